This design comes from an exercise in tuning for small area, a short achievable clock period and few clock cycles per item on the open sky130 flow, not from production work.
Function was checked by simulation only, so behaviour that the tests miss may differ from the original.
Order is by start time. A run may have started before the one above it ended, and the first run may already hold edits.
Not every run is shown, and edits may drop behaviour that the tests do not exercise.
Power is estimated from default activity; no workload was simulated.

==> flow/design.v <==
package pwb_pkg;
   localparam int CSR_INDEX_WIDTH = 3;
   localparam int CSR_DATA_WIDTH  = 32;
   localparam logic [CSR_INDEX_WIDTH-1:0] CSR_WIPE_MODE     = 3'd0;
   localparam logic [CSR_INDEX_WIDTH-1:0] CSR_RATE          = 3'd1;
   localparam logic [CSR_INDEX_WIDTH-1:0] CSR_FRAME_WIDTH   = 3'd2;
   localparam logic [CSR_INDEX_WIDTH-1:0] CSR_FRAME_HEIGHT  = 3'd3;
   localparam logic [CSR_INDEX_WIDTH-1:0] CSR_DISSOLVE_SEED = 3'd4;
   localparam logic [6:0] MODE_SOFT_DOWN   = 7'd2;
   localparam logic [6:0] MODE_SOFT_UP     = 7'd3;
   localparam logic [6:0] MODE_SOFT_RIGHT  = 7'd4;
   localparam logic [6:0] MODE_SOFT_LEFT   = 7'd5;
   localparam logic [6:0] MODE_SPLIT_OPEN  = 7'd6;
   localparam logic [6:0] MODE_SPLIT_CLOSE = 7'd7;
   localparam logic [6:0] MODE_DIAMOND_64  = 7'd8;
   localparam logic [6:0] MODE_DIAMOND_32  = 7'd9;
   localparam logic [6:0] MODE_DIAMOND_16  = 7'd10;
   localparam logic [6:0] MODE_DISSOLVE    = 7'd21;
   localparam logic [8:0]  WEIGHT_FULL   = 9'd256;
   localparam logic [8:0]  DIAMOND_FLOOR = 9'd16;
   localparam int          SOFT_OFFSET   = 255;
   localparam int          SPLIT_OFFSET  = 127;
   localparam int          SPLIT_HALF    = 64;
   localparam logic [5:0]  DIAMOND_MASK  = 6'h3f;
   localparam logic [5:0]  DIAMOND_HALF  = 6'd32;
   localparam logic [6:0]  DIAMOND_SPAN  = 7'd96;
   localparam logic [31:0] HASH_MUL_A    = 32'h9e3779b9;
   localparam logic [31:0] HASH_MUL_B    = 32'h7feb352d;
   typedef enum logic [2:0] {
      CLS_FADE,
      CLS_SOFT_LEAD,
      CLS_SOFT_TRAIL,
      CLS_SPLIT_OPEN,
      CLS_SPLIT_CLOSE,
      CLS_DIAMOND,
      CLS_DISSOLVE
   } pwb_class_type;
   typedef struct packed {
      logic [6:0]  wipe_mode;
      logic [8:0]  rate;
      logic [11:0] frame_width;
      logic [11:0] frame_height;
      logic [31:0] dissolve_seed;
   } pwb_cfg_type;
   localparam pwb_cfg_type CFG_RESET = {7'd0, 9'd0, 12'd800, 12'd600, 32'd0};
   typedef struct packed {
      logic [7:0] old_red;
      logic [7:0] old_green;
      logic [7:0] old_blue;
      logic [7:0] new_red;
      logic [7:0] new_green;
      logic [7:0] new_blue;
   } pwb_pix_type;
endpackage
module pwb_weight #(
   parameter int COORD_WIDTH = 12
) (
   input  logic                   clock,
   input  logic                   reset,
   input  pwb_pkg::pwb_cfg_type   cfg,
   input  logic                   in_valid,
   output logic                   in_ready,
   input  logic [COORD_WIDTH-1:0] in_x,
   input  logic [COORD_WIDTH-1:0] in_y,
   input  pwb_pkg::pwb_pix_type   in_pix,
   output logic                   out_valid,
   input  logic                   out_ready,
   output logic [8:0]             out_weight,
   output pwb_pkg::pwb_pix_type   out_pix
);
   localparam int TW = ((COORD_WIDTH > 13) ? COORD_WIDTH : 13) + 2;
   localparam int YW = COORD_WIDTH + 12;
   logic adv1, adv2, adv3, adv4;
   logic [10:0] hw;
   logic [8:0]                r_in;
   pwb_pkg::pwb_class_type    cls_in;
   logic                      use_y_in;
   logic                      rise_in;
   logic [12:0]               base;
   logic [8:0]                factor;
   logic [21:0]               edge_prod;
   logic [12:0]               edge_in;
   logic signed [TW-1:0]      xd;
   logic signed [TW-1:0]      a_in;
   logic [YW-1:0]             yw_in;
   logic [31:0]               seedk_in;
   logic [1:0]                sh;
   logic [5:0]                dmask;
   logic [5:0]                dhalf;
   logic [6:0]                dspan;
   logic [5:0]                xm;
   logic [5:0]                ym;
   logic signed [6:0]         dx;
   logic signed [6:0]         dy;
   logic [5:0]                dax_in;
   logic [5:0]                day_in;
   logic [15:0]               ext_prod;
   logic signed [7:0]         ext_in;
   logic [17:0]               sq_prod;
   logic [8:0]                dw_in;
   logic                      s1_valid_ff;
   logic [COORD_WIDTH-1:0]    s1_x_ff;
   logic [8:0]                s1_r_ff;
   pwb_pkg::pwb_class_type    s1_cls_ff;
   logic [12:0]               s1_edge_ff;
   logic signed [TW-1:0]      s1_a_ff;
   logic [YW-1:0]             s1_yw_ff;
   logic [31:0]               s1_seedk_ff;
   logic [5:0]                s1_dax_ff;
   logic [5:0]                s1_day_ff;
   logic signed [7:0]         s1_ext_ff;
   logic [8:0]                s1_dw_ff;
   pwb_pkg::pwb_pix_type      s1_pix_ff;
   logic signed [TW-1:0]      edge_s;
   logic signed [TW-1:0]      hw_s;
   logic signed [TW-1:0]      b_in;
   logic [31:0]               hash_v0;
   logic [31:0]               hash_v1;
   logic [22:0]               hash_in;
   logic signed [8:0]         drhs;
   logic                      inside_in;
   logic                      s2_valid_ff;
   logic [8:0]                s2_r_ff;
   pwb_pkg::pwb_class_type    s2_cls_ff;
   logic signed [TW-1:0]      s2_a_ff;
   logic signed [TW-1:0]      s2_b_ff;
   logic [22:0]               s2_hash_ff;
   logic                      s2_inside_ff;
   logic [8:0]                s2_dw_ff;
   pwb_pkg::pwb_pix_type      s2_pix_ff;
   logic signed [TW-1:0]      t;
   logic                      neg;
   logic [8:0]                wipe_in;
   logic [22:0]               p_in;
   logic [8:0]                dsel_in;
   logic                      s3_valid_ff;
   logic [8:0]                s3_r_ff;
   pwb_pkg::pwb_class_type    s3_cls_ff;
   logic [8:0]                s3_wipe_ff;
   logic [22:0]               s3_p_ff;
   logic [8:0]                s3_dsel_ff;
   pwb_pkg::pwb_pix_type      s3_pix_ff;
   logic [7:0]                hbyte;
   logic [8:0]                w_in;
   logic                      s4_valid_ff;
   logic [8:0]                s4_w_ff;
   pwb_pkg::pwb_pix_type      s4_pix_ff;
   assign adv4     = !s4_valid_ff || out_ready;
   assign adv3     = !s3_valid_ff || adv4;
   assign adv2     = !s2_valid_ff || adv3;
   assign adv1     = !s1_valid_ff || adv2;
   assign in_ready = adv1;
   assign hw = cfg.frame_width[11:1];
   always_comb begin
      r_in     = (cfg.rate > pwb_pkg::WEIGHT_FULL) ? pwb_pkg::WEIGHT_FULL : cfg.rate;
      cls_in   = pwb_pkg::CLS_FADE;
      use_y_in = 1'b0;
      rise_in  = 1'b0;
      unique case (cfg.wipe_mode)
         pwb_pkg::MODE_SOFT_DOWN: begin
            cls_in   = pwb_pkg::CLS_SOFT_LEAD;
            use_y_in = 1'b1;
         end
         pwb_pkg::MODE_SOFT_UP: begin
            cls_in   = pwb_pkg::CLS_SOFT_TRAIL;
            use_y_in = 1'b1;
            rise_in  = 1'b1;
         end
         pwb_pkg::MODE_SOFT_RIGHT: begin
            cls_in = pwb_pkg::CLS_SOFT_LEAD;
         end
         pwb_pkg::MODE_SOFT_LEFT: begin
            cls_in  = pwb_pkg::CLS_SOFT_TRAIL;
            rise_in = 1'b1;
         end
         pwb_pkg::MODE_SPLIT_OPEN: begin
            cls_in = pwb_pkg::CLS_SPLIT_OPEN;
         end
         pwb_pkg::MODE_SPLIT_CLOSE: begin
            cls_in  = pwb_pkg::CLS_SPLIT_CLOSE;
            rise_in = 1'b1;
         end
         pwb_pkg::MODE_DIAMOND_64, pwb_pkg::MODE_DIAMOND_32,
         pwb_pkg::MODE_DIAMOND_16: begin
            cls_in = pwb_pkg::CLS_DIAMOND;
         end
         pwb_pkg::MODE_DISSOLVE: begin
            cls_in = pwb_pkg::CLS_DISSOLVE;
         end
         default: begin
            cls_in = pwb_pkg::CLS_FADE;
         end
      endcase
      if (cls_in == pwb_pkg::CLS_SPLIT_OPEN || cls_in == pwb_pkg::CLS_SPLIT_CLOSE) begin
         base = {2'b00, hw} + 13'(pwb_pkg::SPLIT_OFFSET);
      end else if (use_y_in) begin
         base = {1'b0, cfg.frame_height} + 13'(pwb_pkg::SOFT_OFFSET);
      end else begin
         base = {1'b0, cfg.frame_width} + 13'(pwb_pkg::SOFT_OFFSET);
      end
      factor    = rise_in ? r_in : (pwb_pkg::WEIGHT_FULL - r_in);
      edge_prod = 22'(base) * 22'(factor);
      edge_in   = edge_prod[20:8];
      xd = $signed({{(TW-COORD_WIDTH){1'b0}}, in_x}) - $signed({{(TW-11){1'b0}}, hw});
      if (cls_in == pwb_pkg::CLS_SPLIT_OPEN || cls_in == pwb_pkg::CLS_SPLIT_CLOSE) begin
         a_in = (xd < 0) ? -xd : xd;
      end else if (use_y_in) begin
         a_in = $signed({{(TW-COORD_WIDTH){1'b0}}, in_y});
      end else begin
         a_in = $signed({{(TW-COORD_WIDTH){1'b0}}, in_x});
      end
      yw_in    = YW'(in_y) * YW'(cfg.frame_width);
      seedk_in = cfg.dissolve_seed * pwb_pkg::HASH_MUL_A;
      sh       = 2'(cfg.wipe_mode - pwb_pkg::MODE_DIAMOND_64);
      dmask    = pwb_pkg::DIAMOND_MASK >> sh;
      dhalf    = pwb_pkg::DIAMOND_HALF >> sh;
      dspan    = pwb_pkg::DIAMOND_SPAN >> sh;
      xm       = in_x[5:0] & dmask;
      ym       = in_y[5:0] & dmask;
      dx       = $signed({1'b0, xm}) - $signed({1'b0, dhalf});
      dy       = $signed({1'b0, ym}) - $signed({1'b0, dhalf});
      dax_in   = 6'((dx < 0) ? -dx : dx);
      day_in   = 6'((dy < 0) ? -dy : dy);
      ext_prod = 16'(dspan) * 16'(r_in);
      ext_in   = $signed({1'b0, ext_prod[14:8]}) - $signed({2'b00, dhalf});
      sq_prod  = 18'(r_in) * 18'(r_in);
      dw_in    = pwb_pkg::DIAMOND_FLOOR + sq_prod[17:9];
   end
   always_ff @(posedge clock) begin
      if (reset) begin
         s1_valid_ff <= 1'b0;
      end else if (adv1) begin
         s1_valid_ff <= in_valid;
      end
   end
   always_ff @(posedge clock) begin
      if (adv1) begin
         s1_x_ff     <= in_x;
         s1_r_ff     <= r_in;
         s1_cls_ff   <= cls_in;
         s1_edge_ff  <= edge_in;
         s1_a_ff     <= a_in;
         s1_yw_ff    <= yw_in;
         s1_seedk_ff <= seedk_in;
         s1_dax_ff   <= dax_in;
         s1_day_ff   <= day_in;
         s1_ext_ff   <= ext_in;
         s1_dw_ff    <= dw_in;
         s1_pix_ff   <= in_pix;
      end
   end
   always_comb begin
      edge_s = $signed({{(TW-13){1'b0}}, s1_edge_ff});
      hw_s   = $signed({{(TW-11){1'b0}}, hw});
      case (s1_cls_ff)
         pwb_pkg::CLS_SOFT_LEAD:   b_in = TW'(pwb_pkg::SOFT_OFFSET) - edge_s;
         pwb_pkg::CLS_SOFT_TRAIL:  b_in = edge_s;
         pwb_pkg::CLS_SPLIT_OPEN:  b_in = hw_s - edge_s + TW'(pwb_pkg::SPLIT_OFFSET);
         pwb_pkg::CLS_SPLIT_CLOSE: b_in = edge_s - hw_s;
         default:                  b_in = '0;
      endcase
      hash_v0   = 32'(s1_x_ff) + 32'(s1_yw_ff) + s1_seedk_ff;
      hash_v1   = hash_v0 ^ (hash_v0 >> 16);
      hash_in   = hash_v1[22:0];
      drhs      = $signed({3'b000, s1_day_ff}) + $signed({s1_ext_ff[7], s1_ext_ff});
      inside_in = $signed({3'b000, s1_dax_ff}) < drhs;
   end
   always_ff @(posedge clock) begin
      if (reset) begin
         s2_valid_ff <= 1'b0;
      end else if (adv2) begin
         s2_valid_ff <= s1_valid_ff;
      end
   end
   always_ff @(posedge clock) begin
      if (adv2) begin
         s2_r_ff      <= s1_r_ff;
         s2_cls_ff    <= s1_cls_ff;
         s2_a_ff      <= s1_a_ff;
         s2_b_ff      <= b_in;
         s2_hash_ff   <= hash_in;
         s2_inside_ff <= inside_in;
         s2_dw_ff     <= s1_dw_ff;
         s2_pix_ff    <= s1_pix_ff;
      end
   end
   always_comb begin
      neg = (s2_cls_ff == pwb_pkg::CLS_SOFT_TRAIL) || (s2_cls_ff == pwb_pkg::CLS_SPLIT_OPEN);
      t   = neg ? (s2_b_ff - s2_a_ff) : (s2_b_ff + s2_a_ff);
      case (s2_cls_ff)
         pwb_pkg::CLS_SOFT_LEAD, pwb_pkg::CLS_SOFT_TRAIL: begin
            if (t <= 0) begin
               wipe_in = 9'd0;
            end else if (t >= pwb_pkg::SOFT_OFFSET) begin
               wipe_in = pwb_pkg::WEIGHT_FULL;
            end else begin
               wipe_in = 9'(t);
            end
         end
         default: begin
            if (t <= 0) begin
               wipe_in = 9'd0;
            end else if (t >= pwb_pkg::SPLIT_OFFSET) begin
               wipe_in = pwb_pkg::WEIGHT_FULL;
            end else begin
               wipe_in = {t[7:0], 1'b0} + {8'd0, (t >= pwb_pkg::SPLIT_HALF)};
            end
         end
      endcase
      p_in    = s2_hash_ff * pwb_pkg::HASH_MUL_B[22:0];
      dsel_in = s2_inside_ff ? s2_dw_ff : 9'd0;
   end
   always_ff @(posedge clock) begin
      if (reset) begin
         s3_valid_ff <= 1'b0;
      end else if (adv3) begin
         s3_valid_ff <= s2_valid_ff;
      end
   end
   always_ff @(posedge clock) begin
      if (adv3) begin
         s3_r_ff    <= s2_r_ff;
         s3_cls_ff  <= s2_cls_ff;
         s3_wipe_ff <= wipe_in;
         s3_p_ff    <= p_in;
         s3_dsel_ff <= dsel_in;
         s3_pix_ff  <= s2_pix_ff;
      end
   end
   always_comb begin
      hbyte = s3_p_ff[7:0] ^ s3_p_ff[22:15];
      case (s3_cls_ff)
         pwb_pkg::CLS_SOFT_LEAD, pwb_pkg::CLS_SOFT_TRAIL,
         pwb_pkg::CLS_SPLIT_OPEN, pwb_pkg::CLS_SPLIT_CLOSE: w_in = s3_wipe_ff;
         pwb_pkg::CLS_DIAMOND:  w_in = s3_dsel_ff;
         pwb_pkg::CLS_DISSOLVE: w_in = ({1'b0, hbyte} < s3_r_ff) ? pwb_pkg::WEIGHT_FULL : 9'd0;
         default:               w_in = s3_r_ff;
      endcase
   end
   always_ff @(posedge clock) begin
      if (reset) begin
         s4_valid_ff <= 1'b0;
      end else if (adv4) begin
         s4_valid_ff <= s3_valid_ff;
      end
   end
   always_ff @(posedge clock) begin
      if (adv4) begin
         s4_w_ff   <= w_in;
         s4_pix_ff <= s3_pix_ff;
      end
   end
   assign out_valid  = s4_valid_ff;
   assign out_weight = s4_w_ff;
   assign out_pix    = s4_pix_ff;
endmodule
module pwb_blend (
   input  logic                 clock,
   input  logic                 reset,
   input  logic                 in_valid,
   output logic                 in_ready,
   input  logic [8:0]           in_weight,
   input  pwb_pkg::pwb_pix_type in_pix,
   output logic                 out_valid,
   input  logic                 out_ready,
   output logic [7:0]           out_red,
   output logic [7:0]           out_green,
   output logic [7:0]           out_blue,
   output logic [8:0]           out_weight
);
   logic             adv5, adv6;
   logic [8:0]       inv_w;
   logic [2:0][7:0]  old_ch;
   logic [2:0][7:0]  new_ch;
   logic [2:0][15:0] po_in;
   logic [2:0][15:0] pn_in;
   logic [2:0][16:0] sum;
   logic [2:0][7:0]  mix_in;
   logic             s5_valid_ff;
   logic [2:0][15:0] s5_po_ff;
   logic [2:0][15:0] s5_pn_ff;
   logic [8:0]       s5_w_ff;
   logic             s6_valid_ff;
   logic [2:0][7:0]  s6_mix_ff;
   logic [8:0]       s6_w_ff;
   assign adv6     = !s6_valid_ff || out_ready;
   assign adv5     = !s5_valid_ff || adv6;
   assign in_ready = adv5;
   always_comb begin
      inv_w     = pwb_pkg::WEIGHT_FULL - in_weight;
      old_ch[0] = in_pix.old_red;
      old_ch[1] = in_pix.old_green;
      old_ch[2] = in_pix.old_blue;
      new_ch[0] = in_pix.new_red;
      new_ch[1] = in_pix.new_green;
      new_ch[2] = in_pix.new_blue;
      for (int i = 0; i < 3; i++) begin
         po_in[i] = 16'(old_ch[i]) * 16'(inv_w);
         pn_in[i] = 16'(new_ch[i]) * 16'(in_weight);
      end
   end
   always_ff @(posedge clock) begin
      if (reset) begin
         s5_valid_ff <= 1'b0;
      end else if (adv5) begin
         s5_valid_ff <= in_valid;
      end
   end
   always_ff @(posedge clock) begin
      if (adv5) begin
         s5_po_ff <= po_in;
         s5_pn_ff <= pn_in;
         s5_w_ff  <= in_weight;
      end
   end
   always_comb begin
      for (int i = 0; i < 3; i++) begin
         sum[i]    = {1'b0, s5_po_ff[i]} + {1'b0, s5_pn_ff[i]};
         mix_in[i] = sum[i][15:8];
      end
   end
   always_ff @(posedge clock) begin
      if (reset) begin
         s6_valid_ff <= 1'b0;
      end else if (adv6) begin
         s6_valid_ff <= s5_valid_ff;
      end
   end
   always_ff @(posedge clock) begin
      if (adv6) begin
         s6_mix_ff <= mix_in;
         s6_w_ff   <= s5_w_ff;
      end
   end
   assign out_valid  = s6_valid_ff;
   assign out_red    = s6_mix_ff[0];
   assign out_green  = s6_mix_ff[1];
   assign out_blue   = s6_mix_ff[2];
   assign out_weight = s6_w_ff;
endmodule
module procedural_wipe_blend (
   input  logic        clock,
   input  logic        reset,
   input  logic        csr_valid,
   output logic        csr_ready,
   input  logic [2:0]  csr_index,
   input  logic [31:0] csr_data,
   input  logic        req_valid,
   output logic        req_ready,
   input  logic [11:0] req_pixel_x,
   input  logic [11:0] req_pixel_y,
   input  logic [7:0]  req_old_red,
   input  logic [7:0]  req_old_green,
   input  logic [7:0]  req_old_blue,
   input  logic [7:0]  req_new_red,
   input  logic [7:0]  req_new_green,
   input  logic [7:0]  req_new_blue,
   output logic        rsp_valid,
   input  logic        rsp_ready,
   output logic [7:0]  rsp_out_red,
   output logic [7:0]  rsp_out_green,
   output logic [7:0]  rsp_out_blue,
   output logic [8:0]  rsp_mix_weight
);
   localparam int COORD_WIDTH = 12;
   pwb_pkg::pwb_cfg_type cfg_ff;
   pwb_pkg::pwb_cfg_type cfg_in;
   pwb_pkg::pwb_pix_type req_pix;
   pwb_pkg::pwb_pix_type mid_pix;
   logic                 mid_valid;
   logic                 mid_ready;
   logic [8:0]           mid_weight;
   assign csr_ready = 1'b1;
   always_comb begin
      cfg_in = cfg_ff;
      if (csr_valid) begin
         unique case (csr_index)
            pwb_pkg::CSR_WIPE_MODE:     cfg_in.wipe_mode     = csr_data[6:0];
            pwb_pkg::CSR_RATE:          cfg_in.rate          = csr_data[8:0];
            pwb_pkg::CSR_FRAME_WIDTH:   cfg_in.frame_width   = csr_data[11:0];
            pwb_pkg::CSR_FRAME_HEIGHT:  cfg_in.frame_height  = csr_data[11:0];
            pwb_pkg::CSR_DISSOLVE_SEED: cfg_in.dissolve_seed = csr_data[31:0];
            default: begin
               cfg_in = cfg_ff;
            end
         endcase
      end
   end
   always_ff @(posedge clock) begin
      if (reset) begin
         cfg_ff <= pwb_pkg::CFG_RESET;
      end else begin
         cfg_ff <= cfg_in;
      end
   end
   assign req_pix.old_red   = req_old_red;
   assign req_pix.old_green = req_old_green;
   assign req_pix.old_blue  = req_old_blue;
   assign req_pix.new_red   = req_new_red;
   assign req_pix.new_green = req_new_green;
   assign req_pix.new_blue  = req_new_blue;
   pwb_weight #(
      .COORD_WIDTH (COORD_WIDTH)
   ) u_weight (
      .clock      (clock),
      .reset      (reset),
      .cfg        (cfg_ff),
      .in_valid   (req_valid),
      .in_ready   (req_ready),
      .in_x       (req_pixel_x),
      .in_y       (req_pixel_y),
      .in_pix     (req_pix),
      .out_valid  (mid_valid),
      .out_ready  (mid_ready),
      .out_weight (mid_weight),
      .out_pix    (mid_pix)
   );
   pwb_blend u_blend (
      .clock      (clock),
      .reset      (reset),
      .in_valid   (mid_valid),
      .in_ready   (mid_ready),
      .in_weight  (mid_weight),
      .in_pix     (mid_pix),
      .out_valid  (rsp_valid),
      .out_ready  (rsp_ready),
      .out_red    (rsp_out_red),
      .out_green  (rsp_out_green),
      .out_blue   (rsp_out_blue),
      .out_weight (rsp_mix_weight)
   );
endmodule
==> flow/run.sh <==
#!/bin/bash
# synth_recipe.tcl (not shown) runs the flow's synth.tcl, then flattens the netlist and writes it again
# the make line also repeats each setting of config.mk as NAME=value (left out here)
make -C /OpenROAD-flow-scripts/flow DESIGN_CONFIG=/design/flow/config.mk WORK_HOME=/design/flow/orfs CLKGATE_MAP_FILE= SYNTH_SCRIPT=/design/flow/synth_recipe.tcl finish
==> flow/config.mk <==
export PLATFORM = sky130hd
export DESIGN_NAME = procedural_wipe_blend
export DESIGN_NICKNAME = procedural_wipe_blend
export VERILOG_FILES = /design/flow/design.v
export SDC_FILE = /design/flow/constraint.sdc
export NUM_CORES = 4
export LEC_CHECK = 0
export CAP_MARGIN = 20
export CORE_MARGIN = 2
export CORE_UTILIZATION = 40
export SLEW_MARGIN = 20
==> flow/constraint.sdc <==
create_clock -name core_clock -period 7.0 [get_ports {clock}]
set_input_delay 1.4000 -clock core_clock [delete_from_list [all_inputs] [get_ports {clock}]]
set_output_delay 1.4000 -clock core_clock [all_outputs]
set_load 0.01 [all_outputs]
==> flow_metrics.py, run 1 <==
metrics = {
    "outcome": {
        "outcome": "no timing/DRC/antenna violations",
    },
    "synthesis": {
        "synth-main-ff-cell": "edfxtp_1",
        "synth-seq-area-share_pct": 28.8,
        "avgSynthCellArea_sq_um": 10.4,
        "synth.cell_area_sq_um": 68000,
        "synth-seq-cells": 679,
        "yosysWarningCount": 3,
        "synth_cell_type_count": 87,
        "synth_area_leader_cell": "edfxtp_1",
        "synth_edf_count": 596,
        "netlist_top_cells_area": "edfxtp_1 (26%), fa_1 (24%), ha_1 (16%), inv_1 (6.7%), xnor2_1 (4.1%)",
        "synth_top_area_share_pct": 26.3,
        "syn-instance-count": 6545,
        "async_reset_ff_share_pct": 0,
    },
    "sta": {
        "setup_viol": 0,
        "fin_ws_ns": 0.302,
        "fin_tns_setup_ns": 0,
        "clock_skew_ns": 0.0332,
        "hold_viol_final": 0,
        "slew_violations": 0,
        "fmax_mhz": 149,
        "period_needed_ns": 6.70,
        "slew_headroom_pct": 28.1,
        "hold_ws_ns": 0.387,
        "period_share_pct": 95.7,
        "tightest_slew_ns": 1.08,
        "rsz0062_at_grt": "true",
    },
    "critical_path": {
        "crit_fanout": 5,
        "endpoint_kind": "flip-flop",
        "cp.arrival_ns": 7.13,
        "cp_slowest_stage_delay_ns": 0.57,
        "critPathLaunchType": "flip-flop",
        "crit_slowest_cell": "fa_1",
        "crit_chain": "inv_1 -> fa_1 -> fa_1 -> inv_1 -> fa_1 -> inv_1 -> fa_1 -> inv_1 -> fa_1 -> fa_1 -> fa_1 -> fa_1 -> ha_1 -> and3_1 -> and2_1 -> nor3b_1 -> o21ai_1 -> a211oi_2 -> a211o_1 -> a21oi_1 -> xnor2_1",
        "crit_type": "reg -> reg",
        "cp.required_ns": 7.44,
        "cpMostUsedCell": "fa_1",
    },
    "routing": {
        "drtIter0Drc": 2517,
        "vias_per_cell": 4.97,
        "wirelength_mm": 163,
        "drt-pass1-iter-count": 5,
        "wl_per_cell_um": 18.1,
        "vias": 45000,
        "drc_errors": 0,
        "ant_nets": 0,
    },
    "die": {
        "die_area_sq_um": 173000,
        "ios": 148,
        "start_util_pct": 40.2,
        "rows": 151,
        "die_h_um": 416,
        "core_sq_um": 169000,
        "dieWidth_um": 416,
    },
    "layout": {
        "post-route-util_pct": 44.8,
        "fin_nets": 8552,
        "post_route_cells_drive_above_1_share_pct": 5.44,
        "areaGrowthSynthToFinish_pct": 11.3,
    },
    "worst_hold_path": {
        "hold_class": "reg -> reg",
    },
    "cts": {
        "holdBufCountCts": 0,
        "clock_sinks": 679,
        "cts-buffers-inserted": 81,
        "clock_latency_ns": 0.70,
        "clk_pin_slew_worst_paths_ns": 0.07,
        "cts_tree": "built",
        "ctsHtreeMaxLevel": 3,
        "cts.root.buffer_cell": "clkbuf_16",
        "clk_path_buf_depth": 3,
    },
    "grt": {
        "grtUsageTotal_pct": 19.2,
        "grt_pass1_wl_mm": 261,
        "grt_max_degree": 152,
        "grt_pass1_vias": 47600,
        "antenna_found_initial": 2,
        "overflow": 0,
    },
    "place": {
        "dpl_worst_slack_ns": -0.204,
        "place.gp.congestion": 0.892,
        "io_buffers": 146,
        "post-dp-hpwl_mm": 133,
    },
    "job": {
        "drv_cap": 0,
    },
}
==> worst max-delay path: cells and delay by family, from the launching register on <==
| family | cells | cell delay (ns) |
|---|---|---|
| adder cells (fa/ha/maj) | 9 | 4.17 |
| AO/OA/AOI/OAI | 4 | 0.73 |
| AND/OR/NAND/NOR | 3 | 0.58 |
| buffers and inverters | 4 | 0.49 |
| flip-flops | 1 | 0.31 |
| XOR/XNOR | 1 | 0.14 |
==> sequential cells by signal, summed over array words and instances (netlist names), 11 cells and up, named ones only <==
signal,count
u_weight.s1_yw_ff,24
u_weight.s2_hash_ff,23
u_weight.s3_pix_ff,48
u_weight.s1_x_ff,11
u_weight.s1_a_ff,15
u_weight.s2_pix_ff,48
u_weight.s3_p_ff,16
u_weight.s4_pix_ff,48
u_weight.s1_edge_ff,13
u_blend.s5_pn_ff,48
u_weight.s2_b_ff,15
u_weight.s1_pix_ff,48
u_weight.s2_a_ff,15
cfg_ff,72
u_blend.s6_mix_ff,24
u_weight.s1_seedk_ff,32
u_blend.s5_po_ff,48
==> Yosys cell counts (all sizes together) (7+ instances only) <==
master / n
nor3b: 8
a21oi: 258
a211oi: 24
a31oi: 30
nor2: 348
buf: 28
nor3: 62
o211ai: 14
ha: 865
o221ai: 9
a21boi: 32
mux2i: 20
a221o: 7
fa: 805
nand2: 603
nor2b: 62
or3: 24
a211o: 9
xor2: 89
o21bai: 24
or4: 8
xnor2: 318
a21o: 58
and2: 302
nand3b: 9
nand3: 46
or2: 28
nand2b: 42
a2111oi: 9
o21a: 32
nor4: 13
o21ai: 176
o22ai: 12
clkbuf: 147
dfxtp: 83
inv: 1222
o31ai: 16
nand4: 12
and3: 23
edfxtp: 596
==> worst paths after layout <==
path / start / end / slack (ns) / depth (start not counted)
hold reg to reg: u_weight.s1_a_ff[14] / u_weight.s2_a_ff[14] / 0.39 / 0
setup / recovery: cfg_ff[11] / u_weight.s1_seedk_ff[31] / 0.30 / 21
setup reg to reg: cfg_ff[11] / u_weight.s1_seedk_ff[31] / 0.30 / 21
hold / removal: u_weight.s1_a_ff[14] / u_weight.s2_a_ff[14] / 0.39 / 0
==> metrics by stage <==
| step | instances | cell area [sq um] |
|---|---|---|
| floorplan | 6557 | 68000 |
| global placement | 8903 | 72900 |
| detailed placement | 8903 | 72900 |
| CTS | 9051 | 75600 |
| global route | 9053 | 75700 |
| finish | 9054 | 75700 |
==> logic make-up after synthesis <==
group | after synthesis | synth area share, %
adder cells (fa/ha/maj) | 1671 | 39.6
AND/OR/NAND/NOR | 1600 | 11.1
buffers and inverters | 1402 | 7.76
AO/OA/AOI/OAI | 759 | 7.05
flip-flops | 679 | 28.8
XOR/XNOR | 407 | 5.24
multiplexers | 25 | 0.401
other | 2 | 0.0110
==> layout by cell type, fill, tap and decap left out, drive strengths merged, types with 28 or more instances in the layout <==
cell type and count:
or2 28, nand3 46, xnor2 318, nand2b 42
xor2 89, clkinv 36, a21oi 258, a31oi 30
inv 1231, o21ai 176, ha 865, edfxtp 596
nor3 62, clkbuf 94, nand2 603, o21a 32
and2 302, a21boi 32, nor2b 62, dfxtp 83
nor2 348, clkdlybuf4s50 145, fa 805, buf 160
a21o 58
==> repair_timing <==
action,in CTS,in global routing
resized for setup,0,16
setup endpoints to repair,0,10
setup buffers,0,1
==> routing by layer <==
metal | GRT usage, % | up-vias | share of wire, %
li1 | - | 21600 | -
met5 | 0 | - | 0
met3 | 2.59 | 217 | 3.9
met4 | 5.59 | 0 | 2.9
met2 | 33.1 | 833 | 49
met1 | 25.1 | 22300 | 44
==> area by class of cell <==
type	instances	area, sq um
sequential	679	19600
clock buffer	94	2160
clock inverter	54	576
multi-input combinational	4476	43300
fill	15800	93400
antenna	1	2.50
tap	2218	2780
inverter	1227	4610
timing repair buffer	305	2680
Testbench counts, summed over its fixed seeds: cycles 16,768, items 16,384.
Power of run 1 is not shown: the default activity estimate is doubtful for this run.
==> run 2: changes to the inputs <==
==> flow/design.v (replaced) <==
package pwb_pkg;
   localparam logic [2:0] CLS_FADE        = 3'd0;
   localparam logic [2:0] CLS_SOFT_LEAD   = 3'd1;
   localparam logic [2:0] CLS_SOFT_TRAIL  = 3'd2;
   localparam logic [2:0] CLS_SPLIT_OPEN  = 3'd3;
   localparam logic [2:0] CLS_SPLIT_CLOSE = 3'd4;
   localparam logic [2:0] CLS_DIAMOND     = 3'd5;
   localparam logic [2:0] CLS_DISSOLVE    = 3'd6;
   localparam logic [31:0] HASH_MUL_A = 32'h9e3779b9;
   localparam logic [22:0] HASH_MUL_B = 23'h6b352d;
endpackage
module pwb_weight (
   input  logic [2:0]         cls,
   input  logic               use_y,
   input  logic [1:0]         sh,
   input  logic [8:0]         r,
   input  logic [10:0]        hw,
   input  logic signed [14:0] cp,
   input  logic signed [14:0] cm,
   input  logic signed [7:0]  ext,
   input  logic [8:0]         dw,
   input  logic [11:0]        x,
   input  logic [11:0]        y,
   output logic [8:0]         w
);
   logic [11:0]        u;
   logic signed [14:0] tp, tm, t;
   logic               xge, use_p;
   logic [8:0]         w_soft, w_split, w_diam;
   logic [5:0]         dmask, dhalf, xm, ym, dax, day;
   logic signed [6:0]  dx, dy;
   logic signed [8:0]  drhs;
   always_comb begin
      u     = use_y ? y : x;
      tp    = cp + $signed({3'b000, u});
      tm    = cm - $signed({3'b000, u});
      xge   = x >= {1'b0, hw};
      case (cls)
         pwb_pkg::CLS_SOFT_LEAD:  use_p = 1'b1;
         pwb_pkg::CLS_SPLIT_OPEN: use_p = !xge;
         pwb_pkg::CLS_SPLIT_CLOSE: use_p = xge;
         default:                 use_p = 1'b0;
      endcase
      t = use_p ? tp : tm;
      if (t <= 0)        w_soft = 9'd0;
      else if (t >= 255) w_soft = 9'd256;
      else               w_soft = 9'(t);
      if (t <= 0)        w_split = 9'd0;
      else if (t >= 127) w_split = 9'd256;
      else               w_split = {t[7:0], 1'b0} + {8'd0, (t >= 64)};
      dmask = 6'h3f >> sh;
      dhalf = 6'd32 >> sh;
      xm    = x[5:0] & dmask;
      ym    = y[5:0] & dmask;
      dx    = $signed({1'b0, xm}) - $signed({1'b0, dhalf});
      dy    = $signed({1'b0, ym}) - $signed({1'b0, dhalf});
      dax   = 6'((dx < 0) ? -dx : dx);
      day   = 6'((dy < 0) ? -dy : dy);
      drhs  = $signed({3'b000, day}) + $signed({ext[7], ext});
      w_diam = ($signed({3'b000, dax}) < drhs) ? dw : 9'd0;
      case (cls)
         pwb_pkg::CLS_SOFT_LEAD, pwb_pkg::CLS_SOFT_TRAIL:   w = w_soft;
         pwb_pkg::CLS_SPLIT_OPEN, pwb_pkg::CLS_SPLIT_CLOSE: w = w_split;
         pwb_pkg::CLS_DIAMOND:                              w = w_diam;
         default:                                           w = r;
      endcase
   end
endmodule
module pwb_blend_cs (
   input  logic [7:0]  old_c,
   input  logic [7:0]  new_c,
   input  logic [8:0]  w,
   output logic [15:0] s,
   output logic [15:0] c
);
   logic [8:0][15:0] row;
   logic [5:0][15:0] a1;
   logic [3:0][15:0] a2;
   logic [2:0][15:0] a3;
   function automatic logic [31:0] csa(input logic [15:0] x, input logic [15:0] y,
                                       input logic [15:0] z);
      logic [15:0] sm, cy;
      sm = x ^ y ^ z;
      cy = ((x & y) | (x & z) | (y & z)) << 1;
      csa = {sm, cy};
   endfunction
   always_comb begin
      row[8] = {8'd0, (w[8] ? new_c : old_c)};
      for (int i = 0; i < 8; i++) begin
         row[i] = {8'd0, ((w[i] | w[8]) ? new_c : old_c)} << i;
      end
      {a1[0], a1[1]} = csa(row[8], row[0], row[1]);
      {a1[2], a1[3]} = csa(row[2], row[3], row[4]);
      {a1[4], a1[5]} = csa(row[5], row[6], row[7]);
      {a2[0], a2[1]} = csa(a1[0], a1[1], a1[2]);
      {a2[2], a2[3]} = csa(a1[3], a1[4], a1[5]);
      {a3[0], a3[1]} = csa(a2[0], a2[1], a2[2]);
      a3[2] = a2[3];
      {s, c} = csa(a3[0], a3[1], a3[2]);
   end
endmodule
module procedural_wipe_blend (
   input  logic        clock,
   input  logic        reset,
   input  logic        csr_valid,
   output logic        csr_ready,
   input  logic [2:0]  csr_index,
   input  logic [31:0] csr_data,
   input  logic        req_valid,
   output logic        req_ready,
   input  logic [11:0] req_pixel_x,
   input  logic [11:0] req_pixel_y,
   input  logic [7:0]  req_old_red,
   input  logic [7:0]  req_old_green,
   input  logic [7:0]  req_old_blue,
   input  logic [7:0]  req_new_red,
   input  logic [7:0]  req_new_green,
   input  logic [7:0]  req_new_blue,
   output logic        rsp_valid,
   input  logic        rsp_ready,
   output logic [7:0]  rsp_out_red,
   output logic [7:0]  rsp_out_green,
   output logic [7:0]  rsp_out_blue,
   output logic [8:0]  rsp_mix_weight
);
   assign csr_ready = 1'b1;
   logic [2:0]  cls;
   logic        use_y;
   logic [1:0]  sh;
   logic [8:0]  r;
   logic [11:0] fw, fh;
   logic [31:0] seed;
   logic [2:0]  dec_cls;
   logic        dec_use_y;
   always_comb begin
      dec_use_y = 1'b0;
      case (csr_data[6:0])
         7'd2:          begin dec_cls = pwb_pkg::CLS_SOFT_LEAD;   dec_use_y = 1'b1; end
         7'd3:          begin dec_cls = pwb_pkg::CLS_SOFT_TRAIL;  dec_use_y = 1'b1; end
         7'd4:                dec_cls = pwb_pkg::CLS_SOFT_LEAD;
         7'd5:                dec_cls = pwb_pkg::CLS_SOFT_TRAIL;
         7'd6:                dec_cls = pwb_pkg::CLS_SPLIT_OPEN;
         7'd7:                dec_cls = pwb_pkg::CLS_SPLIT_CLOSE;
         7'd8, 7'd9, 7'd10:   dec_cls = pwb_pkg::CLS_DIAMOND;
         7'd21:               dec_cls = pwb_pkg::CLS_DISSOLVE;
         default:             dec_cls = pwb_pkg::CLS_FADE;
      endcase
   end
   always_ff @(posedge clock) begin
      if (reset) begin
         cls   <= pwb_pkg::CLS_FADE;
         use_y <= 1'b0;
         sh    <= 2'd0;
         r     <= 9'd0;
         fw    <= 12'd800;
         fh    <= 12'd600;
         seed  <= 32'd0;
      end else if (csr_valid) begin
         case (csr_index)
            3'd0: begin
               cls   <= dec_cls;
               use_y <= dec_use_y;
               sh    <= csr_data[1:0];
            end
            3'd1: r    <= (csr_data[8:0] > 9'd256) ? 9'd256 : csr_data[8:0];
            3'd2: fw   <= csr_data[11:0];
            3'd3: fh   <= csr_data[11:0];
            3'd4: seed <= csr_data;
            default: ;
         endcase
      end
   end
   logic        is_soft, is_diss, is_diam, needs_eng;
   logic        restart, start_diss;
   logic        busy;
   logic [4:0]  cnt;
   logic [31:0] acc;
   logic [10:0] hw;
   logic [12:0] base;
   logic [8:0]  factor;
   logic        mbit;
   logic [31:0] opnd;
   assign hw = fw[11:1];
   assign is_soft = (cls == pwb_pkg::CLS_SOFT_LEAD) || (cls == pwb_pkg::CLS_SOFT_TRAIL) ||
                    (cls == pwb_pkg::CLS_SPLIT_OPEN) || (cls == pwb_pkg::CLS_SPLIT_CLOSE);
   assign is_diss = (cls == pwb_pkg::CLS_DISSOLVE);
   assign is_diam = (cls == pwb_pkg::CLS_DIAMOND);
   assign needs_eng = is_soft || is_diss || is_diam;
   always_comb begin
      restart = 1'b0;
      if (csr_valid) begin
         case (csr_index)
            3'd0: restart = 1'b1;
            3'd1: restart = is_soft || is_diam;
            3'd2, 3'd3: restart = is_soft;
            3'd4: restart = is_diss;
            default: restart = 1'b0;
         endcase
      end
      start_diss = (csr_index == 3'd0) ? (dec_cls == pwb_pkg::CLS_DISSOLVE) : is_diss;
      if (cls == pwb_pkg::CLS_SPLIT_OPEN || cls == pwb_pkg::CLS_SPLIT_CLOSE) base = {2'b00, hw} + 13'd127;
      else if (use_y)                                       base = {1'b0, fh} + 13'd255;
      else                                                  base = {1'b0, fw} + 13'd255;
      factor = (cls == pwb_pkg::CLS_SOFT_TRAIL || cls == pwb_pkg::CLS_SPLIT_CLOSE) ? r : (9'd256 - r);
      if (is_diss) begin
         mbit = pwb_pkg::HASH_MUL_A[cnt];
         opnd = seed;
      end else if (is_diam) begin
         mbit = r[cnt[3:0]];
         opnd = {23'd0, r};
      end else begin
         mbit = factor[cnt[3:0]];
         opnd = {19'd0, base};
      end
   end
   always_ff @(posedge clock) begin
      if (reset) begin
         busy <= 1'b0;
         cnt  <= 5'd0;
         acc  <= 32'd0;
      end else if (restart) begin
         busy <= 1'b1;
         cnt  <= start_diss ? 5'd31 : 5'd8;
         acc  <= 32'd0;
      end else if (busy) begin
         acc <= {acc[30:0], 1'b0} + (mbit ? opnd : 32'd0);
         cnt <= cnt - 5'd1;
         if (cnt == 5'd0) busy <= 1'b0;
      end
   end
   logic [12:0]        edge_v;
   logic [11:0]        hw2;
   logic signed [14:0] cp_n, cm_n, cp, cm;
   logic [10:0]        r3;
   logic [7:0]         ext_n, ext;
   logic [13:0]        fw3_n, fw3;
   logic [8:0]         dw;
   always_comb begin
      edge_v = acc[20:8];
      hw2    = {hw, 1'b0};
      if (cls == pwb_pkg::CLS_SPLIT_CLOSE) cp_n = $signed({2'b00, edge_v}) - $signed({3'b000, hw2});
      else if (cls == pwb_pkg::CLS_SOFT_LEAD) cp_n = 15'sd255 - $signed({2'b00, edge_v});
      else cp_n = 15'sd127 - $signed({2'b00, edge_v});
      if (cls == pwb_pkg::CLS_SPLIT_OPEN) cm_n = $signed({3'b000, hw2}) + 15'sd127 - $signed({2'b00, edge_v});
      else cm_n = $signed({2'b00, edge_v});
      r3    = {2'b00, r} + {1'b0, r, 1'b0};
      ext_n = 8'(r3 >> (3 + sh)) - 8'(6'd32 >> sh);
      fw3_n = {2'b00, fw} + {1'b0, fw, 1'b0};
      dw    = 9'd16 + acc[17:9];
   end
   always_ff @(posedge clock) begin
      cp  <= cp_n;
      cm  <= cm_n;
      ext <= ext_n;
      fw3 <= fw3_n;
   end
   logic        go;
   logic        rr_q;
   logic        ov, kv;
   logic [32:0] od, kd;
   assign go        = !kv;
   assign req_ready = rr_q;
   logic        v0;
   logic [11:0] x0, y0;
   logic [47:0] p0;    
   always_ff @(posedge clock) begin
      if (reset) v0 <= 1'b0;
      else if (go) v0 <= req_valid && rr_q;
   end
   always_ff @(posedge clock) begin
      if (go) begin
         x0 <= req_pixel_x;
         y0 <= req_pixel_y;
         p0 <= {req_old_red, req_old_green, req_old_blue,
                req_new_red, req_new_green, req_new_blue};
      end
   end
   logic [8:0] w1_n;
   pwb_weight u_weight (
      .cls   (cls),
      .use_y (use_y),
      .sh    (sh),
      .r     (r),
      .hw    (hw),
      .cp    (cp),
      .cm    (cm),
      .ext   (ext),
      .dw    (dw),
      .x     (x0),
      .y     (y0),
      .w     (w1_n)
   );
   function automatic logic [51:0] csa26(input logic [25:0] a, input logic [25:0] b,
                                         input logic [25:0] c);
      logic [25:0] sm, cy;
      sm = a ^ b ^ c;
      cy = ((a & b) | (a & c) | (b & c)) << 1;
      csa26 = {sm, cy};
   endfunction
   function automatic logic [45:0] csa23(input logic [22:0] a, input logic [22:0] b,
                                         input logic [22:0] c);
      logic [22:0] sm, cy;
      sm = a ^ b ^ c;
      cy = ((a & b) | (a & c) | (b & c)) << 1;
      csa23 = {sm, cy};
   endfunction
   logic [7:0][25:0] ir;
   logic [5:0][25:0] il1;
   logic [3:0][25:0] il2;
   logic [2:0][25:0] il3;
   logic [25:0] is_n, ic_n;
   logic [13:0] m;
   always_comb begin
      for (int j = 0; j < 6; j++) begin
         case (y0[2*j +: 2])
            2'd0: m = 14'd0;
            2'd1: m = {2'b00, fw};
            2'd2: m = {1'b0, fw, 1'b0};
            default: m = fw3;
         endcase
         ir[j] = {12'd0, m} << (2 * j);
      end
      ir[6] = {14'd0, x0};
      ir[7] = {2'b00, acc[23:0]};
      {il1[0], il1[1]} = csa26(ir[0], ir[1], ir[2]);
      {il1[2], il1[3]} = csa26(ir[3], ir[4], ir[5]);
      il1[4] = ir[6];
      il1[5] = ir[7];
      {il2[0], il2[1]} = csa26(il1[0], il1[1], il1[2]);
      {il2[2], il2[3]} = csa26(il1[3], il1[4], il1[5]);
      {il3[0], il3[1]} = csa26(il2[0], il2[1], il2[2]);
      il3[2] = il2[3];
      {is_n, ic_n} = csa26(il3[0], il3[1], il3[2]);
   end
   logic        v1;
   logic [8:0]  w1;
   logic [47:0] p1;
   logic [25:0] is1, ic1;
   always_ff @(posedge clock) begin
      if (reset) v1 <= 1'b0;
      else if (go) v1 <= v0;
   end
   always_ff @(posedge clock) begin
      if (go) begin
         w1  <= w1_n;
         p1  <= p0;
         is1 <= is_n;
         ic1 <= ic_n;
      end
   end
   logic [2:0][15:0] bs_n;
   logic [2:0][15:0] bc_n;
   for (genvar ch = 0; ch < 3; ch++) begin : g_blend
      pwb_blend_cs u_bl (
         .old_c (p1[47 - 8*ch -: 8]),
         .new_c (p1[23 - 8*ch -: 8]),
         .w     (w1),
         .s     (bs_n[ch]),
         .c     (bc_n[ch])
      );
   end
   logic [25:0] isum;
   logic [31:0] hv0;
   logic [22:0] h_n;
   always_comb begin
      isum = is1 + ic1;
      hv0  = {6'd0, isum} + {acc[31:24], 24'd0};
      h_n  = hv0[22:0] ^ {7'd0, hv0[31:16]};
   end
   logic        v2;
   logic [8:0]  w2;
   logic [2:0][15:0] bs2;
   logic [2:0][15:0] bc2;
   logic [22:0] h2;
   logic [47:0] p2;
   always_ff @(posedge clock) begin
      if (reset) v2 <= 1'b0;
      else if (go) v2 <= v1;
   end
   always_ff @(posedge clock) begin
      if (go) begin
         w2  <= w1;
         bs2 <= bs_n;
         bc2 <= bc_n;
         h2  <= h_n;
         p2  <= p1;
      end
   end
   logic [2:0][7:0] mix;
   logic [2:0][15:0] bsum;
   always_comb begin
      for (int ch = 0; ch < 3; ch++) begin
         bsum[ch] = bs2[ch] + bc2[ch];
         mix[ch]  = bsum[ch][15:8];
      end
   end
   logic [12:0][22:0] hr;
   logic [8:0][22:0] hl1;
   logic [5:0][22:0] hl2;
   logic [3:0][22:0] hl3;
   logic [2:0][22:0] hl4;
   logic [22:0] hs_n, hc_n;
   always_comb begin
      hr[0]  = h2;
      hr[1]  = h2 << 2;
      hr[2]  = h2 << 3;
      hr[3]  = h2 << 5;
      hr[4]  = h2 << 8;
      hr[5]  = h2 << 10;
      hr[6]  = h2 << 12;
      hr[7]  = h2 << 13;
      hr[8]  = h2 << 16;
      hr[9]  = h2 << 17;
      hr[10] = h2 << 19;
      hr[11] = h2 << 21;
      hr[12] = h2 << 22;
      {hl1[0], hl1[1]} = csa23(hr[0], hr[1], hr[2]);
      {hl1[2], hl1[3]} = csa23(hr[3], hr[4], hr[5]);
      {hl1[4], hl1[5]} = csa23(hr[6], hr[7], hr[8]);
      {hl1[6], hl1[7]} = csa23(hr[9], hr[10], hr[11]);
      hl1[8] = hr[12];
      {hl2[0], hl2[1]} = csa23(hl1[0], hl1[1], hl1[2]);
      {hl2[2], hl2[3]} = csa23(hl1[3], hl1[4], hl1[5]);
      {hl2[4], hl2[5]} = csa23(hl1[6], hl1[7], hl1[8]);
      {hl3[0], hl3[1]} = csa23(hl2[0], hl2[1], hl2[2]);
      {hl3[2], hl3[3]} = csa23(hl2[3], hl2[4], hl2[5]);
      {hl4[0], hl4[1]} = csa23(hl3[0], hl3[1], hl3[2]);
      hl4[2] = hl3[3];
      {hs_n, hc_n} = csa23(hl4[0], hl4[1], hl4[2]);
   end
   logic        v3;
   logic [22:0] hs3, hc3;
   logic [47:0] p3;
   always_ff @(posedge clock) begin
      if (reset) v3 <= 1'b0;
      else if (go) v3 <= v2;
   end
   always_ff @(posedge clock) begin
      if (go) begin
         hs3 <= hs_n;
         hc3 <= hc_n;
         p3  <= p2;
      end
   end
   logic [22:0] hp;
   logic [7:0]  hbyte;
   logic        dsel;
   always_comb begin
      hp    = hs3 + hc3;
      hbyte = hp[7:0] ^ hp[22:15];
      dsel  = {1'b0, hbyte} < r;
   end
   logic [32:0] xd;
   logic        xv;
   logic        ofree;
   always_comb begin
      if (is_diss) begin
         xv = v3;
         xd = dsel ? {p3[23:0], 9'd256} : {p3[47:24], 9'd0};
      end else begin
         xv = v2;
         xd = {mix[0], mix[1], mix[2], w2};
      end
      ofree = !ov || rsp_ready;
   end
   always_ff @(posedge clock) begin
      if (reset) begin
         ov <= 1'b0;
         kv <= 1'b0;
      end else if (go) begin
         if (ofree) ov <= xv;
         else       kv <= xv;
      end else if (ofree) begin
         ov <= 1'b1;
         kv <= 1'b0;
      end
   end
   always_ff @(posedge clock) begin
      if (ofree) od <= kv ? kd : xd;
      if (go && !ofree) kd <= xd;
   end
   logic kv_n, busy_n, needs_n;
   always_comb begin
      if (go) kv_n = !ofree && xv;
      else    kv_n = !ofree;
      busy_n  = restart || (busy && (cnt != 5'd0));
      needs_n = (csr_valid && csr_index == 3'd0) ? (dec_cls != pwb_pkg::CLS_FADE) : needs_eng;
   end
   always_ff @(posedge clock) begin
      if (reset) rr_q <= 1'b0;
      else       rr_q <= !kv_n && !(needs_n && busy_n);
   end
   assign rsp_valid      = ov;
   assign rsp_out_red    = od[32:25];
   assign rsp_out_green  = od[24:17];
   assign rsp_out_blue   = od[16:9];
   assign rsp_mix_weight = od[8:0];
endmodule
--- a/flow/config.mk
+++ b/flow/config.mk
@@ -7,5 +7,6 @@
 export LEC_CHECK = 0
 export CAP_MARGIN = 20
 export CORE_MARGIN = 2
-export CORE_UTILIZATION = 40
+export CORE_UTILIZATION = 50
+export SETUP_SLACK_MARGIN = 2.0
 export SLEW_MARGIN = 20
==> run 2 against run 1 <==
Effect of this change: critical path depth is 8 lower; first-iteration DRC count is 1.5% lower; synthesized area down 34%; utilization increased by 12 points; sequential share of layout area rose by 9.3 points; die area fell by 47%; synthesized cell count fell by 39%; worst setup slack gained 1.8 ns; via count down 32%.
==> flow_metrics.py, run 2 <==
metrics = {
    "outcome": {
        "outcome": "no timing/DRC/antenna violations",
    },
    "synthesis": {
        "synth_cell_type_count": 92,
        "yosysWarningCount": 3,
        "synth_comb_area_leader": "adder cells",
        "synth.cell_area_sq_um": 44900,
        "synth_mux_area_share_pct": 8.16,
        "synth-seq-area-share_pct": 39.6,
        "synth_fa_ha_area_share_pct": 24.2,
        "synth.most_common_cell": "edfxtp_1",
        "synth_xor_area_share_pct": 3.96,
        "synth_commonest_cells": "edfxtp_1 (482), ha_1 (383), inv_1 (334)",
        "synth-main-ff-cell": "edfxtp_1",
        "netlist_top_cells_area": "edfxtp_1 (32%), fa_1 (14%), ha_1 (11%), dfxtp_1 (7.4%), mux2i_1 (4.3%)",
        "synth-seq-cells": 648,
        "synth_area_leader_cell": "edfxtp_1",
        "synth-simple-area-share_pct": 8.43,
        "avgSynthCellArea_sq_um": 11.2,
        "synth_compound_area_share_pct": 11.1,
        "synth_top_area_share_pct": 32.2,
        "syn-instance-count": 4006,
        "synth_edf_count": 482,
        "async_reset_ff_share_pct": 0,
    },
    "grt": {
        "use_met1_pct": 38.4,
        "met2_usage_pct": 38.0,
        "grt_max_degree": 148,
        "grtUsageTotal_pct": 25.8,
        "antenna_found_initial": 3,
        "grt_util_met3_pct": 5.59,
        "grt_pass1_vias": 30100,
        "grt.busiest_layer": "met1",
        "overflow": 0,
        "grt_pass1_wl_mm": 183,
    },
    "critical_path": {
        "cp.arrival_ns": 5.26,
        "cp.required_ns": 7.38,
        "reg2reg_depth": 13,
        "endpoint_kind": "flip-flop",
        "crit_fanout": 19,
        "endpoint": "w1[1]",
        "rrSetupSlack_ns": 2.12,
        "critPathLaunchType": "flip-flop",
        "reg2reg_from": "fw[8]",
        "critPathLaunch": "fw[8]",
        "crit_type": "reg -> reg",
        "reg2reg_to": "w1[1]",
    },
    "sta": {
        "slew_headroom_pct": 28.4,
        "clock_skew_ns": 0.0322,
        "hold_ws_ns": 0.403,
        "fin_tns_setup_ns": 0,
        "rsz0062_at_grt": "true",
        "period_share_pct": 69.7,
        "period_needed_ns": 4.88,
        "tightest_slew_ns": 1.07,
        "setup_viol": 0,
        "slew_violations": 0,
        "hold_viol_final": 0,
        "fmax_mhz": 205,
    },
    "die": {
        "die_h_um": 304,
        "rows": 109,
        "die_area_sq_um": 92300,
        "ios": 148,
        "start_util_pct": 50.7,
        "dieWidth_um": 304,
        "core_sq_um": 88600,
    },
    "job": {
        "drv_cap": 0,
    },
    "routing": {
        "drtIter0Drc": 2478,
        "drt-pass1-iter-count": 6,
        "drc_errors": 0,
        "ant_nets": 0,
        "wl_per_cell_um": 22.4,
        "wirelength_mm": 120,
        "vias_per_cell": 5.70,
        "vias": 30400,
    },
    "place": {
        "place.gp.congestion": 0.952,
        "post-dp-hpwl_mm": 87.2,
        "io_buffers": 146,
        "placed_cell_area_sq_um": 47600,
    },
    "cts": {
        "clock_latency_ns": 0.66,
        "cts.root.buffer_cell": "clkbuf_16",
        "clock_sinks": 648,
        "clk_pin_slew_worst_paths_ns": 0.06,
        "holdBufCountCts": 0,
        "ctsHtreeMaxLevel": 3,
        "clk_path_buf_depth": 3,
        "cts_tree": "built",
        "cts-buffers-inserted": 74,
    },
    "layout": {
        "post-route-util_pct": 57.2,
        "final_common_cell": "edfxtp_1",
        "seq_area_sq_um": 17800,
        "antennaDiodeCount": 0,
        "layout_common_cells": "edfxtp_1 (482), ha_1 (382), inv_1 (328), nand2_1 (326), fa_1 (302)",
        "areaGrowthSynthToFinish_pct": 12.8,
        "fin_nets": 4915,
        "multi_input_area_sq_um": 25500,
        "final.fill_count": 7598,
        "design_area_sq_um": 50700,
        "post_route_cells_drive_above_1_share_pct": 11.1,
    },
    "worst_hold_path": {
        "hold_class": "reg -> reg",
        "min_from": "p0[45]",
    },
    "power_and_ir_drop": {
        "p_leak_nw": 21.8,
        "total_power_w": 0.0230,
        "ir_worst_vdd_mv": 1.11,
        "power_density_nw_per_um2": 454,
    },
}
[run 2: layout make-up]
class,count,share of cell area (%)
Clock buffer,95,4.09
Clock inverter,40,0.753
Inverter,342,2.56
Multi-Input combinational cell,2827,50.3
Sequential cell,648,35.2
Tap cell,1165,2.88
Timing Repair Buffer,224,4.26
[run 2: through the flow]
step                      setup WS (ns)  cells
after floorplan                    2.02   4006
after global placement             1.54   5178
after detailed placement           1.44   5178
after CTS                          2.00   5317
after global routing               1.91   5341
final                              2.12   5341
[run 2: power by group]
group / internal, W / total, W / switching, W / leakage (nW)
sequential: 0.00578 / 0.00628 / 0.000498 / 6.56
combinational: 0.00589 / 0.0128 / 0.00692 / 14.1
clock: 0.00229 / 0.00394 / 0.00164 / 1.21
total: 0.0140 / 0.0230 / 0.00905 / 21.8
[run 2: cells by family (layout without fill, tap and decap cells)]
group           Yosys count  after routing
other cells               1              1
compound gates          767            767
xor+xnor                203            203
flops                   648            648
buf+inv                 531            701
simple gates            827            827
fa+ha+maj               686            686
mux                     343            343
[run 2: repair_timing]
| item | CTS | global route |
|---|---|---|
| pin swaps | 5 | 36 |
| endpoints found under the setup margin | 73 | 58 |
| gates resized for setup | 41 | 65 |
| setup buffers | 3 | 21 |
| endpoints found under the hold margin | 0 | 0 |
| gates cloned | 1 | 3 |
[run 2: layer usage]
metal	vias to the layer above	wire length [um]
met5	-	0
met4	0	3000
met3	157	9330
met2	1015	51100
met1	14900	56300
li1	14300	-
[run 2: how the worst min path moves through the flow]
stage,to,slack [ns],depth (start not counted)
2_1_floorplan,fw3[0],0.40,0
3_3_place_gp,p3[16],0.40,0
3_5_place_dp,p1[0],0.40,0
4_1_cts,p1[45],0.41,0
5_1_grt,p3[25],0.42,0
6_report,p1[45],0.40,0
[run 2: worst max-delay path, cell delays in order, from the launching register on]
cell,delay [ns]
dfxtp_1,0.88
clkinv_1,0.29
buf_4,0.27
ha_1,0.31
nand2_1,0.06
o21ai_0,0.34
nor3_1,0.10
a21oi_1,0.43
nand2_2,0.37
or4_4,0.64
a21oi_2,0.29
a21o_2,0.20
nor2_2,0.08
a221o_1,0.33
Testbench counts for the RTL of run 2, summed over its fixed seeds: cycles 17,142, items 16,384.
==> run 3: changes to the inputs <==
--- a/flow/design.v
+++ b/flow/design.v
@@ -12,7 +12,7 @@
 module pwb_weight (
    input  logic [2:0]         cls,
    input  logic               use_y,
-   input  logic [1:0]         sh,
+   input  logic [2:0]         shoh,    
    input  logic [8:0]         r,
    input  logic [10:0]        hw,
    input  logic signed [14:0] cp,
@@ -27,11 +27,12 @@
    logic signed [14:0] tp, tm, t;
    logic               xge, use_p;
    logic [8:0]         w_soft, w_split, w_diam;
-   logic [5:0]         dmask, dhalf, xm, ym, dax, day;
-   logic signed [6:0]  dx, dy;
+   logic [5:0]         dhalf, dax, day;
+   logic [4:0]         lmask, xl, yl;
+   logic               xt, yt;
    logic signed [8:0]  drhs;
    always_comb begin
-      u     = use_y ? y : x;
+      u     = x;   
       tp    = cp + $signed({3'b000, u});
       tm    = cm - $signed({3'b000, u});
       xge   = x >= {1'b0, hw};
@@ -48,14 +49,14 @@
       if (t <= 0)        w_split = 9'd0;
       else if (t >= 127) w_split = 9'd256;
       else               w_split = {t[7:0], 1'b0} + {8'd0, (t >= 64)};
-      dmask = 6'h3f >> sh;
-      dhalf = 6'd32 >> sh;
-      xm    = x[5:0] & dmask;
-      ym    = y[5:0] & dmask;
-      dx    = $signed({1'b0, xm}) - $signed({1'b0, dhalf});
-      dy    = $signed({1'b0, ym}) - $signed({1'b0, dhalf});
-      dax   = 6'((dx < 0) ? -dx : dx);
-      day   = 6'((dy < 0) ? -dy : dy);
+      dhalf = shoh[0] ? 6'd32 : (shoh[1] ? 6'd16 : 6'd8);
+      lmask = shoh[0] ? 5'd31 : (shoh[1] ? 5'd15 : 5'd7);
+      xt    = shoh[0] ? x[5] : (shoh[1] ? x[4] : x[3]);
+      yt    = shoh[0] ? y[5] : (shoh[1] ? y[4] : y[3]);
+      xl    = x[4:0] & lmask;
+      yl    = y[4:0] & lmask;
+      dax   = xt ? {1'b0, xl} : dhalf - {1'b0, xl};
+      day   = yt ? {1'b0, yl} : dhalf - {1'b0, yl};
       drhs  = $signed({3'b000, day}) + $signed({ext[7], ext});
       w_diam = ($signed({3'b000, dax}) < drhs) ? dw : 9'd0;
       case (cls)
@@ -126,7 +127,7 @@
    assign csr_ready = 1'b1;
    logic [2:0]  cls;
    logic        use_y;
-   logic [1:0]  sh;
+   logic [2:0]  shoh;
    logic [8:0]  r;
    logic [11:0] fw, fh;
    logic [31:0] seed;
@@ -150,7 +151,7 @@
       if (reset) begin
          cls   <= pwb_pkg::CLS_FADE;
          use_y <= 1'b0;
-         sh    <= 2'd0;
+         shoh  <= 3'b001;
          r     <= 9'd0;
          fw    <= 12'd800;
          fh    <= 12'd600;
@@ -160,7 +161,7 @@
             3'd0: begin
                cls   <= dec_cls;
                use_y <= dec_use_y;
-               sh    <= csr_data[1:0];
+               shoh  <= {csr_data[1], csr_data[1:0] == 2'd1, csr_data[1:0] == 2'd0};
             end
             3'd1: r    <= (csr_data[8:0] > 9'd256) ? 9'd256 : csr_data[8:0];
             3'd2: fw   <= csr_data[11:0];
@@ -202,30 +203,43 @@
       else if (use_y)                                       base = {1'b0, fh} + 13'd255;
       else                                                  base = {1'b0, fw} + 13'd255;
       factor = (cls == pwb_pkg::CLS_SOFT_TRAIL || cls == pwb_pkg::CLS_SPLIT_CLOSE) ? r : (9'd256 - r);
-      if (is_diss) begin
-         mbit = pwb_pkg::HASH_MUL_A[cnt];
-         opnd = seed;
-      end else if (is_diam) begin
-         mbit = r[cnt[3:0]];
-         opnd = {23'd0, r};
-      end else begin
-         mbit = factor[cnt[3:0]];
-         opnd = {19'd0, base};
-      end
+      if (is_diss)      opnd = seed;
+      else if (is_diam) opnd = {23'd0, r};
+      else              opnd = {19'd0, base};
+   end
+   logic [4:0]  cnt_n;
+   logic        pend, mbit_q;
+   logic [31:0] opnd_q;
+   always_comb begin
+      if (restart)            cnt_n = start_diss ? 5'd31 : 5'd8;
+      else if (busy && !pend) cnt_n = cnt - 5'd1;
+      else                    cnt_n = cnt;
+      if (is_diss)      mbit = pwb_pkg::HASH_MUL_A[cnt_n];
+      else if (is_diam) mbit = r[cnt_n[3:0]];
+      else              mbit = factor[cnt_n[3:0]];
+   end
+   always_ff @(posedge clock) begin
+      mbit_q <= mbit;
+      opnd_q <= opnd;
    end
    always_ff @(posedge clock) begin
       if (reset) begin
          busy <= 1'b0;
+         pend <= 1'b0;
          cnt  <= 5'd0;
          acc  <= 32'd0;
-      end else if (restart) begin
-         busy <= 1'b1;
-         cnt  <= start_diss ? 5'd31 : 5'd8;
-         acc  <= 32'd0;
-      end else if (busy) begin
-         acc <= {acc[30:0], 1'b0} + (mbit ? opnd : 32'd0);
-         cnt <= cnt - 5'd1;
-         if (cnt == 5'd0) busy <= 1'b0;
+      end else begin
+         cnt <= cnt_n;
+         if (restart) begin
+            busy <= 1'b1;
+            pend <= 1'b1;
+            acc  <= 32'd0;
+         end else if (pend) begin
+            pend <= 1'b0;
+         end else if (busy) begin
+            acc <= {acc[30:0], 1'b0} + (mbit_q ? opnd_q : 32'd0);
+            if (cnt == 5'd0) busy <= 1'b0;
+         end
       end
    end
    logic [12:0]        edge_v;
@@ -244,7 +258,9 @@
       if (cls == pwb_pkg::CLS_SPLIT_OPEN) cm_n = $signed({3'b000, hw2}) + 15'sd127 - $signed({2'b00, edge_v});
       else cm_n = $signed({2'b00, edge_v});
       r3    = {2'b00, r} + {1'b0, r, 1'b0};
-      ext_n = 8'(r3 >> (3 + sh)) - 8'(6'd32 >> sh);
+      if (shoh[0])      ext_n = 8'(r3 >> 3) - 8'd32;
+      else if (shoh[1]) ext_n = 8'(r3 >> 4) - 8'd16;
+      else              ext_n = 8'(r3 >> 5) - 8'd8;
       fw3_n = {2'b00, fw} + {1'b0, fw, 1'b0};
       dw    = 9'd16 + acc[17:9];
    end
@@ -256,9 +272,10 @@
    end
    logic        go;
    logic        rr_q;
-   logic        ov, kv;
-   logic [32:0] od, kd;
-   assign go        = !kv;
+   logic [1:0]  ocnt;       
+   logic        owp, orp;   
+   logic [32:0] oq0, oq1;
+   assign go        = !ocnt[1];
    assign req_ready = rr_q;
    logic        v0;
    logic [11:0] x0, y0;
@@ -269,7 +286,7 @@
    end
    always_ff @(posedge clock) begin
       if (go) begin
-         x0 <= req_pixel_x;
+         x0 <= use_y ? req_pixel_y : req_pixel_x;   
          y0 <= req_pixel_y;
          p0 <= {req_old_red, req_old_green, req_old_blue,
                 req_new_red, req_new_green, req_new_blue};
@@ -279,7 +296,7 @@
    pwb_weight u_weight (
       .cls   (cls),
       .use_y (use_y),
-      .sh    (sh),
+      .shoh  (shoh),
       .r     (r),
       .hw    (hw),
       .cp    (cp),
@@ -452,7 +469,8 @@
    end
    logic [32:0] xd;
    logic        xv;
-   logic        ofree;
+   logic        owr, ord;
+   logic [1:0]  ocnt_n;
    always_comb begin
       if (is_diss) begin
          xv = v3;
@@ -461,36 +479,37 @@
          xv = v2;
          xd = {mix[0], mix[1], mix[2], w2};
       end
-      ofree = !ov || rsp_ready;
+      owr    = go && xv;
+      ord    = (ocnt != 2'd0) && rsp_ready;
+      ocnt_n = ocnt + {1'b0, owr} - {1'b0, ord};
    end
    always_ff @(posedge clock) begin
       if (reset) begin
-         ov <= 1'b0;
-         kv <= 1'b0;
-      end else if (go) begin
-         if (ofree) ov <= xv;
-         else       kv <= xv;
-      end else if (ofree) begin
-         ov <= 1'b1;
-         kv <= 1'b0;
+         ocnt <= 2'd0;
+         owp  <= 1'b0;
+         orp  <= 1'b0;
+      end else begin
+         ocnt <= ocnt_n;
+         if (owr) owp <= !owp;
+         if (ord) orp <= !orp;
       end
    end
    always_ff @(posedge clock) begin
-      if (ofree) od <= kv ? kd : xd;
-      if (go && !ofree) kd <= xd;
+      if (owr && !owp) oq0 <= xd;
+      if (owr && owp)  oq1 <= xd;
    end
-   logic kv_n, busy_n, needs_n;
+   logic busy_n, needs_n;
    always_comb begin
-      if (go) kv_n = !ofree && xv;
-      else    kv_n = !ofree;
-      busy_n  = restart || (busy && (cnt != 5'd0));
+      busy_n  = restart || (busy && (pend || cnt != 5'd0));
       needs_n = (csr_valid && csr_index == 3'd0) ? (dec_cls != pwb_pkg::CLS_FADE) : needs_eng;
    end
    always_ff @(posedge clock) begin
       if (reset) rr_q <= 1'b0;
-      else       rr_q <= !kv_n && !(needs_n && busy_n);
+      else       rr_q <= !ocnt_n[1] && !(needs_n && busy_n);
    end
-   assign rsp_valid      = ov;
+   logic [32:0] od;
+   assign od             = orp ? oq1 : oq0;
+   assign rsp_valid      = (ocnt != 2'd0);
    assign rsp_out_red    = od[32:25];
    assign rsp_out_green  = od[24:17];
    assign rsp_out_blue   = od[16:9];
--- a/flow/config.mk
+++ b/flow/config.mk
@@ -8,5 +8,5 @@
 export CAP_MARGIN = 20
 export CORE_MARGIN = 2
 export CORE_UTILIZATION = 50
-export SETUP_SLACK_MARGIN = 2.0
+export SETUP_SLACK_MARGIN = 2.8
 export SLEW_MARGIN = 20
==> run 3 against run 2 <==
Effect of this change: global-route usage grew 0.33 points; die area grew 1.6%; clock skew is essentially flat; final cell count grew 1.7%; final area grew 1.4%; clock-buffer cell count grew 3; routed wire length grew 1.5%; utilization shrank 0.28 points; register-to-register slack gained 0.47 ns; still clean; non-clock buffer count grew 13; highest routed layer is now met5; flip-flop and latch count grew 36.
==> flow_metrics.py, run 3 <==
metrics = {
    "outcome": {
        "outcome": "no timing/DRC/antenna violations",
    },
    "grt": {
        "grt_pass1_wl_mm": 188,
        "antenna_found_initial": 2,
        "grtUsageTotal_pct": 26.2,
        "grt_max_degree": 77,
        "overflow": 0,
        "grt_pass1_vias": 31400,
    },
    "die": {
        "start_util_pct": 50.6,
        "dieWidth_um": 306,
        "rows": 110,
        "core_sq_um": 90300,
        "die_h_um": 306,
        "die_area_sq_um": 93700,
        "ios": 148,
    },
    "synthesis": {
        "netlist_top_cells_area": "edfxtp_1 (32%), fa_1 (13%), ha_1 (10%), dfxtp_1 (8.9%), mux2i_1 (4.1%)",
        "synth_cell_type_count": 90,
        "async_reset_ff_share_pct": 0,
        "syn-instance-count": 4070,
        "synth-main-ff-cell": "edfxtp_1",
        "synth.cell_area_sq_um": 45700,
        "synth_edf_count": 482,
        "synth_area_leader_cell": "edfxtp_1",
        "synth_commonest_cells": "edfxtp_1 (482), ha_1 (379), inv_1 (352)",
        "yosysWarningCount": 3,
        "synth-seq-cells": 684,
        "synth-seq-area-share_pct": 40.6,
        "synth_top_area_share_pct": 31.7,
        "synth.most_common_cell": "edfxtp_1",
        "avgSynthCellArea_sq_um": 11.2,
    },
    "sta": {
        "period_needed_ns": 4.41,
        "setup_viol": 0,
        "hold_viol_final": 0,
        "clock_skew_ns": 0.0319,
        "hold_ws_ns": 0.416,
        "slew_headroom_pct": 34.4,
        "tightest_slew_ns": 0.984,
        "period_share_pct": 63.0,
        "rsz0062_at_grt": "true",
        "fmax_mhz": 227,
        "slew_violations": 0,
    },
    "layout": {
        "post_route_cells_drive_above_1_share_pct": 11.1,
        "layout_common_cells": "edfxtp_1 (482), ha_1 (374), inv_1 (349), nand2_1 (333), fa_1 (301)",
        "areaGrowthSynthToFinish_pct": 12.5,
        "final.fill_count": 7746,
        "seq_area_sq_um": 18500,
        "design_area_sq_um": 51400,
        "fin_nets": 4987,
        "multi_input_area_sq_um": 25300,
        "final_common_cell": "edfxtp_1",
    },
    "place": {
        "post-dp-hpwl_mm": 88.0,
        "io_buffers": 146,
        "place.gp.congestion": 0.900,
        "placed_cell_area_sq_um": 48300,
    },
    "worst_hold_path": {
        "min_delay_path_depth": 0,
        "min_from": "p2[22]",
        "min_delay_worst_endpoint": "p3[22]",
        "hold_class": "reg -> reg",
    },
    "critical_path": {
        "cp.required_ns": 7.38,
        "crit_fanout": 5,
        "crit_type": "reg -> reg",
        "reg2reg_from": "hc3[8]",
        "cp.arrival_ns": 4.79,
        "reg2reg_to": "oq1[16]",
        "endpoint_kind": "flip-flop",
        "critPathLaunchType": "flip-flop",
        "rrSetupSlack_ns": 2.59,
        "reg2reg_depth": 20,
    },
    "cts": {
        "ctsHtreeMaxLevel": 3,
        "clk_pin_slew_worst_paths_ns": 0.06,
        "clk_path_buf_depth": 3,
        "cts.root.buffer_cell": "clkbuf_16",
        "cts_tree": "built",
        "clock_latency_ns": 0.65,
        "holdBufCountCts": 0,
        "cts-buffers-inserted": 78,
        "clock_sinks": 684,
    },
    "routing": {
        "ant_nets": 0,
        "wirelength_mm": 121,
        "drc_errors": 0,
        "vias": 31000,
        "wl_per_cell_um": 22.3,
        "vias_per_cell": 5.70,
        "drt-pass1-iter-count": 5,
        "drtIter0Drc": 2609,
    },
    "job": {
        "drv_cap": 0,
    },
}
## run 3: changes by cell type after synthesis, sizes merged, moves of 15 or more
cell	change
a21o	-20
a21oi	+24
and2	+34
dfxtp	+36
inv	+15
nor2	-19
o21ai	+18
## run 3: layer usage
layer,global-route usage [%],vias to the layer above,share of wire (%)
met5,0,-,0.0099
met4,6.73,2,2.4
met3,3.95,180,5.9
met2,41.7,902,46
met1,37.5,15400,46
li1,-,14500,-
## run 3: logic make-up after synthesis
group | Yosys count | share of synthesized area [%]
compound gates | 770 | 10.7
xor+xnor | 200 | 3.84
fa+ha+maj | 682 | 23.7
buf+inv | 550 | 4.65
flops | 684 | 40.6
mux | 342 | 7.93
other cells | 1 | 0.00821
simple gates | 841 | 8.63
## run 3: final cells by class
class	count	area share, %
diodes	2	0.00974
repair buffers	237	4.28
clock buffers	98	4.10
inverters	356	2.63
clock inverters	45	0.877
well taps	1176	2.86
multi-input cells	2836	49.2
flip-flops and latches	684	36.1
## run 3: timing repair
action                                  CTS  global route
endpoints found under the hold margin     0             0
resized for setup                        25            34
setup buffers                            12            27
endpoints found under the setup margin  113           105
pin swaps                                26            22
## run 3: per-stage QoR
stage | TNS, ns | setup slack (ns) | instances | utilization, %
global route | 0 | 2.32 | 5432 | 56.9
finish | 0 | 2.59 | 5434 | 56.9
global placement | 0 | 1.99 | 5250 | 53.5
CTS | 0 | 2.54 | 5405 | 56.5
floorplan | -39.12 | -0.0940 | 4070 | -
detailed placement | 0 | 1.99 | 5250 | 53.5
## run 3: worst max-delay path by stage
stage,startpoint,slack (ns),to,depth (start not counted)
6_report,hc3[8],2.59,oq1[16],20
5_1_grt,hc3[8],2.32,oq1[16],20
4_1_cts,hc3[8],2.54,oq1[16],20
3_5_place_dp,hs3[8],1.99,oq0[26],20
3_3_place_gp,hs3[8],1.99,oq0[26],20
2_1_floorplan,ocnt[1],-0.09,bc2[10],2
## run 3: critical path: stages, from the launching register on
cell and delay (ns):
edfxtp_1 0.36, ha_1 0.29, a21o_1 0.15, a21o_1 0.17, a21oi_2 0.15, o21ai_2 0.08
a211oi_2 0.24, o21bai_1 0.12, a21oi_1 0.17, xnor2_1 0.15, ha_1 0.28, a21o_1 0.18
a221o_1 0.31, a21o_1 0.17, a21o_1 0.16, a21oi_2 0.13, nor2_2 0.06, a31oi_4 0.22
buf_12 0.18, mux2_4 0.30, a211o_1 0.27
Testbench counts for the RTL of run 3, summed over its fixed seeds: cycles 17,197, items 16,384.
Power of run 3 is not shown: default switching activity piles up to over one toggle a cycle in this logic, so the estimate is an artifact.
==> run 4: changes to the inputs <==
--- a/flow/design.v
+++ b/flow/design.v
@@ -193,7 +193,8 @@
          case (csr_index)
             3'd0: restart = 1'b1;
             3'd1: restart = is_soft || is_diam;
-            3'd2, 3'd3: restart = is_soft;
+            3'd2: restart = is_soft && !use_y;
+            3'd3: restart = is_soft && use_y;
             3'd4: restart = is_diss;
             default: restart = 1'b0;
          endcase
@@ -209,14 +210,16 @@
    end
    logic [4:0]  cnt_n;
    logic        pend, mbit_q;
+   logic [4:0]  cnt_m;
    logic [31:0] opnd_q;
    always_comb begin
       if (restart)            cnt_n = start_diss ? 5'd31 : 5'd8;
       else if (busy && !pend) cnt_n = cnt - 5'd1;
       else                    cnt_n = cnt;
-      if (is_diss)      mbit = pwb_pkg::HASH_MUL_A[cnt_n];
-      else if (is_diam) mbit = r[cnt_n[3:0]];
-      else              mbit = factor[cnt_n[3:0]];
+      cnt_m = (busy && !pend) ? cnt - 5'd1 : cnt;
+      if (is_diss)      mbit = pwb_pkg::HASH_MUL_A[cnt_m];
+      else if (is_diam) mbit = r[cnt_m[3:0]];
+      else              mbit = factor[cnt_m[3:0]];
    end
    always_ff @(posedge clock) begin
       mbit_q <= mbit;
@@ -272,10 +275,9 @@
    end
    logic        go;
    logic        rr_q;
-   logic [1:0]  ocnt;       
-   logic        owp, orp;   
-   logic [32:0] oq0, oq1;
-   assign go        = !ocnt[1];
+   logic        ov, kv;     
+   logic [32:0] od, kd;
+   assign go        = !kv;
    assign req_ready = rr_q;
    logic        v0;
    logic [11:0] x0, y0;
@@ -307,12 +309,12 @@
       .y     (y0),
       .w     (w1_n)
    );
-   function automatic logic [51:0] csa26(input logic [25:0] a, input logic [25:0] b,
-                                         input logic [25:0] c);
-      logic [25:0] sm, cy;
+   function automatic logic [63:0] csa32(input logic [31:0] a, input logic [31:0] b,
+                                         input logic [31:0] c);
+      logic [31:0] sm, cy;
       sm = a ^ b ^ c;
       cy = ((a & b) | (a & c) | (b & c)) << 1;
-      csa26 = {sm, cy};
+      csa32 = {sm, cy};
    endfunction
    function automatic logic [45:0] csa23(input logic [22:0] a, input logic [22:0] b,
                                          input logic [22:0] c);
@@ -321,11 +323,11 @@
       cy = ((a & b) | (a & c) | (b & c)) << 1;
       csa23 = {sm, cy};
    endfunction
-   logic [7:0][25:0] ir;
-   logic [5:0][25:0] il1;
-   logic [3:0][25:0] il2;
-   logic [2:0][25:0] il3;
-   logic [25:0] is_n, ic_n;
+   logic [7:0][31:0] ir;
+   logic [5:0][31:0] il1;
+   logic [3:0][31:0] il2;
+   logic [2:0][31:0] il3;
+   logic [31:0] is_n, ic_n;
    logic [13:0] m;
    always_comb begin
       for (int j = 0; j < 6; j++) begin
@@ -335,24 +337,24 @@
             2'd2: m = {1'b0, fw, 1'b0};
             default: m = fw3;
          endcase
-         ir[j] = {12'd0, m} << (2 * j);
+         ir[j] = {18'd0, m} << (2 * j);
       end
-      ir[6] = {14'd0, x0};
-      ir[7] = {2'b00, acc[23:0]};
-      {il1[0], il1[1]} = csa26(ir[0], ir[1], ir[2]);
-      {il1[2], il1[3]} = csa26(ir[3], ir[4], ir[5]);
+      ir[6] = {20'd0, x0};
+      ir[7] = acc;
+      {il1[0], il1[1]} = csa32(ir[0], ir[1], ir[2]);
+      {il1[2], il1[3]} = csa32(ir[3], ir[4], ir[5]);
       il1[4] = ir[6];
       il1[5] = ir[7];
-      {il2[0], il2[1]} = csa26(il1[0], il1[1], il1[2]);
-      {il2[2], il2[3]} = csa26(il1[3], il1[4], il1[5]);
-      {il3[0], il3[1]} = csa26(il2[0], il2[1], il2[2]);
+      {il2[0], il2[1]} = csa32(il1[0], il1[1], il1[2]);
+      {il2[2], il2[3]} = csa32(il1[3], il1[4], il1[5]);
+      {il3[0], il3[1]} = csa32(il2[0], il2[1], il2[2]);
       il3[2] = il2[3];
-      {is_n, ic_n} = csa26(il3[0], il3[1], il3[2]);
+      {is_n, ic_n} = csa32(il3[0], il3[1], il3[2]);
    end
    logic        v1;
    logic [8:0]  w1;
    logic [47:0] p1;
-   logic [25:0] is1, ic1;
+   logic [31:0] is1, ic1;
    always_ff @(posedge clock) begin
       if (reset) v1 <= 1'b0;
       else if (go) v1 <= v0;
@@ -376,12 +378,10 @@
          .c     (bc_n[ch])
       );
    end
-   logic [25:0] isum;
    logic [31:0] hv0;
    logic [22:0] h_n;
    always_comb begin
-      isum = is1 + ic1;
-      hv0  = {6'd0, isum} + {acc[31:24], 24'd0};
+      hv0  = is1 + ic1;
       h_n  = hv0[22:0] ^ {7'd0, hv0[31:16]};
    end
    logic        v2;
@@ -459,44 +459,39 @@
          p3  <= p2;
       end
    end
-   logic [22:0] hp;
-   logic [7:0]  hbyte;
-   logic        dsel;
+   logic [7:0]  hp_lo, hp_h0, hp_h1;
+   logic [15:0] hp_c;
+   logic        dsel0, dsel1, dsel;
    always_comb begin
-      hp    = hs3 + hc3;
-      hbyte = hp[7:0] ^ hp[22:15];
-      dsel  = {1'b0, hbyte} < r;
+      hp_lo = hs3[7:0] + hc3[7:0];
+      hp_c  = {1'b0, hs3[14:0]} + {1'b0, hc3[14:0]};
+      hp_h0 = hs3[22:15] + hc3[22:15];
+      hp_h1 = hs3[22:15] + hc3[22:15] + 8'd1;
+      dsel0 = {1'b0, hp_lo ^ hp_h0} < r;
+      dsel1 = {1'b0, hp_lo ^ hp_h1} < r;
+      dsel  = hp_c[15] ? dsel1 : dsel0;
    end
    logic [32:0] xd;
-   logic        xv;
-   logic        owr, ord;
-   logic [1:0]  ocnt_n;
+   logic        xv, ofree, kv_n;
    always_comb begin
-      if (is_diss) begin
-         xv = v3;
-         xd = dsel ? {p3[23:0], 9'd256} : {p3[47:24], 9'd0};
-      end else begin
-         xv = v2;
-         xd = {mix[0], mix[1], mix[2], w2};
-      end
-      owr    = go && xv;
-      ord    = (ocnt != 2'd0) && rsp_ready;
-      ocnt_n = ocnt + {1'b0, owr} - {1'b0, ord};
+      xv = is_diss ? v3 : v2;
+      xd = (!is_diss || dsel) ? (is_diss ? {p3[23:0], 9'd256} : {mix[0], mix[1], mix[2], w2})
+                              : {p3[47:24], 9'd0};
+      ofree = !ov || rsp_ready;
+      kv_n  = go ? (!ofree && xv) : !ofree;
    end
    always_ff @(posedge clock) begin
       if (reset) begin
-         ocnt <= 2'd0;
-         owp  <= 1'b0;
-         orp  <= 1'b0;
+         ov <= 1'b0;
+         kv <= 1'b0;
       end else begin
-         ocnt <= ocnt_n;
-         if (owr) owp <= !owp;
-         if (ord) orp <= !orp;
+         kv <= kv_n;
+         if (ofree) ov <= go ? xv : 1'b1;
       end
    end
    always_ff @(posedge clock) begin
-      if (owr && !owp) oq0 <= xd;
-      if (owr && owp)  oq1 <= xd;
+      if (ofree) od <= kv ? kd : xd;
+      if (go && !ofree) kd <= xd;
    end
    logic busy_n, needs_n;
    always_comb begin
@@ -505,11 +500,9 @@
    end
    always_ff @(posedge clock) begin
       if (reset) rr_q <= 1'b0;
-      else       rr_q <= !ocnt_n[1] && !(needs_n && busy_n);
+      else       rr_q <= !kv_n && !(needs_n && busy_n);
    end
-   logic [32:0] od;
-   assign od             = orp ? oq1 : oq0;
-   assign rsp_valid      = (ocnt != 2'd0);
+   assign rsp_valid      = ov;
    assign rsp_out_red    = od[32:25];
    assign rsp_out_green  = od[24:17];
    assign rsp_out_blue   = od[16:9];
--- a/flow/config.mk
+++ b/flow/config.mk
@@ -7,6 +7,6 @@
 export LEC_CHECK = 0
 export CAP_MARGIN = 20
 export CORE_MARGIN = 2
-export CORE_UTILIZATION = 50
-export SETUP_SLACK_MARGIN = 2.8
+export CORE_UTILIZATION = 55
+export SETUP_SLACK_MARGIN = 3.0
 export SLEW_MARGIN = 20
==> run 4 against run 3 <==
Effect of this change: via count increased by 2.9%; clock-buffer cell count increased by 3; die area decreased by 8.2%; largest cell class unchanged.
==> flow_metrics.py, run 4 <==
metrics = {
    "critical_path": {
        "cp_top_family": "compound AO/OA/AOI/OAI gates",
        "reg2reg_from": "hs3[15]",
        "reg2reg_to": "od[18]",
        "endpoint_kind": "flip-flop",
        "crit_type": "reg -> reg",
        "worstSetupPathDepth": 19,
        "critPathLaunchType": "flip-flop",
        "crit_fanout": 6,
        "rrSetupSlack_ns": 2.79,
        "worst-path-buf-inv": 3,
        "reg2reg_depth": 19,
        "cp.required_ns": 7.38,
        "crit_chain": "ha_2 -> fa_2 -> a21o_1 -> a21oi_2 -> o21bai_1 -> a21oi_1 -> xnor2_1 -> buf_4 -> nand3_2 -> xnor2_1 -> ha_2 -> a2111oi_4 -> a211oi_2 -> mux2i_4 -> buf_6 -> buf_12 -> mux2i_2 -> o21ai_2 -> mux2_4",
        "cp_slowest_stage_delay_ns": 0.38,
        "cp.arrival_ns": 4.59,
        "endpoint": "od[18]",
        "crit_slowest_cell": "edfxtp_1",
        "critPathLaunch": "hs3[15]",
    },
    "routing": {
        "ant_nets": 0,
        "drt-pass1-iter-count": 6,
        "wirelength_mm": 127,
        "vias": 31900,
        "vias_per_cell": 5.92,
        "drc_errors": 0,
        "wl_per_cell_um": 23.5,
        "drtIter0Drc": 2665,
    },
    "grt": {
        "overflow": 0,
        "grtUsageTotal_pct": 29.7,
        "grt_max_degree": 143,
        "grt_pass1_vias": 32700,
        "grt_pass1_wl_mm": 195,
        "antenna_found_initial": 2,
    },
    "synthesis": {
        "synth.most_common_cell": "edfxtp_1",
        "synth-seq-cells": 690,
        "synth_top_area_share_pct": 32.0,
        "synth-seq-area-share_pct": 40.7,
        "netlist_top_cells_area": "edfxtp_1 (32%), fa_1 (13%), ha_1 (10%), dfxtp_1 (8.7%), mux2i_1 (3.8%)",
        "synth.cell_area_sq_um": 46000,
        "synth_edf_count": 490,
        "synth-main-ff-cell": "edfxtp_1",
        "synth_cell_type_count": 96,
        "async_reset_ff_share_pct": 0,
        "synth_area_leader_cell": "edfxtp_1",
        "synth_commonest_cells": "edfxtp_1 (490), ha_1 (386), nand2_1 (348)",
        "avgSynthCellArea_sq_um": 11.3,
        "syn-instance-count": 4072,
        "yosysWarningCount": 3,
    },
    "layout": {
        "multi_input_area_sq_um": 25700,
        "final_common_cell": "edfxtp_1",
        "seq_area_sq_um": 18700,
        "final_cells": 5384,
        "post_route_cells_drive_above_1_share_pct": 12.2,
        "fin_nets": 5039,
        "layout_common_cells": "edfxtp_1 (490), ha_1 (381), nand2_1 (347), inv_1 (337), fa_1 (302)",
        "design_area_sq_um": 52400,
        "final.fill_count": 6513,
        "areaGrowthSynthToFinish_pct": 13.9,
    },
    "cts": {
        "ctsHtreeMaxLevel": 3,
        "clk_path_buf_depth": 3,
        "cts-buffers-inserted": 78,
        "cts.root.buffer_cell": "clkbuf_16",
        "clock_sinks": 690,
        "cts_tree": "built",
        "clk_pin_slew_worst_paths_ns": 0.06,
        "clock_latency_ns": 0.64,
        "holdBufCountCts": 0,
    },
    "sta": {
        "setup_viol": 0,
        "fmax_mhz": 237,
        "rsz0062_at_grt": "true",
        "slew_headroom_pct": 30.4,
        "hold_viol_final": 0,
        "tightest_slew_ns": 1.04,
        "clock_skew_ns": 0.0338,
        "hold_ws_ns": 0.417,
        "fin_tns_setup_ns": 0,
        "slew_violations": 0,
        "period_share_pct": 60.2,
        "period_needed_ns": 4.21,
    },
    "die": {
        "dieWidth_um": 293,
        "core_sq_um": 83300,
        "start_util_pct": 55.3,
        "rows": 106,
        "die_h_um": 293,
        "ios": 148,
        "die_area_sq_um": 86000,
    },
    "place": {
        "place.gp.congestion": 0.951,
        "post-dp-hpwl_mm": 91.2,
        "placed_cell_area_sq_um": 48600,
        "io_buffers": 146,
        "placed_cells": 5161,
    },
    "power_and_ir_drop": {
        "p_leak_nw": 23.1,
        "ir_worst_vdd_mv": 0.592,
        "seqPwrFrac_pct": 26.9,
        "power_density_nw_per_um2": 464,
        "p_clk_share_pct": 17.7,
        "comb_power_share_pct": 55.5,
        "total_power_w": 0.0243,
        "internal-power_w": 0.0151,
        "p_sw_w": 0.00928,
        "swShare_pct": 38.1,
    },
    "outcome": {
        "outcome": "no timing/DRC/antenna violations",
    },
    "worst_hold_path": {
        "hold_class": "reg -> reg",
    },
    "job": {
        "drv_cap": 0,
    },
}
## run 4: cell types whose count changed in the layout (fill, tap and decap cells not counted), moves of 14 or more
cell | previous run | this run
a21o_1 | 37 | 51
a21oi_1 | 244 | 209
and2_1 | 63 | 44
and3_1 | 20 | 48
buf_4 | 84 | 108
mux2_2 | 154 | 140
mux2_4 | 2 | 19
mux2i_1 | 186 | 172
nand2_1 | 333 | 347
nor2_1 | 172 | 147
o21ai_0 | 177 | 155
o21ai_1 | 1 | 30
xor2_1 | 53 | 69
## run 4: power by group through the flow
stage	sequential (W)	combinational, W	clock (W)
after global routing	0.00661	0.0155	0.00454
after CTS	0.00659	0.0131	0.00438
after floorplan	0.00644	0.00870	0
final	0.00654	0.0135	0.00430
after detailed placement	0.00667	0.0119	0
after global placement	0.00666	0.0116	0
## run 4: routing by layer
metal,share of wire (%),GRT usage [%],up-vias
met5,0,0,-
met4,2.7,8.37,0
met3,7.1,4.33,188
met2,46,47.1,1098
met1,44,42.6,15900
li1,-,-,14700
## run 4: area by class of cell
| type | count | share of cell area [%] |
|---|---|---|
| flip-flops and latches | 690 | 35.7 |
| well taps | 1080 | 2.58 |
| clock buffers | 101 | 4.23 |
| multi-input cells | 2843 | 48.9 |
| diodes | 1 | 0.00477 |
| clock inverters | 44 | 0.966 |
| inverters | 347 | 2.54 |
| repair buffers | 278 | 5.03 |
## run 4: worst min-delay path by stage
| stage | endpoint | cells past startpoint | slack, ns | from |
|---|---|---|---|---|
| floorplan | fw3[0] | 0 | 0.39 | fw[0] |
| global placement | p1[8] | 0 | 0.40 | p0[8] |
| detailed placement | p1[27] | 0 | 0.40 | p0[27] |
| CTS | p3[31] | 0 | 0.42 | p2[31] |
| global route | p1[32] | 0 | 0.42 | p0[32] |
| finish | p3[17] | 0 | 0.42 | p2[17] |
## run 4: stage by stage
stage / util (%) / setup WS (ns)
3_3_place_gp: 58.3 / 2.02
6_report: 63.0 / 2.79
2_1_floorplan: - / 3.01
5_1_grt: 63.0 / 2.58
4_1_cts: 62.2 / 2.82
3_5_place_dp: 58.3 / 1.89
## run 4: logic make-up (layout without fill, tap and decap cells)
kind of cell / count (synthesis) / count (layout) / share of synthesized area [%]
buf+inv: 540 / 770 / 4.47
xor+xnor: 212 / 212 / 4.03
mux: 340 / 340 / 7.93
flops: 690 / 690 / 40.7
simple gates: 850 / 851 / 8.74
other cells: 1 / 2 / 0.00815
compound gates: 750 / 750 / 10.5
fa+ha+maj: 689 / 689 / 23.7
## run 4: what timing repair did
action                     CTS  global route
setup endpoints to repair  144           111
hold endpoints to repair     0             0
pin swaps                   13            21
resized for setup           51            77
gates cloned                 2             0
setup buffers               27            48
Testbench counts for the RTL of run 4, summed over its fixed seeds: cycles 17,177, items 16,384.
==> run 5: changes to the inputs <==
--- a/flow/design.v
+++ b/flow/design.v
@@ -44,10 +44,10 @@
       endcase
       t = use_p ? tp : tm;
       if (t <= 0)        w_soft = 9'd0;
-      else if (t >= 255) w_soft = 9'd256;
+      else if (t >= 255) w_soft = 9'h1ff;
       else               w_soft = 9'(t);
       if (t <= 0)        w_split = 9'd0;
-      else if (t >= 127) w_split = 9'd256;
+      else if (t >= 127) w_split = 9'h1ff;
       else               w_split = {t[7:0], 1'b0} + {8'd0, (t >= 64)};
       dhalf = shoh[0] ? 6'd32 : (shoh[1] ? 6'd16 : 6'd8);
       lmask = shoh[0] ? 5'd31 : (shoh[1] ? 5'd15 : 5'd7);
@@ -63,14 +63,14 @@
          pwb_pkg::CLS_SOFT_LEAD, pwb_pkg::CLS_SOFT_TRAIL:   w = w_soft;
          pwb_pkg::CLS_SPLIT_OPEN, pwb_pkg::CLS_SPLIT_CLOSE: w = w_split;
          pwb_pkg::CLS_DIAMOND:                              w = w_diam;
-         default:                                           w = r;
+         default:                                           w = {r[8], r[7:0] | {8{r[8]}}};
       endcase
    end
 endmodule
 module pwb_blend_cs (
    input  logic [7:0]  old_c,
    input  logic [7:0]  new_c,
-   input  logic [8:0]  w,
+   input  logic [8:0]  sel,     
    output logic [15:0] s,
    output logic [15:0] c
 );
@@ -86,9 +86,9 @@
       csa = {sm, cy};
    endfunction
    always_comb begin
-      row[8] = {8'd0, (w[8] ? new_c : old_c)};
+      row[8] = {8'd0, (sel[8] ? new_c : old_c)};
       for (int i = 0; i < 8; i++) begin
-         row[i] = {8'd0, ((w[i] | w[8]) ? new_c : old_c)} << i;
+         row[i] = {8'd0, (sel[i] ? new_c : old_c)} << i;
       end
       {a1[0], a1[1]} = csa(row[8], row[0], row[1]);
       {a1[2], a1[3]} = csa(row[2], row[3], row[4]);
@@ -180,7 +180,7 @@
    logic [12:0] base;
    logic [8:0]  factor;
    logic        mbit;
-   logic [31:0] opnd;
+   logic [12:0] base_q;
    assign hw = fw[11:1];
    assign is_soft = (cls == pwb_pkg::CLS_SOFT_LEAD) || (cls == pwb_pkg::CLS_SOFT_TRAIL) ||
                     (cls == pwb_pkg::CLS_SPLIT_OPEN) || (cls == pwb_pkg::CLS_SPLIT_CLOSE);
@@ -204,14 +204,10 @@
       else if (use_y)                                       base = {1'b0, fh} + 13'd255;
       else                                                  base = {1'b0, fw} + 13'd255;
       factor = (cls == pwb_pkg::CLS_SOFT_TRAIL || cls == pwb_pkg::CLS_SPLIT_CLOSE) ? r : (9'd256 - r);
-      if (is_diss)      opnd = seed;
-      else if (is_diam) opnd = {23'd0, r};
-      else              opnd = {19'd0, base};
    end
    logic [4:0]  cnt_n;
-   logic        pend, mbit_q;
+   logic        pend, ms_q, mb_q;
    logic [4:0]  cnt_m;
-   logic [31:0] opnd_q;
    always_comb begin
       if (restart)            cnt_n = start_diss ? 5'd31 : 5'd8;
       else if (busy && !pend) cnt_n = cnt - 5'd1;
@@ -222,8 +218,9 @@
       else              mbit = factor[cnt_m[3:0]];
    end
    always_ff @(posedge clock) begin
-      mbit_q <= mbit;
-      opnd_q <= opnd;
+      ms_q   <= mbit && is_diss;    
+      mb_q   <= mbit && !is_diss;   
+      base_q <= is_diam ? {4'd0, r} : base;
    end
    always_ff @(posedge clock) begin
       if (reset) begin
@@ -240,7 +237,7 @@
          end else if (pend) begin
             pend <= 1'b0;
          end else if (busy) begin
-            acc <= {acc[30:0], 1'b0} + (mbit_q ? opnd_q : 32'd0);
+            acc <= {acc[30:0], 1'b0} + (({32{ms_q}} & seed) | {19'd0, {13{mb_q}} & base_q});
             if (cnt == 5'd0) busy <= 1'b0;
          end
       end
@@ -275,10 +272,10 @@
    end
    logic        go;
    logic        rr_q;
-   logic        ov, kv;     
-   logic [32:0] od, kd;
-   assign go        = !kv;
-   assign req_ready = rr_q;
+   logic        ov;         
+   logic [32:0] od;
+   assign go        = !ov || rsp_ready;   
+   assign req_ready = go && rr_q;
    logic        v0;
    logic [11:0] x0, y0;
    logic [47:0] p0;    
@@ -352,7 +349,7 @@
       {is_n, ic_n} = csa32(il3[0], il3[1], il3[2]);
    end
    logic        v1;
-   logic [8:0]  w1;
+   logic [8:0]  w1;    
    logic [47:0] p1;
    logic [31:0] is1, ic1;
    always_ff @(posedge clock) begin
@@ -373,7 +370,7 @@
       pwb_blend_cs u_bl (
          .old_c (p1[47 - 8*ch -: 8]),
          .new_c (p1[23 - 8*ch -: 8]),
-         .w     (w1),
+         .sel   (w1),
          .s     (bs_n[ch]),
          .c     (bc_n[ch])
       );
@@ -386,21 +383,34 @@
    end
    logic        v2;
    logic [8:0]  w2;
+   logic [5:0][15:0] s2, s2_n;
+   logic [71:0]      dv1, dv2;
    logic [2:0][15:0] bs2;
    logic [2:0][15:0] bc2;
    logic [22:0] h2;
    logic [47:0] p2;
+   always_comb begin
+      dv1 = {1'b0, h_n, p1};
+      for (int k = 0; k < 6; k++) begin
+         if (is_diss) s2_n[k] = {dv1[12*k +: 12], 4'd0};
+         else         s2_n[k] = (k < 3) ? bs_n[k] : bc_n[k - 3];
+      end
+      for (int k = 0; k < 6; k++) dv2[12*k +: 12] = s2[k][15:4];
+      for (int k = 0; k < 3; k++) begin
+         bs2[k] = s2[k];
+         bc2[k] = s2[k + 3];
+      end
+      p2 = dv2[47:0];
+      h2 = dv2[70:48];
+   end
    always_ff @(posedge clock) begin
       if (reset) v2 <= 1'b0;
       else if (go) v2 <= v1;
    end
    always_ff @(posedge clock) begin
       if (go) begin
-         w2  <= w1;
-         bs2 <= bs_n;
-         bc2 <= bc_n;
-         h2  <= h_n;
-         p2  <= p1;
+         w2  <= {w1[8], w1[7:0] & {8{!w1[8]}}};
+         s2  <= s2_n;
       end
    end
    logic [2:0][7:0] mix;
@@ -472,26 +482,18 @@
       dsel  = hp_c[15] ? dsel1 : dsel0;
    end
    logic [32:0] xd;
-   logic        xv, ofree, kv_n;
+   logic        xv;
    always_comb begin
       xv = is_diss ? v3 : v2;
       xd = (!is_diss || dsel) ? (is_diss ? {p3[23:0], 9'd256} : {mix[0], mix[1], mix[2], w2})
                               : {p3[47:24], 9'd0};
-      ofree = !ov || rsp_ready;
-      kv_n  = go ? (!ofree && xv) : !ofree;
    end
    always_ff @(posedge clock) begin
-      if (reset) begin
-         ov <= 1'b0;
-         kv <= 1'b0;
-      end else begin
-         kv <= kv_n;
-         if (ofree) ov <= go ? xv : 1'b1;
-      end
+      if (reset)   ov <= 1'b0;
+      else if (go) ov <= xv;
    end
    always_ff @(posedge clock) begin
-      if (ofree) od <= kv ? kd : xd;
-      if (go && !ofree) kd <= xd;
+      if (go) od <= xd;
    end
    logic busy_n, needs_n;
    always_comb begin
@@ -500,7 +502,7 @@
    end
    always_ff @(posedge clock) begin
       if (reset) rr_q <= 1'b0;
-      else       rr_q <= !kv_n && !(needs_n && busy_n);
+      else       rr_q <= !(needs_n && busy_n);
    end
    assign rsp_valid      = ov;
    assign rsp_out_red    = od[32:25];
==> run 5 against run 4 <==
Effect of this change: critical endpoint is now od[21]; maximum frequency increased by 6.6%; flip-flop and latch count fell by 123; still clean; non-clock buffer count down 1; utilization shrank 0.084 points.
==> flow_metrics.py, run 5 <==
metrics = {
    "critical_path": {
        "cp.arrival_ns": 4.32,
        "critPathLaunchType": "flip-flop",
        "endpoint_kind": "flip-flop",
        "cp.required_ns": 7.37,
        "crit_type": "reg -> reg",
        "crit_fanout": 7,
    },
    "synthesis": {
        "synth.most_common_cell": "nand2_1",
        "synth_compound_area_share_pct": 11.9,
        "synth-main-ff-cell": "edfxtp_1",
        "synth-simple-area-share_pct": 9.96,
        "synth_fa_ha_area_share_pct": 25.5,
        "synth_commonest_cells": "nand2_1 (492), ha_1 (387), edfxtp_1 (386)",
        "syn-instance-count": 4086,
        "synth_top_area_share_pct": 27.1,
        "yosysWarningCount": 3,
        "synth_cell_type_count": 85,
        "synth_area_leader_cell": "edfxtp_1",
        "synth_comb_area_leader": "adder cells",
        "synth-seq-cells": 567,
        "synth_edf_count": 386,
        "synth_mux_area_share_pct": 7.55,
        "netlist_top_cells_area": "edfxtp_1 (27%), fa_1 (14%), ha_1 (11%), dfxtp_1 (8.5%), nand2_1 (4.3%)",
        "async_reset_ff_share_pct": 0,
        "synth.cell_area_sq_um": 42700,
        "synth_xor_area_share_pct": 4.43,
        "avgSynthCellArea_sq_um": 10.5,
        "synth-seq-area-share_pct": 35.6,
    },
    "cts": {
        "clock_sinks": 567,
        "cts.root.buffer_cell": "clkbuf_16",
        "clk_path_buf_depth": 3,
        "cts-buffers-inserted": 66,
        "cts_tree": "built",
        "clk_pin_slew_worst_paths_ns": 0.06,
        "clock_latency_ns": 0.62,
        "ctsHtreeMaxLevel": 3,
    },
    "sta": {
        "fin_ws_ns": 3.05,
        "fin_tns_setup_ns": 0,
        "tightest_slew_ns": 0.930,
        "clock_skew_ns": 0.0150,
        "fmax_mhz": 253,
        "slew_violations": 0,
        "hold_viol_final": 0,
        "rsz0062_at_grt": "true",
        "setup_viol": 0,
        "period_needed_ns": 3.95,
        "slew_headroom_pct": 37.8,
        "period_share_pct": 56.5,
    },
    "layout": {
        "final_common_cell": "nand2_1",
        "multi_input_area_sq_um": 25700,
        "regMostFlops": "s2",
        "areaGrowthSynthToFinish_pct": 13.6,
        "design_area_sq_um": 48500,
        "seq_area_sq_um": 15200,
        "post-route-util_pct": 62.9,
        "fin_nets": 5024,
        "largest_reg_flops": 72,
        "final.fill_count": 6365,
        "layout_common_cells": "nand2_1 (492), edfxtp_1 (386), ha_1 (383), inv_1 (344), fa_1 (302)",
        "post_route_cells_drive_above_1_share_pct": 10.4,
    },
    "die": {
        "rows": 102,
        "core_sq_um": 77200,
        "dieWidth_um": 283,
        "ios": 148,
        "die_area_sq_um": 79900,
        "die_h_um": 283,
        "start_util_pct": 55.3,
    },
    "power_and_ir_drop": {
        "p_clk_share_pct": 20.5,
        "seqPwrFrac_pct": 29.6,
        "ir_worst_vdd_mv": 0.599,
        "internal-power_w": 0.0115,
        "swShare_pct": 37.8,
        "p_sw_w": 0.00701,
        "power_density_nw_per_um2": 382,
        "total_power_w": 0.0185,
        "comb_power_share_pct": 50.0,
        "p_leak_nw": 20.8,
    },
    "place": {
        "placed_cell_area_sq_um": 45100,
        "dpl_worst_slack_ns": 2.25,
        "place.gp.congestion": 0.924,
        "io_buffers": 146,
        "post-dp-hpwl_mm": 88.9,
    },
    "routing": {
        "drt-pass1-iter-count": 6,
        "wirelength_mm": 120,
        "vias_per_cell": 5.71,
        "drtIter0Drc": 2103,
        "drc_errors": 0,
        "vias": 30400,
        "ant_nets": 0,
        "wl_per_cell_um": 22.5,
    },
    "job": {
        "drv_cap": 0,
    },
    "grt": {
        "grt_max_degree": 146,
        "grtUsageTotal_pct": 30.2,
        "overflow": 0,
        "antenna_found_initial": 3,
        "grt_pass1_vias": 30000,
        "grt_pass1_wl_mm": 181,
    },
    "outcome": {
        "outcome": "no timing/DRC/antenna violations",
    },
    "worst_hold_path": {
        "hold_class": "reg -> reg",
    },
}
run 5: worst paths after layout:
check / endpoint / startpoint / slack [ns] / depth (start not counted)
hold / removal: p1[19] / p0[19] / 0.42 / 0
setup reg to reg: od[21] / hc3[15] / 3.05 / 18
hold reg to reg: p1[19] / p0[19] / 0.42 / 0
setup / recovery: od[21] / hc3[15] / 3.05 / 18
run 5: layer usage:
layer  GRT usage [%]  part of all wire, %
met5               0                    0
met4            13.9                  4.7
met3            3.50                  4.6
met2            51.7                   49
met1            38.5                   42
run 5: critical path, cell delays in order (launching register included):
cell	delay [ns]
edfxtp_1	0.39
ha_2	0.22
fa_2	0.40
a21oi_2	0.13
nor2_1	0.06
nor2_2	0.18
o21bai_1	0.08
a21oi_1	0.17
xnor2_1	0.17
xor2_1	0.25
xnor2_1	0.15
ha_1	0.25
o21a_1	0.11
o21ai_1	0.13
nand3b_1	0.13
o2111ai_4	0.23
buf_6	0.19
buf_12	0.15
mux2_4	0.32
run 5: layout make-up:
| cell class | count | share of cell area [%] |
|---|---|---|
| inverters | 350 | 2.74 |
| diodes | 2 | 0.0103 |
| flip-flops and latches | 567 | 31.4 |
| multi-input cells | 2960 | 53.0 |
| clock inverters | 39 | 1.29 |
| clock buffers | 82 | 3.61 |
| repair buffers | 277 | 5.29 |
| well taps | 1040 | 2.68 |
run 5: power by group through the flow:
| stage | sequential [W] | combinational [W] | clock [W] |
|---|---|---|---|
| floorplan | 0.00531 | 0.00652 | 0 |
| global placement | 0.00563 | 0.00880 | 0 |
| detailed placement | 0.00562 | 0.00887 | 0 |
| CTS | 0.00553 | 0.00901 | 0.00386 |
| global route | 0.00555 | 0.0108 | 0.00400 |
| finish | 0.00548 | 0.00926 | 0.00380 |
run 5: timing repair:
item | 4_1_cts | 5_1_grt
setup buffers | 19 | 67
setup endpoints to repair | 82 | 66
resized for setup | 22 | 73
hold buffers | 0 | 0
pin swaps | 2 | 23
cloned | 2 | 2
run 5: cell families (layout without fill, tap and decap cells):
family / Yosys count / in the layout
adders and majority gates: 690 / 690
DFF: 567 / 567
AOI/OAI and AO/OA: 805 / 805
xor gates and xnor gates: 216 / 216
buffers and inverters: 561 / 748
muxes: 302 / 302
and+or+nand+nor: 944 / 946
other: 1 / 3
run 5: per-stage QoR:
stage          hold slack [ns]  instances
2_1_floorplan            0.394       4086
3_3_place_gp             0.403       5104
3_5_place_dp             0.405       5104
4_1_cts                  0.417       5246
5_1_grt                  0.422       5317
6_report                 0.415       5317
Testbench counts for the RTL of run 5, summed over its fixed seeds: cycles 17,177, items 16,384.
==> run 6: changes to the inputs <==
--- a/flow/config.mk
+++ b/flow/config.mk
@@ -8,5 +8,7 @@
 export CAP_MARGIN = 20
 export CORE_MARGIN = 2
 export CORE_UTILIZATION = 55
+export CTS_BUF_LIST = sky130_fd_sc_hd__clkbuf_8
+export CTS_CLUSTER_SIZE = 25
 export SETUP_SLACK_MARGIN = 3.0
 export SLEW_MARGIN = 20
==> run 6 against run 5 <==
Effect of this change: still clean; non-clock buffer count up 5; flip-flop and latch count unchanged; final cell count up 1.2%; final area down 0.74%; global-route usage up 0.25 points; critical path depth down 14; highest routed layer unchanged.
==> flow_metrics.py, run 6 <==
metrics = {
    "die": {
        "start_util_pct": 55.3,
        "core_sq_um": 77200,
        "rows": 102,
        "die_area_sq_um": 79900,
        "dieWidth_um": 283,
        "ios": 148,
        "die_h_um": 283,
    },
    "grt": {
        "met2_usage_pct": 52.4,
        "antenna_found_initial": 2,
        "overflow": 0,
        "grt_util_met3_pct": 3.02,
        "use_met1_pct": 38.9,
        "grtUsageTotal_pct": 30.5,
        "grt_pass1_wl_mm": 183,
        "grt_pass1_vias": 30300,
        "grt.busiest_layer": "met2",
        "grt_max_degree": 146,
    },
    "sta": {
        "rsz0062_at_grt": "true",
        "period_share_pct": 56.2,
        "tightest_slew_ns": 0.952,
        "hold_ws_ns": 0.413,
        "fmax_mhz": 254,
        "slew_headroom_pct": 36.4,
        "slew_violations": 0,
        "period_needed_ns": 3.93,
        "setup_viol": 0,
        "clock_skew_ns": 0.0360,
        "hold_viol_final": 0,
        "fin_tns_setup_ns": 0,
    },
    "place": {
        "place.gp.congestion": 0.924,
        "post-dp-hpwl_mm": 88.9,
        "placed_cell_area_sq_um": 45100,
        "io_buffers": 146,
    },
    "power_and_ir_drop": {
        "p_leak_nw": 20.7,
        "ir_worst_vdd_mv": 0.619,
        "power_density_nw_per_um2": 370,
    },
    "cts": {
        "cts-buffers-inserted": 98,
        "clk_pin_slew_worst_paths_ns": 0.06,
        "holdBufCountCts": 0,
        "clock_latency_ns": 0.75,
        "ctsHtreeMaxLevel": 3,
        "clk_path_buf_depth": 3,
        "cts.root.buffer_cell": "clkbuf_8",
        "clock_sinks": 567,
        "cts_tree": "built",
    },
    "critical_path": {
        "crit_fanout": 4,
        "critPathLaunchType": "primary input",
        "endpoint_kind": "output pin",
        "cp.required_ns": 5.60,
        "crit_type": "in -> out",
        "cp.arrival_ns": 2.53,
    },
    "synthesis": {
        "synth-main-ff-cell": "edfxtp_1",
        "syn-instance-count": 4086,
        "async_reset_ff_share_pct": 0,
        "avgSynthCellArea_sq_um": 10.5,
        "synth.most_common_cell": "nand2_1",
        "netlist_top_cells_area": "edfxtp_1 (27%), fa_1 (14%), ha_1 (11%), dfxtp_1 (8.5%), nand2_1 (4.3%)",
        "synth-seq-cells": 567,
        "synth_top_area_share_pct": 27.1,
        "yosysWarningCount": 3,
        "synth_cell_type_count": 85,
        "synth_edf_count": 386,
        "synth_area_leader_cell": "edfxtp_1",
        "synth.cell_area_sq_um": 42700,
        "synth_commonest_cells": "nand2_1 (492), ha_1 (387), edfxtp_1 (386)",
        "synth-seq-area-share_pct": 35.6,
    },
    "routing": {
        "drtIter0Drc": 2121,
        "drc_errors": 0,
        "wirelength_mm": 120,
        "ant_nets": 0,
        "wl_per_cell_um": 22.4,
        "drt-pass1-iter-count": 6,
        "vias": 30700,
        "vias_per_cell": 5.70,
    },
    "layout": {
        "areaGrowthSynthToFinish_pct": 12.8,
        "final.fill_count": 6477,
        "design_area_sq_um": 48200,
        "layout_common_cells": "nand2_1 (492), edfxtp_1 (386), ha_1 (383), inv_1 (367), fa_1 (302)",
        "largest_reg_flops": 72,
        "fin_nets": 5061,
        "final_common_cell": "nand2_1",
        "regMostFlops": "s2",
        "post_route_cells_drive_above_1_share_pct": 11.2,
    },
    "worst_hold_path": {
        "hold_class": "reg -> reg",
    },
    "outcome": {
        "outcome": "no timing/DRC/antenna violations",
    },
    "job": {
        "drv_cap": 0,
    },
}
-- run 6: worst paths after layout --
check,startpoint,endpoint,slack (ns),cells after the start
worst max-delay path,rsp_ready,req_ready,3.07,4
worst min register to register,p0[15],p1[15],0.41,0
worst max register to register,hc3[15],od[21],3.09,18
worst min-delay path,p0[15],p1[15],0.41,0
-- run 6: timing repair --
item / 4_1_cts / 5_1_grt
endpoints found under the setup margin: 83 / 68
resized for setup: 29 / 59
gates cloned: 4 / 1
setup buffers: 24 / 66
pin swaps: 3 / 23
-- run 6: worst max-delay path: stages --
cell and delay, ns:
clkdlybuf4s15_1 0.30, nand2b_4 0.18, and2_1 0.12, clkdlybuf4s50_1 0.53
-- run 6: final cells by class --
| cell class | count | area (sq um) | area share [%] |
|---|---|---|---|
| diodes | 4 | 10.0 | 0.0208 |
| clock inverters | 71 | 504 | 1.05 |
| well taps | 1040 | 1300 | 2.70 |
| repair buffers | 282 | 2620 | 5.44 |
| flip-flops and latches | 567 | 15200 | 31.6 |
| clock buffers | 106 | 1460 | 3.03 |
| multi-input cells | 2960 | 25700 | 53.4 |
| inverters | 350 | 1340 | 2.77 |
-- run 6: cells by family (layout without fill, tap and decap cells) --
family / after synthesis / count (layout) / share of synthesized area (%)
DFF: 567 / 567 / 35.6
other: 1 / 5 / 0.00878
adders and majority gates: 690 / 690 / 25.5
buffers and inverters: 561 / 809 / 4.98
muxes: 302 / 302 / 7.55
and+or+nand+nor: 944 / 946 / 9.96
AOI/OAI and AO/OA: 805 / 805 / 11.9
xor gates and xnor gates: 216 / 216 / 4.43
-- run 6: report_power, final --
| group | switching [W] | internal, W | total (W) |
|---|---|---|---|
| clock network | 0.00147 | 0.00163 | 0.00310 |
| registers | 0.000558 | 0.00492 | 0.00548 |
| logic | 0.00494 | 0.00433 | 0.00927 |
-- run 6: per-stage QoR --
stage | power (W) | std cells | setup WS [ns] | utilization, %
global placement | 0.0144 | 5104 | 2.29 | 58.3
floorplan | 0.0118 | 4086 | 2.74 | -
CTS | 0.0178 | 5309 | 2.95 | 61.4
finish | 0.0178 | 5380 | 3.07 | 62.4
detailed placement | 0.0145 | 5104 | 2.25 | 58.3
global route | 0.0197 | 5378 | 2.89 | 62.4
-- run 6: per-layer routing --
metal	wire length, um	share of wire [%]
met1	50500	42
met2	58800	49
met3	5050	4.2
met4	5980	5.0
met5	0	0
==> run 7: changes to the inputs <==
--- a/flow/config.mk
+++ b/flow/config.mk
@@ -8,7 +8,7 @@
 export CAP_MARGIN = 20
 export CORE_MARGIN = 2
 export CORE_UTILIZATION = 55
-export CTS_BUF_LIST = sky130_fd_sc_hd__clkbuf_8
-export CTS_CLUSTER_SIZE = 25
+export CTS_BUF_LIST = sky130_fd_sc_hd__clkbuf_4
+export CTS_CLUSTER_SIZE = 20
 export SETUP_SLACK_MARGIN = 3.0
 export SLEW_MARGIN = 20
==> run 7 against run 6 <==
Effect of this change: utilization shrank 0.065 points; clock-buffer cell count grew 125; largest power group unchanged; first-iteration DRC count grew 0.52%; combinational power shrank 0.9%; clock skew grew 0.040 ns; still clean; critical path depth grew 12.
==> flow_metrics.py, run 7 <==
metrics = {
    "critical_path": {
        "crit_chain": "ha_2 -> fa_2 -> ha_1 -> xor2_1 -> ha_1 -> a21boi_1 -> o21a_1 -> o21ai_2 -> a21oi_1 -> o21a_1 -> o21ai_1 -> nand3b_1 -> o2111ai_4 -> clkbuf_16 -> buf_12 -> mux2_2",
        "endpoint_kind": "flip-flop",
        "crit_fanout": 6,
        "critPathLaunchType": "flip-flop",
        "critPathLaunch": "hc3[15]",
        "cp.arrival_ns": 4.70,
        "crit_slowest_cell": "fa_2",
        "cp.required_ns": 7.73,
        "cp_slowest_stage_delay_ns": 0.60,
        "crit_type": "reg -> reg",
        "reg2reg_from": "hc3[15]",
    },
    "cts": {
        "cts.root.buffer_cell": "clkbuf_4",
        "cts-buffers-inserted": 159,
        "ctsHtreeMaxLevel": 4,
        "clk_path_buf_depth": 3,
        "clock_latency_ns": 1.02,
        "clk_pin_slew_worst_paths_ns": 0.07,
        "cts_tree": "built",
        "clock_sinks": 567,
        "holdBufCountCts": 0,
    },
    "die": {
        "dieWidth_um": 283,
        "die_h_um": 283,
        "rows": 102,
        "start_util_pct": 55.3,
        "ios": 148,
        "core_sq_um": 77200,
        "die_area_sq_um": 79900,
    },
    "sta": {
        "hold_viol_final": 0,
        "period_needed_ns": 3.97,
        "setup_viol": 0,
        "slew_violations": 0,
        "period_share_pct": 56.7,
        "rsz0062_at_grt": "true",
        "slew_headroom_pct": 36.9,
        "tightest_slew_ns": 0.944,
        "clock_skew_ns": 0.0756,
        "fmax_mhz": 252,
        "fin_ws_ns": 3.03,
        "fin_tns_setup_ns": 0,
    },
    "routing": {
        "ant_nets": 0,
        "drt-pass1-iter-count": 6,
        "drc_errors": 0,
        "vias": 31000,
        "wirelength_mm": 120,
        "wl_per_cell_um": 22.0,
        "drtIter0Drc": 2132,
        "vias_per_cell": 5.65,
    },
    "layout": {
        "fin_nets": 5110,
        "layout_common_cells": "nand2_1 (492), edfxtp_1 (386), ha_1 (381), inv_1 (343), fa_1 (302)",
        "regMostFlops": "s2",
        "post_route_cells_drive_above_1_share_pct": 13.2,
        "largest_reg_flops": 72,
        "final_common_cell": "nand2_1",
        "areaGrowthSynthToFinish_pct": 12.7,
        "design_area_sq_um": 48100,
        "final.fill_count": 6557,
        "post-route-util_pct": 62.3,
    },
    "place": {
        "dpl_worst_slack_ns": 2.25,
        "io_buffers": 146,
        "placed_cell_area_sq_um": 45100,
        "post-dp-hpwl_mm": 88.9,
        "place.gp.congestion": 0.924,
    },
    "grt": {
        "antenna_found_initial": 4,
        "grt_max_degree": 146,
        "grtUsageTotal_pct": 30.5,
        "grt_pass1_wl_mm": 182,
        "overflow": 0,
        "grt_pass1_vias": 30700,
    },
    "power_and_ir_drop": {
        "power_density_nw_per_um2": 368,
        "ir_worst_vdd_mv": 0.610,
        "p_leak_nw": 20.7,
        "total_power_w": 0.0177,
    },
    "synthesis": {
        "synth_area_leader_cell": "edfxtp_1",
        "synth-seq-area-share_pct": 35.6,
        "syn-instance-count": 4086,
        "netlist_top_cells_area": "edfxtp_1 (27%), fa_1 (14%), ha_1 (11%), dfxtp_1 (8.5%), nand2_1 (4.3%)",
        "synth.cell_area_sq_um": 42700,
        "synth-seq-cells": 567,
        "synth_cell_type_count": 85,
        "async_reset_ff_share_pct": 0,
        "synth_edf_count": 386,
        "yosysWarningCount": 3,
        "synth_commonest_cells": "nand2_1 (492), ha_1 (387), edfxtp_1 (386)",
        "avgSynthCellArea_sq_um": 10.5,
        "synth-main-ff-cell": "edfxtp_1",
        "synth.most_common_cell": "nand2_1",
        "synth_top_area_share_pct": 27.1,
    },
    "job": {
        "drv_cap": 0,
    },
    "worst_hold_path": {
        "hold_class": "reg -> reg",
        "min_from": "p0[15]",
    },
    "outcome": {
        "outcome": "no timing/DRC/antenna violations",
    },
}
[run 7: cell counts after synthesis]
No cell type changed its count.
[run 7: final timing paths]
kind,endpoint,slack (ns),cells past startpoint
hold / removal,p1[15],0.39,0
hold reg to reg,p1[15],0.39,0
setup reg to reg,od[29],3.03,16
setup / recovery,od[29],3.03,16
[run 7: final cells by class]
| class | instances | area [sq um] | area share [%] |
|---|---|---|---|
| Antenna cell | 9 | 22.5 | 0.0468 |
| Clock inverter | 52 | 288 | 0.598 |
| Sequential cell | 567 | 15200 | 31.6 |
| Inverter | 350 | 1340 | 2.78 |
| Tap cell | 1040 | 1300 | 2.70 |
| Multi-Input combinational cell | 2960 | 25700 | 53.4 |
| Clock buffer | 231 | 1730 | 3.60 |
| Timing Repair Buffer | 270 | 2510 | 5.21 |
[run 7: critical path, delay by kind of cell (launching register included)]
kind / cells / cell delay [ns]
adders and majority gates: 4 / 1.33
AOI/OAI and AO/OA: 7 / 1.05
buffers and inverters: 2 / 0.33
DFF: 1 / 0.39
muxes: 1 / 0.32
xor gates and xnor gates: 1 / 0.15
and+or+nand+nor: 1 / 0.13
[run 7: layer usage]
layer / GRT usage (%) / wire (um) / vias to the layer above / part of all wire [%]
li1: - / - / 14700 / -
met5: 0 / 0 / - / 0
met2: 52.5 / 59400 / 881 / 49
met4: 13.9 / 5350 / 0 / 4.4
met1: 38.3 / 50200 / 15100 / 42
met3: 4.26 / 5370 / 227 / 4.5
[run 7: timing repair]
item	in CTS	in global routing
gates resized for setup	22	66
endpoints found under the setup margin	84	59
cloned	2	2
setup buffers	20	59
pin swaps	3	23
[run 7: report_power, final]
part           total (W)  switching [W]  internal, W  leakage (nW)
Sequential       0.00548       0.000565      0.00492          5.72
Clock            0.00305        0.00145      0.00159          1.20
Combinational    0.00919        0.00491      0.00428          13.8
[run 7: cell families (layout without fill, tap and decap cells)]
family / after synthesis / count (layout) / share of synthesized area, %
xor gates and xnor gates: 216 / 216 / 4.43
other: 1 / 10 / 0.00878
muxes: 302 / 302 / 7.55
AOI/OAI and AO/OA: 805 / 805 / 11.9
DFF: 567 / 567 / 35.6
adders and majority gates: 690 / 690 / 25.5
buffers and inverters: 561 / 903 / 4.98
and+or+nand+nor: 944 / 946 / 9.96
[run 7: metrics by stage]
step	instances	hold slack [ns]
detailed placement	5104	0.405
floorplan	4086	0.394
finish	5479	0.388
CTS	5409	0.371
global route	5477	0.362
global placement	5104	0.403
==> run 8: changes to the inputs <==
--- a/flow/design.v
+++ b/flow/design.v
@@ -273,7 +273,9 @@
    logic        go;
    logic        rr_q;
    logic        ov;         
-   logic [32:0] od;
+   logic [23:0] oa, ob;      
+   logic        osel;        
+   logic [8:0]  ow;
    assign go        = !ov || rsp_ready;   
    assign req_ready = go && rr_q;
    logic        v0;
@@ -481,19 +483,19 @@
       dsel1 = {1'b0, hp_lo ^ hp_h1} < r;
       dsel  = hp_c[15] ? dsel1 : dsel0;
    end
-   logic [32:0] xd;
-   logic        xv;
-   always_comb begin
-      xv = is_diss ? v3 : v2;
-      xd = (!is_diss || dsel) ? (is_diss ? {p3[23:0], 9'd256} : {mix[0], mix[1], mix[2], w2})
-                              : {p3[47:24], 9'd0};
-   end
+   logic xv;
+   assign xv = is_diss ? v3 : v2;
    always_ff @(posedge clock) begin
       if (reset)   ov <= 1'b0;
       else if (go) ov <= xv;
    end
    always_ff @(posedge clock) begin
-      if (go) od <= xd;
+      if (go) begin
+         oa   <= is_diss ? p3[23:0] : {mix[0], mix[1], mix[2]};
+         ob   <= p3[47:24];
+         osel <= !is_diss || dsel;
+         ow   <= is_diss ? {dsel, 8'd0} : w2;
+      end
    end
    logic busy_n, needs_n;
    always_comb begin
@@ -505,8 +507,8 @@
       else       rr_q <= !(needs_n && busy_n);
    end
    assign rsp_valid      = ov;
-   assign rsp_out_red    = od[32:25];
-   assign rsp_out_green  = od[24:17];
-   assign rsp_out_blue   = od[16:9];
-   assign rsp_mix_weight = od[8:0];
+   assign rsp_out_red    = osel ? oa[23:16] : ob[23:16];
+   assign rsp_out_green  = osel ? oa[15:8]  : ob[15:8];
+   assign rsp_out_blue   = osel ? oa[7:0]   : ob[7:0];
+   assign rsp_mix_weight = ow;
 endmodule
--- a/flow/config.mk
+++ b/flow/config.mk
@@ -8,7 +8,7 @@
 export CAP_MARGIN = 20
 export CORE_MARGIN = 2
 export CORE_UTILIZATION = 55
-export CTS_BUF_LIST = sky130_fd_sc_hd__clkbuf_4
-export CTS_CLUSTER_SIZE = 20
+export CTS_BUF_LIST = sky130_fd_sc_hd__clkbuf_8
+export CTS_CLUSTER_SIZE = 25
 export SETUP_SLACK_MARGIN = 3.0
 export SLEW_MARGIN = 20
==> run 8 against run 7 <==
Effect of this change: routed wire length rose by 0.37%; critical path depth down 2; final cell count decreased by 0.27%; flip-flop and latch count grew 25; largest power group unchanged; largest cell class unchanged; critical path type unchanged.
==> flow_metrics.py, run 8 <==
metrics = {
    "outcome": {
        "outcome": "no timing/DRC/antenna violations",
    },
    "grt": {
        "antenna_found_initial": 4,
        "grt_pass1_wl_mm": 185,
        "grt_pass1_vias": 31200,
        "grtUsageTotal_pct": 29.8,
        "overflow": 0,
        "grt_max_degree": 187,
    },
    "place": {
        "place.gp.congestion": 0.931,
        "post-dp-hpwl_mm": 89.9,
        "placed_cell_area_sq_um": 46100,
        "io_buffers": 146,
    },
    "power_and_ir_drop": {
        "seqPwrFrac_pct": 32.3,
        "swShare_pct": 39.0,
        "p_leak_nw": 20.8,
        "internal-power_w": 0.0107,
        "total_power_w": 0.0175,
        "p_clk_share_pct": 17.3,
        "power_density_nw_per_um2": 360,
        "p_sw_w": 0.00684,
        "comb_power_share_pct": 50.4,
        "ir_worst_vdd_mv": 0.423,
    },
    "cts": {
        "cts.root.buffer_cell": "clkbuf_8",
        "cts_tree": "built",
        "clk_path_buf_depth": 3,
        "clock_sinks": 592,
        "cts-buffers-inserted": 99,
        "ctsHtreeMaxLevel": 3,
        "clk_pin_slew_worst_paths_ns": 0.07,
        "clock_latency_ns": 0.75,
    },
    "routing": {
        "wl_per_cell_um": 22.1,
        "drc_errors": 0,
        "drtIter0Drc": 2364,
        "vias_per_cell": 5.69,
        "wirelength_mm": 121,
        "ant_nets": 0,
        "drt-pass1-iter-count": 5,
        "vias": 31100,
    },
    "die": {
        "die_h_um": 286,
        "die_area_sq_um": 81900,
        "ios": 148,
        "rows": 103,
        "start_util_pct": 55.6,
        "core_sq_um": 78900,
        "dieWidth_um": 286,
    },
    "sta": {
        "period_share_pct": 54.8,
        "hold_viol_final": 0,
        "tightest_slew_ns": 1.34,
        "clock_skew_ns": 0.0382,
        "slew_violations": 0,
        "fmax_mhz": 261,
        "fin_tns_setup_ns": 0,
        "setup_viol": 0,
        "period_needed_ns": 3.84,
        "rsz0062_at_grt": "true",
        "slew_headroom_pct": 10.6,
    },
    "critical_path": {
        "crit_fanout": 14,
        "endpoint_kind": "flip-flop",
        "cp.required_ns": 7.45,
        "cp.arrival_ns": 4.29,
        "crit_type": "reg -> reg",
        "critPathLaunchType": "flip-flop",
        "rrSetupSlack_ns": 3.16,
    },
    "layout": {
        "layout_common_cells": "nand2_1 (543), edfxtp_1 (411), ha_1 (385), inv_1 (363), fa_1 (303)",
        "final_common_cell": "nand2_1",
        "post_route_cells_drive_above_1_share_pct": 10.3,
        "areaGrowthSynthToFinish_pct": 11.2,
        "fin_nets": 5132,
        "largest_reg_flops": 72,
        "regMostFlops": "s2",
        "design_area_sq_um": 48700,
    },
    "synthesis": {
        "synth-seq-area-share_pct": 36.4,
        "synth-main-ff-cell": "edfxtp_1",
        "synth-seq-cells": 592,
        "synth_top_area_share_pct": 28.2,
        "yosysWarningCount": 3,
        "netlist_top_cells_area": "edfxtp_1 (28%), fa_1 (14%), ha_1 (11%), dfxtp_1 (8.3%), nand2_1 (4.7%)",
        "synth_cell_type_count": 85,
        "avgSynthCellArea_sq_um": 10.4,
        "async_reset_ff_share_pct": 0,
        "synth.cell_area_sq_um": 43800,
        "syn-instance-count": 4196,
        "synth_area_leader_cell": "edfxtp_1",
        "synth_commonest_cells": "nand2_1 (545), edfxtp_1 (411), ha_1 (387)",
        "synth.most_common_cell": "nand2_1",
        "synth_edf_count": 411,
    },
    "job": {
        "drv_cap": 0,
    },
    "worst_hold_path": {
        "hold_class": "reg -> reg",
    },
}
[run 8: cell count changes after synthesis, moves of 7 or more]
cell and change:
nor2_1 +16, a22oi_1 -7, inv_1 -14, a22o_1 -15, o211ai_1 +13, nand2_1 +53, edfxtp_1 +25, o21ai_0 +16
mux2_2 +7, a211oi_1 +14, o2111ai_1 -9
[run 8: timing repair]
action / in CTS / in global routing
hold buffers: 0 / 0
setup endpoints to repair: 23 / 43
endpoints found under the hold margin: 0 / 0
gates resized for setup: 16 / 32
setup buffers: 16 / 46
pin swaps: 1 / 5
[run 8: cells by family (layout without fill, tap and decap cells)]
group | Yosys count | count (layout) | synth area share (%)
xor+xnor | 222 | 222 | 4.44
fa+ha+maj | 690 | 690 | 24.9
mux | 303 | 303 | 7.35
simple gates | 1015 | 1015 | 10.4
buf+inv | 561 | 776 | 4.87
compound gates | 812 | 812 | 11.6
flops | 592 | 592 | 36.4
other cells | 1 | 4 | 0.00856
[run 8: path summary, 6_finish.rpt]
path,depth (start not counted),end,startpoint
max reg2reg,14,w1[8],fw[6]
min,0,ob[22],p3[46]
max,14,w1[8],fw[6]
min reg2reg,0,ob[22],p3[46]
[run 8: worst max-delay path, stage by stage, from the launching register on]
cell and delay, ns:
dfxtp_1 0.31, buf_4 0.28, clkinvlp_4 0.21, ha_1 0.33, nand4_1 0.07, nor2_1 0.21
a211oi_4 0.12, or3_2 0.54, nand2_4 0.18, o2111ai_4 0.15, o31ai_4 0.43, buf_4 0.24
a21oi_1 0.07, o31ai_1 0.23, o221ai_1 0.15
[run 8: stage by stage]
| stage | setup slack (ns) | hold WS [ns] | instances | util [%] |
|---|---|---|---|---|
| after detailed placement | 2.42 | 0.405 | 5217 | 58.5 |
| after CTS | 2.98 | 0.406 | 5415 | 61.2 |
| final | 3.16 | 0.399 | 5464 | 61.8 |
| after floorplan | 2.68 | 0.394 | 4196 | - |
| after global placement | 2.54 | 0.400 | 5217 | 58.5 |
| after global routing | 2.98 | 0.405 | 5463 | 61.8 |
[run 8: layout make-up]
| cell class | count | area (sq um) |
|---|---|---|
| Antenna cell | 3 | 7.51 |
| Fill cell | 6776 | 30100 |
| Tap cell | 1050 | 1310 |
| Multi-Input combinational cell | 3043 | 25800 |
| Clock buffer | 106 | 1460 |
| Sequential cell | 592 | 16000 |
| Inverter | 339 | 1290 |
| Timing Repair Buffer | 255 | 2340 |
| Clock inverter | 76 | 480 |
[run 8: metal layers]
metal	vias to the layer above	track usage (%)	wire length [um]
li1	14800	-	-
met1	15000	38.1	50500
met2	902	48.9	56800
met3	299	4.07	5850
met4	2	16.7	7600
met5	-	0	13
[run 8: power groups by stage]
stage               clock network, W  logic [W]  registers (W)
finish                       0.00304    0.00884        0.00567
global route                 0.00326     0.0104        0.00574
CTS                          0.00313    0.00886        0.00574
detailed placement                 0    0.00871        0.00583
global placement                   0    0.00858        0.00581
floorplan                          0    0.00635        0.00549
Testbench counts for the RTL of run 8, summed over its fixed seeds: cycles 17,177, items 16,384.
==> run 9: changes to the inputs <==
--- a/flow/config.mk
+++ b/flow/config.mk
@@ -5,6 +5,7 @@
 export SDC_FILE = /design/flow/constraint.sdc
 export NUM_CORES = 4
 export LEC_CHECK = 0
+export ABC_AREA = 1
 export CAP_MARGIN = 20
 export CORE_MARGIN = 2
 export CORE_UTILIZATION = 55
==> run 9 against run 8 <==
Effect of this change: synthesized area is 0.38% lower; critical endpoint is now is1[16]; synthesized cell count grew 15%; non-clock buffer count decreased by 30; largest cell class unchanged; clock power is 7.2% higher; largest power group unchanged; clock-buffer cell count rose by 5; via count up 11%; register-to-register slack got worse by 0.13 ns.
==> flow_metrics.py, run 9 <==
metrics = {
    "outcome": {
        "outcome": "no timing/DRC/antenna violations",
    },
    "critical_path": {
        "cp.required_ns": 7.45,
        "crit_fanout": 14,
        "crit_slowest_cell": "edfxtp_1",
        "endpoint_kind": "flip-flop",
        "reg2reg_to": "is1[16]",
        "critPathLaunchType": "flip-flop",
        "rrSetupSlack_ns": 3.03,
        "crit_chain": "nand2_1 -> o221ai_1 -> fa_1 -> inv_1 -> fa_1 -> fa_1 -> fa_1",
        "crit_type": "reg -> reg",
        "reg2reg_depth": 7,
        "critPathLaunch": "y0[7]",
        "cpMostUsedCell": "fa_1",
        "reg2reg_from": "y0[7]",
        "cp.arrival_ns": 4.42,
        "cp_slowest_stage_delay_ns": 0.69,
    },
    "grt": {
        "grtUsageTotal_pct": 32.7,
        "overflow": 0,
        "antenna_found_initial": 3,
        "grt_max_degree": 157,
        "grt_pass1_wl_mm": 202,
        "grt_pass1_vias": 33500,
    },
    "sta": {
        "tightest_slew_ns": 0.970,
        "hold_ws_ns": 0.397,
        "slew_violations": 0,
        "period_share_pct": 56.7,
        "rsz0062_at_grt": "true",
        "clock_skew_ns": 0.0383,
        "fmax_mhz": 252,
        "hold_viol_final": 0,
        "period_needed_ns": 3.97,
        "slew_headroom_pct": 35.3,
        "setup_viol": 0,
    },
    "die": {
        "die_h_um": 286,
        "dieWidth_um": 286,
        "rows": 103,
        "ios": 148,
        "core_sq_um": 78700,
        "die_area_sq_um": 81600,
        "start_util_pct": 55.4,
    },
    "cts": {
        "ctsHtreeMaxLevel": 3,
        "clk_pin_slew_worst_paths_ns": 0.06,
        "cts_tree": "built",
        "clk_path_buf_depth": 3,
        "clock_sinks": 592,
        "cts-buffers-inserted": 102,
        "clock_latency_ns": 0.74,
        "cts.root.buffer_cell": "clkbuf_8",
    },
    "synthesis": {
        "synth_cell_type_count": 66,
        "synth_comb_area_leader": "adder cells",
        "syn-instance-count": 4819,
        "synth-seq-cells": 592,
        "synth.cell_area_sq_um": 43600,
        "synth.most_common_cell": "nand2_1",
        "synth-main-ff-cell": "edfxtp_1",
        "synth_fa_ha_area_share_pct": 25.0,
        "netlist_top_cells_area": "edfxtp_1 (28%), fa_1 (14%), ha_1 (11%), dfxtp_1 (8.3%), nand2_1 (8.0%)",
        "synth_top_area_share_pct": 28.3,
        "synth-seq-area-share_pct": 36.6,
        "async_reset_ff_share_pct": 0,
        "synth_compound_area_share_pct": 13.1,
        "synth_edf_count": 411,
        "synth_mux_area_share_pct": 0.665,
        "synth_xor_area_share_pct": 3.49,
        "yosysWarningCount": 3,
        "avgSynthCellArea_sq_um": 9.06,
        "synth-simple-area-share_pct": 13.7,
        "synth_area_leader_cell": "edfxtp_1",
        "synth_commonest_cells": "nand2_1 (925), inv_1 (677), o21ai_0 (537)",
    },
    "layout": {
        "layout_common_cells": "nand2_1 (922), inv_1 (706), o21ai_0 (537), edfxtp_1 (411), ha_1 (386)",
        "largest_reg_flops": 72,
        "regMostFlops": "s2",
        "fin_nets": 5797,
        "post_route_cells_drive_above_1_share_pct": 6.30,
        "areaGrowthSynthToFinish_pct": 11.4,
        "final_cells": 6132,
        "design_area_sq_um": 48600,
        "post-route-util_pct": 61.8,
        "final_common_cell": "nand2_1",
    },
    "worst_hold_path": {
        "min_delay_path_depth": 0,
        "min_from": "p0[17]",
        "min_delay_worst_endpoint": "p1[17]",
        "hold_class": "reg -> reg",
    },
    "place": {
        "place.gp.congestion": 0.989,
        "placed_cell_area_sq_um": 46200,
        "placed_cells": 5904,
        "post-dp-hpwl_mm": 102,
        "io_buffers": 146,
    },
    "power_and_ir_drop": {
        "power_density_nw_per_um2": 420,
        "total_power_w": 0.0204,
        "ir_worst_vdd_mv": 0.475,
        "p_leak_nw": 22.4,
    },
    "routing": {
        "wirelength_mm": 132,
        "vias_per_cell": 5.63,
        "wl_per_cell_um": 21.6,
        "ant_nets": 0,
        "drt-pass1-iter-count": 6,
        "drtIter0Drc": 3314,
        "drc_errors": 0,
        "vias": 34600,
    },
    "job": {
        "drv_cap": 0,
    },
}
-- run 9: cell count changes in the layout (fill, tap and decap cells not counted), moves of 57 or more --
cell / change
mux2i_1: -160
nand3_1: +124
xor2_1: +57
nand2_1: +379
inv_1: +343
nor2_1: +71
mux2_2: -115
o21ai_0: +324
xnor2_1: -105
-- run 9: kinds of logic after synthesis --
logic type      Yosys count
flops                   592
other cells               1
buf+inv                 857
xor+xnor                174
fa+ha+maj               690
compound gates         1025
mux                      26
simple gates           1454
-- run 9: area by class of cell --
type                       instances  area (sq um)
antenna                            1          2.50
clock buffer                     111          1530
clock inverter                    79           571
fill                            6845         30100
inverter                         704          2670
multi-input combinational       3370         24500
sequential                       592         16000
tap                             1050          1310
timing repair buffer             225          2110
-- run 9: where the power goes --
group          switching (W)  internal, W
sequential          0.000582      0.00542
clock                0.00152      0.00174
combinational        0.00633      0.00484
total                0.00843       0.0120
-- run 9: worst max-delay path by stage --
stage	endpoint	slack, ns	depth (start not counted)
2_1_floorplan	hc3[10]	-1.15	2
3_3_place_gp	is1[11]	2.88	10
3_5_place_dp	is1[7]	2.81	10
4_1_cts	w1[7]	3.00	19
5_1_grt	w1[7]	2.93	20
6_report	is1[16]	3.03	7
-- run 9: critical path, delay by kind of cell (launching register included) --
kind	cells	cell delay (ns)
adder cells (fa/ha/maj)	4	1.90
flip-flops	1	0.69
AO/OA/AOI/OAI	1	0.53
AND/OR/NAND/NOR	1	0.49
buffers and inverters	1	0.08
-- run 9: timing repair --
| item | 4_1_cts | 5_1_grt |
|---|---|---|
| setup buffers | 9 | 28 |
| pin swaps | 0 | 1 |
| gates resized for setup | 7 | 18 |
| hold buffers | 0 | 0 |
| endpoints found under the setup margin | 49 | 32 |
-- run 9: metal layers --
| layer | routed length, um | global-route usage (%) | up-vias |
|---|---|---|---|
| met5 | 0 | 0 | - |
| met4 | 5890 | 13.5 | 0 |
| met3 | 9730 | 4.73 | 296 |
| met2 | 59900 | 51.9 | 1388 |
| met1 | 56900 | 45.2 | 16400 |
| li1 | - | - | 16500 |
-- run 9: through the flow --
step | setup slack [ns] | TNS [ns]
finish | 3.03 | 0
global route | 2.93 | 0
CTS | 3.00 | 0
detailed placement | 2.81 | 0
global placement | 2.88 | 0
floorplan | -1.15 | -471.82
==> run 10: changes to the inputs <==
==> flow/flow/run.sh (new file) <==
#!/bin/bash
# Standard layout, with the smallest buffer as the port buffer.
set -e
ls -la > run_files.log 2>&1
cat config.mk > run_config_before.log 2>&1
echo 'export BUFFER_PORTS_ARGS = -buffer_cell sky130_fd_sc_hd__buf_1' >> config.mk
bash standard.sh > standard.log 2>&1
==> flow/standard.sh (new file) <==
#!/bin/bash
# synth_recipe.tcl (not shown) runs the flow's synth.tcl, then flattens the netlist and writes it again
# the make line also repeats each setting of config.mk as NAME=value (left out here)
make -C /OpenROAD-flow-scripts/flow DESIGN_CONFIG=/design/flow/config.mk WORK_HOME=/design/flow/orfs CLKGATE_MAP_FILE= SYNTH_SCRIPT=/design/flow/synth_recipe.tcl "${@:-finish}"
--- a/flow/config.mk
+++ b/flow/config.mk
@@ -5,7 +5,6 @@
 export SDC_FILE = /design/flow/constraint.sdc
 export NUM_CORES = 4
 export LEC_CHECK = 0
-export ABC_AREA = 1
 export CAP_MARGIN = 20
 export CORE_MARGIN = 2
 export CORE_UTILIZATION = 55
@@ -13,3 +12,4 @@
 export CTS_CLUSTER_SIZE = 25
 export SETUP_SLACK_MARGIN = 3.0
 export SLEW_MARGIN = 20
+export BUFFER_PORTS_ARGS = -buffer_cell sky130_fd_sc_hd__buf_1
removed: flow/run.sh
==> run 10 against run 9 <==
Effect of this change: flip-flop and latch count did not move; final cell count down 11%; global-route usage decreased by 2.5 points; clock-buffer cell count rose by 6; total power fell by 13%; utilization shrank 0.96 points; first-iteration DRC count decreased by 26%; worst hold slack got worse by 0.0070 ns; routed wire length down 7.5%; critical endpoint is now is1[10].
==> flow_metrics.py, run 10 <==
metrics = {
    "die": {
        "rows": 103,
        "core_sq_um": 78900,
        "start_util_pct": 55.6,
        "die_h_um": 286,
        "dieWidth_um": 286,
        "ios": 148,
        "die_area_sq_um": 81900,
    },
    "layout": {
        "regMostFlops": "s2",
        "final_cells": 5471,
        "design_area_sq_um": 48000,
        "layout_common_cells": "nand2_1 (545), edfxtp_1 (411), ha_1 (384), inv_1 (364), fa_1 (303)",
        "areaGrowthSynthToFinish_pct": 9.47,
        "final.fill_count": 6823,
        "fin_nets": 5132,
        "largest_reg_flops": 72,
        "post_route_cells_drive_above_1_share_pct": 10.3,
        "final_common_cell": "nand2_1",
    },
    "cts": {
        "clock_sinks": 592,
        "cts_tree": "built",
        "cts.root.buffer_cell": "clkbuf_8",
        "clk_pin_slew_worst_paths_ns": 0.06,
        "ctsHtreeMaxLevel": 3,
        "cts-buffers-inserted": 106,
        "holdBufCountCts": 0,
        "clk_path_buf_depth": 3,
        "clock_latency_ns": 0.73,
    },
    "synthesis": {
        "synth.cell_area_sq_um": 43800,
        "synth_edf_count": 411,
        "synth-seq-cells": 592,
        "synth_area_leader_cell": "edfxtp_1",
        "synth-seq-area-share_pct": 36.4,
        "synth-main-ff-cell": "edfxtp_1",
        "avgSynthCellArea_sq_um": 10.4,
        "yosysWarningCount": 3,
        "async_reset_ff_share_pct": 0,
        "syn-instance-count": 4196,
        "synth_cell_type_count": 85,
        "netlist_top_cells_area": "edfxtp_1 (28%), fa_1 (14%), ha_1 (11%), dfxtp_1 (8.3%), nand2_1 (4.7%)",
        "synth_top_area_share_pct": 28.2,
        "synth.most_common_cell": "nand2_1",
        "synth_commonest_cells": "nand2_1 (545), edfxtp_1 (411), ha_1 (387)",
    },
    "grt": {
        "overflow": 0,
        "grt_pass1_wl_mm": 188,
        "grtUsageTotal_pct": 30.1,
        "grt_max_degree": 177,
        "grt_pass1_vias": 31200,
        "antenna_found_initial": 4,
    },
    "critical_path": {
        "reg2reg_from": "y0[7]",
        "critPathLaunchType": "flip-flop",
        "cp.arrival_ns": 4.31,
        "crit_type": "reg -> reg",
        "rrSetupSlack_ns": 3.14,
        "cp.required_ns": 7.44,
        "crit_fanout": 15,
        "reg2reg_depth": 7,
        "reg2reg_to": "is1[10]",
        "endpoint_kind": "flip-flop",
    },
    "routing": {
        "ant_nets": 0,
        "drc_errors": 0,
        "vias_per_cell": 5.70,
        "wirelength_mm": 122,
        "drtIter0Drc": 2453,
        "vias": 31200,
        "drt-pass1-iter-count": 6,
        "wl_per_cell_um": 22.4,
    },
    "power_and_ir_drop": {
        "p_leak_nw": 20.5,
        "ir_worst_vdd_mv": 0.428,
        "power_density_nw_per_um2": 372,
        "total_power_w": 0.0179,
    },
    "sta": {
        "slew_violations": 0,
        "hold_viol_final": 0,
        "period_needed_ns": 3.86,
        "fin_ws_ns": 3.14,
        "clock_skew_ns": 0.0419,
        "slew_headroom_pct": 30.7,
        "setup_viol": 0,
        "fin_tns_setup_ns": 0,
        "rsz0062_at_grt": "false",
        "period_share_pct": 55.2,
        "tightest_slew_ns": 1.04,
        "fmax_mhz": 259,
    },
    "place": {
        "io_buffers": 146,
        "post-dp-hpwl_mm": 92.0,
        "placed_cell_area_sq_um": 45200,
        "dpl_worst_slack_ns": 2.43,
        "place.gp.congestion": 0.948,
        "placed_cells": 5212,
    },
    "worst_hold_path": {
        "min_delay_worst_endpoint": "ob[1]",
        "min_from": "p3[25]",
        "hold_class": "reg -> reg",
        "min_delay_path_depth": 0,
    },
    "outcome": {
        "outcome": "no timing/DRC/antenna violations",
    },
    "job": {
        "drv_cap": 0,
    },
}
-- run 10: changes by cell type in the layout (fill, tap and decap cells not counted), sizes merged, moves of 40 or more --
cell | before | now
nand2 | 933 | 546
clkdlybuf4s50 | 145 | 0
mux2i | 2 | 163
nand3 | 159 | 32
buf | 79 | 247
o21ai | 546 | 218
nor2b | 0 | 53
a22oi | 2 | 42
nor2 | 257 | 180
xor2 | 118 | 61
mux2 | 24 | 139
xnor2 | 56 | 161
inv | 726 | 369
-- run 10: where the power goes --
part           switching, W  internal (W)  total, W
logic               0.00493       0.00393   0.00887
registers          0.000524       0.00514   0.00566
clock network       0.00153       0.00181   0.00334
total               0.00699        0.0109    0.0179
-- run 10: through the flow --
stage          utilization (%)  hold slack (ns)
5_1_grt                   60.8            0.405
6_report                  60.8            0.390
3_3_place_gp              57.3            0.401
4_1_cts                   60.3            0.376
2_1_floorplan                -            0.394
3_5_place_dp              57.3            0.405
-- run 10: how the worst max path moves through the flow --
stage | from | end | slack, ns | cells after the start
after global placement | fw[9] | w1[3] | 2.63 | 12
final | y0[7] | is1[10] | 3.14 | 7
after global routing | fw[10] | w1[1] | 3.00 | 12
after CTS | y0[6] | is1[10] | 3.02 | 7
after detailed placement | fw[9] | w1[8] | 2.43 | 12
after floorplan | rsp_ready | req_ready | 2.68 | 3
-- run 10: cells by family (layout without fill, tap and decap cells) --
kind of cell	Yosys count	count (layout)	share of synthesized area (%)
and+or+nand+nor	1015	1015	10.4
AOI/OAI and AO/OA	812	812	11.6
adders and majority gates	690	690	24.9
DFF	592	592	36.4
buffers and inverters	561	783	4.87
muxes	303	303	7.35
xor gates and xnor gates	222	222	4.44
other	1	4	0.00856
-- run 10: cell type report --
class / count / area [sq um] / area share [%]
multi-input cells: 3043 / 25900 / 53.9
flip-flops and latches: 592 / 16000 / 33.3
clock buffers: 117 / 1610 / 3.36
repair buffers: 248 / 1350 / 2.82
well taps: 1050 / 1310 / 2.74
inverters: 339 / 1270 / 2.66
clock inverters: 79 / 569 / 1.19
diodes: 3 / 7.51 / 0.0157
-- run 10: worst max-delay path, stage by stage, from the launching register on --
cell and delay, ns:
edfxtp_1 0.69, nor2b_2 0.57, a22oi_1 0.21, fa_1 0.59
fa_1 0.44, fa_1 0.55, inv_1 0.05, fa_1 0.48
-- run 10: metal layers --
metal  GRT usage (%)  part of all wire (%)  up-vias
li1                -                     -    14800
met1            39.0                    42    15200
met2            50.0                    48      926
met3            3.62                   4.8      247
met4            15.5                   5.6        2
met5               0                0.0090        -
-- run 10: what timing repair did --
action                                  4_1_cts  5_1_grt
setup buffers                                19       41
gates resized for setup                      14       27
pin swaps                                     2        3
endpoints found under the setup margin       40       44
gates cloned                                  0        0
==> run 11: changes to the inputs <==
==> flow/flow/run.sh (replaced) <==
#!/bin/bash
# Standard layout (standard.sh), with the smallest buffer as the
# port buffer.
set -e
echo 'export BUFFER_PORTS_ARGS = -buffer_cell sky130_fd_sc_hd__buf_1' >> config.mk
bash standard.sh > standard.log 2>&1
--- a/flow/config.mk
+++ b/flow/config.mk
@@ -10,6 +10,6 @@
 export CORE_UTILIZATION = 55
 export CTS_BUF_LIST = sky130_fd_sc_hd__clkbuf_8
 export CTS_CLUSTER_SIZE = 25
-export SETUP_SLACK_MARGIN = 3.0
+export SETUP_SLACK_MARGIN = 3.2
 export SLEW_MARGIN = 20
 export BUFFER_PORTS_ARGS = -buffer_cell sky130_fd_sc_hd__buf_1
==> run 11 against run 10 <==
Effect of this change: still clean; utilization is 0.62 points higher; via count is 0.64% higher; sequential power hardly changed; non-clock buffer count rose by 33; clock skew is 0.00085 ns higher; final area rose by 1.0%; synthesized area unchanged; sequential share of layout area shrank 0.31 points; worst hold slack better by 0.0023 ns; critical path type unchanged; critical endpoint is now s2[22].
==> flow_metrics.py, run 11 <==
metrics = {
    "cts": {
        "ctsHtreeMaxLevel": 3,
        "cts_tree": "built",
        "clk_pin_slew_worst_paths_ns": 0.06,
        "cts.root.buffer_cell": "clkbuf_8",
        "clock_latency_ns": 0.74,
        "holdBufCountCts": 0,
        "clock_sinks": 592,
        "clk_path_buf_depth": 3,
        "cts-buffers-inserted": 106,
    },
    "sta": {
        "hold_viol_final": 0,
        "fmax_mhz": 269,
        "slew_violations": 0,
        "period_needed_ns": 3.72,
        "period_share_pct": 53.2,
        "clock_skew_ns": 0.0427,
        "slew_headroom_pct": 30.8,
        "hold_ws_ns": 0.392,
        "setup_viol": 0,
        "rsz0062_at_grt": "false",
        "tightest_slew_ns": 1.04,
        "fin_tns_setup_ns": 0,
    },
    "synthesis": {
        "synth_edf_count": 411,
        "synth_cell_type_count": 85,
        "synth_area_leader_cell": "edfxtp_1",
        "avgSynthCellArea_sq_um": 10.4,
        "synth-main-ff-cell": "edfxtp_1",
        "async_reset_ff_share_pct": 0,
        "netlist_top_cells_area": "edfxtp_1 (28%), fa_1 (14%), ha_1 (11%), dfxtp_1 (8.3%), nand2_1 (4.7%)",
        "syn-instance-count": 4196,
        "synth.most_common_cell": "nand2_1",
        "synth.cell_area_sq_um": 43800,
        "synth-seq-cells": 592,
        "yosysWarningCount": 3,
        "synth_top_area_share_pct": 28.2,
        "synth_commonest_cells": "nand2_1 (545), edfxtp_1 (411), ha_1 (387)",
        "synth-seq-area-share_pct": 36.4,
    },
    "die": {
        "start_util_pct": 55.6,
        "rows": 103,
        "die_h_um": 286,
        "die_area_sq_um": 81900,
        "ios": 148,
        "core_sq_um": 78900,
        "dieWidth_um": 286,
    },
    "place": {
        "io_buffers": 146,
        "post-dp-hpwl_mm": 92.0,
        "place.gp.congestion": 0.948,
    },
    "layout": {
        "final_common_cell": "nand2_1",
        "regMostFlops": "s2",
        "fin_nets": 5165,
        "areaGrowthSynthToFinish_pct": 10.6,
        "post_route_cells_drive_above_1_share_pct": 11.5,
        "layout_common_cells": "nand2_1 (544), edfxtp_1 (411), ha_1 (384), inv_1 (359), fa_1 (303)",
        "largest_reg_flops": 72,
    },
    "critical_path": {
        "crit_slowest_cell": "fa_1",
        "crit_chain": "buf_4 -> mux2_2 -> fa_1 -> inv_1 -> fa_1 -> inv_1 -> fa_1 -> fa_1 -> nand2_1 -> nand2_1",
        "crit_fanout": 34,
        "cpMostUsedCell": "fa_1",
        "crit_type": "reg -> reg",
        "worst-path-buf-inv": 3,
        "cp.arrival_ns": 4.14,
        "endpoint_kind": "flip-flop",
        "cp_top_family": "adder cells",
        "cp.required_ns": 7.42,
        "critPathLaunchType": "flip-flop",
        "cp_slowest_stage_delay_ns": 0.52,
    },
    "routing": {
        "drc_errors": 0,
        "wl_per_cell_um": 22.4,
        "ant_nets": 0,
        "vias_per_cell": 5.70,
        "vias": 31400,
        "drtIter0Drc": 2543,
        "drt-pass1-iter-count": 6,
        "wirelength_mm": 123,
    },
    "grt": {
        "overflow": 0,
        "grt_pass1_vias": 31300,
        "grt.busiest_layer": "met2",
        "grt_max_degree": 177,
        "grt_pass1_wl_mm": 189,
        "antenna_found_initial": 5,
        "met2_usage_pct": 50.6,
        "grtUsageTotal_pct": 30.3,
        "use_met1_pct": 39.2,
        "grt_util_met3_pct": 3.64,
    },
    "power_and_ir_drop": {
        "power_density_nw_per_um2": 370,
        "ir_worst_vdd_mv": 0.417,
        "p_leak_nw": 20.7,
    },
    "outcome": {
        "outcome": "no timing/DRC/antenna violations",
    },
    "job": {
        "drv_cap": 0,
    },
    "worst_hold_path": {
        "hold_class": "reg -> reg",
    },
}
==> run 11: through the flow <==
| stage | util (%) | std cells | cell area [sq um] | worst slack [ns] | power, W |
|---|---|---|---|---|---|
| 6_report | 61.4 | 5503 | 48500 | 3.28 | 0.0179 |
| 5_1_grt | 61.4 | 5502 | 48500 | 3.17 | 0.0197 |
| 4_1_cts | 60.6 | 5455 | 47800 | 3.21 | 0.0181 |
| 3_5_place_dp | 57.3 | 5212 | 45200 | 2.43 | 0.0145 |
| 3_3_place_gp | 57.3 | 5212 | 45200 | 2.63 | 0.0143 |
| 2_1_floorplan | - | 4196 | 43800 | 2.68 | 0.0118 |
==> run 11: cell families (layout without fill, tap and decap cells) <==
family	Yosys count	after routing	synth area share (%)
compound gates	812	812	11.6
simple gates	1015	1015	10.4
flops	592	592	36.4
mux	303	303	7.35
buf+inv	561	816	4.87
fa+ha+maj	690	690	24.9
other cells	1	3	0.00856
xor+xnor	222	222	4.44
==> run 11: timing repair <==
action,in CTS,in global routing
resized for setup,25,73
setup endpoints to repair,80,47
hold endpoints to repair,0,0
pin swaps,4,13
setup buffers,47,46
==> run 11: layer usage <==
layer,vias to the layer above,routed length (um)
li1,14900,-
met5,-,23
met2,921,59400
met3,260,5970
met4,4,6560
met1,15300,51400
==> run 11: worst register-to-register path, delay by kind of cell, from the launching register on <==
kind	cells	cell delay [ns]
adder cells (fa/ha/maj)	4	1.91
buffers and inverters	3	0.58
flip-flops	1	0.32
multiplexers	1	0.41
AND/OR/NAND/NOR	2	0.21
==> run 11: power by group <==
part           leakage [nW]  internal [W]  total, W  switching [W]
combinational          13.5       0.00397   0.00896        0.00499
sequential             6.00       0.00514   0.00563       0.000493
clock                  1.21       0.00181   0.00334        0.00154
total                  20.7        0.0109    0.0179        0.00702
==> run 11: path summary, 6_finish.rpt <==
kind	from	to	slack [ns]	cells after the start
worst max-delay path	w1[8]	s2[22]	3.28	10
worst min-delay path	p3[25]	ob[1]	0.39	0
worst max register to register	w1[8]	s2[22]	3.28	10
worst min register to register	p3[25]	ob[1]	0.39	0
==> run 11: final cells by class <==
cell class              instances  area, sq um
well taps                    1050         1310
clock inverters                79          569
flip-flops and latches        592        16000
repair buffers                281         1650
clock buffers                 117         1610
fillers                      6798        30400
multi-input cells            3043        26000
diodes                          2         5.00
inverters                     339         1290
==> run 12: changes to the inputs <==
--- a/flow/config.mk
+++ b/flow/config.mk
@@ -10,6 +10,6 @@
 export CORE_UTILIZATION = 55
 export CTS_BUF_LIST = sky130_fd_sc_hd__clkbuf_8
 export CTS_CLUSTER_SIZE = 25
-export SETUP_SLACK_MARGIN = 3.2
+export SETUP_SLACK_MARGIN = 3.4
 export SLEW_MARGIN = 20
 export BUFFER_PORTS_ARGS = -buffer_cell sky130_fd_sc_hd__buf_1
==> run 12 against run 11 <==
Effect of this change: sequential share of layout area is 1.0 points lower; register-to-register slack gained 0.11 ns; largest power group unchanged; flip-flop and latch count is the same; worst setup slack better by 0.11 ns; first-iteration DRC count decreased by 1.6%; final cell count up 2.4%; synthesized area stayed put; synthesized cell count unchanged; non-clock buffer count is 136 higher; still clean on timing, DRC and antenna.
==> flow_metrics.py, run 12 <==
metrics = {
    "cts": {
        "clock_latency_ns": 0.77,
        "ctsHtreeMaxLevel": 3,
        "cts_tree": "built",
        "cts-buffers-inserted": 103,
        "clock_sinks": 592,
        "holdBufCountCts": 0,
        "cts.root.buffer_cell": "clkbuf_8",
        "clk_path_buf_depth": 3,
        "clk_pin_slew_worst_paths_ns": 0.07,
    },
    "layout": {
        "largest_reg_flops": 72,
        "post_route_cells_drive_above_1_share_pct": 15.6,
        "final_common_cell": "nand2_1",
        "regMostFlops": "s2",
        "fin_nets": 5299,
        "layout_common_cells": "nand2_1 (541), edfxtp_1 (411), ha_1 (381), inv_1 (352), fa_1 (291)",
        "final.fill_count": 6586,
        "areaGrowthSynthToFinish_pct": 14.2,
    },
    "grt": {
        "antenna_found_initial": 6,
        "grt_pass1_wl_mm": 193,
        "grtUsageTotal_pct": 30.9,
        "overflow": 0,
        "grt_max_degree": 179,
        "grt_pass1_vias": 31900,
    },
    "routing": {
        "wl_met1_mm": 52.3,
        "drt-pass1-iter-count": 6,
        "vias_per_cell": 5.72,
        "route.met3.wl_mm": 7.12,
        "wirelength_mm": 128,
        "wl_per_cell_um": 22.7,
        "ant_nets": 0,
        "drtIter0Drc": 2502,
        "drc_errors": 0,
        "vias": 32200,
        "top_layer_used": "met5",
        "wl_met2_mm": 61.3,
    },
    "sta": {
        "period_share_pct": 51.7,
        "clock_skew_ns": 0.0315,
        "fmax_mhz": 276,
        "hold_viol_final": 0,
        "slew_headroom_pct": 14.3,
        "slew_violations": 0,
        "rsz0062_at_grt": "true",
        "period_needed_ns": 3.62,
        "hold_ws_ns": 0.411,
        "setup_viol": 0,
        "tightest_slew_ns": 1.28,
        "fin_tns_setup_ns": 0,
    },
    "die": {
        "rows": 103,
        "start_util_pct": 55.6,
        "ios": 148,
        "core_sq_um": 78900,
        "die_area_sq_um": 81900,
        "dieWidth_um": 286,
        "die_h_um": 286,
    },
    "synthesis": {
        "synth-seq-cells": 592,
        "synth.most_common_cell": "nand2_1",
        "avgSynthCellArea_sq_um": 10.4,
        "synth-main-ff-cell": "edfxtp_1",
        "yosysWarningCount": 3,
        "synth.cell_area_sq_um": 43800,
        "syn-instance-count": 4196,
        "synth_commonest_cells": "nand2_1 (545), edfxtp_1 (411), ha_1 (387)",
        "synth_cell_type_count": 85,
        "async_reset_ff_share_pct": 0,
        "synth_edf_count": 411,
        "synth_top_area_share_pct": 28.2,
        "synth_area_leader_cell": "edfxtp_1",
        "netlist_top_cells_area": "edfxtp_1 (28%), fa_1 (14%), ha_1 (11%), dfxtp_1 (8.3%), nand2_1 (4.7%)",
        "synth-seq-area-share_pct": 36.4,
    },
    "critical_path": {
        "cp.required_ns": 7.49,
        "crit_type": "reg -> reg",
        "endpoint_kind": "flip-flop",
        "critPathLaunchType": "flip-flop",
        "crit_fanout": 7,
        "cp.arrival_ns": 4.11,
    },
    "power_and_ir_drop": {
        "internal-power_w": 0.0111,
        "p_clk_share_pct": 17.5,
        "ir_worst_vdd_mv": 0.385,
        "comb_power_share_pct": 51.5,
        "seqPwrFrac_pct": 31.0,
        "p_sw_w": 0.00709,
        "swShare_pct": 39.1,
        "p_leak_nw": 21.5,
        "power_density_nw_per_um2": 363,
    },
    "job": {
        "drv_cap": 0,
    },
    "place": {
        "place.gp.congestion": 0.923,
        "io_buffers": 146,
        "post-dp-hpwl_mm": 91.3,
    },
    "worst_hold_path": {
        "hold_class": "reg -> reg",
    },
    "outcome": {
        "outcome": "no timing/DRC/antenna violations",
    },
}
[run 12: cell counts after synthesis]
Identical to the previous run, type by type.
[run 12: area by class of cell]
cell class | count | area (sq um) | share of cell area, %
Inverter | 339 | 1320 | 2.64
Multi-Input combinational cell | 3044 | 26300 | 52.6
Antenna cell | 4 | 10.0 | 0.0200
Tap cell | 1050 | 1310 | 2.63
Clock buffer | 110 | 1510 | 3.03
Clock inverter | 78 | 503 | 1.01
Timing Repair Buffer | 417 | 3070 | 6.13
Sequential cell | 592 | 16000 | 32.0
[run 12: critical path, cell delays in order, from the launching register on]
cell,delay [ns]
edfxtp_1,0.53
inv_2,0.11
ha_4,0.22
a22oi_1,0.15
o21ai_1,0.13
fa_1,0.56
inv_1,0.06
fa_1,0.53
inv_1,0.05
fa_1,0.56
fa_1,0.44
[run 12: routing by layer]
layer,up-vias,track usage (%)
li1,15200,-
met3,293,4.14
met1,15600,39.7
met2,1076,52.1
met5,-,0
met4,4,14.5
[run 12: path summary, 6_finish.rpt]
check	depth (start not counted)	slack, ns	startpoint	endpoint
worst max-delay path	10	3.38	y0[1]	is1[7]
worst min-delay path	0	0.41	p0[15]	p1[15]
worst max register to register	10	3.38	y0[1]	is1[7]
worst min register to register	0	0.41	p0[15]	p1[15]
[run 12: kinds of logic (layout without fill, tap and decap cells)]
group / after synthesis / count (layout) / synth area share [%]
xor+xnor: 222 / 222 / 4.44
mux: 303 / 303 / 7.35
flops: 592 / 592 / 36.4
buf+inv: 561 / 944 / 4.87
other cells: 1 / 5 / 0.00856
simple gates: 1015 / 1016 / 10.4
compound gates: 812 / 812 / 11.6
fa+ha+maj: 690 / 690 / 24.9
[run 12: metrics by stage]
| step | instance area, sq um | instances | setup slack (ns) | total power, W | utilization [%] |
|---|---|---|---|---|---|
| floorplan | 43900 | 4196 | 2.68 | 0.0118 | - |
| global placement | 45200 | 5215 | 2.60 | 0.0144 | 57.3 |
| detailed placement | 45200 | 5215 | 2.43 | 0.0144 | 57.3 |
| CTS | 48300 | 5505 | 3.37 | 0.0180 | 61.2 |
| global route | 50000 | 5632 | 3.27 | 0.0199 | 63.4 |
| finish | 50000 | 5634 | 3.38 | 0.0181 | 63.4 |
[run 12: timing repair]
item,in CTS,in global routing
endpoints found under the hold margin,0,0
gates cloned,1,7
endpoints found under the setup margin,169,85
resized for setup,91,149
pin swaps,21,43
setup buffers,101,118
[run 12: power groups by stage]
| stage | clock network, W | registers, W | logic (W) |
|---|---|---|---|
| after floorplan | 0 | 0.00549 | 0.00635 |
| after global placement | 0 | 0.00587 | 0.00849 |
| after detailed placement | 0 | 0.00587 | 0.00854 |
| after CTS | 0.00325 | 0.00565 | 0.00911 |
| after global routing | 0.00339 | 0.00569 | 0.0108 |
| final | 0.00318 | 0.00563 | 0.00934 |
==> run 13: changes to the inputs <==
==> flow/flow/run.sh (replaced) <==
#!/bin/bash
# Standard layout (standard.sh), with the smallest buffer as the
# port buffer and no dummy clock loads.
set -e
echo 'export BUFFER_PORTS_ARGS = -buffer_cell sky130_fd_sc_hd__buf_1' >> config.mk
echo 'export CTS_ARGS = -sink_clustering_enable -repair_clock_nets -sink_clustering_size 25 -buf_list sky130_fd_sc_hd__clkbuf_8 -dont_use_dummy_load' >> config.mk
bash standard.sh > standard.log 2>&1
--- a/flow/config.mk
+++ b/flow/config.mk
@@ -10,6 +10,7 @@
 export CORE_UTILIZATION = 55
 export CTS_BUF_LIST = sky130_fd_sc_hd__clkbuf_8
 export CTS_CLUSTER_SIZE = 25
-export SETUP_SLACK_MARGIN = 3.4
+export SETUP_SLACK_MARGIN = 3.2
 export SLEW_MARGIN = 20
 export BUFFER_PORTS_ARGS = -buffer_cell sky130_fd_sc_hd__buf_1
+export CTS_ARGS = -sink_clustering_enable -repair_clock_nets -sink_clustering_size 25 -buf_list sky130_fd_sc_hd__clkbuf_8 -dont_use_dummy_load
==> run 13 against run 12 <==
Effect of this change: via count is 2.9% lower; synthesized cell count stayed put; worst setup slack worse by 0.16 ns; sequential power hardly changed; utilization is 2.8 points lower; clock-buffer cell count is 4 lower.
==> flow_metrics.py, run 13 <==
metrics = {
    "cts": {
        "clock_latency_ns": 0.72,
        "cts-buffers-inserted": 106,
        "cts_tree": "built",
        "holdBufCountCts": 0,
        "clk_path_buf_depth": 3,
        "cts.root.buffer_cell": "clkbuf_8",
        "clk_pin_slew_worst_paths_ns": 0.05,
        "clock_sinks": 592,
        "ctsHtreeMaxLevel": 3,
    },
    "place": {
        "post-dp-hpwl_mm": 92.0,
        "placed_cells": 5212,
        "io_buffers": 146,
        "place.gp.congestion": 0.948,
    },
    "routing": {
        "drt-pass1-iter-count": 7,
        "wl_per_cell_um": 22.7,
        "ant_nets": 0,
        "vias_per_cell": 5.76,
        "drc_errors": 0,
        "wirelength_mm": 123,
        "drtIter0Drc": 2453,
        "vias": 31300,
    },
    "grt": {
        "met2_usage_pct": 51.4,
        "grt_util_met3_pct": 3.63,
        "overflow": 0,
        "grt.busiest_layer": "met2",
        "grt_pass1_vias": 31100,
        "grt_max_degree": 177,
        "grt_pass1_wl_mm": 188,
        "antenna_found_initial": 4,
        "grtUsageTotal_pct": 30.3,
        "use_met1_pct": 39.1,
    },
    "die": {
        "die_h_um": 286,
        "dieWidth_um": 286,
        "start_util_pct": 55.6,
        "die_area_sq_um": 81900,
        "core_sq_um": 78900,
        "rows": 103,
        "ios": 148,
    },
    "layout": {
        "largest_reg_flops": 72,
        "layout_common_cells": "nand2_1 (545), edfxtp_1 (411), ha_1 (383), inv_1 (326), fa_1 (303)",
        "final.fill_count": 6862,
        "final_cells": 5428,
        "fin_nets": 5180,
        "post_route_cells_drive_above_1_share_pct": 11.3,
        "areaGrowthSynthToFinish_pct": 9.22,
        "final_common_cell": "nand2_1",
        "regMostFlops": "s2",
        "multi_input_area_sq_um": 26000,
        "seq_area_sq_um": 16000,
    },
    "critical_path": {
        "endpoint_kind": "flip-flop",
        "cp.arrival_ns": 4.18,
        "critPathLaunchType": "flip-flop",
        "worstSetupPathDepth": 10,
        "cp_slowest_stage_delay_ns": 0.55,
        "crit_fanout": 12,
        "crit_type": "reg -> reg",
        "worst-path-buf-inv": 3,
        "cpMostUsedCell": "fa_1",
        "crit_chain": "inv_1 -> ha_2 -> a22oi_1 -> o21ai_0 -> fa_1 -> inv_1 -> fa_1 -> fa_1 -> inv_1 -> fa_1",
        "crit_slowest_cell": "fa_1",
        "cp_top_family": "adder cells",
        "reg2reg_depth": 10,
        "cp.required_ns": 7.41,
    },
    "sta": {
        "tightest_slew_ns": 1.15,
        "setup_viol": 0,
        "period_share_pct": 53.9,
        "period_needed_ns": 3.77,
        "hold_viol_final": 0,
        "slew_violations": 0,
        "fmax_mhz": 265,
        "clock_skew_ns": 0.0836,
        "rsz0062_at_grt": "true",
        "slew_headroom_pct": 23.0,
        "fin_tns_setup_ns": 0,
    },
    "power_and_ir_drop": {
        "power_density_nw_per_um2": 360,
        "p_leak_nw": 20.3,
        "ir_worst_vdd_mv": 0.409,
    },
    "synthesis": {
        "synth_top_area_share_pct": 28.2,
        "synth_xor_area_share_pct": 4.44,
        "synth_cell_type_count": 85,
        "synth-main-ff-cell": "edfxtp_1",
        "synth-seq-area-share_pct": 36.4,
        "synth-simple-area-share_pct": 10.4,
        "synth_area_leader_cell": "edfxtp_1",
        "yosysWarningCount": 3,
        "netlist_top_cells_area": "edfxtp_1 (28%), fa_1 (14%), ha_1 (11%), dfxtp_1 (8.3%), nand2_1 (4.7%)",
        "synth_mux_area_share_pct": 7.35,
        "synth_edf_count": 411,
        "async_reset_ff_share_pct": 0,
        "syn-instance-count": 4196,
        "synth_compound_area_share_pct": 11.6,
        "synth-seq-cells": 592,
        "synth_fa_ha_area_share_pct": 24.9,
        "synth.cell_area_sq_um": 43800,
        "synth_comb_area_leader": "adder cells",
        "synth.most_common_cell": "nand2_1",
        "avgSynthCellArea_sq_um": 10.4,
        "synth_commonest_cells": "nand2_1 (545), edfxtp_1 (411), ha_1 (387)",
    },
    "outcome": {
        "outcome": "no timing/DRC/antenna violations",
    },
    "worst_hold_path": {
        "min_delay_path_depth": 0,
        "hold_class": "reg -> reg",
    },
    "job": {
        "drv_cap": 0,
    },
}
## run 13: changes by cell type in the layout (fill, tap and decap cells not counted), moves of 9 or more
cell | before | now
fa_2 | 12 | 0
clkinv_2 | 12 | 0
buf_12 | 21 | 5
fa_1 | 291 | 303
o21ai_0 | 197 | 210
inv_1 | 352 | 326
clkinv_1 | 14 | 1
buf_6 | 20 | 5
buf_4 | 220 | 138
o21ai_1 | 14 | 5
clkinvlp_4 | 16 | 7
## run 13: kinds of logic (layout without fill, tap and decap cells)
| family | count (synthesis) | count (layout) |
|---|---|---|
| simple gates | 1015 | 1015 |
| compound gates | 812 | 812 |
| fa+ha+maj | 690 | 690 |
| flops | 592 | 592 |
| buf+inv | 561 | 741 |
| mux | 303 | 303 |
| xor+xnor | 222 | 222 |
| other cells | 1 | 3 |
## run 13: layout make-up
type	instances	area share, %
Antenna cell	2	0.0105
Clock buffer	106	3.05
Inverter	339	2.72
Multi-Input combinational cell	3043	54.4
Sequential cell	592	33.4
Tap cell	1050	2.75
Timing Repair Buffer	296	3.68
## run 13: report_power, final
group	total, W	leakage [nW]	internal (W)	switching (W)
Clock	0.00262	0.762	0.00132	0.00131
Combinational	0.00897	13.6	0.00398	0.00499
Sequential	0.00563	6.00	0.00514	0.000486
Total	0.0172	20.3	0.0104	0.00678
## run 13: stage by stage
step | worst slack (ns) | util [%] | power (W) | cell area, sq um | hold slack, ns
CTS | 3.21 | 59.7 | 0.0174 | 47100 | 0.342
finish | 3.23 | 60.7 | 0.0172 | 47900 | 0.356
detailed placement | 2.43 | 57.3 | 0.0145 | 45200 | 0.405
global placement | 2.63 | 57.3 | 0.0143 | 45200 | 0.401
floorplan | 2.68 | - | 0.0118 | 43800 | 0.394
global route | 3.07 | 60.7 | 0.0190 | 47900 | 0.365
## run 13: path summary, 6_finish.rpt
check                  to   start  slack, ns
setup / recovery  is1[10]   y0[1]       3.23
hold / removal      ob[1]  p3[25]       0.36
setup reg to reg  is1[10]   y0[1]       3.23
hold reg to reg     ob[1]  p3[25]       0.36
## run 13: per-layer routing
metal | share of wire (%) | routed length [um] | up-vias
li1 | - | - | 14800
met1 | 42 | 51400 | 15300
met2 | 49 | 59900 | 902
met3 | 4.8 | 5920 | 253
met4 | 4.8 | 5940 | 4
met5 | 0.019 | 23 | -
## run 13: what timing repair did
item	in CTS	in global routing
cloned	0	0
setup buffers	47	61
resized for setup	26	74
pin swaps	3	11
setup endpoints to repair	76	43
==> run 14: changes to the inputs <==
==> flow/flow/run.sh (replaced) <==
#!/bin/bash
# Standard layout (standard.sh), with the smallest buffer as the
# port buffer.
set -e
echo 'export BUFFER_PORTS_ARGS = -buffer_cell sky130_fd_sc_hd__buf_1' >> config.mk
bash standard.sh > standard.log 2>&1
--- a/flow/config.mk
+++ b/flow/config.mk
@@ -9,8 +9,7 @@
 export CORE_MARGIN = 2
 export CORE_UTILIZATION = 55
 export CTS_BUF_LIST = sky130_fd_sc_hd__clkbuf_8
-export CTS_CLUSTER_SIZE = 25
-export SETUP_SLACK_MARGIN = 3.2
+export CTS_CLUSTER_SIZE = 32
+export SETUP_SLACK_MARGIN = 3.3
 export SLEW_MARGIN = 20
 export BUFFER_PORTS_ARGS = -buffer_cell sky130_fd_sc_hd__buf_1
-export CTS_ARGS = -sink_clustering_enable -repair_clock_nets -sink_clustering_size 25 -buf_list sky130_fd_sc_hd__clkbuf_8 -dont_use_dummy_load
==> run 14 against run 13 <==
Effect of this change: global-route usage about the same; die area unchanged; register-to-register slack better by 0.12 ns; clock-buffer cell count up 11; clock power up 26%; clock skew down 0.037 ns; via count up 1.3%; still clean; combinational power up 1%.
==> flow_metrics.py, run 14 <==
metrics = {
    "sta": {
        "period_needed_ns": 3.65,
        "fin_tns_setup_ns": 0,
        "period_share_pct": 52.2,
        "rsz0062_at_grt": "true",
        "setup_viol": 0,
        "tightest_slew_ns": 1.03,
        "hold_viol_final": 0,
        "slew_violations": 0,
        "fmax_mhz": 274,
        "slew_headroom_pct": 30.9,
        "clock_skew_ns": 0.0461,
        "fin_ws_ns": 3.35,
    },
    "die": {
        "die_h_um": 286,
        "rows": 103,
        "die_area_sq_um": 81900,
        "start_util_pct": 55.6,
        "core_sq_um": 78900,
        "ios": 148,
        "dieWidth_um": 286,
    },
    "synthesis": {
        "syn-instance-count": 4196,
        "synth_commonest_cells": "nand2_1 (545), edfxtp_1 (411), ha_1 (387)",
        "synth.cell_area_sq_um": 43800,
        "synth_area_leader_cell": "edfxtp_1",
        "yosysWarningCount": 3,
        "synth.most_common_cell": "nand2_1",
        "netlist_top_cells_area": "edfxtp_1 (28%), fa_1 (14%), ha_1 (11%), dfxtp_1 (8.3%), nand2_1 (4.7%)",
        "synth-seq-cells": 592,
        "avgSynthCellArea_sq_um": 10.4,
        "synth_cell_type_count": 85,
        "async_reset_ff_share_pct": 0,
        "synth-main-ff-cell": "edfxtp_1",
        "synth-seq-area-share_pct": 36.4,
        "synth_edf_count": 411,
        "synth_top_area_share_pct": 28.2,
    },
    "cts": {
        "clk_path_buf_depth": 3,
        "clock_sinks": 592,
        "holdBufCountCts": 0,
        "ctsHtreeMaxLevel": 3,
        "clk_pin_slew_worst_paths_ns": 0.06,
        "cts.root.buffer_cell": "clkbuf_8",
        "clock_latency_ns": 0.75,
        "cts-buffers-inserted": 106,
        "cts_tree": "built",
    },
    "routing": {
        "route.met3.wl_mm": 5.94,
        "ant_nets": 0,
        "wl_per_cell_um": 22.4,
        "vias": 31700,
        "wirelength_mm": 124,
        "wl_met1_mm": 51.7,
        "wl_met2_mm": 60.0,
        "drtIter0Drc": 2351,
        "top_layer_used": "met5",
        "drc_errors": 0,
        "drt-pass1-iter-count": 6,
        "vias_per_cell": 5.71,
    },
    "critical_path": {
        "cp.arrival_ns": 4.08,
        "cp_top_family": "compound AO/OA/AOI/OAI gates",
        "critPathLaunchType": "flip-flop",
        "crit_slowest_cell": "edfxtp_1",
        "endpoint_kind": "flip-flop",
        "cpMostUsedCell": "buf_4",
        "crit_type": "reg -> reg",
        "crit_chain": "buf_4 -> clkinvlp_4 -> ha_1 -> nor3b_2 -> o21ai_2 -> a211oi_4 -> buf_4 -> o31ai_4 -> nand2_8 -> o2111ai_4 -> o31ai_4 -> buf_6 -> buf_4 -> a21oi_1 -> o31ai_1 -> o221ai_1",
        "worst-path-buf-inv": 5,
        "crit_fanout": 11,
        "cp_slowest_stage_delay_ns": 0.44,
        "cp.required_ns": 7.43,
    },
    "layout": {
        "areaGrowthSynthToFinish_pct": 12.0,
        "post_route_cells_drive_above_1_share_pct": 13.1,
        "layout_common_cells": "nand2_1 (545), edfxtp_1 (411), ha_1 (382), inv_1 (349), fa_1 (302)",
        "final_common_cell": "nand2_1",
        "post-route-util_pct": 62.2,
        "largest_reg_flops": 72,
        "fin_nets": 5215,
        "regMostFlops": "s2",
    },
    "power_and_ir_drop": {
        "ir_worst_vdd_mv": 0.428,
        "power_density_nw_per_um2": 367,
        "total_power_w": 0.0180,
        "p_leak_nw": 21.0,
    },
    "grt": {
        "grt_max_degree": 139,
        "grtUsageTotal_pct": 30.3,
        "grt_pass1_vias": 31300,
        "antenna_found_initial": 3,
        "grt_pass1_wl_mm": 189,
        "overflow": 0,
    },
    "place": {
        "post-dp-hpwl_mm": 91.4,
        "dpl_worst_slack_ns": 2.51,
        "io_buffers": 146,
        "place.gp.congestion": 0.912,
    },
    "job": {
        "drv_cap": 0,
    },
    "outcome": {
        "outcome": "no timing/DRC/antenna violations",
    },
    "worst_hold_path": {
        "hold_class": "reg -> reg",
    },
}
[run 14: changes by cell type in the layout (fill, tap and decap cells not counted), moves of 4 or more]
cell | previous run | this run
o21ai_0 | 210 | 199
clkbuf_8 | 106 | 117
buf_12 | 5 | 12
clkinvlp_4 | 7 | 15
dfxtp_1 | 171 | 167
clkinv_1 | 1 | 15
o21ai_1 | 5 | 15
bufinv_16 | 0 | 6
buf_4 | 138 | 158
clkinv_2 | 0 | 16
inv_1 | 326 | 349
[run 14: timing repair]
item                       4_1_cts  5_1_grt
resized for setup               58      111
pin swaps                        4       18
cloned                           0        4
setup buffers                   57       79
setup endpoints to repair      113       61
[run 14: cell type report]
type | count | area (sq um)
Fill cell | 6624 | 29800
Multi-Input combinational cell | 3044 | 26100
Sequential cell | 592 | 16000
Timing Repair Buffer | 330 | 2190
Clock buffer | 117 | 1610
Tap cell | 1050 | 1310
Inverter | 339 | 1310
Clock inverter | 73 | 526
Antenna cell | 2 | 5.00
[run 14: layer usage]
metal / vias to the layer above / GRT usage [%]
li1: 15000 / -
met5: - / 0
met4: 4 / 14.8
met3: 280 / 3.85
met2: 940 / 51.3
met1: 15400 / 38.5
[run 14: per-stage QoR]
step                cells  instance area [sq um]  hold WS (ns)
floorplan            4196                  43800         0.394
finish               5547                  49100         0.413
detailed placement   5215                  45200         0.405
global placement     5215                  45200         0.401
global route         5547                  49100         0.422
CTS                  5462                  48000         0.409
[run 14: where the power goes]
group | internal (W) | switching, W | total (W)
Combinational | 0.00407 | 0.00503 | 0.00910
Sequential | 0.00514 | 0.000482 | 0.00562
Clock | 0.00177 | 0.00153 | 0.00330
[run 14: final timing paths]
kind         startpoint     end  slack, ns  cells after the start
max               x0[0]   w1[8]       3.35                     16
min              p0[42]  p1[42]       0.41                      0
max reg2reg       x0[0]   w1[8]       3.35                     16
min reg2reg      p0[42]  p1[42]       0.41                      0
[run 14: kinds of logic (layout without fill, tap and decap cells)]
| logic type | Yosys count | count (layout) | share of synthesized area [%] |
|---|---|---|---|
| multiplexers | 303 | 303 | 7.35 |
| XOR/XNOR | 222 | 222 | 4.44 |
| other | 1 | 3 | 0.00856 |
| AO/OA/AOI/OAI | 812 | 812 | 11.6 |
| adder cells (fa/ha/maj) | 690 | 690 | 24.9 |
| buffers and inverters | 561 | 859 | 4.87 |
| flip-flops | 592 | 592 | 36.4 |
| AND/OR/NAND/NOR | 1015 | 1016 | 10.4 |
==> run 15: changes to the inputs <==
--- a/flow/flow/run.sh
+++ b/flow/flow/run.sh
@@ -3,4 +3,5 @@
 # port buffer.
 set -e
 echo 'export BUFFER_PORTS_ARGS = -buffer_cell sky130_fd_sc_hd__buf_1' >> config.mk
+echo 'export CTS_ARGS = -sink_clustering_enable -repair_clock_nets -sink_clustering_size 25 -buf_list sky130_fd_sc_hd__clkbuf_8 -dont_use_dummy_load' >> config.mk
 bash standard.sh > standard.log 2>&1
--- a/flow/config.mk
+++ b/flow/config.mk
@@ -7,9 +7,10 @@
 export LEC_CHECK = 0
 export CAP_MARGIN = 20
 export CORE_MARGIN = 2
-export CORE_UTILIZATION = 55
+export CORE_UTILIZATION = 68
 export CTS_BUF_LIST = sky130_fd_sc_hd__clkbuf_8
-export CTS_CLUSTER_SIZE = 32
+export CTS_CLUSTER_SIZE = 25
 export SETUP_SLACK_MARGIN = 3.3
 export SLEW_MARGIN = 20
 export BUFFER_PORTS_ARGS = -buffer_cell sky130_fd_sc_hd__buf_1
+export CTS_ARGS = -sink_clustering_enable -repair_clock_nets -sink_clustering_size 25 -buf_list sky130_fd_sc_hd__clkbuf_8 -dont_use_dummy_load
==> run 15 against run 14 <==
Effect of this change: still clean on timing, DRC and antenna; utilization grew 13 points; worst hold slack lost 0.023 ns; clock skew grew 0.019 ns; combinational power grew 2%; clock-buffer cell count shrank 18; final cell count shrank 5.1%; global-route usage grew 5.8 points; register-to-register slack is essentially flat; maximum frequency shrank 0.23%; flip-flop and latch count is the same; die area shrank 19%.
==> flow_metrics.py, run 15 <==
metrics = {
    "critical_path": {
        "cp.required_ns": 7.43,
        "endpoint": "hs3[19]",
        "critPathLaunchType": "flip-flop",
        "crit_slowest_cell": "fa_1",
        "cp.arrival_ns": 4.09,
        "cpMostUsedCell": "fa_1",
        "rrSetupSlack_ns": 3.34,
        "crit_fanout": 4,
        "critPathLaunch": "s2[79]",
        "reg2reg_to": "hs3[19]",
        "worstSetupPathDepth": 10,
        "cp_slowest_stage_delay_ns": 0.54,
        "reg2reg_from": "s2[79]",
        "cp_top_family": "adder cells",
        "crit_chain": "buf_4 -> inv_2 -> fa_1 -> inv_1 -> fa_1 -> inv_1 -> fa_1 -> inv_1 -> fa_1 -> fa_1",
        "worst-path-buf-inv": 5,
        "reg2reg_depth": 10,
        "endpoint_kind": "flip-flop",
        "crit_type": "reg -> reg",
    },
    "routing": {
        "drtIter0Drc": 2936,
        "vias": 32300,
        "ant_nets": 0,
        "wl_per_cell_um": 22.8,
        "vias_per_cell": 6.14,
        "drt-pass1-iter-count": 7,
        "wirelength_mm": 120,
        "drc_errors": 0,
    },
    "cts": {
        "clk_path_buf_depth": 3,
        "clk_pin_slew_worst_paths_ns": 0.06,
        "ctsHtreeMaxLevel": 3,
        "cts.root.buffer_cell": "clkbuf_8",
        "clock_latency_ns": 0.73,
        "holdBufCountCts": 0,
        "clock_sinks": 592,
        "cts-buffers-inserted": 99,
        "cts_tree": "built",
    },
    "die": {
        "rows": 93,
        "dieWidth_um": 258,
        "core_sq_um": 64100,
        "die_area_sq_um": 66500,
        "ios": 148,
        "start_util_pct": 68.3,
        "die_h_um": 258,
    },
    "place": {
        "post-dp-hpwl_mm": 87.3,
        "dpl_worst_slack_ns": 2.52,
        "place.gp.congestion": 0.998,
        "placed_cells": 5013,
        "placed_cell_area_sq_um": 44900,
        "io_buffers": 146,
    },
    "layout": {
        "fin_nets": 5209,
        "final_cells": 5265,
        "regMostFlops": "s2",
        "largest_reg_flops": 72,
        "areaGrowthSynthToFinish_pct": 9.54,
        "multi_input_area_sq_um": 26100,
        "post_route_cells_drive_above_1_share_pct": 12.4,
        "design_area_sq_um": 48000,
        "final_common_cell": "nand2_1",
        "layout_common_cells": "nand2_1 (545), edfxtp_1 (411), ha_1 (383), inv_1 (320), fa_1 (300)",
        "final.fill_count": 4517,
        "post-route-util_pct": 74.9,
        "seq_area_sq_um": 16000,
    },
    "synthesis": {
        "synth.most_common_cell": "nand2_1",
        "yosysWarningCount": 3,
        "synth-main-ff-cell": "edfxtp_1",
        "synth_top_area_share_pct": 28.2,
        "syn-instance-count": 4196,
        "synth-seq-cells": 592,
        "synth.cell_area_sq_um": 43800,
        "async_reset_ff_share_pct": 0,
        "synth_cell_type_count": 85,
        "synth_edf_count": 411,
        "synth_area_leader_cell": "edfxtp_1",
        "avgSynthCellArea_sq_um": 10.4,
        "netlist_top_cells_area": "edfxtp_1 (28%), fa_1 (14%), ha_1 (11%), dfxtp_1 (8.3%), nand2_1 (4.7%)",
        "synth-seq-area-share_pct": 36.4,
        "synth_commonest_cells": "nand2_1 (545), edfxtp_1 (411), ha_1 (387)",
    },
    "sta": {
        "fin_tns_setup_ns": 0,
        "fin_ws_ns": 3.34,
        "rsz0062_at_grt": "true",
        "tightest_slew_ns": 1.03,
        "period_needed_ns": 3.66,
        "slew_violations": 0,
        "slew_headroom_pct": 31.1,
        "clock_skew_ns": 0.0647,
        "setup_viol": 0,
        "fmax_mhz": 273,
        "hold_viol_final": 0,
        "period_share_pct": 52.3,
    },
    "power_and_ir_drop": {
        "ir_worst_vdd_mv": 0.429,
        "power_density_nw_per_um2": 363,
        "p_leak_nw": 20.5,
    },
    "grt": {
        "antenna_found_initial": 6,
        "overflow": 0,
        "grt_max_degree": 137,
        "grt_pass1_vias": 32000,
        "grtUsageTotal_pct": 36.1,
        "grt_pass1_wl_mm": 183,
    },
    "worst_hold_path": {
        "hold_class": "reg -> reg",
        "min_from": "p3[47]",
    },
    "outcome": {
        "outcome": "no timing/DRC/antenna violations",
    },
    "job": {
        "drv_cap": 0,
    },
}
## run 15: cell counts after synthesis
No cell type changed its count.
## run 15: routing by layer
layer / global-route usage [%] / share of wire, % / vias up
met5: 0 / 0.019 / -
met4: 24.1 / 7.5 / 4
met3: 5.13 / 7.0 / 380
met2: 58.5 / 47 / 1391
met1: 45.4 / 39 / 15600
li1: - / - / 14900
## run 15: worst min path at each step
stage	slack, ns	to	cells after the start
2_1_floorplan	0.39	fw3[0]	0
3_3_place_gp	0.40	ob[22]	0
3_5_place_dp	0.40	ob[18]	0
4_1_cts	0.40	ob[23]	0
5_1_grt	0.40	ob[23]	0
6_report	0.39	ob[23]	0
## run 15: final cells by class
| type | instances | share of cell area, % |
|---|---|---|
| Timing Repair Buffer | 330 | 4.41 |
| Multi-Input combinational cell | 3045 | 54.4 |
| Inverter | 339 | 2.73 |
| Antenna cell | 5 | 0.0261 |
| Tap cell | 855 | 2.23 |
| Clock buffer | 99 | 2.84 |
| Sequential cell | 592 | 33.4 |
## run 15: repair_timing
| action | 4_1_cts | 5_1_grt |
|---|---|---|
| gates resized for setup | 52 | 105 |
| gates cloned | 2 | 1 |
| setup endpoints to repair | 116 | 58 |
| pin swaps | 5 | 30 |
| setup buffers | 78 | 67 |
## run 15: per-stage QoR
stage,total power (W),hold WS (ns)
global route,0.0189,0.402
finish,0.0174,0.390
global placement,0.0142,0.400
detailed placement,0.0145,0.405
floorplan,0.0118,0.394
CTS,0.0172,0.401
## run 15: kinds of logic (layout without fill, tap and decap cells)
logic type               count (synthesis)  in the layout  share of synthesized area, %
AND/OR/NAND/NOR                       1015           1017                          10.4
other                                    1              6                       0.00856
adder cells (fa/ha/maj)                690            690                          24.9
buffers and inverters                  561            768                          4.87
XOR/XNOR                               222            222                          4.44
flip-flops                             592            592                          36.4
AO/OA/AOI/OAI                          812            812                          11.6
multiplexers                           303            303                          7.35
## run 15: power breakdown
group,internal (W),switching [W]
clock,0.00124,0.00127
combinational,0.00415,0.00513
sequential,0.00514,0.000484
total,0.0105,0.00689
==> run 16: changes to the inputs <==
==> flow/run.sh (new file) <==
#!/bin/bash
# synth_recipe.tcl (not shown) runs the flow's synth.tcl, then flattens the netlist and writes it again
# the make line also repeats each setting of config.mk as NAME=value (left out here)
make -C /OpenROAD-flow-scripts/flow DESIGN_CONFIG=/design/flow/config.mk WORK_HOME=/design/flow/orfs CLKGATE_MAP_FILE= SYNTH_SCRIPT=/design/flow/synth_recipe.tcl finish
==> flow/config.mk (replaced) <==
export PLATFORM = sky130hd
export DESIGN_NAME = procedural_wipe_blend
export DESIGN_NICKNAME = procedural_wipe_blend
export VERILOG_FILES = /design/flow/design.v
export SDC_FILE = /design/flow/constraint.sdc
export NUM_CORES = 4
export LEC_CHECK = 0
export CAP_MARGIN = 20
export CORE_MARGIN = 2
export CORE_UTILIZATION = 55
export CTS_BUF_LIST = sky130_fd_sc_hd__clkbuf_8
export CTS_CLUSTER_SIZE = 25
export SETUP_SLACK_MARGIN = 3.2
export SLEW_MARGIN = 20
removed: flow/flow/run.sh
removed: flow/standard.sh
==> run 16 against run 15 <==
Effect of this change: sequential share of layout area fell by 0.81 points; final area rose by 2.4%; routed wire length rose by 1.5%; non-clock buffer count fell by 45; clock skew fell by 0.023 ns; clock power rose by 21%; worst setup slack got worse by 0.085 ns; synthesized cell count did not move; global-route usage fell by 6.1 points.
==> flow_metrics.py, run 16 <==
metrics = {
    "worst_hold_path": {
        "min_delay_path_depth": 0,
        "hold_class": "reg -> reg",
        "min_from": "p3[46]",
        "min_delay_worst_endpoint": "ob[22]",
    },
    "cts": {
        "clock_sinks": 592,
        "clock_latency_ns": 0.75,
        "ctsHtreeMaxLevel": 3,
        "cts_tree": "built",
        "clk_pin_slew_worst_paths_ns": 0.07,
        "cts.root.buffer_cell": "clkbuf_8",
        "clk_path_buf_depth": 3,
        "cts-buffers-inserted": 99,
    },
    "die": {
        "ios": 148,
        "die_area_sq_um": 81900,
        "rows": 103,
        "dieWidth_um": 286,
        "start_util_pct": 55.6,
        "core_sq_um": 78900,
        "die_h_um": 286,
    },
    "sta": {
        "hold_viol_final": 0,
        "setup_viol": 0,
        "slew_violations": 0,
        "fmax_mhz": 267,
        "clock_skew_ns": 0.0416,
        "slew_headroom_pct": 23.1,
        "rsz0062_at_grt": "true",
        "period_share_pct": 53.5,
        "tightest_slew_ns": 1.15,
        "period_needed_ns": 3.75,
        "fin_tns_setup_ns": 0,
    },
    "grt": {
        "overflow": 0,
        "antenna_found_initial": 4,
        "grt.busiest_layer": "met2",
        "grtUsageTotal_pct": 30.0,
        "use_met1_pct": 38.4,
        "grt_pass1_vias": 31400,
        "grt_max_degree": 187,
        "grt_pass1_wl_mm": 187,
        "met2_usage_pct": 49.5,
        "grt_util_met3_pct": 4.05,
    },
    "critical_path": {
        "crit_type": "in -> out",
        "crit_slowest_cell": "clkdlybuf4s50_1",
        "crit_fanout": 2,
        "rrSetupSlack_ns": 3.30,
        "crit_chain": "clkdlybuf4s50_1 -> nand2b_4 -> and2_1 -> clkdlybuf4s15_1",
        "reg2reg_to": "w1[8]",
        "reg2reg_from": "fw[3]",
        "cp.required_ns": 5.60,
        "reg2reg_depth": 16,
        "critPathLaunchType": "primary input",
        "endpoint_kind": "output pin",
        "cp.arrival_ns": 2.35,
        "cp_slowest_stage_delay_ns": 0.48,
    },
    "outcome": {
        "outcome": "no timing/DRC/antenna violations",
    },
    "routing": {
        "drtIter0Drc": 2487,
        "vias_per_cell": 5.71,
        "vias": 31400,
        "wirelength_mm": 122,
        "drt-pass1-iter-count": 5,
        "wl_per_cell_um": 22.1,
        "ant_nets": 0,
        "drc_errors": 0,
    },
    "power_and_ir_drop": {
        "p_leak_nw": 21.0,
        "power_density_nw_per_um2": 358,
        "ir_worst_vdd_mv": 0.404,
    },
    "job": {
        "drv_cap": 0,
    },
    "synthesis": {
        "synth_area_leader_cell": "edfxtp_1",
        "synth_top_area_share_pct": 28.2,
        "synth_commonest_cells": "nand2_1 (545), edfxtp_1 (411), ha_1 (387)",
        "synth_cell_type_count": 85,
        "synth.cell_area_sq_um": 43800,
        "netlist_top_cells_area": "edfxtp_1 (28%), fa_1 (14%), ha_1 (11%), dfxtp_1 (8.3%), nand2_1 (4.7%)",
        "synth_edf_count": 411,
        "synth-seq-area-share_pct": 36.4,
        "synth.most_common_cell": "nand2_1",
        "syn-instance-count": 4196,
        "synth-main-ff-cell": "edfxtp_1",
        "synth-seq-cells": 592,
        "avgSynthCellArea_sq_um": 10.4,
        "async_reset_ff_share_pct": 0,
        "yosysWarningCount": 3,
    },
    "layout": {
        "largest_reg_flops": 72,
        "regMostFlops": "s2",
        "final_cells": 5496,
        "final.fill_count": 6749,
        "final_common_cell": "nand2_1",
        "layout_common_cells": "nand2_1 (542), edfxtp_1 (411), ha_1 (384), inv_1 (356), fa_1 (303)",
        "fin_nets": 5162,
        "areaGrowthSynthToFinish_pct": 12.2,
        "post_route_cells_drive_above_1_share_pct": 11.4,
    },
    "place": {
        "io_buffers": 146,
        "placed_cells": 5217,
        "place.gp.congestion": 0.931,
        "post-dp-hpwl_mm": 89.9,
    },
}
run 16: how the worst max path moves through the flow:
| stage | start | to | slack (ns) |
|---|---|---|---|
| 2_1_floorplan | rsp_ready | req_ready | 2.68 |
| 3_3_place_gp | fw[9] | w1[1] | 2.54 |
| 3_5_place_dp | fw[9] | w1[1] | 2.42 |
| 4_1_cts | osel | rsp_out_blue[0] | 3.20 |
| 5_1_grt | y0[1] | w1[1] | 3.13 |
| 6_report | rsp_ready | req_ready | 3.25 |
run 16: what timing repair did:
item                                   CTS  global route
endpoints found under the hold margin    0             0
pin swaps                                4            14
setup endpoints to repair               75            56
gates cloned                             0             0
resized for setup                       32            67
setup buffers                           52            40
hold buffers                             0             0
run 16: through the flow:
step | setup slack [ns] | util, % | hold WS, ns | total power [W] | instance area (sq um)
final | 3.25 | 62.3 | 0.398 | 0.0176 | 49100
after floorplan | 2.68 | - | 0.394 | 0.0118 | 43800
after CTS | 3.20 | 61.6 | 0.406 | 0.0178 | 48600
after global placement | 2.54 | 58.5 | 0.400 | 0.0144 | 46100
after detailed placement | 2.42 | 58.5 | 0.405 | 0.0145 | 46100
after global routing | 3.13 | 62.3 | 0.397 | 0.0194 | 49100
run 16: kinds of logic (layout without fill, tap and decap cells):
kind of cell | Yosys count | after routing | share of synthesized area (%)
XOR/XNOR | 222 | 222 | 4.44
buffers and inverters | 561 | 806 | 4.87
other | 1 | 6 | 0.00856
multiplexers | 303 | 303 | 7.35
adder cells (fa/ha/maj) | 690 | 690 | 24.9
flip-flops | 592 | 592 | 36.4
AND/OR/NAND/NOR | 1015 | 1015 | 10.4
AO/OA/AOI/OAI | 812 | 812 | 11.6
run 16: power by group:
| part | internal [W] | switching (W) |
|---|---|---|
| Clock | 0.00156 | 0.00147 |
| Combinational | 0.00404 | 0.00491 |
| Sequential | 0.00514 | 0.000481 |
run 16: metal layers:
metal  wire length [um]  vias up
li1                   -    14900
met1              50400    15200
met2              57700      967
met3               6180      303
met4               7430        0
met5                  0        -
run 16: cell type report:
class / count / area (sq um) / area share, %
Antenna cell: 5 / 12.5 / 0.0255
Clock buffer: 106 / 1460 / 2.97
Clock inverter: 76 / 480 / 0.978
Inverter: 339 / 1310 / 2.66
Multi-Input combinational cell: 3043 / 25900 / 52.8
Sequential cell: 592 / 16000 / 32.5
Tap cell: 1050 / 1310 / 2.67
Timing Repair Buffer: 285 / 2630 / 5.34
run 16: worst max-delay path, delay by kind of cell:
kind                   cells  cell delay [ns]
AND/OR/NAND/NOR            2             0.24
buffers and inverters      2             0.71
==> run 17: changes to the inputs <==
==> flow/flow/run.sh (new file) <==
#!/bin/bash
# Standard layout (standard.sh), with the smallest buffer as the
# port buffer and no dummy clock loads.
set -e
echo 'export BUFFER_PORTS_ARGS = -buffer_cell sky130_fd_sc_hd__buf_1' >> config.mk
echo 'export CTS_ARGS = -sink_clustering_enable -repair_clock_nets -sink_clustering_size 25 -buf_list sky130_fd_sc_hd__clkbuf_8 -dont_use_dummy_load' >> config.mk
bash standard.sh > standard.log 2>&1
==> flow/standard.sh (new file) <==
#!/bin/bash
# synth_recipe.tcl (not shown) runs the flow's synth.tcl, then flattens the netlist and writes it again
# the make line also repeats each setting of config.mk as NAME=value (left out here)
make -C /OpenROAD-flow-scripts/flow DESIGN_CONFIG=/design/flow/config.mk WORK_HOME=/design/flow/orfs CLKGATE_MAP_FILE= SYNTH_SCRIPT=/design/flow/synth_recipe.tcl "${@:-finish}"
--- a/flow/config.mk
+++ b/flow/config.mk
@@ -7,8 +7,10 @@
 export LEC_CHECK = 0
 export CAP_MARGIN = 20
 export CORE_MARGIN = 2
-export CORE_UTILIZATION = 55
+export CORE_UTILIZATION = 68
 export CTS_BUF_LIST = sky130_fd_sc_hd__clkbuf_8
 export CTS_CLUSTER_SIZE = 25
-export SETUP_SLACK_MARGIN = 3.2
+export SETUP_SLACK_MARGIN = 3.3
 export SLEW_MARGIN = 20
+export BUFFER_PORTS_ARGS = -buffer_cell sky130_fd_sc_hd__buf_1
+export CTS_ARGS = -sink_clustering_enable -repair_clock_nets -sink_clustering_size 25 -buf_list sky130_fd_sc_hd__clkbuf_8 -dont_use_dummy_load
removed: flow/run.sh
==> run 17 against run 16 <==
Effect of this change: still clean on timing, DRC and antenna; synthesized area unchanged; synthesized cell count unchanged; sequential share of layout area up 0.81 points; total power down 1.1%; clock power down 17%; final area down 2.3%; register-to-register slack better by 0.04 ns; worst setup slack better by 0.085 ns; global-route usage up 6.1 points; critical path type is now reg -> reg.
==> flow_metrics.py, run 17 <==
metrics = {
    "outcome": {
        "outcome": "no timing/DRC/antenna violations",
    },
    "routing": {
        "ant_nets": 0,
        "wl_per_cell_um": 22.8,
        "vias": 32300,
        "drt-pass1-iter-count": 7,
        "vias_per_cell": 6.14,
        "drc_errors": 0,
        "wirelength_mm": 120,
        "drtIter0Drc": 2936,
    },
    "synthesis": {
        "synth_cell_type_count": 85,
        "synth-seq-cells": 592,
        "avgSynthCellArea_sq_um": 10.4,
        "synth_commonest_cells": "nand2_1 (545), edfxtp_1 (411), ha_1 (387)",
        "syn-instance-count": 4196,
        "synth.most_common_cell": "nand2_1",
        "synth-main-ff-cell": "edfxtp_1",
        "synth_edf_count": 411,
        "async_reset_ff_share_pct": 0,
        "synth_area_leader_cell": "edfxtp_1",
        "yosysWarningCount": 3,
        "synth_top_area_share_pct": 28.2,
        "netlist_top_cells_area": "edfxtp_1 (28%), fa_1 (14%), ha_1 (11%), dfxtp_1 (8.3%), nand2_1 (4.7%)",
        "synth.cell_area_sq_um": 43800,
        "synth-seq-area-share_pct": 36.4,
    },
    "layout": {
        "regMostFlops": "s2",
        "post_route_cells_drive_above_1_share_pct": 12.4,
        "final_cells": 5265,
        "seq_area_sq_um": 16000,
        "largest_reg_flops": 72,
        "multi_input_area_sq_um": 26100,
        "areaGrowthSynthToFinish_pct": 9.54,
        "layout_common_cells": "nand2_1 (545), edfxtp_1 (411), ha_1 (383), inv_1 (320), fa_1 (300)",
        "design_area_sq_um": 48000,
        "final.fill_count": 4517,
        "final_common_cell": "nand2_1",
        "fin_nets": 5209,
    },
    "critical_path": {
        "endpoint_kind": "flip-flop",
        "cp_top_family": "adder cells",
        "crit_type": "reg -> reg",
        "crit_slowest_cell": "fa_1",
        "cp_slowest_stage_delay_ns": 0.54,
        "crit_fanout": 4,
        "cp.required_ns": 7.43,
        "critPathLaunchType": "flip-flop",
        "cpMostUsedCell": "fa_1",
        "cp.arrival_ns": 4.09,
        "worst-path-buf-inv": 5,
        "crit_chain": "buf_4 -> inv_2 -> fa_1 -> inv_1 -> fa_1 -> inv_1 -> fa_1 -> inv_1 -> fa_1 -> fa_1",
    },
    "sta": {
        "tightest_slew_ns": 1.03,
        "hold_ws_ns": 0.390,
        "fin_tns_setup_ns": 0,
        "period_needed_ns": 3.66,
        "slew_violations": 0,
        "period_share_pct": 52.3,
        "hold_viol_final": 0,
        "setup_viol": 0,
        "slew_headroom_pct": 31.1,
        "fmax_mhz": 273,
        "clock_skew_ns": 0.0647,
        "rsz0062_at_grt": "true",
    },
    "grt": {
        "grt_max_degree": 137,
        "grt_pass1_wl_mm": 183,
        "overflow": 0,
        "grt_pass1_vias": 32000,
        "grtUsageTotal_pct": 36.1,
        "antenna_found_initial": 6,
    },
    "die": {
        "ios": 148,
        "rows": 93,
        "core_sq_um": 64100,
        "dieWidth_um": 258,
        "die_area_sq_um": 66500,
        "die_h_um": 258,
        "start_util_pct": 68.3,
    },
    "cts": {
        "clock_latency_ns": 0.73,
        "ctsHtreeMaxLevel": 3,
        "cts-buffers-inserted": 99,
        "cts.root.buffer_cell": "clkbuf_8",
        "clk_path_buf_depth": 3,
        "clk_pin_slew_worst_paths_ns": 0.06,
        "cts_tree": "built",
        "clock_sinks": 592,
        "holdBufCountCts": 0,
    },
    "place": {
        "place.gp.congestion": 0.998,
        "io_buffers": 146,
        "placed_cells": 5013,
        "placed_cell_area_sq_um": 44900,
        "post-dp-hpwl_mm": 87.3,
    },
    "worst_hold_path": {
        "hold_class": "reg -> reg",
    },
    "power_and_ir_drop": {
        "ir_worst_vdd_mv": 0.429,
        "p_leak_nw": 20.5,
        "power_density_nw_per_um2": 363,
        "total_power_w": 0.0174,
    },
    "job": {
        "drv_cap": 0,
    },
}
==> run 17: path summary, 6_finish.rpt <==
check	depth (start not counted)	endpoint	from	slack, ns
max reg2reg	10	hs3[19]	s2[79]	3.34
min	0	ob[23]	p3[47]	0.39
max	10	hs3[19]	s2[79]	3.34
min reg2reg	0	ob[23]	p3[47]	0.39
==> run 17: what timing repair did <==
action / in CTS / in global routing
cloned: 2 / 1
pin swaps: 5 / 30
gates resized for setup: 52 / 105
setup buffers: 78 / 67
endpoints found under the setup margin: 116 / 58
==> run 17: cells by family (layout without fill, tap and decap cells) <==
group	after synthesis	in the layout	synth area share, %
AO/OA/AOI/OAI	812	812	11.6
XOR/XNOR	222	222	4.44
adder cells (fa/ha/maj)	690	690	24.9
buffers and inverters	561	768	4.87
flip-flops	592	592	36.4
multiplexers	303	303	7.35
other	1	6	0.00856
AND/OR/NAND/NOR	1015	1017	10.4
==> run 17: power breakdown <==
group | total (W) | switching, W | internal [W]
Clock | 0.00251 | 0.00127 | 0.00124
Combinational | 0.00928 | 0.00513 | 0.00415
Sequential | 0.00562 | 0.000484 | 0.00514
Total | 0.0174 | 0.00689 | 0.0105
==> run 17: per-layer routing <==
| layer | part of all wire, % | up-vias | global-route usage, % |
|---|---|---|---|
| met1 | 39 | 15600 | 45.4 |
| li1 | - | 14900 | - |
| met2 | 47 | 1391 | 58.5 |
| met5 | 0.019 | - | 0 |
| met3 | 7.0 | 380 | 5.13 |
| met4 | 7.5 | 4 | 24.1 |
==> run 17: stage by stage <==
step	setup WS (ns)	util [%]
6_report	3.34	74.9
4_1_cts	3.29	73.4
2_1_floorplan	2.68	-
3_5_place_dp	2.52	70.0
5_1_grt	3.19	74.8
3_3_place_gp	2.70	70.0
==> run 17: cell type report <==
cell class | instances | area share [%]
multi-input combinational | 3045 | 54.4
sequential | 592 | 33.4
timing repair buffer | 330 | 4.41
clock buffer | 99 | 2.84
inverter | 339 | 2.73
tap | 855 | 2.23
antenna | 5 | 0.0261
==> run 18: changes to the inputs <==
--- a/flow/config.mk
+++ b/flow/config.mk
@@ -7,10 +7,10 @@
 export LEC_CHECK = 0
 export CAP_MARGIN = 20
 export CORE_MARGIN = 2
-export CORE_UTILIZATION = 68
+export CORE_UTILIZATION = 75
 export CTS_BUF_LIST = sky130_fd_sc_hd__clkbuf_8
 export CTS_CLUSTER_SIZE = 25
-export SETUP_SLACK_MARGIN = 3.3
+export SETUP_SLACK_MARGIN = 3.4
 export SLEW_MARGIN = 20
 export BUFFER_PORTS_ARGS = -buffer_cell sky130_fd_sc_hd__buf_1
 export CTS_ARGS = -sink_clustering_enable -repair_clock_nets -sink_clustering_size 25 -buf_list sky130_fd_sc_hd__clkbuf_8 -dont_use_dummy_load
==> run 18 against run 17 <==
Effect of this change: die area fell by 9.2%; still clean; critical path type unchanged; combinational power increased by 19%; worst hold slack better by 0.0055 ns; critical endpoint is now hs3[13]; sequential share of layout area down 0.33 points; clock-buffer cell count fell by 2; synthesized area unchanged; first-iteration DRC count up 47%; clock skew rose by 0.010 ns.
==> flow_metrics.py, run 18 <==
metrics = {
    "outcome": {
        "outcome": "no timing/DRC/antenna violations",
    },
    "place": {
        "place.gp.congestion": 0.989,
        "post-dp-hpwl_mm": 88.7,
        "io_buffers": 146,
    },
    "synthesis": {
        "synth.most_common_cell": "nand2_1",
        "synth_commonest_cells": "nand2_1 (545), edfxtp_1 (411), ha_1 (387)",
        "synth-main-ff-cell": "edfxtp_1",
        "syn-instance-count": 4196,
        "synth-seq-cells": 592,
        "synth_cell_type_count": 85,
        "synth_top_area_share_pct": 28.2,
        "netlist_top_cells_area": "edfxtp_1 (28%), fa_1 (14%), ha_1 (11%), dfxtp_1 (8.3%), nand2_1 (4.7%)",
        "avgSynthCellArea_sq_um": 10.4,
        "synth-seq-area-share_pct": 36.4,
        "async_reset_ff_share_pct": 0,
        "synth_area_leader_cell": "edfxtp_1",
        "synth_edf_count": 411,
        "yosysWarningCount": 3,
        "synth.cell_area_sq_um": 43800,
    },
    "die": {
        "die_h_um": 246,
        "core_sq_um": 57700,
        "rows": 88,
        "ios": 148,
        "start_util_pct": 75.9,
        "die_area_sq_um": 60400,
        "dieWidth_um": 246,
    },
    "routing": {
        "wl_per_cell_um": 26.3,
        "drt-pass1-iter-count": 10,
        "vias": 34900,
        "wl_met1_mm": 45.4,
        "wl_met2_mm": 61.9,
        "drtIter0Drc": 4320,
        "vias_per_cell": 6.71,
        "ant_nets": 0,
        "route.met3.wl_mm": 15.6,
        "drc_errors": 0,
        "wirelength_mm": 137,
        "top_layer_used": "met5",
    },
    "critical_path": {
        "endpoint_kind": "flip-flop",
        "reg2reg_depth": 8,
        "cpMostUsedCell": "fa_1",
        "cp_top_family": "adder cells",
        "crit_chain": "buf_6 -> buf_4 -> buf_4 -> fa_1 -> fa_1 -> fa_1 -> fa_1 -> ha_1",
        "crit_slowest_cell": "fa_1",
        "rrSetupSlack_ns": 2.89,
        "reg2reg_from": "s2[73]",
        "crit_fanout": 5,
        "worst-path-buf-inv": 3,
        "crit_type": "reg -> reg",
        "critPathLaunchType": "flip-flop",
        "cp.required_ns": 7.45,
        "cp_slowest_stage_delay_ns": 0.80,
        "reg2reg_to": "hs3[13]",
        "cp.arrival_ns": 4.56,
    },
    "grt": {
        "antenna_found_initial": 4,
        "grtUsageTotal_pct": 42.7,
        "grt_pass1_wl_mm": 193,
        "overflow": 0,
        "grt_pass1_vias": 33600,
        "grt_max_degree": 175,
    },
    "job": {
        "drv_cap": 0,
    },
    "sta": {
        "slew_headroom_pct": 27.9,
        "clock_skew_ns": 0.0747,
        "hold_ws_ns": 0.395,
        "slew_violations": 0,
        "hold_viol_final": 0,
        "fmax_mhz": 243,
        "period_needed_ns": 4.11,
        "fin_tns_setup_ns": 0,
        "period_share_pct": 58.7,
        "tightest_slew_ns": 1.08,
        "rsz0062_at_grt": "true",
        "setup_viol": 0,
    },
    "layout": {
        "areaGrowthSynthToFinish_pct": 10.6,
        "largest_reg_flops": 72,
        "regMostFlops": "s2",
        "layout_common_cells": "nand2_1 (541), edfxtp_1 (411), ha_1 (377), inv_1 (310), fa_1 (289)",
        "fin_nets": 5238,
        "final_common_cell": "nand2_1",
        "post_route_cells_drive_above_1_share_pct": 14.2,
    },
    "power_and_ir_drop": {
        "p_sw_w": 0.00830,
        "seqPwrFrac_pct": 29.7,
        "ir_worst_vdd_mv": 0.586,
        "p_leak_nw": 20.7,
        "swShare_pct": 43.0,
        "p_clk_share_pct": 13.2,
        "comb_power_share_pct": 57.1,
        "power_density_nw_per_um2": 398,
        "internal-power_w": 0.0110,
    },
    "worst_hold_path": {
        "min_from": "p3[42]",
        "min_delay_worst_endpoint": "ob[18]",
        "hold_class": "reg -> reg",
        "min_delay_path_depth": 0,
    },
    "cts": {
        "clock_latency_ns": 0.73,
        "clock_sinks": 592,
        "cts_tree": "built",
        "clk_path_buf_depth": 3,
        "holdBufCountCts": 0,
        "clk_pin_slew_worst_paths_ns": 0.11,
        "cts.root.buffer_cell": "clkbuf_8",
        "cts-buffers-inserted": 97,
        "ctsHtreeMaxLevel": 3,
    },
}
run 18: cell types whose count changed in the layout (fill, tap and decap cells not counted), sizes merged:
cell	before	now
diode	5	2
clkinv	1	2
inv	328	326
nand2b	26	24
clkinvlp	10	11
buf	328	359
run 18: stage by stage:
step / power (W) / cells / util, % / worst slack (ns) / cell area, sq um
after floorplan: 0.0118 / 4196 / - / 2.68 / 43900
after global placement: 0.0139 / 4925 / 77.7 / 2.76 / 44800
after detailed placement: 0.0147 / 4925 / 77.7 / 2.59 / 44800
after CTS: 0.0176 / 5118 / 81.8 / 3.38 / 47200
after global routing: 0.0203 / 5200 / 84.0 / 2.94 / 48400
final: 0.0193 / 5201 / 84.0 / 2.89 / 48400
run 18: worst max path at each step:
stage,from,to,cells past startpoint
floorplan,rsp_ready,req_ready,3
global placement,fw[9],w1[8],12
detailed placement,fw[9],w1[2],12
CTS,s2[77],hs3[19],9
global route,s2[73],hs3[13],8
finish,s2[73],hs3[13],8
run 18: layer usage:
metal	vias to the layer above	track usage, %
li1	15000	-
met1	16500	50.8
met2	2676	68.0
met3	773	8.31
met4	6	34.2
met5	-	0
run 18: timing repair:
item                       4_1_cts  5_1_grt
setup buffers                   96       78
setup endpoints to repair      147       74
gates resized for setup         85      169
pin swaps                       19       70
cloned                           0        3
run 18: cells by family (layout without fill, tap and decap cells):
kind of cell	Yosys count	count (layout)	synth area share [%]
mux	303	303	7.35
compound gates	812	812	11.6
simple gates	1015	1015	10.4
xor+xnor	222	222	4.44
fa+ha+maj	690	690	24.9
buf+inv	561	799	4.87
other cells	1	3	0.00856
flops	592	592	36.4
run 18: cell type report:
class	count	area (sq um)
Antenna cell	2	5.00
Clock buffer	97	1340
Tap cell	765	957
Timing Repair Buffer	363	2530
Sequential cell	592	16000
Inverter	339	1320
Fill cell	3204	9250
Multi-Input combinational cell	3043	26300
run 18: power groups by stage:
stage / Combinational [W] / Clock (W) / Sequential (W)
detailed placement: 0.00879 / 0 / 0.00586
floorplan: 0.00635 / 0 / 0.00549
CTS: 0.00942 / 0.00251 / 0.00565
finish: 0.0110 / 0.00255 / 0.00573
global route: 0.0119 / 0.00267 / 0.00575
global placement: 0.00807 / 0 / 0.00582
run 18: worst reg2reg max path, cell delays in order, from the launching register on:
cell      delay [ns]
edfxtp_1        0.58
buf_6           0.22
buf_4           0.15
buf_4           0.17
fa_1            0.54
fa_1            0.46
fa_1            0.65
fa_1            0.80
ha_1            0.30

-- separate check: timing with driven ports --
No port has a modelled driver above. Below, the same layouts with a new extraction and two added sets of constraints.
Step 1: set_driving_cell puts a clkbuf_16 on clock and a buf_2 on each other input, an assumption about the parent block.
Step 2 times the ports against the registers' clock, not the clock port: input delays grow and output delays shrink by t, the midpoint of the rising clock arrivals with the driver on.
Three values: no drivers, after step 1, after step 2; two values: the first two.
run	t, ns	setup WS [ns]	worst setup path after step 2	worst data-port slew with drivers (ns)	cell pins on the clock port's net
run 1	0.760	0.302 / 0.302 / -0.214	input to register	0.07	1
run 2	0.712	2.118 / 2.118 / 2.118	register to register	0.06	1
run 3	0.712	2.589 / 2.589 / 2.423	input to register	0.07	1
run 4	0.692	2.785 / 2.785 / 2.549	input to register	0.07	1
run 5	0.687	3.046 / 3.046 / 2.984	input to register	0.10	1
run 6	0.795	3.069 / 3.047 / 2.925	input to register	0.09	1
run 7	1.054	3.032 / 3.032 / 2.957	input to register	0.10	1
run 8	0.793	3.162 / 3.162 / 2.518	input to register	0.09	1
run 9	0.780	3.028 / 3.028 / 3.028	register to register	0.07	1
run 10	0.778	3.137 / 3.137 / 3.137	register to register	0.10	1
run 11	0.784	3.277 / 3.277 / 3.277	register to register	0.10	1
run 12	0.822	3.383 / 3.383 / 3.108	input to register	0.09	1
run 13	0.756	3.226 / 3.226 / 3.226	register to register	0.10	1
run 14	0.805	3.348 / 3.348 / 3.143	input to register	0.09	1
run 15	0.757	3.339 / 3.339 / 3.162	input to register	0.11	1
run 16	0.796	3.254 / 3.228 / 2.608	input to register	0.10	1
run 17	0.757	3.339 / 3.339 / 3.162	input to register	0.11	1
run 18	0.756	2.891 / 2.891 / 2.891	register to register	0.05	1
Met with ideal ports but missed after step 2: setup timing in run 1. The setup slack of run 16, which loses most, moves by -0.026 ns with the drivers and by -0.646 ns with both steps.
